Context: an optimization exercise on an open-source flow, tuned for small area, a short achievable clock period and few clock cycles per item. The choices shown serve that exercise and are no tape-out recipe. Where RTL was checked, it was by simulation tests only, not by an equivalence proof against the original. Order is by start time. A run may have started before the one above it ended, and the first run may already hold edits. Not every run is shown, and edits may drop behaviour that the tests do not exercise. No functional check of the RTL was part of runs 1, 3, 9, 19 and 20. The flow treats the clock pin as an ideal source, which a real chip does not have.

**design.v**
```verilog
module rhc_final (
  input  logic [14:0] qs,
  input  logic [11:0] qh,
  input  logic [2:0]  k,
  input  logic [7:0]  mx,
  output logic [14:0] hue,
  output logic [14:0] sat,
  output logic [14:0] bri
);
  logic [27:0] pb;
  always_comb begin
    hue  = {7'(qh[11:8]) + 7'(k) * 7'd15, qh[7:0]};
    sat  = (mx != 8'd0) ? qs : 15'd0;
    pb   = 28'(mx) * 28'd822413;
    bri  = pb[27:13];
  end
endmodule
module rhc_div_cell (
  input  logic [7:0] r,
  input  logic       b,
  input  logic [7:0] den,
  output logic [7:0] r_n,
  output logic       q
);
  logic [9:0] t;
  always_comb begin
    t   = {1'b0, r, b} - {2'b00, den};
    q   = ~t[9];
    r_n = q ? t[7:0] : {r[6:0], b};
  end
endmodule
module rhc_div4_cell (
  input  logic [7:0] r,
  input  logic [1:0] b,
  input  logic [7:0] den,
  input  logic [9:0] den3,
  output logic [7:0] r_n,
  output logic [1:0] q
);
  logic [9:0]  r4;
  logic [10:0] t1, t2, t3;
  logic c1, c2, c3;
  always_comb begin
    r4 = {r, b};
    t1 = {1'b0, r4} - {3'b000, den};
    t2 = {1'b0, r4} - {2'b00, den, 1'b0};
    t3 = {1'b0, r4} - {1'b0, den3};
    c1 = ~t1[10];
    c2 = ~t2[10];
    c3 = ~t3[10];
    q  = {c2, c3 | (c1 & ~c2)};
    if (c3)      r_n = t3[7:0];
    else if (c2) r_n = t2[7:0];
    else if (c1) r_n = t1[7:0];
    else         r_n = r4[7:0];
  end
endmodule
module rhc_front (
  input  logic [7:0] r,
  input  logic [7:0] g,
  input  logic [7:0] b,
  output logic [7:0] d,
  output logic [7:0] dh,
  output logic [7:0] mx,
  output logic [7:0] np,
  output logic [2:0] k
);
  logic [8:0] drg, dgr, dgb, dbg, dbr, drb;
  logic ge_rg, ge_rb, ge_gb, eq;
  always_comb begin
    drg = {1'b0, r} - {1'b0, g};
    dgr = {1'b0, g} - {1'b0, r};
    dgb = {1'b0, g} - {1'b0, b};
    dbg = {1'b0, b} - {1'b0, g};
    dbr = {1'b0, b} - {1'b0, r};
    drb = {1'b0, r} - {1'b0, b};
    ge_rg = ~drg[8];
    ge_rb = ~drb[8];
    ge_gb = ~dgb[8];
    eq = (r == g) && (g == b);
    if (ge_rg && ge_rb) begin         
      mx = r;
      if (ge_gb) begin d = drb[7:0]; k = 3'd0; np = dgb[7:0]; end    
      else       begin d = drg[7:0]; k = 3'd5; np = drb[7:0]; end    
    end else if (ge_gb) begin         
      mx = g;
      if (!ge_rb) begin d = dgr[7:0]; k = 3'd2; np = dbr[7:0]; end   
      else        begin d = dgb[7:0]; k = 3'd1; np = dgr[7:0]; end   
    end else begin                    
      mx = b;
      if (ge_rg) begin d = dbg[7:0]; k = 3'd4; np = drg[7:0]; end    
      else       begin d = dbr[7:0]; k = 3'd3; np = dbg[7:0]; end    
    end
    dh = {d[7:1], d[0] | eq};
  end
endmodule
module rgb_to_hsv_converter_top (
  input  logic        clk,
  input  logic        rst,
  input  logic        in_valid,
  output logic        in_stall,
  input  logic [7:0]  red,
  input  logic [7:0]  green,
  input  logic [7:0]  blue,
  output logic        out_valid,
  input  logic        out_stall,
  output logic [14:0] hue,
  output logic [14:0] saturation,
  output logic [14:0] brightness
);
  logic skid_v;
  wire  adv = ~skid_v;
  assign in_stall = skid_v;
  logic       v0;
  logic [7:0] r0, g0, b0;
  always_ff @(posedge clk) begin
    if (rst) v0 <= 1'b0;
    else if (adv) v0 <= in_valid;
    if (adv) begin r0 <= red; g0 <= green; b0 <= blue; end
  end
  wire [7:0] f1_d, f1_dh, f1_mx, f1_np; wire [2:0] f1_k;
  rhc_front f1 (.r(r0), .g(g0), .b(b0), .d(f1_d), .dh(f1_dh), .mx(f1_mx), .np(f1_np), .k(f1_k));
  logic v1;
  logic [7:0] p1_d;
  logic [0:0] p1_eq;
  logic [7:0] p1_mx;
  logic [7:0] p1_np;
  logic [2:0] p1_k;
  always_ff @(posedge clk) begin
    if (rst) v1 <= 1'b0;
    else if (adv) v1 <= v0;
    if (adv) begin
      p1_d <= f1_d;
      p1_eq <= f1_dh[0] ^ f1_d[0];
      p1_mx <= f1_mx;
      p1_np <= f1_np;
      p1_k <= f1_k;
    end
  end
  wire [14:0] f2_n = {p1_d, 6'd0} + {1'b0, p1_d, 5'd0} + {5'd0, p1_d, 2'd0};
  wire [9:0] f2_ts = {1'b0, p1_mx, 1'b0} + {2'b0, p1_mx};
  wire [7:0] f2_rs = f2_n[14:7]; wire [6:0] f2_bs = f2_n[6:0];
  wire [5:0] w3 = f2_bs[5:0];
  wire [7:0] st4_r; wire st4_q;
  rhc_div_cell st4 (.r(f2_rs), .b(f2_bs[6]), .den(p1_mx), .r_n(st4_r), .q(st4_q));
  wire [7:0] f5_dh = {p1_d[7:1], p1_d[0] | p1_eq};
  wire [11:0] f5_m = {p1_np, 4'd0} - {4'd0, p1_np};
  wire [9:0] f5_th = {1'b0, f5_dh, 1'b0} + {2'b0, f5_dh};
  wire [7:0] f5_rh = f5_m[11:4]; wire [3:0] f5_bh = f5_m[3:0];
  logic v2;
  logic [2:0] p2_k;
  logic [7:0] p2_rs;
  logic [5:0] p2_bs;
  logic [7:0] p2_Ds;
  logic [9:0] p2_Ts;
  logic [0:0] p2_qs;
  logic [7:0] p2_rh;
  logic [3:0] p2_bh;
  logic [7:0] p2_Dh;
  logic [9:0] p2_Th;
  always_ff @(posedge clk) begin
    if (rst) v2 <= 1'b0;
    else if (adv) v2 <= v1;
    if (adv) begin
      p2_k <= p1_k;
      p2_rs <= st4_r;
      p2_bs <= w3;
      p2_Ds <= p1_mx;
      p2_Ts <= f2_ts;
      p2_qs <= st4_q;
      p2_rh <= f5_rh;
      p2_bh <= f5_bh;
      p2_Dh <= f5_dh;
      p2_Th <= f5_th;
    end
  end
  wire [4:0] w6 = p2_bs[4:0];
  wire [3:0] w7 = w6[3:0];
  wire [7:0] st8_r; wire [1:0] st8_q;
  rhc_div4_cell st8 (.r(p2_rs), .b({p2_bs[5], w6[4]}), .den(p2_Ds), .den3(p2_Ts), .r_n(st8_r), .q(st8_q));
  wire [2:0] w9 = {p2_qs, st8_q};
  wire [2:0] w10 = w7[2:0];
  wire [1:0] w11 = w10[1:0];
  wire [7:0] st12_r; wire [1:0] st12_q;
  rhc_div4_cell st12 (.r(st8_r), .b({w7[3], w10[2]}), .den(p2_Ds), .den3(p2_Ts), .r_n(st12_r), .q(st12_q));
  wire [4:0] w13 = {w9, st12_q};
  wire [2:0] w14 = p2_bh[2:0];
  wire [1:0] w15 = w14[1:0];
  wire [7:0] st16_r; wire [1:0] st16_q;
  rhc_div4_cell st16 (.r(p2_rh), .b({p2_bh[3], w14[2]}), .den(p2_Dh), .den3(p2_Th), .r_n(st16_r), .q(st16_q));
  wire [0:0] w17 = w15[0:0];
  wire [7:0] st18_r; wire [1:0] st18_q;
  rhc_div4_cell st18 (.r(st16_r), .b({w15[1], w17[0]}), .den(p2_Dh), .den3(p2_Th), .r_n(st18_r), .q(st18_q));
  wire [3:0] w19 = {st16_q, st18_q};
  logic v3;
  logic [2:0] p3_k;
  logic [7:0] p3_rs;
  logic [1:0] p3_bs;
  logic [7:0] p3_Ds;
  logic [9:0] p3_Ts;
  logic [4:0] p3_qs;
  logic [7:0] p3_rh;
  logic [7:0] p3_Dh;
  logic [9:0] p3_Th;
  logic [3:0] p3_qh;
  always_ff @(posedge clk) begin
    if (rst) v3 <= 1'b0;
    else if (adv) v3 <= v2;
    if (adv) begin
      p3_k <= p2_k;
      p3_rs <= st12_r;
      p3_bs <= w11;
      p3_Ds <= p2_Ds;
      p3_Ts <= p2_Ts;
      p3_qs <= w13;
      p3_rh <= st18_r;
      p3_Dh <= p2_Dh;
      p3_Th <= p2_Th;
      p3_qh <= w19;
    end
  end
  wire [0:0] w20 = p3_bs[0:0];
  wire [7:0] st21_r; wire [1:0] st21_q;
  rhc_div4_cell st21 (.r(p3_rs), .b({p3_bs[1], w20[0]}), .den(p3_Ds), .den3(p3_Ts), .r_n(st21_r), .q(st21_q));
  wire [6:0] w22 = {p3_qs, st21_q};
  wire [7:0] st23_r; wire [1:0] st23_q;
  rhc_div4_cell st23 (.r(st21_r), .b({1'b0, 1'b0}), .den(p3_Ds), .den3(p3_Ts), .r_n(st23_r), .q(st23_q));
  wire [8:0] w24 = {w22, st23_q};
  wire [7:0] st25_r; wire [1:0] st25_q;
  rhc_div4_cell st25 (.r(p3_rh), .b({1'b0, 1'b0}), .den(p3_Dh), .den3(p3_Th), .r_n(st25_r), .q(st25_q));
  wire [5:0] w26 = {p3_qh, st25_q};
  wire [7:0] st27_r; wire [1:0] st27_q;
  rhc_div4_cell st27 (.r(st25_r), .b({1'b0, 1'b0}), .den(p3_Dh), .den3(p3_Th), .r_n(st27_r), .q(st27_q));
  wire [7:0] w28 = {w26, st27_q};
  logic v4;
  logic [2:0] p4_k;
  logic [7:0] p4_rs;
  logic [7:0] p4_Ds;
  logic [9:0] p4_Ts;
  logic [8:0] p4_qs;
  logic [7:0] p4_rh;
  logic [7:0] p4_Dh;
  logic [9:0] p4_Th;
  logic [7:0] p4_qh;
  always_ff @(posedge clk) begin
    if (rst) v4 <= 1'b0;
    else if (adv) v4 <= v3;
    if (adv) begin
      p4_k <= p3_k;
      p4_rs <= st23_r;
      p4_Ds <= p3_Ds;
      p4_Ts <= p3_Ts;
      p4_qs <= w24;
      p4_rh <= st27_r;
      p4_Dh <= p3_Dh;
      p4_Th <= p3_Th;
      p4_qh <= w28;
    end
  end
  wire [7:0] st29_r; wire [1:0] st29_q;
  rhc_div4_cell st29 (.r(p4_rs), .b({1'b0, 1'b0}), .den(p4_Ds), .den3(p4_Ts), .r_n(st29_r), .q(st29_q));
  wire [10:0] w30 = {p4_qs, st29_q};
  wire [7:0] st31_r; wire [1:0] st31_q;
  rhc_div4_cell st31 (.r(st29_r), .b({1'b0, 1'b0}), .den(p4_Ds), .den3(p4_Ts), .r_n(st31_r), .q(st31_q));
  wire [12:0] w32 = {w30, st31_q};
  wire [7:0] st33_r; wire [1:0] st33_q;
  rhc_div4_cell st33 (.r(p4_rh), .b({1'b0, 1'b0}), .den(p4_Dh), .den3(p4_Th), .r_n(st33_r), .q(st33_q));
  wire [9:0] w34 = {p4_qh, st33_q};
  wire [7:0] st35_r; wire [1:0] st35_q;
  rhc_div4_cell st35 (.r(st33_r), .b({1'b0, 1'b0}), .den(p4_Dh), .den3(p4_Th), .r_n(st35_r), .q(st35_q));
  wire [11:0] w36 = {w34, st35_q};
  logic v5;
  logic [2:0] p5_k;
  logic [7:0] p5_rs;
  logic [7:0] p5_Ds;
  logic [9:0] p5_Ts;
  logic [12:0] p5_qs;
  logic [11:0] p5_qh;
  always_ff @(posedge clk) begin
    if (rst) v5 <= 1'b0;
    else if (adv) v5 <= v4;
    if (adv) begin
      p5_k <= p4_k;
      p5_rs <= st31_r;
      p5_Ds <= p4_Ds;
      p5_Ts <= p4_Ts;
      p5_qs <= w32;
      p5_qh <= w36;
    end
  end
  wire [7:0] st37_r; wire [1:0] st37_q;
  rhc_div4_cell st37 (.r(p5_rs), .b({1'b0, 1'b0}), .den(p5_Ds), .den3(p5_Ts), .r_n(st37_r), .q(st37_q));
  wire [14:0] w38 = {p5_qs, st37_q};
  wire [14:0] fin39_h, fin39_s, fin39_v;
  rhc_final fin39 (.qs(w38), .qh(p5_qh), .k(p5_k), .mx(p5_Ds), .hue(fin39_h), .sat(fin39_s), .bri(fin39_v));
  logic [14:0] sk_h, sk_s, sk_v;
  wire out_ready = ~out_valid | ~out_stall;
  always_ff @(posedge clk) begin
    if (rst) skid_v <= 1'b0;
    else if (out_ready) skid_v <= 1'b0;
    else if (!skid_v) skid_v <= v5;
    if (!skid_v) begin
      sk_h <= fin39_h;
      sk_s <= fin39_s;
      sk_v <= fin39_v;
    end
  end
  always_ff @(posedge clk) begin
    if (rst) out_valid <= 1'b0;
    else if (out_ready) out_valid <= skid_v | v5;
    if (out_ready) begin
      hue        <= skid_v ? sk_h : fin39_h;
      saturation <= skid_v ? sk_s : fin39_s;
      brightness <= skid_v ? sk_v : fin39_v;
    end
  end
endmodule
```
**flow/run.sh**
```bash
#!/bin/bash
set -euo pipefail
bash standard.sh SETUP_SLACK_MARGIN=9.8 finish > make_finish.log 2>&1
```
**standard.sh**
```bash
#!/bin/bash
# synth_recipe.tcl (not shown) runs the flow's synth.tcl, then flattens the netlist and writes it again
# the make line also repeats each setting of config.mk as NAME=value (left out here)
make -C /OpenROAD-flow-scripts/flow DESIGN_CONFIG=/design/flow/config.mk WORK_HOME=/design/flow/orfs CLKGATE_MAP_FILE= SYNTH_SCRIPT=/design/flow/synth_recipe.tcl "${@:-finish}"
```
**config.mk**
```make
export PLATFORM = sky130hd
export DESIGN_NAME = rgb_to_hsv_converter_top
export DESIGN_NICKNAME = rgb_to_hsv_converter_top
export VERILOG_FILES = /design/flow/design.v
export SDC_FILE = /design/flow/constraint.sdc
export NUM_CORES = 4
export LEC_CHECK = 0
export CAP_MARGIN = 20
export CORE_MARGIN = 2
export CORE_UTILIZATION = 40
export SLEW_MARGIN = 20
```
**constraint.sdc**
```tcl
create_clock -name core_clock -period 14.0 [get_ports {clk}]
set_input_delay 2.8000 -clock core_clock [delete_from_list [all_inputs] [get_ports {clk}]]
set_output_delay 2.8000 -clock core_clock [all_outputs]
set_load 0.01 [all_outputs]
```
==> summary.md, run 1 <==
| Metric | Value |
|---|---|
| Antenna-violating nets left | `0` |
| Total Routing Usage GR | `0.186` |
| WL final | `79500 um` |
| Clock sinks | `395` |
| Setup TNS | `0 ns` |
| Die height | `284 um` |
| Run status | `complete, no violations` |
| Yosys reg bits | `395` |
| Die Wd | `284 um` |
| DR vias/cell | `5.33` |
| WL/cell | `17.7 um` |
| TritonCTS buffer count | `47` |
| RSZ-0062 raised after global routing | `yes` |
| Worst-skew pair later-pin latency | `0.62 ns` |
| Seq/Total Area, Yosys | `0.361` |
| Prevailing post-synth register cell | `edfxtp_1` |
| Ys Warns | `5` |
| Setup crit start kind | `flop` |
| First-pass GRT wire length | `122000 um` |
| Setup crit end kind | `flop` |
| Clock skew | `0.0544 ns` |
| Placed Cells incl. Taps | `4170` |
| # H-tree levels | `2` |
| CTS tree | `done` |
| R2R cell count | `22` |
| GR Overflow Total | `0` |
| Area Growth Syn to Fin | `24.8%` |
| Input/output buffers | `74` |
| # DRC | `0` |
| Worst r2r src | `p2_bs[4]$_DFFE_PN_` |
| Tightest Pin Transition | `1.02 ns` |
| Largest net degree at the start of global routing | `194` |
| Ports | `75` |
| Mapped Cells | `3098` |
| R2r setup slk | `9.41 ns` |
| Worst Hold Depth | `0` |
| Vias | `24000` |
| Gp weighted congestion | `0.898` |
| Final Hold Vio Count | `0` |
| CORE AREA | `0.0776 mm^2` |
| # rows | `102` |
| Post-Syn Nets | `3632` |
| Final period util | `0.328` |
| Initial Util | `0.404` |
| Slew Viols, Final | `0` |
| Clk pin slew, worst setup/hold paths | `0.06 ns` |
| Setup violators final | `0` |
| Final worst path period need | `4.59 ns` |
| Drt first pass iters | `5` |
| N_diodes | `0` |
| Count of cell types in the netlist | `86` |
| Die area | `0.0807 mm^2` |
| Initial antenna violation count | `0` |
| Worst Hold Path EP | `p4_qs[8]$_DFFE_PN_` |
| Worst Path Max Fanout | `4` |
| Worst EP required | `14.34 ns` |
| Worst path arrival time | `4.93 ns` |
| Post-synth ARST share | `0` |
| Mapped Area | `0.0314 mm^2` |
| Max-slew headroom | `0.322` |
| Hold_buf cts | `0` |
| Synthesized area per cell | `10.1 um^2` |
| Clock Tree Buf Depth | `3` |
| Non-Filler Instances | `4503` |
| EDFF count, synth | `342` |
| MaxCap Viol Count | `0` |
| Clk Tree Root Cell | `clkbuf_16` |
| Hpwl dp | `56500 um` |
| WS Path Type | `flop to flop` |
| Hold Path Class | `flop to flop` |
| Vias in the first global route | `23100` |
| Fin nets | `3959` |
| Initial detailed-routing violation count | `1354` |
| Hold Path Origin | `p3_qs[4]$_DFFE_PN_` |
| Share of post-route cells with drive strength above 1 | `0.214` |
| Maximum clock rate | `218 MHz` |
| Reg2Reg Capture Point | `p3_rs[3]$_DFFE_PN_` |
-- cell type report --
class	count	area, um^2
sequential	395	11300
fill	6989	38400
timing repair buffer	336	2900
multi-input combinational	2332	20900
inverter	313	1210
clock buffer	53	1200
clock inverter	34	339
tap	1040	1300
-- per-layer routing --
metal | share of wire | routed length [um] | track usage | vias up
met3 | 0.036 | 2860 | 0.0236 | 148
met4 | 0.031 | 2460 | 0.0611 | 0
met1 | 0.46 | 36600 | 0.247 | 11400
met5 | 0 | 0 | 0 | -
li1 | - | - | - | 12000
met2 | 0.47 | 37500 | 0.312 | 427
-- registers in the layout, indices dropped and copies added (netlist names), 9 cells and up --
register and flops:
brightness 15, hue 15, saturation 15, sk_h 15, sk_s 15, sk_v 15, p5_qs 13, p5_qh 12
p2_Th 9, p2_Ts 9, p3_Th 9, p3_Ts 9, p4_Th 9, p4_Ts 9, p4_qs 9, p5_Ts 9
-- Yosys cell counts (all sizes together), types with 16 or more instances --
cell,instances,area share
dfxtp,53,0.034
inv,313,0.037
o211ai,20,0.0048
xnor2,140,0.039
mux2i,87,0.028
mux2,39,0.014
or3,16,0.0032
a21oi,217,0.035
nor2b,69,0.014
nand2,140,0.017
nor3b,17,0.0041
nand2b,47,0.0094
nand3,28,0.0045
ha,455,0.18
a211oi,49,0.012
a31oi,31,0.0068
edfxtp,342,0.33
clkbuf,46,0.0055
o21ai,206,0.033
xor2,73,0.020
nor2,184,0.022
fa,51,0.033
nor3,51,0.0088
a22o,18,0.0050
a21boi,19,0.0047
buf,16,0.0026
a21o,88,0.021
o21bai,44,0.011
o21a,47,0.011
-- worst max-delay path by stage --
stage                       start                 end  slack (ns)  cells after the start
5_1_grt        p2_bs[4]$_DFFE_PN_  p3_rs[3]$_DFFE_PN_        9.21                     22
6_report       p2_bs[4]$_DFFE_PN_  p3_rs[3]$_DFFE_PN_        9.41                     22
4_1_cts        p2_bs[4]$_DFFE_PN_  p3_rs[3]$_DFFE_PN_        9.56                     22
3_3_place_gp   p2_Dh[0]$_DFFE_PN_  p3_rh[1]$_DFFE_PN_        8.72                     19
2_1_floorplan   skid_v$_SDFF_PP0_     b0[0]$_DFFE_PN_        8.65                      2
3_5_place_dp   p2_Dh[0]$_DFFE_PN_  p3_rh[1]$_DFFE_PN_        8.62                     19
-- cell families (layout without fill, tap and decap cells) --
kind of cell | Yosys count | after routing | synth area share
buffers and inverters | 375 | 736 | 0.0456
muxes | 126 | 126 | 0.0418
xor gates and xnor gates | 213 | 213 | 0.0595
and+or+nand+nor | 623 | 624 | 0.0982
adders and majority gates | 506 | 506 | 0.214
AOI/OAI and AO/OA | 860 | 863 | 0.180
DFF | 395 | 395 | 0.361
-- critical path: stages, from the launching register on --
cell,delay (ns)
edfxtp_1,0.44
inv_4,0.09
ha_4,0.14
inv_4,0.04
fa_2,0.35
a211oi_2,0.30
o21ai_2,0.11
a21o_1,0.19
a31oi_4,0.17
a21boi_4,0.24
nand2_2,0.09
o21ai_4,0.12
ha_4,0.25
nor2b_4,0.12
o21a_1,0.19
o21ai_2,0.16
a21oi_1,0.08
o21ai_1,0.16
o211ai_1,0.17
nor2_4,0.17
buf_6,0.13
mux2_4,0.30
a221o_1,0.30
-- metrics by stage --
step,cell area (um^2),worst slack [ns],hold WS [ns],util
after floorplan,31700,8.65,0.400,-
after global placement,33600,8.72,0.401,0.433
after detailed placement,33600,8.62,0.405,0.433
after CTS,37300,9.56,0.398,0.481
after global routing,39200,9.21,0.414,0.505
final,39200,9.41,0.402,0.505
-- cells in the final DEF, fill, tap and decap left out, types with 13 or more instances in the layout --
cell type        Yosys  final
inv_2                3     32
o21bai_1            44     33
nor2b_1             69     63
xnor2_1            140    135
dfxtp_1             53     52
a22o_1              18     18
mux2i_1             87     75
nor2_1             183    175
ha_4                 0     52
inv_1              310    270
ha_1               455    391
a21oi_1            213    173
nor3b_1             17     14
fa_1                51     42
a31oi_1             28     22
o21ai_0            201    140
buf_6                1     32
o21ai_2              0     25
nand2b_1            47     44
a21o_1              88     88
clkbuf_16            0     47
o21ai_1              5     35
clkdlybuf4s50_1      0     27
o21a_1              46     44
o211ai_1            20     20
a21oi_2              3     33
buf_4                0    219
or3_1               16     14
mux2_4               0     15
nand3_1             28     28
nor3_1              48     41
edfxtp_1           342    342
nand2_1            140    135
a211oi_1            45     29
a21boi_0            17     13
a211oi_2             4     14
mux2_2              39     24
dlygate4sd2_1        0     46
xor2_1              73     71
-- timing repair --
action / CTS / global route
cloned: 2 / 5
pin swaps: 114 / 128
setup buffers: 148 / 91
gates resized for setup: 283 / 225
setup endpoints to repair: 129 / 80
Power of run 1 is left out: the tool's default activity adds up to more than one toggle a clock period on the data nets, which glitch-free logic cannot reach.
==> run 2: changes to the inputs <==
--- a/design.v
+++ b/design.v
@@ -143,162 +143,254 @@
   wire [5:0] w3 = f2_bs[5:0];
   wire [7:0] st4_r; wire st4_q;
   rhc_div_cell st4 (.r(f2_rs), .b(f2_bs[6]), .den(p1_mx), .r_n(st4_r), .q(st4_q));
-  wire [7:0] f5_dh = {p1_d[7:1], p1_d[0] | p1_eq};
-  wire [11:0] f5_m = {p1_np, 4'd0} - {4'd0, p1_np};
-  wire [9:0] f5_th = {1'b0, f5_dh, 1'b0} + {2'b0, f5_dh};
-  wire [7:0] f5_rh = f5_m[11:4]; wire [3:0] f5_bh = f5_m[3:0];
   logic v2;
+  logic [7:0] p2_d;
+  logic [0:0] p2_eq;
+  logic [7:0] p2_np;
   logic [2:0] p2_k;
   logic [7:0] p2_rs;
   logic [5:0] p2_bs;
   logic [7:0] p2_Ds;
   logic [9:0] p2_Ts;
   logic [0:0] p2_qs;
-  logic [7:0] p2_rh;
-  logic [3:0] p2_bh;
-  logic [7:0] p2_Dh;
-  logic [9:0] p2_Th;
   always_ff @(posedge clk) begin
     if (rst) v2 <= 1'b0;
     else if (adv) v2 <= v1;
     if (adv) begin
+      p2_d <= p1_d;
+      p2_eq <= p1_eq;
+      p2_np <= p1_np;
       p2_k <= p1_k;
       p2_rs <= st4_r;
       p2_bs <= w3;
       p2_Ds <= p1_mx;
       p2_Ts <= f2_ts;
       p2_qs <= st4_q;
-      p2_rh <= f5_rh;
-      p2_bh <= f5_bh;
-      p2_Dh <= f5_dh;
-      p2_Th <= f5_th;
     end
   end
+  wire [7:0] f5_dh = {p2_d[7:1], p2_d[0] | p2_eq};
+  wire [11:0] f5_m = {p2_np, 4'd0} - {4'd0, p2_np};
+  wire [9:0] f5_th = {1'b0, f5_dh, 1'b0} + {2'b0, f5_dh};
+  wire [7:0] f5_rh = f5_m[11:4]; wire [3:0] f5_bh = f5_m[3:0];
   wire [4:0] w6 = p2_bs[4:0];
   wire [3:0] w7 = w6[3:0];
   wire [7:0] st8_r; wire [1:0] st8_q;
   rhc_div4_cell st8 (.r(p2_rs), .b({p2_bs[5], w6[4]}), .den(p2_Ds), .den3(p2_Ts), .r_n(st8_r), .q(st8_q));
   wire [2:0] w9 = {p2_qs, st8_q};
-  wire [2:0] w10 = w7[2:0];
+  wire [2:0] w10 = f5_bh[2:0];
   wire [1:0] w11 = w10[1:0];
   wire [7:0] st12_r; wire [1:0] st12_q;
-  rhc_div4_cell st12 (.r(st8_r), .b({w7[3], w10[2]}), .den(p2_Ds), .den3(p2_Ts), .r_n(st12_r), .q(st12_q));
-  wire [4:0] w13 = {w9, st12_q};
-  wire [2:0] w14 = p2_bh[2:0];
-  wire [1:0] w15 = w14[1:0];
-  wire [7:0] st16_r; wire [1:0] st16_q;
-  rhc_div4_cell st16 (.r(p2_rh), .b({p2_bh[3], w14[2]}), .den(p2_Dh), .den3(p2_Th), .r_n(st16_r), .q(st16_q));
-  wire [0:0] w17 = w15[0:0];
-  wire [7:0] st18_r; wire [1:0] st18_q;
-  rhc_div4_cell st18 (.r(st16_r), .b({w15[1], w17[0]}), .den(p2_Dh), .den3(p2_Th), .r_n(st18_r), .q(st18_q));
-  wire [3:0] w19 = {st16_q, st18_q};
+  rhc_div4_cell st12 (.r(f5_rh), .b({f5_bh[3], w10[2]}), .den(f5_dh), .den3(f5_th), .r_n(st12_r), .q(st12_q));
   logic v3;
   logic [2:0] p3_k;
   logic [7:0] p3_rs;
-  logic [1:0] p3_bs;
+  logic [3:0] p3_bs;
   logic [7:0] p3_Ds;
   logic [9:0] p3_Ts;
-  logic [4:0] p3_qs;
+  logic [2:0] p3_qs;
   logic [7:0] p3_rh;
+  logic [1:0] p3_bh;
   logic [7:0] p3_Dh;
   logic [9:0] p3_Th;
-  logic [3:0] p3_qh;
+  logic [1:0] p3_qh;
   always_ff @(posedge clk) begin
     if (rst) v3 <= 1'b0;
     else if (adv) v3 <= v2;
     if (adv) begin
       p3_k <= p2_k;
-      p3_rs <= st12_r;
-      p3_bs <= w11;
+      p3_rs <= st8_r;
+      p3_bs <= w7;
       p3_Ds <= p2_Ds;
       p3_Ts <= p2_Ts;
-      p3_qs <= w13;
-      p3_rh <= st18_r;
-      p3_Dh <= p2_Dh;
-      p3_Th <= p2_Th;
-      p3_qh <= w19;
+      p3_qs <= w9;
+      p3_rh <= st12_r;
+      p3_bh <= w11;
+      p3_Dh <= f5_dh;
+      p3_Th <= f5_th;
+      p3_qh <= st12_q;
     end
   end
-  wire [0:0] w20 = p3_bs[0:0];
-  wire [7:0] st21_r; wire [1:0] st21_q;
-  rhc_div4_cell st21 (.r(p3_rs), .b({p3_bs[1], w20[0]}), .den(p3_Ds), .den3(p3_Ts), .r_n(st21_r), .q(st21_q));
-  wire [6:0] w22 = {p3_qs, st21_q};
-  wire [7:0] st23_r; wire [1:0] st23_q;
-  rhc_div4_cell st23 (.r(st21_r), .b({1'b0, 1'b0}), .den(p3_Ds), .den3(p3_Ts), .r_n(st23_r), .q(st23_q));
-  wire [8:0] w24 = {w22, st23_q};
-  wire [7:0] st25_r; wire [1:0] st25_q;
-  rhc_div4_cell st25 (.r(p3_rh), .b({1'b0, 1'b0}), .den(p3_Dh), .den3(p3_Th), .r_n(st25_r), .q(st25_q));
-  wire [5:0] w26 = {p3_qh, st25_q};
-  wire [7:0] st27_r; wire [1:0] st27_q;
-  rhc_div4_cell st27 (.r(st25_r), .b({1'b0, 1'b0}), .den(p3_Dh), .den3(p3_Th), .r_n(st27_r), .q(st27_q));
-  wire [7:0] w28 = {w26, st27_q};
+  wire [2:0] w13 = p3_bs[2:0];
+  wire [1:0] w14 = w13[1:0];
+  wire [7:0] st15_r; wire [1:0] st15_q;
+  rhc_div4_cell st15 (.r(p3_rs), .b({p3_bs[3], w13[2]}), .den(p3_Ds), .den3(p3_Ts), .r_n(st15_r), .q(st15_q));
+  wire [4:0] w16 = {p3_qs, st15_q};
+  wire [0:0] w17 = p3_bh[0:0];
+  wire [7:0] st18_r; wire [1:0] st18_q;
+  rhc_div4_cell st18 (.r(p3_rh), .b({p3_bh[1], w17[0]}), .den(p3_Dh), .den3(p3_Th), .r_n(st18_r), .q(st18_q));
+  wire [3:0] w19 = {p3_qh, st18_q};
   logic v4;
   logic [2:0] p4_k;
   logic [7:0] p4_rs;
+  logic [1:0] p4_bs;
   logic [7:0] p4_Ds;
   logic [9:0] p4_Ts;
-  logic [8:0] p4_qs;
+  logic [4:0] p4_qs;
   logic [7:0] p4_rh;
   logic [7:0] p4_Dh;
   logic [9:0] p4_Th;
-  logic [7:0] p4_qh;
+  logic [3:0] p4_qh;
   always_ff @(posedge clk) begin
     if (rst) v4 <= 1'b0;
     else if (adv) v4 <= v3;
     if (adv) begin
       p4_k <= p3_k;
-      p4_rs <= st23_r;
+      p4_rs <= st15_r;
+      p4_bs <= w14;
       p4_Ds <= p3_Ds;
       p4_Ts <= p3_Ts;
-      p4_qs <= w24;
-      p4_rh <= st27_r;
+      p4_qs <= w16;
+      p4_rh <= st18_r;
       p4_Dh <= p3_Dh;
       p4_Th <= p3_Th;
-      p4_qh <= w28;
+      p4_qh <= w19;
     end
   end
-  wire [7:0] st29_r; wire [1:0] st29_q;
-  rhc_div4_cell st29 (.r(p4_rs), .b({1'b0, 1'b0}), .den(p4_Ds), .den3(p4_Ts), .r_n(st29_r), .q(st29_q));
-  wire [10:0] w30 = {p4_qs, st29_q};
-  wire [7:0] st31_r; wire [1:0] st31_q;
-  rhc_div4_cell st31 (.r(st29_r), .b({1'b0, 1'b0}), .den(p4_Ds), .den3(p4_Ts), .r_n(st31_r), .q(st31_q));
-  wire [12:0] w32 = {w30, st31_q};
-  wire [7:0] st33_r; wire [1:0] st33_q;
-  rhc_div4_cell st33 (.r(p4_rh), .b({1'b0, 1'b0}), .den(p4_Dh), .den3(p4_Th), .r_n(st33_r), .q(st33_q));
-  wire [9:0] w34 = {p4_qh, st33_q};
-  wire [7:0] st35_r; wire [1:0] st35_q;
-  rhc_div4_cell st35 (.r(st33_r), .b({1'b0, 1'b0}), .den(p4_Dh), .den3(p4_Th), .r_n(st35_r), .q(st35_q));
-  wire [11:0] w36 = {w34, st35_q};
+  wire [0:0] w20 = p4_bs[0:0];
+  wire [7:0] st21_r; wire [1:0] st21_q;
+  rhc_div4_cell st21 (.r(p4_rs), .b({p4_bs[1], w20[0]}), .den(p4_Ds), .den3(p4_Ts), .r_n(st21_r), .q(st21_q));
+  wire [6:0] w22 = {p4_qs, st21_q};
+  wire [7:0] st23_r; wire [1:0] st23_q;
+  rhc_div4_cell st23 (.r(p4_rh), .b({1'b0, 1'b0}), .den(p4_Dh), .den3(p4_Th), .r_n(st23_r), .q(st23_q));
+  wire [5:0] w24 = {p4_qh, st23_q};
   logic v5;
   logic [2:0] p5_k;
   logic [7:0] p5_rs;
   logic [7:0] p5_Ds;
   logic [9:0] p5_Ts;
-  logic [12:0] p5_qs;
-  logic [11:0] p5_qh;
+  logic [6:0] p5_qs;
+  logic [7:0] p5_rh;
+  logic [7:0] p5_Dh;
+  logic [9:0] p5_Th;
+  logic [5:0] p5_qh;
   always_ff @(posedge clk) begin
     if (rst) v5 <= 1'b0;
     else if (adv) v5 <= v4;
     if (adv) begin
       p5_k <= p4_k;
-      p5_rs <= st31_r;
+      p5_rs <= st21_r;
       p5_Ds <= p4_Ds;
       p5_Ts <= p4_Ts;
-      p5_qs <= w32;
-      p5_qh <= w36;
+      p5_qs <= w22;
+      p5_rh <= st23_r;
+      p5_Dh <= p4_Dh;
+      p5_Th <= p4_Th;
+      p5_qh <= w24;
+    end
+  end
+  wire [7:0] st25_r; wire [1:0] st25_q;
+  rhc_div4_cell st25 (.r(p5_rs), .b({1'b0, 1'b0}), .den(p5_Ds), .den3(p5_Ts), .r_n(st25_r), .q(st25_q));
+  wire [8:0] w26 = {p5_qs, st25_q};
+  wire [7:0] st27_r; wire [1:0] st27_q;
+  rhc_div4_cell st27 (.r(p5_rh), .b({1'b0, 1'b0}), .den(p5_Dh), .den3(p5_Th), .r_n(st27_r), .q(st27_q));
+  wire [7:0] w28 = {p5_qh, st27_q};
+  logic v6;
+  logic [2:0] p6_k;
+  logic [7:0] p6_rs;
+  logic [7:0] p6_Ds;
+  logic [9:0] p6_Ts;
+  logic [8:0] p6_qs;
+  logic [7:0] p6_rh;
+  logic [7:0] p6_Dh;
+  logic [9:0] p6_Th;
+  logic [7:0] p6_qh;
+  always_ff @(posedge clk) begin
+    if (rst) v6 <= 1'b0;
+    else if (adv) v6 <= v5;
+    if (adv) begin
+      p6_k <= p5_k;
+      p6_rs <= st25_r;
+      p6_Ds <= p5_Ds;
+      p6_Ts <= p5_Ts;
+      p6_qs <= w26;
+      p6_rh <= st27_r;
+      p6_Dh <= p5_Dh;
+      p6_Th <= p5_Th;
+      p6_qh <= w28;
+    end
+  end
+  wire [7:0] st29_r; wire [1:0] st29_q;
+  rhc_div4_cell st29 (.r(p6_rs), .b({1'b0, 1'b0}), .den(p6_Ds), .den3(p6_Ts), .r_n(st29_r), .q(st29_q));
+  wire [10:0] w30 = {p6_qs, st29_q};
+  wire [7:0] st31_r; wire [1:0] st31_q;
+  rhc_div4_cell st31 (.r(p6_rh), .b({1'b0, 1'b0}), .den(p6_Dh), .den3(p6_Th), .r_n(st31_r), .q(st31_q));
+  wire [9:0] w32 = {p6_qh, st31_q};
+  logic v7;
+  logic [2:0] p7_k;
+  logic [7:0] p7_rs;
+  logic [7:0] p7_Ds;
+  logic [9:0] p7_Ts;
+  logic [10:0] p7_qs;
+  logic [7:0] p7_rh;
+  logic [7:0] p7_Dh;
+  logic [9:0] p7_Th;
+  logic [9:0] p7_qh;
+  always_ff @(posedge clk) begin
+    if (rst) v7 <= 1'b0;
+    else if (adv) v7 <= v6;
+    if (adv) begin
+      p7_k <= p6_k;
+      p7_rs <= st29_r;
+      p7_Ds <= p6_Ds;
+      p7_Ts <= p6_Ts;
+      p7_qs <= w30;
+      p7_rh <= st31_r;
+      p7_Dh <= p6_Dh;
+      p7_Th <= p6_Th;
+      p7_qh <= w32;
+    end
+  end
+  wire [7:0] st33_r; wire [1:0] st33_q;
+  rhc_div4_cell st33 (.r(p7_rs), .b({1'b0, 1'b0}), .den(p7_Ds), .den3(p7_Ts), .r_n(st33_r), .q(st33_q));
+  wire [12:0] w34 = {p7_qs, st33_q};
+  wire [7:0] st35_r; wire [1:0] st35_q;
+  rhc_div4_cell st35 (.r(p7_rh), .b({1'b0, 1'b0}), .den(p7_Dh), .den3(p7_Th), .r_n(st35_r), .q(st35_q));
+  wire [11:0] w36 = {p7_qh, st35_q};
+  logic v8;
+  logic [2:0] p8_k;
+  logic [7:0] p8_rs;
+  logic [7:0] p8_Ds;
+  logic [9:0] p8_Ts;
+  logic [12:0] p8_qs;
+  logic [11:0] p8_qh;
+  always_ff @(posedge clk) begin
+    if (rst) v8 <= 1'b0;
+    else if (adv) v8 <= v7;
+    if (adv) begin
+      p8_k <= p7_k;
+      p8_rs <= st33_r;
+      p8_Ds <= p7_Ds;
+      p8_Ts <= p7_Ts;
+      p8_qs <= w34;
+      p8_qh <= w36;
     end
   end
   wire [7:0] st37_r; wire [1:0] st37_q;
-  rhc_div4_cell st37 (.r(p5_rs), .b({1'b0, 1'b0}), .den(p5_Ds), .den3(p5_Ts), .r_n(st37_r), .q(st37_q));
-  wire [14:0] w38 = {p5_qs, st37_q};
+  rhc_div4_cell st37 (.r(p8_rs), .b({1'b0, 1'b0}), .den(p8_Ds), .den3(p8_Ts), .r_n(st37_r), .q(st37_q));
+  wire [14:0] w38 = {p8_qs, st37_q};
+  logic v9;
+  logic [2:0] p9_k;
+  logic [7:0] p9_Ds;
+  logic [14:0] p9_qs;
+  logic [11:0] p9_qh;
+  always_ff @(posedge clk) begin
+    if (rst) v9 <= 1'b0;
+    else if (adv) v9 <= v8;
+    if (adv) begin
+      p9_k <= p8_k;
+      p9_Ds <= p8_Ds;
+      p9_qs <= w38;
+      p9_qh <= p8_qh;
+    end
+  end
   wire [14:0] fin39_h, fin39_s, fin39_v;
-  rhc_final fin39 (.qs(w38), .qh(p5_qh), .k(p5_k), .mx(p5_Ds), .hue(fin39_h), .sat(fin39_s), .bri(fin39_v));
+  rhc_final fin39 (.qs(p9_qs), .qh(p9_qh), .k(p9_k), .mx(p9_Ds), .hue(fin39_h), .sat(fin39_s), .bri(fin39_v));
   logic [14:0] sk_h, sk_s, sk_v;
   wire out_ready = ~out_valid | ~out_stall;
   always_ff @(posedge clk) begin
     if (rst) skid_v <= 1'b0;
     else if (out_ready) skid_v <= 1'b0;
-    else if (!skid_v) skid_v <= v5;
+    else if (!skid_v) skid_v <= v9;
     if (!skid_v) begin
       sk_h <= fin39_h;
       sk_s <= fin39_s;
@@ -307,7 +399,7 @@
   end
   always_ff @(posedge clk) begin
     if (rst) out_valid <= 1'b0;
-    else if (out_ready) out_valid <= skid_v | v5;
+    else if (out_ready) out_valid <= skid_v | v9;
     if (out_ready) begin
       hue        <= skid_v ? sk_h : fin39_h;
       saturation <= skid_v ? sk_s : fin39_s;
==> run 2 against run 1 <==
Still clean on timing, DRC and antenna. First-iteration DRC count shrank 0.96%. Register-to-register slack gained 0.50 ns. Final cell count grew 8.5%. Sequential share of layout area grew 13 points. Critical path depth shrank 21. Global-route usage shrank 2.7 points. Critical path type is now flop to output pin. Largest cell class unchanged.
==> summary.md, run 2 <==
| Metric | Value |
|---|---|
| Run status | `complete, no violations` |
| Die Wd | `315 um` |
| DR vias/cell | `5.08` |
| Count of cell types in the netlist | `79` |
| Top-count cell post-synth | `edfxtp_1` |
| Fillcell total | `8843` |
| Placed Cells incl. Taps | `4747` |
| WL final | `77500 um` |
| Ports | `75` |
| Post-synth ARST share | `0` |
| Cell taking the most area after synthesis | `edfxtp_1` |
| Non-Filler Instances | `4888` |
| Slew Viols, Final | `0` |
| Worst EP required | `11.20 ns` |
| GR Overflow Total | `0` |
| N_diodes | `0` |
| Buf+Inv Stages, Crit Path | `1` |
| Critical path cell sequence | `dlygate4sd2_1` |
| RSZ-0062 raised after global routing | `yes` |
| Clock skew | `0.0339 ns` |
| # H-tree levels | `3` |
| Share of the synthesized area in the top cell type | `0.442` |
| Hold_buf cts | `0` |
| Most common cell after layout, fill and taps aside | `edfxtp_1` |
| Setup violators final | `0` |
| Seq/Total Area, Yosys | `0.471` |
| Die height | `315 um` |
| Initial Util | `0.405` |
| TritonCTS buffer count | `70` |
| EDFF count, synth | `568` |
| Initial antenna violation count | `0` |
| Worst-skew pair later-pin latency | `0.64 ns` |
| Worst Hold Depth | `0` |
| CTS tree | `done` |
| Antenna-violating nets left | `0` |
| WL/cell | `15.8 um` |
| # DRC | `0` |
| Gp weighted congestion | `0.870` |
| Ys Warns | `5` |
| WS Path Type | `flop to output pin` |
| Prevailing post-synth register cell | `edfxtp_1` |
| CORE AREA | `0.0953 mm^2` |
| Slowest cell delay on critical path | `0.41 ns` |
| Mapped Cells | `3455` |
| Fin nets | `4113` |
| Mapped Area | `0.0386 mm^2` |
| Setup TNS | `0 ns` |
| Final Hold Vio Count | `0` |
| Worst path arrival time | `1.34 ns` |
| Setup crit start kind | `flop` |
| Total Routing Usage GR | `0.158` |
| R2r setup slk | `9.91 ns` |
| Die area | `0.0990 mm^2` |
| Drt first pass iters | `5` |
| Input/output buffers | `74` |
| Hpwl dp | `59000 um` |
| Hold Path Class | `flop to flop` |
| Clock sinks | `625` |
| Tightest Pin Transition | `1.02 ns` |
| Maximum clock rate | `242 MHz` |
| Share of post-route cells with drive strength above 1 | `0.0715` |
| Initial detailed-routing violation count | `1341` |
| Commonest cells post-synth | `edfxtp_1 (568), ha_1 (465), inv_1 (391)` |
| Max-slew headroom | `0.316` |
| Worst Path Max Fanout | `1` |
| R2R cell count | `13` |
| Clock Tree Buf Depth | `3` |
| Clk Tree Root Cell | `clkbuf_16` |
| Setup crit end kind | `output pin` |
| Vias | `24800` |
| Largest cells by area after synthesis | `edfxtp_1 (44%), ha_1 (15%), inv_1 (3.8%), xnor2_1 (3.1%), dfxtp_1 (3.0%)` |
| Crit path max-delay family | `flip-flops` |
| MaxCap Viol Count | `0` |
| Clk pin slew, worst setup/hold paths | `0.06 ns` |
| Post-Syn Nets | `4000` |
| Largest net degree at the start of global routing | `191` |
| First-pass GRT wire length | `127000 um` |
| Area Growth Syn to Fin | `12.6%` |
| Commonest cells after routing, fill and taps aside | `edfxtp_1 (568), ha_1 (459), inv_1 (389), o21ai_0 (217), a21oi_1 (214)` |
| Synthesized area per cell | `11.2 um^2` |
| Yosys reg bits | `625` |
| Final period util | `0.296` |
| Number of cells on the critical path | `1` |
| # rows | `113` |
| Final worst path period need | `4.14 ns` |
| Crit path max-delay cell type | `edfxtp_1` |
| Vias in the first global route | `25000` |
-- run 2: changes by cell type after synthesis, moves of 14 or more --
| cell | change |
|---|---|
| a211oi_1 | -18 |
| a21o_1 | -23 |
| edfxtp_1 | +226 |
| inv_1 | +81 |
| mux2i_1 | -14 |
| nand2_1 | +61 |
| nand2b_1 | +14 |
| nand3_1 | +19 |
| nor2_1 | +15 |
| nor3_1 | -24 |
| o21ai_0 | +20 |
| o21bai_1 | -15 |
-- run 2: metrics by stage --
stage                     utilization  hold slack, ns  area (um^2)  setup WS [ns]
after floorplan                     -           0.400        38600           5.19
final                           0.456           0.408        43500           9.86
after detailed placement        0.429           0.405        40900           9.63
after global routing            0.456           0.417        43500           9.77
after global placement          0.429           0.401        40900           9.62
after CTS                       0.454           0.409        43300           9.74
-- run 2: cell families (layout without fill, tap and decap cells) --
group	count (synthesis)	in the layout	synth area share
AND/OR/NAND/NOR	693	693	0.0862
adder cells (fa/ha/maj)	517	517	0.178
buffers and inverters	464	632	0.0459
AO/OA/AOI/OAI	822	822	0.137
flip-flops	625	625	0.471
multiplexers	120	120	0.0326
XOR/XNOR	214	214	0.0488
-- run 2: layer usage --
layer,vias to the layer above,GRT usage,wire length (um)
li1,12700,-,-
met1,11700,0.190,33400
met2,292,0.293,40200
met3,119,0.0211,2080
met4,0,0.0464,1810
met5,-,0,0
-- run 2: layout make-up --
cell class,instances,area (um^2),area share
multi-input combinational,2366,18800,0.432
sequential,625,18200,0.419
clock buffer,88,1870,0.0431
tap,1265,1580,0.0364
inverter,393,1480,0.0340
timing repair buffer,112,1030,0.0236
clock inverter,39,510,0.0117
-- run 2: worst paths after layout --
| kind | startpoint | endpoint |
|---|---|---|
| max reg2reg | p9_Ds[7]$_DFFE_PN_ | brightness[14]$_DFFE_PP_ |
| min | p6_k[1]$_DFFE_PN_ | p7_k[1]$_DFFE_PN_ |
| max | hue[9]$_DFFE_PP_ | hue[9] |
| min reg2reg | p6_k[1]$_DFFE_PN_ | p7_k[1]$_DFFE_PN_ |
-- run 2: what timing repair did --
item                       CTS  global route
pin swaps                    3            18
setup buffers                6             8
gates resized for setup     59            24
gates cloned                 0             0
setup endpoints to repair   58           218
Testbench counts for the RTL of run 2, summed over its fixed seeds: cycles 12,066, items 12,000.
Power of run 2 is not shown: the default activity estimate is doubtful for this run.
==> run 3: changes to the inputs <==
==> design.v (replaced) <==
module rhc_final (
  input  logic [14:0] qs,
  input  logic [11:0] qh,
  input  logic [2:0]  k,
  input  logic [7:0]  mx,
  output logic [14:0] hue,
  output logic [14:0] sat,
  output logic [14:0] bri
);
  logic [27:0] pb;
  always_comb begin
    hue  = {7'(qh[11:8]) + 7'(k) * 7'd15, qh[7:0]};
    sat  = (mx != 8'd0) ? qs : 15'd0;
    pb   = 28'(mx) * 28'd822413;
    bri  = pb[27:13];
  end
endmodule
module rhc_div_cell (
  input  logic [7:0] r,
  input  logic       b,
  input  logic [7:0] den,
  output logic [7:0] r_n,
  output logic       q
);
  logic [9:0] t;
  always_comb begin
    t   = {1'b0, r, b} - {2'b00, den};
    q   = ~t[9];
    r_n = q ? t[7:0] : {r[6:0], b};
  end
endmodule
module rhc_div4_cell (
  input  logic [7:0] r,
  input  logic [1:0] b,
  input  logic [7:0] den,
  input  logic [9:0] den3,
  output logic [7:0] r_n,
  output logic [1:0] q
);
  logic [9:0]  r4;
  logic [10:0] t1, t2, t3;
  logic c1, c2, c3;
  always_comb begin
    r4 = {r, b};
    t1 = {1'b0, r4} - {3'b000, den};
    t2 = {1'b0, r4} - {2'b00, den, 1'b0};
    t3 = {1'b0, r4} - {1'b0, den3};
    c1 = ~t1[10];
    c2 = ~t2[10];
    c3 = ~t3[10];
    q  = {c2, c3 | (c1 & ~c2)};
    if (c3)      r_n = t3[7:0];
    else if (c2) r_n = t2[7:0];
    else if (c1) r_n = t1[7:0];
    else         r_n = r4[7:0];
  end
endmodule
module rhc_front (
  input  logic [7:0] r,
  input  logic [7:0] g,
  input  logic [7:0] b,
  output logic [7:0] d,
  output logic [7:0] dh,
  output logic [7:0] mx,
  output logic [7:0] np,
  output logic [2:0] k
);
  logic [8:0] drg, dgr, dgb, dbg, dbr, drb;
  logic ge_rg, ge_rb, ge_gb, eq;
  always_comb begin
    drg = {1'b0, r} - {1'b0, g};
    dgr = {1'b0, g} - {1'b0, r};
    dgb = {1'b0, g} - {1'b0, b};
    dbg = {1'b0, b} - {1'b0, g};
    dbr = {1'b0, b} - {1'b0, r};
    drb = {1'b0, r} - {1'b0, b};
    ge_rg = ~drg[8];
    ge_rb = ~drb[8];
    ge_gb = ~dgb[8];
    eq = (r == g) && (g == b);
    if (ge_rg && ge_rb) begin         
      mx = r;
      if (ge_gb) begin d = drb[7:0]; k = 3'd0; np = dgb[7:0]; end    
      else       begin d = drg[7:0]; k = 3'd5; np = drb[7:0]; end    
    end else if (ge_gb) begin         
      mx = g;
      if (!ge_rb) begin d = dgr[7:0]; k = 3'd2; np = dbr[7:0]; end   
      else        begin d = dgb[7:0]; k = 3'd1; np = dgr[7:0]; end   
    end else begin                    
      mx = b;
      if (ge_rg) begin d = dbg[7:0]; k = 3'd4; np = drg[7:0]; end    
      else       begin d = dbr[7:0]; k = 3'd3; np = dbg[7:0]; end    
    end
    dh = {d[7:1], d[0] | eq};
  end
endmodule
module rgb_to_hsv_converter_top (
  input  logic        clk,
  input  logic        rst,
  input  logic        in_valid,
  output logic        in_stall,
  input  logic [7:0]  red,
  input  logic [7:0]  green,
  input  logic [7:0]  blue,
  output logic        out_valid,
  input  logic        out_stall,
  output logic [14:0] hue,
  output logic [14:0] saturation,
  output logic [14:0] brightness
);
  wire adv = ~out_valid | ~out_stall;
  logic       skid_v;
  logic [7:0] sk_r, sk_g, sk_b;
  assign in_stall = skid_v;
  always_ff @(posedge clk) begin
    if (rst) skid_v <= 1'b0;
    else if (skid_v) skid_v <= ~adv;
    else skid_v <= ~adv & in_valid;
    if (!skid_v) begin sk_r <= red; sk_g <= green; sk_b <= blue; end
  end
  logic       v0;
  logic [7:0] r0, g0, b0;
  always_ff @(posedge clk) begin
    if (rst) v0 <= 1'b0;
    else if (adv) v0 <= skid_v | in_valid;
    if (adv) begin
      r0 <= skid_v ? sk_r : red;
      g0 <= skid_v ? sk_g : green;
      b0 <= skid_v ? sk_b : blue;
    end
  end
  wire [7:0] f1_d, f1_dh, f1_mx, f1_np; wire [2:0] f1_k;
  rhc_front f1 (.r(r0), .g(g0), .b(b0), .d(f1_d), .dh(f1_dh), .mx(f1_mx), .np(f1_np), .k(f1_k));
  logic v1;
  logic [7:0] p1_d;
  logic [0:0] p1_eq;
  logic [7:0] p1_mx;
  logic [7:0] p1_np;
  logic [2:0] p1_k;
  always_ff @(posedge clk) begin
    if (rst) v1 <= 1'b0;
    else if (adv) v1 <= v0;
    if (adv) begin
      p1_d <= f1_d;
      p1_eq <= f1_dh[0] ^ f1_d[0];
      p1_mx <= f1_mx;
      p1_np <= f1_np;
      p1_k <= f1_k;
    end
  end
  wire [14:0] f2_n = {p1_d, 6'd0} + {1'b0, p1_d, 5'd0} + {5'd0, p1_d, 2'd0};
  wire [9:0] f2_ts = {1'b0, p1_mx, 1'b0} + {2'b0, p1_mx};
  wire [7:0] f2_rs = f2_n[14:7]; wire [6:0] f2_bs = f2_n[6:0];
  wire [5:0] w3 = f2_bs[5:0];
  wire [7:0] st4_r; wire st4_q;
  rhc_div_cell st4 (.r(f2_rs), .b(f2_bs[6]), .den(p1_mx), .r_n(st4_r), .q(st4_q));
  wire [7:0] f5_dh = {p1_d[7:1], p1_d[0] | p1_eq};
  wire [11:0] f5_m = {p1_np, 4'd0} - {4'd0, p1_np};
  wire [9:0] f5_th = {1'b0, f5_dh, 1'b0} + {2'b0, f5_dh};
  wire [7:0] f5_rh = f5_m[11:4]; wire [3:0] f5_bh = f5_m[3:0];
  logic v2;
  logic [2:0] p2_k;
  logic [7:0] p2_rs;
  logic [5:0] p2_bs;
  logic [7:0] p2_Ds;
  logic [0:0] p2_qs;
  logic [7:0] p2_rh;
  logic [3:0] p2_bh;
  logic [7:0] p2_Dh;
  always_ff @(posedge clk) begin
    if (rst) v2 <= 1'b0;
    else if (adv) v2 <= v1;
    if (adv) begin
      p2_k <= p1_k;
      p2_rs <= st4_r;
      p2_bs <= w3;
      p2_Ds <= p1_mx;
      p2_qs <= st4_q;
      p2_rh <= f5_rh;
      p2_bh <= f5_bh;
      p2_Dh <= f5_dh;
    end
  end
  wire [4:0] w6 = p2_bs[4:0];
  wire [7:0] st7_r; wire st7_q;
  rhc_div_cell st7 (.r(p2_rs), .b(p2_bs[5]), .den(p2_Ds), .r_n(st7_r), .q(st7_q));
  wire [1:0] w8 = {p2_qs, st7_q};
  wire [3:0] w9 = w6[3:0];
  wire [7:0] st10_r; wire st10_q;
  rhc_div_cell st10 (.r(st7_r), .b(w6[4]), .den(p2_Ds), .r_n(st10_r), .q(st10_q));
  wire [2:0] w11 = {w8, st10_q};
  wire [2:0] w12 = p2_bh[2:0];
  wire [7:0] st13_r; wire st13_q;
  rhc_div_cell st13 (.r(p2_rh), .b(p2_bh[3]), .den(p2_Dh), .r_n(st13_r), .q(st13_q));
  wire [1:0] w14 = w12[1:0];
  wire [7:0] st15_r; wire st15_q;
  rhc_div_cell st15 (.r(st13_r), .b(w12[2]), .den(p2_Dh), .r_n(st15_r), .q(st15_q));
  wire [1:0] w16 = {st13_q, st15_q};
  logic v3;
  logic [2:0] p3_k;
  logic [7:0] p3_rs;
  logic [3:0] p3_bs;
  logic [7:0] p3_Ds;
  logic [2:0] p3_qs;
  logic [7:0] p3_rh;
  logic [1:0] p3_bh;
  logic [7:0] p3_Dh;
  logic [1:0] p3_qh;
  always_ff @(posedge clk) begin
    if (rst) v3 <= 1'b0;
    else if (adv) v3 <= v2;
    if (adv) begin
      p3_k <= p2_k;
      p3_rs <= st10_r;
      p3_bs <= w9;
      p3_Ds <= p2_Ds;
      p3_qs <= w11;
      p3_rh <= st15_r;
      p3_bh <= w14;
      p3_Dh <= p2_Dh;
      p3_qh <= w16;
    end
  end
  wire [2:0] w17 = p3_bs[2:0];
  wire [7:0] st18_r; wire st18_q;
  rhc_div_cell st18 (.r(p3_rs), .b(p3_bs[3]), .den(p3_Ds), .r_n(st18_r), .q(st18_q));
  wire [3:0] w19 = {p3_qs, st18_q};
  wire [1:0] w20 = w17[1:0];
  wire [7:0] st21_r; wire st21_q;
  rhc_div_cell st21 (.r(st18_r), .b(w17[2]), .den(p3_Ds), .r_n(st21_r), .q(st21_q));
  wire [4:0] w22 = {w19, st21_q};
  wire [0:0] w23 = p3_bh[0:0];
  wire [7:0] st24_r; wire st24_q;
  rhc_div_cell st24 (.r(p3_rh), .b(p3_bh[1]), .den(p3_Dh), .r_n(st24_r), .q(st24_q));
  wire [2:0] w25 = {p3_qh, st24_q};
  wire [7:0] st26_r; wire st26_q;
  rhc_div_cell st26 (.r(st24_r), .b(w23[0]), .den(p3_Dh), .r_n(st26_r), .q(st26_q));
  wire [3:0] w27 = {w25, st26_q};
  logic v4;
  logic [2:0] p4_k;
  logic [7:0] p4_rs;
  logic [1:0] p4_bs;
  logic [7:0] p4_Ds;
  logic [4:0] p4_qs;
  logic [7:0] p4_rh;
  logic [7:0] p4_Dh;
  logic [3:0] p4_qh;
  always_ff @(posedge clk) begin
    if (rst) v4 <= 1'b0;
    else if (adv) v4 <= v3;
    if (adv) begin
      p4_k <= p3_k;
      p4_rs <= st21_r;
      p4_bs <= w20;
      p4_Ds <= p3_Ds;
      p4_qs <= w22;
      p4_rh <= st26_r;
      p4_Dh <= p3_Dh;
      p4_qh <= w27;
    end
  end
  wire [0:0] w28 = p4_bs[0:0];
  wire [7:0] st29_r; wire st29_q;
  rhc_div_cell st29 (.r(p4_rs), .b(p4_bs[1]), .den(p4_Ds), .r_n(st29_r), .q(st29_q));
  wire [5:0] w30 = {p4_qs, st29_q};
  wire [7:0] st31_r; wire st31_q;
  rhc_div_cell st31 (.r(st29_r), .b(w28[0]), .den(p4_Ds), .r_n(st31_r), .q(st31_q));
  wire [6:0] w32 = {w30, st31_q};
  wire [7:0] st33_r; wire st33_q;
  rhc_div_cell st33 (.r(p4_rh), .b(1'b0), .den(p4_Dh), .r_n(st33_r), .q(st33_q));
  wire [4:0] w34 = {p4_qh, st33_q};
  wire [7:0] st35_r; wire st35_q;
  rhc_div_cell st35 (.r(st33_r), .b(1'b0), .den(p4_Dh), .r_n(st35_r), .q(st35_q));
  wire [5:0] w36 = {w34, st35_q};
  logic v5;
  logic [2:0] p5_k;
  logic [7:0] p5_rs;
  logic [7:0] p5_Ds;
  logic [6:0] p5_qs;
  logic [7:0] p5_rh;
  logic [7:0] p5_Dh;
  logic [5:0] p5_qh;
  always_ff @(posedge clk) begin
    if (rst) v5 <= 1'b0;
    else if (adv) v5 <= v4;
    if (adv) begin
      p5_k <= p4_k;
      p5_rs <= st31_r;
      p5_Ds <= p4_Ds;
      p5_qs <= w32;
      p5_rh <= st35_r;
      p5_Dh <= p4_Dh;
      p5_qh <= w36;
    end
  end
  wire [7:0] st37_r; wire st37_q;
  rhc_div_cell st37 (.r(p5_rs), .b(1'b0), .den(p5_Ds), .r_n(st37_r), .q(st37_q));
  wire [7:0] w38 = {p5_qs, st37_q};
  wire [7:0] st39_r; wire st39_q;
  rhc_div_cell st39 (.r(st37_r), .b(1'b0), .den(p5_Ds), .r_n(st39_r), .q(st39_q));
  wire [8:0] w40 = {w38, st39_q};
  wire [7:0] st41_r; wire st41_q;
  rhc_div_cell st41 (.r(p5_rh), .b(1'b0), .den(p5_Dh), .r_n(st41_r), .q(st41_q));
  wire [6:0] w42 = {p5_qh, st41_q};
  wire [7:0] st43_r; wire st43_q;
  rhc_div_cell st43 (.r(st41_r), .b(1'b0), .den(p5_Dh), .r_n(st43_r), .q(st43_q));
  wire [7:0] w44 = {w42, st43_q};
  logic v6;
  logic [2:0] p6_k;
  logic [7:0] p6_rs;
  logic [7:0] p6_Ds;
  logic [8:0] p6_qs;
  logic [7:0] p6_rh;
  logic [7:0] p6_Dh;
  logic [7:0] p6_qh;
  always_ff @(posedge clk) begin
    if (rst) v6 <= 1'b0;
    else if (adv) v6 <= v5;
    if (adv) begin
      p6_k <= p5_k;
      p6_rs <= st39_r;
      p6_Ds <= p5_Ds;
      p6_qs <= w40;
      p6_rh <= st43_r;
      p6_Dh <= p5_Dh;
      p6_qh <= w44;
    end
  end
  wire [7:0] st45_r; wire st45_q;
  rhc_div_cell st45 (.r(p6_rs), .b(1'b0), .den(p6_Ds), .r_n(st45_r), .q(st45_q));
  wire [9:0] w46 = {p6_qs, st45_q};
  wire [7:0] st47_r; wire st47_q;
  rhc_div_cell st47 (.r(st45_r), .b(1'b0), .den(p6_Ds), .r_n(st47_r), .q(st47_q));
  wire [10:0] w48 = {w46, st47_q};
  wire [7:0] st49_r; wire st49_q;
  rhc_div_cell st49 (.r(p6_rh), .b(1'b0), .den(p6_Dh), .r_n(st49_r), .q(st49_q));
  wire [8:0] w50 = {p6_qh, st49_q};
  wire [7:0] st51_r; wire st51_q;
  rhc_div_cell st51 (.r(st49_r), .b(1'b0), .den(p6_Dh), .r_n(st51_r), .q(st51_q));
  wire [9:0] w52 = {w50, st51_q};
  logic v7;
  logic [2:0] p7_k;
  logic [7:0] p7_rs;
  logic [7:0] p7_Ds;
  logic [10:0] p7_qs;
  logic [7:0] p7_rh;
  logic [7:0] p7_Dh;
  logic [9:0] p7_qh;
  always_ff @(posedge clk) begin
    if (rst) v7 <= 1'b0;
    else if (adv) v7 <= v6;
    if (adv) begin
      p7_k <= p6_k;
      p7_rs <= st47_r;
      p7_Ds <= p6_Ds;
      p7_qs <= w48;
      p7_rh <= st51_r;
      p7_Dh <= p6_Dh;
      p7_qh <= w52;
    end
  end
  wire [7:0] st53_r; wire st53_q;
  rhc_div_cell st53 (.r(p7_rs), .b(1'b0), .den(p7_Ds), .r_n(st53_r), .q(st53_q));
  wire [11:0] w54 = {p7_qs, st53_q};
  wire [7:0] st55_r; wire st55_q;
  rhc_div_cell st55 (.r(st53_r), .b(1'b0), .den(p7_Ds), .r_n(st55_r), .q(st55_q));
  wire [12:0] w56 = {w54, st55_q};
  wire [7:0] st57_r; wire st57_q;
  rhc_div_cell st57 (.r(p7_rh), .b(1'b0), .den(p7_Dh), .r_n(st57_r), .q(st57_q));
  wire [10:0] w58 = {p7_qh, st57_q};
  wire [7:0] st59_r; wire st59_q;
  rhc_div_cell st59 (.r(st57_r), .b(1'b0), .den(p7_Dh), .r_n(st59_r), .q(st59_q));
  wire [11:0] w60 = {w58, st59_q};
  logic v8;
  logic [2:0] p8_k;
  logic [7:0] p8_rs;
  logic [7:0] p8_Ds;
  logic [12:0] p8_qs;
  logic [11:0] p8_qh;
  always_ff @(posedge clk) begin
    if (rst) v8 <= 1'b0;
    else if (adv) v8 <= v7;
    if (adv) begin
      p8_k <= p7_k;
      p8_rs <= st55_r;
      p8_Ds <= p7_Ds;
      p8_qs <= w56;
      p8_qh <= w60;
    end
  end
  wire [7:0] st61_r; wire st61_q;
  rhc_div_cell st61 (.r(p8_rs), .b(1'b0), .den(p8_Ds), .r_n(st61_r), .q(st61_q));
  wire [13:0] w62 = {p8_qs, st61_q};
  wire [7:0] st63_r; wire st63_q;
  rhc_div_cell st63 (.r(st61_r), .b(1'b0), .den(p8_Ds), .r_n(st63_r), .q(st63_q));
  wire [14:0] w64 = {w62, st63_q};
  logic v9;
  logic [2:0] p9_k;
  logic [7:0] p9_Ds;
  logic [14:0] p9_qs;
  logic [11:0] p9_qh;
  always_ff @(posedge clk) begin
    if (rst) v9 <= 1'b0;
    else if (adv) v9 <= v8;
    if (adv) begin
      p9_k <= p8_k;
      p9_Ds <= p8_Ds;
      p9_qs <= w64;
      p9_qh <= p8_qh;
    end
  end
  wire [14:0] fin65_h, fin65_s, fin65_v;
  rhc_final fin65 (.qs(p9_qs), .qh(p9_qh), .k(p9_k), .mx(p9_Ds), .hue(fin65_h), .sat(fin65_s), .bri(fin65_v));
  always_ff @(posedge clk) begin
    if (rst) out_valid <= 1'b0;
    else if (adv) out_valid <= v9;
    if (adv) begin
      hue        <= fin65_h;
      saturation <= fin65_s;
      brightness <= fin65_v;
    end
  end
endmodule
==> run 3 against run 2 <==
Still clean. Register-to-register slack improved by 0.02 ns. Setup slack better by 0.027 ns. Clock-buffer cell count fell by 18. Global-route usage increased by 1.2 points. Core utilization increased by 0.63 points. Wire length is 9.2% lower. Critical path depth unchanged. Design area shrank 16%. Critical endpoint is now brightness[7].
==> summary.md, run 3 <==
| Metric | Value |
|---|---|
| Run status | `complete, no violations` |
| Clock Tree Buf Depth | `3` |
| Crit path max-delay family | `flip-flops` |
| Vias in the first global route | `23000` |
| Setup TNS | `0 ns` |
| Gp weighted congestion | `0.882` |
| Die area | `0.0827 mm^2` |
| Antenna-violating nets left | `0` |
| Final period util | `0.294` |
| Mapped Area | `0.0322 mm^2` |
| Commonest cells post-synth | `edfxtp_1 (464), ha_1 (335), inv_1 (245)` |
| Largest cells by area after synthesis | `edfxtp_1 (43%), ha_1 (13%), mux2_2 (5.6%), a21oi_1 (3.1%), fa_1 (3.0%)` |
| TritonCTS buffer count | `59` |
| Share of the synthesized area in the top cell type | `0.433` |
| First-pass GRT wire length | `116000 um` |
| MaxCap Viol Count | `0` |
| Hpwl dp | `51900 um` |
| DR vias/cell | `5.42` |
| Initial detailed-routing violation count | `1329` |
| Input/output buffers | `74` |
| Maximum clock rate | `243 MHz` |
| Clk pin slew, worst setup/hold paths | `0.06 ns` |
| Seq/Total Area, Yosys | `0.456` |
| R2R cell count | `15` |
| Top-count cell post-synth | `edfxtp_1` |
| Share of post-route cells with drive strength above 1 | `0.121` |
| # H-tree levels | `2` |
| Ports | `75` |
| Total Routing Usage GR | `0.170` |
| Worst Hold Depth | `0` |
| Hold_buf cts | `0` |
| Die Wd | `288 um` |
| CTS tree | `done` |
| Setup crit start kind | `flop` |
| RSZ-0062 raised after global routing | `no` |
| Slew Viols, Final | `0` |
| Final worst path period need | `4.11 ns` |
| Area Growth Syn to Fin | `13.9%` |
| Worst-skew pair later-pin latency | `0.62 ns` |
| Worst path arrival time | `1.31 ns` |
| Number of cells on the critical path | `1` |
| Cell taking the most area after synthesis | `edfxtp_1` |
| Max-slew headroom | `0.314` |
| Crit path max-delay cell type | `edfxtp_1` |
| Count of cell types in the netlist | `80` |
| Clock sinks | `500` |
| Clock skew | `0.0124 ns` |
| Die height | `288 um` |
| CORE AREA | `0.0793 mm^2` |
| Mapped Cells | `2837` |
| Initial Util | `0.406` |
| WS Path Type | `flop to output pin` |
| Slowest cell delay on critical path | `0.38 ns` |
| Synthesized area per cell | `11.3 um^2` |
| Final Hold Vio Count | `0` |
| Tightest Pin Transition | `1.03 ns` |
| Worst EP required | `11.20 ns` |
| Critical path cell sequence | `dlygate4sd2_1` |
| Post-Syn Nets | `3248` |
| Fin nets | `3376` |
| Setup violators final | `0` |
| R2r setup slk | `9.93 ns` |
| Drt first pass iters | `5` |
| Largest net degree at the start of global routing | `85` |
| Most common cell after layout, fill and taps aside | `edfxtp_1` |
| Vias | `22000` |
| Ys Warns | `4` |
| Yosys reg bits | `500` |
| Post-synth ARST share | `0` |
| WL final | `70300 um` |
| # rows | `103` |
| Hold Path Class | `flop to flop` |
| Initial antenna violation count | `0` |
| WL/cell | `17.3 um` |
| EDFF count, synth | `464` |
| Buf+Inv Stages, Crit Path | `1` |
| # DRC | `0` |
| N_diodes | `0` |
| Prevailing post-synth register cell | `edfxtp_1` |
| Setup crit end kind | `output pin` |
| GR Overflow Total | `0` |
| Clk Tree Root Cell | `clkbuf_16` |
| Worst Path Max Fanout | `1` |
| Commonest cells after routing, fill and taps aside | `edfxtp_1 (464), ha_1 (332), inv_1 (242), a21oi_1 (192), nor2_1 (182)` |
## run 3: changes by cell type after synthesis, sizes merged, moves of 51 or more
cell and delta:
o21ai -97, mux2i -51, edfxtp -104, nand2 -77, mux2 +112, ha -130, inv -148
## run 3: metrics by stage
stage,instance area [um^2],setup WS [ns],util,hold WS (ns),std cells
floorplan,32200,9.40,-,0.400,2837
global route,36600,9.78,0.462,0.411,4063
CTS,36300,9.81,0.458,0.400,4047
detailed placement,34100,7.91,0.430,0.405,3926
global placement,34100,8.00,0.430,0.401,3926
finish,36600,9.89,0.462,0.407,4063
## run 3: worst paths after layout
check | start | endpoint
hold / removal | p5_qs[6]$_DFFE_PN_ | p6_qs[8]$_DFFE_PN_
hold reg to reg | p5_qs[6]$_DFFE_PN_ | p6_qs[8]$_DFFE_PN_
setup / recovery | brightness[7]$_DFFE_PN_ | brightness[7]
setup reg to reg | p2_bh[3]$_DFFE_PN_ | p3_rh[3]$_DFFE_PN_
## run 3: kinds of logic (layout without fill, tap and decap cells)
group | after synthesis | after routing | share of synthesized area
adders and majority gates | 383 | 383 | 0.160
xor gates and xnor gates | 148 | 148 | 0.0403
DFF | 500 | 500 | 0.456
buffers and inverters | 290 | 466 | 0.0353
muxes | 181 | 181 | 0.0625
AOI/OAI and AO/OA | 728 | 728 | 0.152
and+or+nand+nor | 607 | 607 | 0.0944
## run 3: metal layers
layer / share of wire / GRT usage / vias to the layer above
met5: 0 / 0 / -
met4: 0.035 / 0.0674 / 0
met3: 0.032 / 0.0215 / 144
met2: 0.51 / 0.310 / 417
met1: 0.43 / 0.202 / 10600
li1: - / - / 10800
## run 3: cell type report
class | count | area [um^2]
fillers | 7222 | 42600
multi-input cells | 2047 | 16600
flip-flops and latches | 500 | 14700
clock buffers | 70 | 1580
well taps | 1050 | 1310
repair buffers | 111 | 1130
inverters | 245 | 936
clock inverters | 39 | 405
repair inverters | 1 | 8.76
## run 3: timing repair
item / 4_1_cts / 5_1_grt
resized for setup: 69 / 54
cloned: 4 / 1
endpoints found under the setup margin: 389 / 239
pin swaps: 4 / 7
setup buffers: 8 / 15
Power of run 3 is not shown: the default activity estimate is doubtful for this run.
==> run 4: changes to the inputs <==
--- a/design.v
+++ b/design.v
@@ -65,32 +65,30 @@
   output logic [7:0] np,
   output logic [2:0] k
 );
-  logic [8:0] drg, dgr, dgb, dbg, dbr, drb;
   logic ge_rg, ge_rb, ge_gb, eq;
+  logic [7:0] mn, md, na, nb;
   always_comb begin
-    drg = {1'b0, r} - {1'b0, g};
-    dgr = {1'b0, g} - {1'b0, r};
-    dgb = {1'b0, g} - {1'b0, b};
-    dbg = {1'b0, b} - {1'b0, g};
-    dbr = {1'b0, b} - {1'b0, r};
-    drb = {1'b0, r} - {1'b0, b};
-    ge_rg = ~drg[8];
-    ge_rb = ~drb[8];
-    ge_gb = ~dgb[8];
+    ge_rg = r >= g;
+    ge_rb = r >= b;
+    ge_gb = g >= b;
     eq = (r == g) && (g == b);
     if (ge_rg && ge_rb) begin         
       mx = r;
-      if (ge_gb) begin d = drb[7:0]; k = 3'd0; np = dgb[7:0]; end    
-      else       begin d = drg[7:0]; k = 3'd5; np = drb[7:0]; end    
+      if (ge_gb) begin md = g; mn = b; k = 3'd0; end
+      else       begin md = b; mn = g; k = 3'd5; end
     end else if (ge_gb) begin         
       mx = g;
-      if (!ge_rb) begin d = dgr[7:0]; k = 3'd2; np = dbr[7:0]; end   
-      else        begin d = dgb[7:0]; k = 3'd1; np = dgr[7:0]; end   
+      if (!ge_rb) begin md = b; mn = r; k = 3'd2; end
+      else        begin md = r; mn = b; k = 3'd1; end
     end else begin                    
       mx = b;
-      if (ge_rg) begin d = dbg[7:0]; k = 3'd4; np = drg[7:0]; end    
-      else       begin d = dbr[7:0]; k = 3'd3; np = dbg[7:0]; end    
+      if (ge_rg) begin md = r; mn = g; k = 3'd4; end
+      else       begin md = g; mn = r; k = 3'd3; end
     end
+    d  = mx - mn;
+    na = k[0] ? mx : md;
+    nb = k[0] ? md : mn;
+    np = na - nb;
     dh = {d[7:1], d[0] | eq};
   end
 endmodule
==> run 4 against run 3 <==
Still clean on timing, DRC and antenna. Die area is 7.3% lower. Register-to-register slack better by 0.02 ns. Fmax hardly changed. Core utilization is 0.78 points higher.
==> summary.md, run 4 <==
| Metric | Value |
|---|---|
| Seq/Total Area, Yosys | `0.492` |
| R2R cell count | `17` |
| Cell taking the most area after synthesis | `edfxtp_1` |
| Final period util | `0.294` |
| Worst path arrival time | `4.42 ns` |
| Post-Syn Nets | `2957` |
| Fin nets | `3131` |
| Buf+Inv Stages, Crit Path | `4` |
| Worst hold margin | `0.417 ns` |
| Die height | `277 um` |
| Initial antenna violation count | `0` |
| R2r setup slk | `9.95 ns` |
| Setup crit end kind | `flop` |
| Initial detailed-routing violation count | `872` |
| Initial Util | `0.402` |
| Final core occ | `0.470` |
| Largest net degree at the start of global routing | `88` |
| Commonest cells post-synth | `edfxtp_1 (464), ha_1 (325), inv_1 (273)` |
| Worst EP required | `14.30 ns` |
| Top-count cell post-synth | `edfxtp_1` |
| Final worst path period need | `4.11 ns` |
| Crit path max-delay family | `buffers and inverters` |
| First-pass GRT wire length | `95100 um` |
| CTS tree | `done` |
| Drt first pass iters | `5` |
| Vias in the first global route | `20000` |
| Die Wd | `277 um` |
| Final Hold Vio Count | `0` |
| Hpwl dp | `40600 um` |
| Prevailing post-synth register cell | `edfxtp_1` |
| Hold Path Origin | `p8_qh[8]$_DFFE_PN_` |
| Area Growth Syn to Fin | `16.9%` |
| Commonest cells after routing, fill and taps aside | `edfxtp_1 (464), ha_1 (312), inv_1 (262), a21oi_1 (208), nor2_1 (172)` |
| DR vias/cell | `5.12` |
| Ports | `75` |
| # rows | `100` |
| Mapped Cells | `2560` |
| Worst Path Max Fanout | `87` |
| Hold_buf cts | `0` |
| Clk Tree Root Cell | `clkbuf_16` |
| Most common cell after layout, fill and taps aside | `edfxtp_1` |
| CORE AREA | `0.0741 mm^2` |
| Clock skew | `0.0305 ns` |
| Yosys reg bits | `500` |
| Critical path cell sequence | `clkdlybuf4s50_1 -> and2_4 -> inv_16 -> buf_16 -> clkbuf_16` |
| Max-slew headroom | `0.490` |
| Slew Viols, Final | `0` |
| GR Overflow Total | `0` |
| Tightest Pin Transition | `0.763 ns` |
| Placed Area | `0.0317 mm^2` |
| Gp weighted congestion | `0.853` |
| Slowest cell delay on critical path | `0.40 ns` |
| Mapped Area | `0.0298 mm^2` |
| Worst Hold Path EP | `p9_qh[8]$_DFFE_PN_` |
| Hold Path Class | `flop to flop` |
| Largest cells by area after synthesis | `edfxtp_1 (47%), ha_1 (14%), mux2_2 (5.0%), a21oi_1 (3.9%), inv_1 (3.4%)` |
| Clock sinks | `500` |
| Setup crit start kind | `primary input` |
| EDFF count, synth | `464` |
| Die area | `0.0767 mm^2` |
| Setup TNS | `0 ns` |
| Count of cell types in the netlist | `62` |
| Input/output buffers | `74` |
| Worst-skew pair later-pin latency | `0.61 ns` |
| Run status | `complete, no violations` |
| Fillcell total | `6600` |
| RSZ-0062 raised after global routing | `yes` |
| TritonCTS buffer count | `56` |
| Total Routing Usage GR | `0.148` |
| Synthesized area per cell | `11.6 um^2` |
| Antenna-violating nets left | `0` |
| Clk pin slew, worst setup/hold paths | `0.06 ns` |
| N_diodes | `0` |
| Design area | `0.0348 mm^2` |
| Ys Warns | `4` |
| WS Path Type | `primary input to flop` |
| Crit path max-delay cell type | `clkdlybuf4s50_1` |
| WL/cell | `15.3 um` |
| MaxCap Viol Count | `0` |
| Post-synth ARST share | `0` |
| Vias | `19200` |
| # H-tree levels | `2` |
| Share of post-route cells with drive strength above 1 | `0.153` |
| Worst Hold Depth | `0` |
| Maximum clock rate | `243 MHz` |
| Worst r2r src | `p9_Ds[4]$_DFFE_PN_` |
| WL final | `57200 um` |
| Reg2Reg Capture Point | `brightness[11]$_DFFE_PN_` |
| Setup violators final | `0` |
| Clock Tree Buf Depth | `3` |
| Share of the synthesized area in the top cell type | `0.468` |
| # DRC | `0` |
==> run 4: per-layer routing <==
layer  share of wire  up-vias  global-route usage
met5               0        -                   0
met4           0.032        0              0.0557
met3           0.030      114              0.0217
met2            0.52      261               0.275
met1            0.42     9210               0.170
li1                -     9601                   -
==> run 4: cell type report <==
type | instances | area (um^2) | area share
Clock buffer | 67 | 1460 | 0.0420
Clock inverter | 38 | 424 | 0.0122
Inverter | 273 | 1040 | 0.0299
Multi-Input combinational cell | 1752 | 14600 | 0.419
Sequential cell | 500 | 14700 | 0.421
Tap cell | 969 | 1210 | 0.0348
Timing Repair Buffer | 150 | 1410 | 0.0404
Timing Repair inverter | 1 | 8.76 | 0.000252
==> run 4: timing repair <==
action | CTS | global route
resized for setup | 138 | 109
setup buffers | 22 | 43
setup endpoints to repair | 468 | 305
pin swaps | 11 | 19
cloned | 2 | 1
==> run 4: kinds of logic after synthesis <==
family | synth area share
compound gates | 0.119
xor+xnor | 0.0482
fa+ha+maj | 0.166
buf+inv | 0.0390
flops | 0.492
mux | 0.0557
simple gates | 0.0798
==> run 4: through the flow <==
stage                     std cells  worst slack (ns)
after CTS                      3706              9.80
after global routing           3750              9.71
after floorplan                2560              9.40
final                          3750              9.89
after global placement         3577              7.82
after detailed placement       3577              7.73
==> run 4: how the worst max path moves through the flow <==
stage	start	slack, ns	cells after the start	to
detailed placement	out_stall	7.73	5	p7_rh[3]$_DFFE_PN_
global route	p9_Ds[3]$_DFFE_PN_	9.71	19	brightness[11]$_DFFE_PN_
floorplan	out_stall	9.40	3	b0[0]$_DFFE_PN_
global placement	out_stall	7.82	5	p7_rh[4]$_DFFE_PN_
finish	out_stall	9.89	5	brightness[3]$_DFFE_PN_
CTS	out_stall	9.80	5	p8_rs[5]$_DFFE_PN_
Testbench counts for the RTL of run 4, summed over its fixed seeds: cycles 12,066, items 12,000.
Power of run 4 is not shown: default switching activity piles up to over one toggle a cycle in this logic, so the estimate is an artifact.
==> run 5: changes to the inputs <==
==> flow/run.sh (replaced) <==
#!/bin/bash
set -euo pipefail
bash standard.sh SETUP_SLACK_MARGIN=10.3 finish > make_finish.log 2>&1
==> run 5 against run 4 <==
Clock skew decreased by 0.011 ns. Non-clock buffer count is 238 higher. Core utilization grew 4.7 points. Highest routed layer unchanged. Global-route usage up 1.5 points. Register-to-register slack improved by 0.02 ns. Via count up 7.2%. Flip-flop and latch count did not move. Wire length is 13% higher.
==> summary.md, run 5 <==
| Metric | Value |
|---|---|
| R2r setup slk | `9.97 ns` |
| TritonCTS buffer count | `57` |
| Initial antenna violation count | `0` |
| Worst setup path startpoint | `p9_Ds[7]$_DFFE_PN_` |
| EDFF count, synth | `464` |
| Slowest cell delay on critical path | `0.59 ns` |
| Fin nets | `3375` |
| Crit path max-delay cell type | `fa_2` |
| Vias | `20600` |
| Hpwl dp | `40700 um` |
| Most common cell after layout, fill and taps aside | `edfxtp_1` |
| Worst hold margin | `0.404 ns` |
| Final worst path period need | `4.03 ns` |
| Total Routing Usage GR | `0.163` |
| Gp weighted congestion | `0.828` |
| Die Wd | `277 um` |
| Worst EP required | `14.37 ns` |
| R2R cell count | `15` |
| First-pass GRT wire length | `103000 um` |
| Commonest cells post-synth | `edfxtp_1 (464), ha_1 (325), inv_1 (273)` |
| CTS tree | `done` |
| Worst path arrival time | `4.40 ns` |
| Setup crit end kind | `flop` |
| Hold Path Class | `flop to flop` |
| Clock sinks | `500` |
| Post-synth ARST share | `0` |
| Maximum clock rate | `248 MHz` |
| Run status | `complete, no violations` |
| Top-count cell post-synth | `edfxtp_1` |
| Placed Cells incl. Taps | `3576` |
| Hold Path Origin | `p6_qh[5]$_DFFE_PN_` |
| Reg area | `0.0147 mm^2` |
| Reg2Reg Capture Point | `brightness[13]$_DFFE_PN_` |
| Synthesized area per cell | `11.6 um^2` |
| Setup crit start kind | `flop` |
| Max-slew headroom | `0.511` |
| Clk Tree Root Cell | `clkbuf_16` |
| Antenna-violating nets left | `0` |
| CORE AREA | `0.0741 mm^2` |
| Worst Path Max Fanout | `5` |
| WS Path Type | `flop to flop` |
| Tightest Pin Transition | `0.731 ns` |
| Number of cells on the critical path | `15` |
| Die height | `277 um` |
| Ports | `75` |
| MaxCap Viol Count | `0` |
| WL/cell | `16.2 um` |
| Mapped Cells | `2560` |
| Non-Filler Instances | `3994` |
| # rows | `100` |
| Setup violators final | `0` |
| Worst r2r src | `p9_Ds[7]$_DFFE_PN_` |
| Slew Viols, Final | `0` |
| Crit path max-delay family | `adder cells` |
| Largest net degree at the start of global routing | `104` |
| Prevailing post-synth register cell | `edfxtp_1` |
| Yosys reg bits | `500` |
| Largest cells by area after synthesis | `edfxtp_1 (47%), ha_1 (14%), mux2_2 (5.0%), a21oi_1 (3.9%), inv_1 (3.4%)` |
| Area Growth Syn to Fin | `28.7%` |
| Crit path capture | `brightness[13]$_DFFE_PN_` |
| Final Hold Vio Count | `0` |
| Setup TNS | `0 ns` |
| Mapped Area | `0.0298 mm^2` |
| N_diodes | `0` |
| # H-tree levels | `2` |
| Fillcell total | `6342` |
| # DRC | `0` |
| Final period util | `0.288` |
| Vias in the first global route | `21200` |
| Initial detailed-routing violation count | `935` |
| Input/output buffers | `74` |
| Share of the synthesized area in the top cell type | `0.468` |
| DR vias/cell | `5.15` |
| RSZ-0062 raised after global routing | `yes` |
| Drt first pass iters | `5` |
| Initial Util | `0.402` |
| Cell taking the most area after synthesis | `edfxtp_1` |
| Share of post-route cells with drive strength above 1 | `0.308` |
| Clock Tree Buf Depth | `3` |
| Critical path cell sequence | `inv_2 -> ha_4 -> fa_2 -> fa_2 -> ha_4 -> ha_4 -> a211o_1 -> nor4_4 -> o31ai_4 -> nor4_4 -> buf_4 -> buf_6 -> o31ai_4 -> buf_4 -> xor2_1` |
| Worst-skew pair later-pin latency | `0.61 ns` |
| Commonest cells after routing, fill and taps aside | `edfxtp_1 (464), ha_1 (266), buf_4 (263), inv_1 (231), a21oi_1 (168)` |
| Seq/Total Area, Yosys | `0.492` |
| GR Overflow Total | `0` |
| Most used cell along the critical path | `ha_4` |
| Ys Warns | `4` |
| Multi-input gate area | `0.0161 mm^2` |
| Die area | `0.0767 mm^2` |
| Buf+Inv Stages, Crit Path | `4` |
| Clock skew | `0.0196 ns` |
| Post-Syn Nets | `2957` |
| Clk pin slew, worst setup/hold paths | `0.06 ns` |
| WL final | `64800 um` |
| Count of cell types in the netlist | `62` |
-- run 5: per-stage QoR --
step | area, um^2 | utilization | worst slack, ns
floorplan | 30200 | - | 9.40
global placement | 32000 | 0.432 | 7.70
detailed placement | 32000 | 0.432 | 7.63
CTS | 36400 | 0.492 | 9.98
global route | 38300 | 0.517 | 9.89
finish | 38300 | 0.517 | 9.97
-- run 5: repair_timing --
item | CTS | global route
setup buffers | 190 | 105
setup endpoints to repair | 658 | 416
pin swaps | 111 | 157
gates cloned | 14 | 3
hold buffers | 0 | 0
resized for setup | 431 | 238
-- run 5: worst min path at each step --
stage	slack, ns	depth (start not counted)	to
global route	0.40	0	p7_qh[7]$_DFFE_PN_
global placement	0.40	0	p9_qh[4]$_DFFE_PN_
CTS	0.40	0	p7_qh[7]$_DFFE_PN_
floorplan	0.40	0	hue[0]$_DFFE_PN_
detailed placement	0.40	0	p4_k[0]$_DFFE_PN_
finish	0.40	0	p7_qh[7]$_DFFE_PN_
-- run 5: cell type report --
class / instances / area share
clock buffer: 71 / 0.0408
clock inverter: 35 / 0.00895
inverter: 273 / 0.0272
multi-input combinational: 1753 / 0.419
sequential: 500 / 0.383
tap: 969 / 0.0316
timing repair buffer: 388 / 0.0875
timing repair inverter: 5 / 0.00196
-- run 5: kinds of logic (layout without fill, tap and decap cells) --
logic type,after synthesis,after routing,synth area share
simple gates,498,499,0.0798
buf+inv,308,772,0.0390
flops,500,500,0.492
fa+ha+maj,369,369,0.166
xor+xnor,164,164,0.0482
mux,149,149,0.0557
compound gates,572,572,0.119
-- run 5: metal layers --
metal | routed length [um] | share of wire | global-route usage
met1 | 26000 | 0.40 | 0.183
met2 | 34400 | 0.53 | 0.310
met3 | 1990 | 0.031 | 0.0211
met4 | 2380 | 0.037 | 0.0610
met5 | 0 | 0 | 0
Power of run 5 is left out for the same reason.
==> run 6: changes to the inputs <==
==> flow/run.sh (replaced) <==
#!/bin/bash
set -euo pipefail
bash standard.sh SETUP_SLACK_MARGIN=9.5 finish > make_finish.log 2>&1
==> run 6 against run 5 <==
Hold slack better by 0.011 ns. Global-route usage down 1.9 points. Non-clock buffer count shrank 292. Clock skew grew 0.013 ns. Synthesized cell count did not move. First-iteration DRC count is 7.0% lower. Register-to-register slack got worse by 0.28 ns. Via count fell by 8.6%. Design area is 12% lower. Core utilization is 6.0 points lower. Wire length is 15% lower.
==> summary.md, run 6 <==
| Metric | Value |
|---|---|
| Run status | `complete, no violations` |
| Input/output buffers | `74` |
| Max-slew headroom | `0.470` |
| Die area | `0.0767 mm^2` |
| Non-Filler Instances | `3695` |
| Hold Path Class | `flop to flop` |
| Most common cell after layout, fill and taps aside | `edfxtp_1` |
| Die Wd | `277 um` |
| GR Overflow Total | `0` |
| # DRC | `0` |
| Clock skew | `0.0324 ns` |
| Largest cells by area after synthesis | `edfxtp_1 (47%), ha_1 (14%), mux2_2 (5.0%), a21oi_1 (3.9%), inv_1 (3.4%)` |
| First-pass GRT wire length | `93000 um` |
| Share of the synthesized area in the top cell type | `0.468` |
| Worst Hold Depth | `0` |
| Vias in the first global route | `19600` |
| Simple-gate portion of the synthesized area | `0.0798` |
| Post-Syn Nets | `2957` |
| Initial detailed-routing violation count | `870` |
| Slew Viols, Final | `0` |
| Commonest cells after routing, fill and taps aside | `edfxtp_1 (464), ha_1 (325), inv_1 (270), a21oi_1 (222), nor2_1 (175)` |
| DR vias/cell | `5.09` |
| Mapped Area | `0.0298 mm^2` |
| Compound-Gate Fraction of Synth Area | `0.119` |
| WL final | `55000 um` |
| Mapped Cells | `2560` |
| TritonCTS buffer count | `56` |
| # H-tree levels | `2` |
| Mux cell area share after synthesis | `0.0557` |
| # rows | `100` |
| CORE AREA | `0.0741 mm^2` |
| EDFF count, synth | `464` |
| XOR/XNOR Fraction of Synth Area | `0.0482` |
| Largest net degree at the start of global routing | `92` |
| Setup TNS | `0 ns` |
| Clock Tree Buf Depth | `3` |
| Cell taking the most area after synthesis | `edfxtp_1` |
| WL/cell | `14.9 um` |
| Final worst path period need | `4.36 ns` |
| R2R cell count | `15` |
| Worst EP required | `14.28 ns` |
| Antenna-violating nets left | `0` |
| Synthesized area per cell | `11.6 um^2` |
| Maximum clock rate | `230 MHz` |
| CTS tree | `done` |
| Worst Path Max Fanout | `80` |
| Fin nets | `3077` |
| Gp weighted congestion | `0.859` |
| Hpwl dp | `40400 um` |
| Top-count cell post-synth | `edfxtp_1` |
| N_diodes | `0` |
| Count of cell types in the netlist | `62` |
| Clk pin slew, worst setup/hold paths | `0.06 ns` |
| Worst path arrival time | `4.63 ns` |
| Vias | `18800` |
| Commonest cells post-synth | `edfxtp_1 (464), ha_1 (325), inv_1 (273)` |
| Main combinational cell family by area after synthesis | `adder cells` |
| RSZ-0062 raised after global routing | `no` |
| MaxCap Viol Count | `0` |
| Post-synth ARST share | `0` |
| Prevailing post-synth register cell | `edfxtp_1` |
| Worst hold margin | `0.415 ns` |
| Final core occ | `0.458` |
| Initial antenna violation count | `0` |
| Die height | `277 um` |
| Setup crit end kind | `flop` |
| Worst-skew pair later-pin latency | `0.62 ns` |
| Tightest Pin Transition | `0.795 ns` |
| WS Path Type | `primary input to flop` |
| Drt first pass iters | `5` |
| Final Hold Vio Count | `0` |
| Placed Cells incl. Taps | `3577` |
| Setup crit start kind | `primary input` |
| Clk Tree Root Cell | `clkbuf_16` |
| Total Routing Usage GR | `0.144` |
| Ys Warns | `4` |
| Hold_buf cts | `0` |
| Initial Util | `0.402` |
| Clock sinks | `500` |
| Post-synthesis adder-cell area fraction | `0.166` |
| Share of post-route cells with drive strength above 1 | `0.115` |
| Area Growth Syn to Fin | `13.9%` |
| Seq/Total Area, Yosys | `0.492` |
| Ports | `75` |
| Yosys reg bits | `500` |
| Setup violators final | `0` |
| Final period util | `0.311` |
==> run 6: cell counts after synthesis <==
No cell type changed its count.
==> run 6: path summary, 6_finish.rpt <==
path	from	endpoint	slack, ns
setup reg to reg	p9_Ds[4]$_DFFE_PN_	brightness[11]$_DFFE_PN_	9.69
hold / removal	p4_k[2]$_DFFE_PN_	p5_k[2]$_DFFE_PN_	0.41
setup / recovery	out_stall	brightness[4]$_DFFE_PN_	9.64
hold reg to reg	p4_k[2]$_DFFE_PN_	p5_k[2]$_DFFE_PN_	0.41
==> run 6: cell type report <==
type	instances	area, um^2
inverters	273	1040
clock buffers	67	1470
repair inverters	1	8.76
well taps	969	1210
flip-flops and latches	500	14700
multi-input cells	1752	14200
fillers	6660	40200
repair buffers	96	967
clock inverters	37	347
==> run 6: stage by stage <==
stage,worst slack [ns],area (um^2)
CTS,9.50,33700
finish,9.64,33900
detailed placement,7.81,31700
global placement,7.90,31700
global route,9.47,33900
floorplan,9.40,29800
==> run 6: cells by family (layout without fill, tap and decap cells) <==
group,count (synthesis),after routing
compound gates,572,572
xor+xnor,164,164
fa+ha+maj,369,369
buf+inv,308,474
flops,500,500
mux,149,149
simple gates,498,498
==> run 6: critical path, cell delays in order <==
cell,delay [ns]
clkdlybuf4s50_1,0.41
and2_4,0.23
inv_16,0.23
buf_12,0.41
buf_12,0.40
==> run 6: what timing repair did <==
action,4_1_cts,5_1_grt
setup endpoints to repair,409,181
setup buffers,4,9
cloned,1,0
pin swaps,2,7
gates resized for setup,38,56
==> run 6: layer usage <==
layer | track usage | vias up | share of wire
li1 | - | 9506 | -
met1 | 0.164 | 8946 | 0.42
met2 | 0.273 | 243 | 0.52
met3 | 0.0192 | 107 | 0.026
met4 | 0.0506 | 0 | 0.028
met5 | 0 | - | 0
Power of run 6 is left out for the same reason.
==> run 7: changes to the inputs <==
==> flow/run.sh (replaced) <==
#!/bin/bash
set -euo pipefail
bash standard.sh SETUP_SLACK_MARGIN=9.8 \
  "BUFFER_PORTS_ARGS=-buffer_cell sky130_fd_sc_hd__buf_2" \
  "CTS_ARGS=-sink_clustering_enable -repair_clock_nets -dont_use_dummy_load -buf_list sky130_fd_sc_hd__clkbuf_8 -sink_clustering_size 20" \
  finish > make_finish.log 2>&1
==> run 7 against run 6 <==
Global-route usage is 0.11 points higher. Register-to-register slack better by 0.12 ns. Clock-buffer cell count increased by 21. Sequential share of layout area rose by 0.11 points. Hold slack worse by 0.039 ns. Via count is 1.7% higher. Wire length up 1.6%. Non-clock buffer count up 59. Critical path depth increased by 11. Design area is 0.25% lower. Critical path type is now flop to flop. Largest cell class unchanged.
==> summary.md, run 7 <==
| Metric | Value |
|---|---|
| CORE AREA | `0.0741 mm^2` |
| Worst path arrival time | `4.58 ns` |
| Max-slew headroom | `0.372` |
| Share of post-route cells with drive strength above 1 | `0.186` |
| Total Routing Usage GR | `0.145` |
| Placed Cells incl. Taps | `3577` |
| Drt first pass iters | `5` |
| Largest cells by area after synthesis | `edfxtp_1 (47%), ha_1 (14%), mux2_2 (5.0%), a21oi_1 (3.9%), inv_1 (3.4%)` |
| Most common cell after layout, fill and taps aside | `edfxtp_1` |
| Maximum clock rate | `239 MHz` |
| Synthesized area per cell | `11.6 um^2` |
| CTS tree | `done` |
| Initial detailed-routing violation count | `895` |
| Mapped Area | `0.0298 mm^2` |
| Setup violators final | `0` |
| Run status | `complete, no violations` |
| Placed Area | `0.0313 mm^2` |
| Non-Filler Instances | `3740` |
| Prevailing post-synth register cell | `edfxtp_1` |
| WS Path Type | `flop to flop` |
| Final Hold Vio Count | `0` |
| Area Growth Syn to Fin | `13.6%` |
| Largest net degree at the start of global routing | `93` |
| DR vias/cell | `5.11` |
| Input/output buffers | `74` |
| WL final | `55900 um` |
| Worst EP required | `14.39 ns` |
| GR Overflow Total | `0` |
| WL/cell | `14.9 um` |
| Clock skew | `0.0578 ns` |
| R2r setup slk | `9.81 ns` |
| Mapped Cells | `2560` |
| Design area | `0.0338 mm^2` |
| Final period util | `0.299` |
| EDFF count, synth | `464` |
| Initial Util | `0.402` |
| Clk pin slew, worst setup/hold paths | `0.06 ns` |
| Gp weighted congestion | `0.840` |
| RSZ-0062 raised after global routing | `yes` |
| Fillcell total | `6698` |
| Vias | `19100` |
| Tightest Pin Transition | `0.942 ns` |
| # DRC | `0` |
| Hold Path Class | `flop to flop` |
| Setup crit start kind | `flop` |
| Clock Tree Buf Depth | `3` |
| Die area | `0.0767 mm^2` |
| Setup TNS | `0 ns` |
| Post-synth ARST share | `0` |
| Antenna-violating nets left | `0` |
| TritonCTS buffer count | `88` |
| # rows | `100` |
| Ys Warns | `4` |
| Final worst path period need | `4.19 ns` |
| # H-tree levels | `3` |
| Cell taking the most area after synthesis | `edfxtp_1` |
| Vias in the first global route | `19900` |
| Clock sinks | `500` |
| Die Wd | `277 um` |
| First-pass GRT wire length | `93000 um` |
| Post-Syn Nets | `2957` |
| Clk Tree Root Cell | `clkbuf_8` |
| Slew Viols, Final | `0` |
| Hpwl dp | `40300 um` |
| Worst-skew pair later-pin latency | `0.66 ns` |
| Fin nets | `3169` |
| Worst Path Max Fanout | `4` |
| Ports | `75` |
| Commonest cells after routing, fill and taps aside | `edfxtp_1 (464), ha_1 (307), inv_1 (260), a21oi_1 (207), nor2_1 (172)` |
| Yosys reg bits | `500` |
| Seq/Total Area, Yosys | `0.492` |
| Die height | `277 um` |
| Count of cell types in the netlist | `62` |
| Top-count cell post-synth | `edfxtp_1` |
| Initial antenna violation count | `1` |
| Commonest cells post-synth | `edfxtp_1 (464), ha_1 (325), inv_1 (273)` |
| MaxCap Viol Count | `0` |
| Worst hold margin | `0.375 ns` |
| Share of the synthesized area in the top cell type | `0.468` |
| Setup crit end kind | `flop` |
==> run 7: cell counts after synthesis <==
No cell type changed its count.
==> run 7: worst paths after layout <==
check                                           endpoint               start  cells past startpoint
worst max-delay path            brightness[12]$_DFFE_PN_  p9_Ds[7]$_DFFE_PN_                     16
worst min-delay path                   p4_k[0]$_DFFE_PN_   p3_k[0]$_DFFE_PN_                      0
worst max register to register  brightness[12]$_DFFE_PN_  p9_Ds[7]$_DFFE_PN_                     16
worst min register to register         p4_k[0]$_DFFE_PN_   p3_k[0]$_DFFE_PN_                      0
==> run 7: routing by layer <==
| layer | wire length [um] | part of all wire | global-route usage | up-vias |
|---|---|---|---|---|
| met2 | 29400 | 0.53 | 0.276 | 287 |
| met1 | 23000 | 0.41 | 0.158 | 9112 |
| met5 | 0 | 0 | 0 | - |
| met3 | 1680 | 0.030 | 0.0245 | 119 |
| li1 | - | - | - | 9598 |
| met4 | 1780 | 0.032 | 0.0571 | 0 |
==> run 7: cells by family after synthesis <==
logic type      count (synthesis)  share of synthesized area
simple gates                  498                     0.0798
buf+inv                       308                     0.0390
mux                           149                     0.0557
flops                         500                      0.492
fa+ha+maj                     369                      0.166
xor+xnor                      164                     0.0482
compound gates                572                      0.119
==> run 7: through the flow <==
step            util  setup slack [ns]
3_3_place_gp   0.423              8.34
5_1_grt        0.457              9.64
4_1_cts        0.445              9.77
2_1_floorplan      -              9.40
3_5_place_dp   0.423              8.28
6_report       0.457              9.81
==> run 7: area by class of cell <==
cell class | count | area (um^2) | share of cell area
multi-input combinational | 1753 | 14700 | 0.433
sequential | 500 | 14700 | 0.433
tap | 969 | 1210 | 0.0358
antenna | 1 | 2.50 | 0.0000740
timing repair buffer | 155 | 1040 | 0.0308
clock buffer | 88 | 1210 | 0.0358
timing repair inverter | 1 | 8.76 | 0.000259
inverter | 273 | 1040 | 0.0308
==> run 7: worst max-delay path, stage by stage, from the launching register on <==
cell      delay, ns
edfxtp_1       0.44
buf_6          0.16
ha_4           0.24
ha_4           0.23
fa_1           0.53
ha_4           0.22
ha_4           0.26
nand4_1        0.14
nor4_4         0.31
nor4_2         0.07
o31ai_2        0.24
buf_4          0.16
nor4_4         0.03
buf_4          0.16
o41ai_4        0.46
o31ai_2        0.14
xnor2_1        0.13
==> run 7: repair_timing <==
action	in CTS	in global routing
endpoints found under the setup margin	409	113
pin swaps	11	42
hold buffers	0	0
gates resized for setup	82	113
gates cloned	1	1
setup buffers	24	48
hold endpoints to repair	0	0
Power of run 7 is left out for the same reason.
==> run 8: changes to the inputs <==
==> flow/run.sh (replaced) <==
#!/bin/bash
set -euo pipefail
bash standard.sh SETUP_SLACK_MARGIN=9.8 finish > make_finish.log 2>&1
--- a/config.mk
+++ b/config.mk
@@ -5,6 +5,7 @@
 export SDC_FILE = /design/flow/constraint.sdc
 export NUM_CORES = 4
 export LEC_CHECK = 0
+export ABC_AREA = 1
 export CAP_MARGIN = 20
 export CORE_MARGIN = 2
 export CORE_UTILIZATION = 40
==> run 8 against run 7 <==
Wire length grew 4.7%. Fmax is 1.8% higher. Non-clock buffer count is 65 lower. Area after synthesis increased by 2.8%. Highest routed layer unchanged. Critical endpoint is now saturation[13]. Flip-flop and latch count unchanged. Design area rose by 2.4%. Setup slack gained 0.076 ns. Clock-buffer cell count decreased by 19. Clock skew is 0.037 ns lower. Critical path type is now flop to output pin. Via count up 6.9%. Register-to-register slack improved by 0.27 ns.
==> summary.md, run 8 <==
| Metric | Value |
|---|---|
| Run status | `complete, no violations` |
| Count of cell types in the netlist | `56` |
| Seq/Total Area, Yosys | `0.478` |
| WL/cell | `14.0 um` |
| Mapped Area | `0.0306 mm^2` |
| Worst Hold Path EP | `hue[7]$_DFFE_PN_` |
| Mapped Cells | `3035` |
| Final Hold Vio Count | `0` |
| # H-tree levels | `2` |
| Commonest cells post-synth | `nand2_1 (617), edfxtp_1 (464), inv_1 (359)` |
| R2R cell count | `19` |
| Reg2Reg Capture Point | `p2_rs[6]$_DFFE_PN_` |
| Crit path max-delay family | `flip-flops` |
| # DRC | `0` |
| Worst path arrival time | `1.31 ns` |
| Initial detailed-routing violation count | `1010` |
| Top-count cell post-synth | `nand2_1` |
| EDFF count, synth | `464` |
| Fillcell total | `7096` |
| Die Wd | `281 um` |
| Ports | `75` |
| Cell taking the most area after synthesis | `edfxtp_1` |
| Tightest Pin Transition | `0.796 ns` |
| Vias | `20400` |
| Die height | `281 um` |
| Final period util | `0.294` |
| Worst setup path startpoint | `saturation[13]$_SDFFCE_PN0N_` |
| WL final | `58500 um` |
| Critical path cell sequence | `dlygate4sd2_1` |
| Slowest cell delay on critical path | `0.40 ns` |
| Slew Viols, Final | `0` |
| Hold Path Class | `flop to flop` |
| Initial Util | `0.404` |
| Most common cell after layout, fill and taps aside | `nand2_1` |
| Ys Warns | `4` |
| Setup crit start kind | `flop` |
| Multi-input gate area | `0.0143 mm^2` |
| Clock Tree Buf Depth | `3` |
| R2r setup slk | `10.08 ns` |
| Drt first pass iters | `6` |
| Yosys reg bits | `500` |
| N_diodes | `0` |
| Commonest cells after routing, fill and taps aside | `nand2_1 (614), edfxtp_1 (464), inv_1 (359), ha_1 (325), a21oi_1 (227)` |
| Max-slew headroom | `0.469` |
| Area Growth Syn to Fin | `13.1%` |
| Maximum clock rate | `243 MHz` |
| Worst EP required | `11.20 ns` |
| First-pass GRT wire length | `97400 um` |
| Setup TNS | `0 ns` |
| Die area | `0.0788 mm^2` |
| Largest net degree at the start of global routing | `78` |
| Antenna-violating nets left | `0` |
| Setup violators final | `0` |
| Setup crit end kind | `output pin` |
| CTS tree | `done` |
| Vias in the first global route | `20000` |
| RSZ-0062 raised after global routing | `no` |
| Clk Tree Root Cell | `clkbuf_16` |
| Post-synth ARST share | `0` |
| Worst-skew pair later-pin latency | `0.61 ns` |
| Fin nets | `3544` |
| GR Overflow Total | `0` |
| Hold Path Origin | `p9_qh[7]$_DFFE_PN_` |
| Gp weighted congestion | `0.833` |
| Initial antenna violation count | `0` |
| Clk pin slew, worst setup/hold paths | `0.06 ns` |
| Hpwl dp | `42900 um` |
| Final worst path period need | `4.11 ns` |
| Synthesized area per cell | `10.1 um^2` |
| TritonCTS buffer count | `57` |
| Clock sinks | `500` |
| Worst r2r src | `p1_d[0]$_DFFE_PN_` |
| Clock skew | `0.0205 ns` |
| WS Path Type | `flop to output pin` |
| # rows | `101` |
| CORE AREA | `0.0758 mm^2` |
| Share of post-route cells with drive strength above 1 | `0.0918` |
| Reg area | `0.0147 mm^2` |
| Hold_buf cts | `0` |
| Share of the synthesized area in the top cell type | `0.455` |
| DR vias/cell | `4.90` |
| MaxCap Viol Count | `0` |
| Prevailing post-synth register cell | `edfxtp_1` |
| Crit path max-delay cell type | `edfxtp_1` |
| Input/output buffers | `74` |
| Worst Path Max Fanout | `1` |
| Worst Hold Depth | `0` |
| Total Routing Usage GR | `0.151` |
| Largest cells by area after synthesis | `edfxtp_1 (45%), ha_1 (13%), nand2_1 (7.6%), inv_1 (4.4%), a21oi_1 (3.7%)` |
| Post-Syn Nets | `3432` |
| Buf+Inv Stages, Crit Path | `1` |
-- run 8: cells by family (layout without fill, tap and decap cells) --
| logic type | Yosys count | count (layout) | share of synthesized area |
|---|---|---|---|
| AND/OR/NAND/NOR | 980 | 986 | 0.141 |
| AO/OA/AOI/OAI | 539 | 539 | 0.0990 |
| flip-flops | 500 | 500 | 0.478 |
| buffers and inverters | 446 | 596 | 0.0601 |
| adder cells (fa/ha/maj) | 369 | 369 | 0.162 |
| XOR/XNOR | 175 | 175 | 0.0500 |
| multiplexers | 26 | 26 | 0.00956 |
-- run 8: final cells by class --
cell class	count	share of cell area
clock buffers	69	0.0455
clock inverters	34	0.0120
inverters	403	0.0438
multi-input cells	2095	0.412
flip-flops and latches	500	0.423
well taps	978	0.0353
repair buffers	90	0.0277
-- run 8: metal layers --
metal	track usage	vias to the layer above	wire (um)
met2	0.273	275	29100
met5	0	-	0
met4	0.0420	0	1290
met3	0.0214	83	1880
met1	0.187	9455	26200
li1	-	10600	-
-- run 8: worst max-delay path by stage --
stage / end / slack [ns] / cells after the start
6_report: saturation[13] / 9.89 / 1
3_5_place_dp: saturation[1]$_SDFFCE_PN0N_ / 7.77 / 4
2_1_floorplan: b0[0]$_DFFE_PN_ / 9.55 / 2
4_1_cts: brightness[1]$_DFFE_PN_ / 9.81 / 4
3_3_place_gp: saturation[10]$_SDFFCE_PN0N_ / 7.82 / 4
5_1_grt: saturation[12] / 9.82 / 1
-- run 8: metrics by stage --
step	cells	hold slack, ns	worst slack [ns]	utilization	instance area (um^2)
3_5_place_dp	4050	0.405	7.77	0.426	32300
6_report	4169	0.401	9.89	0.457	34600
5_1_grt	4169	0.412	9.82	0.457	34600
3_3_place_gp	4050	0.401	7.82	0.426	32300
2_1_floorplan	3035	0.400	9.55	-	30700
4_1_cts	4159	0.400	9.81	0.454	34400
-- run 8: repair_timing --
item	CTS	global route
setup endpoints to repair	419	188
gates resized for setup	74	18
cloned	3	6
pin swaps	1	4
setup buffers	3	4
Power of run 8 is left out for the same reason.
==> run 9: changes to the inputs <==
==> design.v (replaced) <==
module rhc_final (
  input  logic [14:0] qs,
  input  logic [11:0] qh,
  input  logic [2:0]  k,
  input  logic [7:0]  mx,
  output logic [14:0] hue,
  output logic [14:0] sat,
  output logic [14:0] bri
);
  logic [27:0] pb;
  always_comb begin
    hue  = {7'(qh[11:8]) + 7'(k) * 7'd15, qh[7:0]};
    sat  = (mx != 8'd0) ? qs : 15'd0;
    pb   = 28'(mx) * 28'd822413;
    bri  = pb[27:13];
  end
endmodule
module rhc_div_cell (
  input  logic [7:0] r,
  input  logic       b,
  input  logic [7:0] den,
  output logic [7:0] r_n,
  output logic       q
);
  logic [9:0] t;
  always_comb begin
    t   = {1'b0, r, b} - {2'b00, den};
    q   = ~t[9];
    r_n = q ? t[7:0] : {r[6:0], b};
  end
endmodule
module rhc_div4_cell (
  input  logic [7:0] r,
  input  logic [1:0] b,
  input  logic [7:0] den,
  input  logic [9:0] den3,
  output logic [7:0] r_n,
  output logic [1:0] q
);
  logic [9:0]  r4;
  logic [10:0] t1, t2, t3;
  logic c1, c2, c3;
  always_comb begin
    r4 = {r, b};
    t1 = {1'b0, r4} - {3'b000, den};
    t2 = {1'b0, r4} - {2'b00, den, 1'b0};
    t3 = {1'b0, r4} - {1'b0, den3};
    c1 = ~t1[10];
    c2 = ~t2[10];
    c3 = ~t3[10];
    q  = {c2, c3 | (c1 & ~c2)};
    if (c3)      r_n = t3[7:0];
    else if (c2) r_n = t2[7:0];
    else if (c1) r_n = t1[7:0];
    else         r_n = r4[7:0];
  end
endmodule
module rhc_front (
  input  logic [7:0] r,
  input  logic [7:0] g,
  input  logic [7:0] b,
  output logic [7:0] d,
  output logic [7:0] dh,
  output logic [7:0] mx,
  output logic [7:0] np,
  output logic [2:0] k
);
  logic ge_rg, ge_rb, ge_gb, eq;
  logic [7:0] mn, md, na, nb;
  always_comb begin
    ge_rg = r >= g;
    ge_rb = r >= b;
    ge_gb = g >= b;
    eq = (r == g) && (g == b);
    if (ge_rg && ge_rb) begin         
      mx = r;
      if (ge_gb) begin md = g; mn = b; k = 3'd0; end
      else       begin md = b; mn = g; k = 3'd5; end
    end else if (ge_gb) begin         
      mx = g;
      if (!ge_rb) begin md = b; mn = r; k = 3'd2; end
      else        begin md = r; mn = b; k = 3'd1; end
    end else begin                    
      mx = b;
      if (ge_rg) begin md = r; mn = g; k = 3'd4; end
      else       begin md = g; mn = r; k = 3'd3; end
    end
    d  = mx - mn;
    na = k[0] ? mx : md;
    nb = k[0] ? md : mn;
    np = na - nb;
    dh = {d[7:1], d[0] | eq};
  end
endmodule
module rgb_to_hsv_converter_top (
  input  logic        clk,
  input  logic        rst,
  input  logic        in_valid,
  output logic        in_stall,
  input  logic [7:0]  red,
  input  logic [7:0]  green,
  input  logic [7:0]  blue,
  output logic        out_valid,
  input  logic        out_stall,
  output logic [14:0] hue,
  output logic [14:0] saturation,
  output logic [14:0] brightness
);
  wire adv = ~out_valid | ~out_stall;
  logic       skid_v;
  logic [7:0] sk_r, sk_g, sk_b;
  assign in_stall = skid_v;
  always_ff @(posedge clk) begin
    if (rst) skid_v <= 1'b0;
    else if (skid_v) skid_v <= ~adv;
    else skid_v <= ~adv & in_valid;
    if (!skid_v) begin sk_r <= red; sk_g <= green; sk_b <= blue; end
  end
  logic       v0;
  logic [7:0] r0, g0, b0;
  always_ff @(posedge clk) begin
    if (rst) v0 <= 1'b0;
    else if (adv) v0 <= skid_v | in_valid;
    if (adv) begin
      r0 <= skid_v ? sk_r : red;
      g0 <= skid_v ? sk_g : green;
      b0 <= skid_v ? sk_b : blue;
    end
  end
  wire [7:0] f1_d, f1_dh, f1_mx, f1_np; wire [2:0] f1_k;
  rhc_front f1 (.r(r0), .g(g0), .b(b0), .d(f1_d), .dh(f1_dh), .mx(f1_mx), .np(f1_np), .k(f1_k));
  logic v1;
  logic [7:0] p1_d;
  logic [0:0] p1_eq;
  logic [7:0] p1_mx;
  logic [7:0] p1_np;
  logic [2:0] p1_k;
  always_ff @(posedge clk) begin
    if (rst) v1 <= 1'b0;
    else if (adv) v1 <= v0;
    if (adv) begin
      p1_d <= f1_d;
      p1_eq <= f1_dh[0] ^ f1_d[0];
      p1_mx <= f1_mx;
      p1_np <= f1_np;
      p1_k <= f1_k;
    end
  end
  wire [14:0] f2_n = {p1_d, 6'd0} + {1'b0, p1_d, 5'd0} + {5'd0, p1_d, 2'd0};
  wire [9:0] f2_ts = {1'b0, p1_mx, 1'b0} + {2'b0, p1_mx};
  wire [7:0] f2_rs = f2_n[14:7]; wire [6:0] f2_bs = f2_n[6:0];
  wire [5:0] w3 = f2_bs[5:0];
  wire [7:0] st4_r; wire st4_q;
  rhc_div_cell st4 (.r(f2_rs), .b(f2_bs[6]), .den(p1_mx), .r_n(st4_r), .q(st4_q));
  wire [7:0] f5_dh = {p1_d[7:1], p1_d[0] | p1_eq};
  wire [11:0] f5_m = {p1_np, 4'd0} - {4'd0, p1_np};
  wire [9:0] f5_th = {1'b0, f5_dh, 1'b0} + {2'b0, f5_dh};
  wire [7:0] f5_rh = f5_m[11:4]; wire [3:0] f5_bh = f5_m[3:0];
  logic v2;
  logic [2:0] p2_k;
  logic [7:0] p2_rs;
  logic [5:0] p2_bs;
  logic [7:0] p2_Ds;
  logic [0:0] p2_qs;
  logic [7:0] p2_rh;
  logic [3:0] p2_bh;
  logic [7:0] p2_Dh;
  always_ff @(posedge clk) begin
    if (rst) v2 <= 1'b0;
    else if (adv) v2 <= v1;
    if (adv) begin
      p2_k <= p1_k;
      p2_rs <= st4_r;
      p2_bs <= w3;
      p2_Ds <= p1_mx;
      p2_qs <= st4_q;
      p2_rh <= f5_rh;
      p2_bh <= f5_bh;
      p2_Dh <= f5_dh;
    end
  end
  wire [4:0] w6 = p2_bs[4:0];
  wire [7:0] st7_r; wire st7_q;
  rhc_div_cell st7 (.r(p2_rs), .b(p2_bs[5]), .den(p2_Ds), .r_n(st7_r), .q(st7_q));
  wire [1:0] w8 = {p2_qs, st7_q};
  wire [3:0] w9 = w6[3:0];
  wire [7:0] st10_r; wire st10_q;
  rhc_div_cell st10 (.r(st7_r), .b(w6[4]), .den(p2_Ds), .r_n(st10_r), .q(st10_q));
  wire [2:0] w11 = {w8, st10_q};
  wire [2:0] w12 = w9[2:0];
  wire [7:0] st13_r; wire st13_q;
  rhc_div_cell st13 (.r(st10_r), .b(w9[3]), .den(p2_Ds), .r_n(st13_r), .q(st13_q));
  wire [3:0] w14 = {w11, st13_q};
  wire [2:0] w15 = p2_bh[2:0];
  wire [7:0] st16_r; wire st16_q;
  rhc_div_cell st16 (.r(p2_rh), .b(p2_bh[3]), .den(p2_Dh), .r_n(st16_r), .q(st16_q));
  wire [1:0] w17 = w15[1:0];
  wire [7:0] st18_r; wire st18_q;
  rhc_div_cell st18 (.r(st16_r), .b(w15[2]), .den(p2_Dh), .r_n(st18_r), .q(st18_q));
  wire [1:0] w19 = {st16_q, st18_q};
  wire [0:0] w20 = w17[0:0];
  wire [7:0] st21_r; wire st21_q;
  rhc_div_cell st21 (.r(st18_r), .b(w17[1]), .den(p2_Dh), .r_n(st21_r), .q(st21_q));
  wire [2:0] w22 = {w19, st21_q};
  logic v3;
  logic [2:0] p3_k;
  logic [7:0] p3_rs;
  logic [2:0] p3_bs;
  logic [7:0] p3_Ds;
  logic [3:0] p3_qs;
  logic [7:0] p3_rh;
  logic [0:0] p3_bh;
  logic [7:0] p3_Dh;
  logic [2:0] p3_qh;
  always_ff @(posedge clk) begin
    if (rst) v3 <= 1'b0;
    else if (adv) v3 <= v2;
    if (adv) begin
      p3_k <= p2_k;
      p3_rs <= st13_r;
      p3_bs <= w12;
      p3_Ds <= p2_Ds;
      p3_qs <= w14;
      p3_rh <= st21_r;
      p3_bh <= w20;
      p3_Dh <= p2_Dh;
      p3_qh <= w22;
    end
  end
  wire [1:0] w23 = p3_bs[1:0];
  wire [7:0] st24_r; wire st24_q;
  rhc_div_cell st24 (.r(p3_rs), .b(p3_bs[2]), .den(p3_Ds), .r_n(st24_r), .q(st24_q));
  wire [4:0] w25 = {p3_qs, st24_q};
  wire [0:0] w26 = w23[0:0];
  wire [7:0] st27_r; wire st27_q;
  rhc_div_cell st27 (.r(st24_r), .b(w23[1]), .den(p3_Ds), .r_n(st27_r), .q(st27_q));
  wire [5:0] w28 = {w25, st27_q};
  wire [7:0] st29_r; wire st29_q;
  rhc_div_cell st29 (.r(st27_r), .b(w26[0]), .den(p3_Ds), .r_n(st29_r), .q(st29_q));
  wire [6:0] w30 = {w28, st29_q};
  wire [7:0] st31_r; wire st31_q;
  rhc_div_cell st31 (.r(p3_rh), .b(p3_bh[0]), .den(p3_Dh), .r_n(st31_r), .q(st31_q));
  wire [3:0] w32 = {p3_qh, st31_q};
  wire [7:0] st33_r; wire st33_q;
  rhc_div_cell st33 (.r(st31_r), .b(1'b0), .den(p3_Dh), .r_n(st33_r), .q(st33_q));
  wire [4:0] w34 = {w32, st33_q};
  wire [7:0] st35_r; wire st35_q;
  rhc_div_cell st35 (.r(st33_r), .b(1'b0), .den(p3_Dh), .r_n(st35_r), .q(st35_q));
  wire [5:0] w36 = {w34, st35_q};
  logic v4;
  logic [2:0] p4_k;
  logic [7:0] p4_rs;
  logic [7:0] p4_Ds;
  logic [6:0] p4_qs;
  logic [7:0] p4_rh;
  logic [7:0] p4_Dh;
  logic [5:0] p4_qh;
  always_ff @(posedge clk) begin
    if (rst) v4 <= 1'b0;
    else if (adv) v4 <= v3;
    if (adv) begin
      p4_k <= p3_k;
      p4_rs <= st29_r;
      p4_Ds <= p3_Ds;
      p4_qs <= w30;
      p4_rh <= st35_r;
      p4_Dh <= p3_Dh;
      p4_qh <= w36;
    end
  end
  wire [7:0] st37_r; wire st37_q;
  rhc_div_cell st37 (.r(p4_rs), .b(1'b0), .den(p4_Ds), .r_n(st37_r), .q(st37_q));
  wire [7:0] w38 = {p4_qs, st37_q};
  wire [7:0] st39_r; wire st39_q;
  rhc_div_cell st39 (.r(st37_r), .b(1'b0), .den(p4_Ds), .r_n(st39_r), .q(st39_q));
  wire [8:0] w40 = {w38, st39_q};
  wire [7:0] st41_r; wire st41_q;
  rhc_div_cell st41 (.r(st39_r), .b(1'b0), .den(p4_Ds), .r_n(st41_r), .q(st41_q));
  wire [9:0] w42 = {w40, st41_q};
  wire [7:0] st43_r; wire st43_q;
  rhc_div_cell st43 (.r(p4_rh), .b(1'b0), .den(p4_Dh), .r_n(st43_r), .q(st43_q));
  wire [6:0] w44 = {p4_qh, st43_q};
  wire [7:0] st45_r; wire st45_q;
  rhc_div_cell st45 (.r(st43_r), .b(1'b0), .den(p4_Dh), .r_n(st45_r), .q(st45_q));
  wire [7:0] w46 = {w44, st45_q};
  wire [7:0] st47_r; wire st47_q;
  rhc_div_cell st47 (.r(st45_r), .b(1'b0), .den(p4_Dh), .r_n(st47_r), .q(st47_q));
  wire [8:0] w48 = {w46, st47_q};
  logic v5;
  logic [2:0] p5_k;
  logic [7:0] p5_rs;
  logic [7:0] p5_Ds;
  logic [9:0] p5_qs;
  logic [7:0] p5_rh;
  logic [7:0] p5_Dh;
  logic [8:0] p5_qh;
  always_ff @(posedge clk) begin
    if (rst) v5 <= 1'b0;
    else if (adv) v5 <= v4;
    if (adv) begin
      p5_k <= p4_k;
      p5_rs <= st41_r;
      p5_Ds <= p4_Ds;
      p5_qs <= w42;
      p5_rh <= st47_r;
      p5_Dh <= p4_Dh;
      p5_qh <= w48;
    end
  end
  wire [7:0] st49_r; wire st49_q;
  rhc_div_cell st49 (.r(p5_rs), .b(1'b0), .den(p5_Ds), .r_n(st49_r), .q(st49_q));
  wire [10:0] w50 = {p5_qs, st49_q};
  wire [7:0] st51_r; wire st51_q;
  rhc_div_cell st51 (.r(st49_r), .b(1'b0), .den(p5_Ds), .r_n(st51_r), .q(st51_q));
  wire [11:0] w52 = {w50, st51_q};
  wire [7:0] st53_r; wire st53_q;
  rhc_div_cell st53 (.r(st51_r), .b(1'b0), .den(p5_Ds), .r_n(st53_r), .q(st53_q));
  wire [12:0] w54 = {w52, st53_q};
  wire [7:0] st55_r; wire st55_q;
  rhc_div_cell st55 (.r(p5_rh), .b(1'b0), .den(p5_Dh), .r_n(st55_r), .q(st55_q));
  wire [9:0] w56 = {p5_qh, st55_q};
  wire [7:0] st57_r; wire st57_q;
  rhc_div_cell st57 (.r(st55_r), .b(1'b0), .den(p5_Dh), .r_n(st57_r), .q(st57_q));
  wire [10:0] w58 = {w56, st57_q};
  wire [7:0] st59_r; wire st59_q;
  rhc_div_cell st59 (.r(st57_r), .b(1'b0), .den(p5_Dh), .r_n(st59_r), .q(st59_q));
  wire [11:0] w60 = {w58, st59_q};
  logic v6;
  logic [2:0] p6_k;
  logic [7:0] p6_rs;
  logic [7:0] p6_Ds;
  logic [12:0] p6_qs;
  logic [11:0] p6_qh;
  always_ff @(posedge clk) begin
    if (rst) v6 <= 1'b0;
    else if (adv) v6 <= v5;
    if (adv) begin
      p6_k <= p5_k;
      p6_rs <= st53_r;
      p6_Ds <= p5_Ds;
      p6_qs <= w54;
      p6_qh <= w60;
    end
  end
  wire [7:0] st61_r; wire st61_q;
  rhc_div_cell st61 (.r(p6_rs), .b(1'b0), .den(p6_Ds), .r_n(st61_r), .q(st61_q));
  wire [13:0] w62 = {p6_qs, st61_q};
  wire [7:0] st63_r; wire st63_q;
  rhc_div_cell st63 (.r(st61_r), .b(1'b0), .den(p6_Ds), .r_n(st63_r), .q(st63_q));
  wire [14:0] w64 = {w62, st63_q};
  wire [14:0] fin65_h, fin65_s, fin65_v;
  rhc_final fin65 (.qs(w64), .qh(p6_qh), .k(p6_k), .mx(p6_Ds), .hue(fin65_h), .sat(fin65_s), .bri(fin65_v));
  always_ff @(posedge clk) begin
    if (rst) out_valid <= 1'b0;
    else if (adv) out_valid <= v6;
    if (adv) begin
      hue        <= fin65_h;
      saturation <= fin65_s;
      brightness <= fin65_v;
    end
  end
endmodule
==> run 9 against run 8 <==
Highest routed layer unchanged. Setup slack got worse by 0.40 ns. Via count is 11% higher. Wire length increased by 20%. Design area grew 5.3%.
==> summary.md, run 9 <==
| Metric | Value |
|---|---|
| Clock skew | `0.0279 ns` |
| Initial Util | `0.405` |
| Yosys reg bits | `362` |
| CTS tree | `done` |
| Ys Warns | `4` |
| Gp weighted congestion | `0.921` |
| R2R cell count | `26` |
| Share of the synthesized area in the top cell type | `0.362` |
| Largest cells by area after synthesis | `edfxtp_1 (36%), ha_1 (15%), nand2_1 (10%), inv_1 (6.1%), a21oi_1 (3.8%)` |
| Input/output buffers | `74` |
| Maximum clock rate | `221 MHz` |
| Vias in the first global route | `22100` |
| Mapped Cells | `3088` |
| Vias | `22800` |
| Clk Tree Root Cell | `clkbuf_16` |
| Worst Hold Depth | `0` |
| Final period util | `0.323` |
| Clk pin slew, worst setup/hold paths | `0.07 ns` |
| EDFF count, synth | `329` |
| Area Growth Syn to Fin | `33.6%` |
| Prevailing post-synth register cell | `edfxtp_1` |
| # H-tree levels | `2` |
| MaxCap Viol Count | `0` |
| Clock sinks | `362` |
| Slew Viols, Final | `0` |
| Post-synth ARST share | `0` |
| Largest net degree at the start of global routing | `78` |
| Clock Tree Buf Depth | `3` |
| Worst path arrival time | `4.85 ns` |
| Total Routing Usage GR | `0.188` |
| Setup crit end kind | `flop` |
| Synthesized area per cell | `8.85 um^2` |
| Die height | `265 um` |
| Final worst path period need | `4.52 ns` |
| Commonest cells after routing, fill and taps aside | `nand2_1 (634), inv_1 (370), buf_4 (342), edfxtp_1 (329), ha_1 (211)` |
| WS Path Type | `flop to flop` |
| Tightest Pin Transition | `0.974 ns` |
| Reg area | `0.0105 mm^2` |
| Run status | `complete, no violations` |
| TritonCTS buffer count | `43` |
| Hold Path Class | `flop to flop` |
| Top flop regs | `brightness x15, hue x15, saturation x15` |
| WL final | `70200 um` |
| Fillcell total | `5845` |
| Post-Syn Nets | `3484` |
| GR Overflow Total | `0` |
| Worst EP required | `14.33 ns` |
| Max-slew headroom | `0.346` |
| RSZ-0062 raised after global routing | `yes` |
| Cell taking the most area after synthesis | `edfxtp_1` |
| Hpwl dp | `45800 um` |
| Setup crit start kind | `flop` |
| Die area | `0.0704 mm^2` |
| First-pass GRT wire length | `109000 um` |
| Worst Path Max Fanout | `6` |
| Setup violators final | `0` |
| Antenna-violating nets left | `0` |
| Fin nets | `3959` |
| Worst-skew pair later-pin latency | `0.60 ns` |
| Drt first pass iters | `8` |
| N_diodes | `0` |
| Commonest cells post-synth | `nand2_1 (754), inv_1 (442), edfxtp_1 (329)` |
| DR vias/cell | `5.10` |
| Most common cell after layout, fill and taps aside | `nand2_1` |
| Setup TNS | `0 ns` |
| Final Hold Vio Count | `0` |
| Non-Filler Instances | `4468` |
| Mapped Area | `0.0273 mm^2` |
| Initial detailed-routing violation count | `1164` |
| # rows | `95` |
| CORE AREA | `0.0674 mm^2` |
| Top-count cell post-synth | `nand2_1` |
| Die Wd | `265 um` |
| Share of post-route cells with drive strength above 1 | `0.293` |
| Initial antenna violation count | `2` |
| WL/cell | `15.7 um` |
| Multi-input gate area | `0.0179 mm^2` |
| Ports | `75` |
| # DRC | `0` |
| Placed Cells incl. Taps | `4011` |
| Seq/Total Area, Yosys | `0.386` |
| Count of cell types in the netlist | `64` |
-- run 9: critical path, cell delays in order (launching register included) --
cell	delay (ns)
edfxtp_1	0.46
inv_2	0.12
ha_4	0.21
a21oi_2	0.11
a21boi_2	0.18
nand2_1	0.08
nand2_2	0.12
nand2_4	0.12
buf_4	0.17
o21ai_1	0.15
inv_1	0.09
ha_4	0.28
nand2_1	0.07
nor2_1	0.14
nand2_1	0.11
nand3_4	0.13
clkinvlp_4	0.14
nand2_1	0.07
o21ai_1	0.08
ha_1	0.34
a21oi_2	0.16
o211ai_1	0.15
a21oi_1	0.18
nand2_1	0.11
nor2_4	0.25
buf_12	0.17
o21ai_2	0.06
-- run 9: area by class of cell --
type | count | area share
clock inverters | 23 | 0.00593
well taps | 873 | 0.0299
multi-input cells | 2253 | 0.491
repair inverters | 2 | 0.000343
clock buffers | 54 | 0.0329
inverters | 457 | 0.0485
repair buffers | 444 | 0.103
flip-flops and latches | 362 | 0.289
-- run 9: path summary, 6_finish.rpt --
check,start,to,slack [ns]
hold reg to reg,p4_qs[6]$_DFFE_PN_,p5_qs[9]$_DFFE_PN_,0.41
setup reg to reg,p3_Dh[6]$_DFFE_PN_,p4_rh[2]$_DFFE_PN_,9.48
hold / removal,p4_qs[6]$_DFFE_PN_,p5_qs[9]$_DFFE_PN_,0.41
setup / recovery,p3_Dh[6]$_DFFE_PN_,p4_rh[2]$_DFFE_PN_,9.48
-- run 9: stage by stage --
stage,util,hold slack (ns),setup slack [ns],area [um^2]
2_1_floorplan,-,0.400,9.79,27600
3_3_place_gp,0.435,0.400,8.17,29300
3_5_place_dp,0.435,0.405,8.07,29300
4_1_cts,0.508,0.409,9.62,34200
5_1_grt,0.541,0.416,9.23,36500
6_report,0.541,0.407,9.48,36500
-- run 9: cells by family after synthesis --
logic type,share of synthesized area
xor+xnor,0.0564
flops,0.386
buf+inv,0.0692
fa+ha+maj,0.180
simple gates,0.202
compound gates,0.0965
mux,0.00989
-- run 9: what timing repair did --
action | in CTS | in global routing
setup buffers | 208 | 153
pin swaps | 144 | 179
cloned | 14 | 5
hold buffers | 0 | 0
resized for setup | 388 | 240
endpoints found under the setup margin | 407 | 226
-- run 9: per-layer routing --
layer / up-vias / wire, um / track usage
met1: 10700 / 29700 / 0.231
met5: - / 0 / 0
li1: 11400 / - / -
met3: 157 / 2410 / 0.0242
met4: 0 / 2700 / 0.0725
met2: 463 / 35300 / 0.336
Power of run 9 is left out for the same reason.
==> run 10: changes to the inputs <==
==> design.v: back to that of run 4 <==
==> flow/run.sh (replaced) <==
#!/bin/bash
set -euo pipefail
bash standard.sh SETUP_SLACK_MARGIN=9.8 \
  "BUFFER_PORTS_ARGS=-buffer_cell sky130_fd_sc_hd__buf_2" \
  "CTS_ARGS=-sink_clustering_enable -repair_clock_nets -dont_use_dummy_load -buf_list sky130_fd_sc_hd__clkbuf_16 -sink_clustering_size 30" \
  finish > make_finish.log 2>&1
==> run 10 against run 9 <==
Still clean. Die area grew 12%. Critical path depth shrank 25. Sequential share of layout area grew 15 points. Register-to-register slack gained 0.56 ns. Via count shrank 11%. Wire length shrank 19%. Global-route usage shrank 4.3 points.
==> summary.md, run 10 <==
| Metric | Value |
|---|---|
| CORE AREA | `0.0758 mm^2` |
| Antenna-violating nets left | `0` |
| Mapped Cells | `3035` |
| Vias in the first global route | `19600` |
| # rows | `101` |
| Die Wd | `281 um` |
| Seq/Total Area, Yosys | `0.478` |
| Run status | `complete, no violations` |
| Post-Syn Nets | `3432` |
| Reg area | `0.0147 mm^2` |
| Vias | `20200` |
| WL/cell | `13.8 um` |
| Buf+Inv Stages, Crit Path | `1` |
| Final worst path period need | `4.12 ns` |
| # H-tree levels | `2` |
| Final Hold Vio Count | `0` |
| Largest net degree at the start of global routing | `81` |
| Setup crit end kind | `output pin` |
| Initial antenna violation count | `0` |
| Top-count cell post-synth | `nand2_1` |
| Cell taking the most area after synthesis | `edfxtp_1` |
| Hpwl dp | `42600 um` |
| WL final | `56600 um` |
| Commonest cells post-synth | `nand2_1 (617), edfxtp_1 (464), inv_1 (359)` |
| CTS tree | `done` |
| Crit path max-delay family | `flip-flops` |
| RSZ-0062 raised after global routing | `no` |
| Setup violators final | `0` |
| Die area | `0.0788 mm^2` |
| Slowest cell delay on critical path | `0.56 ns` |
| Clock skew | `0.0717 ns` |
| Mapped Area | `0.0306 mm^2` |
| Total Routing Usage GR | `0.146` |
| WS Path Type | `flop to output pin` |
| GR Overflow Total | `0` |
| TritonCTS buffer count | `54` |
| Placed Area | `0.0320 mm^2` |
| Initial detailed-routing violation count | `1061` |
| Worst-skew pair later-pin latency | `0.62 ns` |
| Input/output buffers | `74` |
| Critical path cell sequence | `buf_2` |
| Gp weighted congestion | `0.836` |
| Share of the synthesized area in the top cell type | `0.455` |
| Slew Viols, Final | `0` |
| Largest cells by area after synthesis | `edfxtp_1 (45%), ha_1 (13%), nand2_1 (7.6%), inv_1 (4.4%), a21oi_1 (3.7%)` |
| Post-synth ARST share | `0` |
| N_diodes | `0` |
| Maximum clock rate | `242 MHz` |
| Clk pin slew, worst setup/hold paths | `0.05 ns` |
| # DRC | `0` |
| Prevailing post-synth register cell | `edfxtp_1` |
| Clock sinks | `500` |
| DR vias/cell | `4.93` |
| Commonest cells after routing, fill and taps aside | `nand2_1 (614), edfxtp_1 (464), inv_1 (359), ha_1 (325), a21oi_1 (229)` |
| Initial Util | `0.404` |
| Setup crit start kind | `flop` |
| Count of cell types in the netlist | `56` |
| Die height | `281 um` |
| Synthesized area per cell | `10.1 um^2` |
| EDFF count, synth | `464` |
| Area Growth Syn to Fin | `9.26%` |
| Crit path max-delay cell type | `dfxtp_1` |
| Fin nets | `3528` |
| Drt first pass iters | `5` |
| Worst path arrival time | `1.32 ns` |
| Yosys reg bits | `500` |
| Final period util | `0.295` |
| First-pass GRT wire length | `94400 um` |
| Max-slew headroom | `0.450` |
| Tightest Pin Transition | `0.825 ns` |
| Placed Cells incl. Taps | `4050` |
| Clk Tree Root Cell | `clkbuf_16` |
| Clock Tree Buf Depth | `3` |
| Hold Path Class | `flop to flop` |
| Setup TNS | `0 ns` |
| Most common cell after layout, fill and taps aside | `nand2_1` |
| Non-Filler Instances | `4107` |
| Worst EP required | `11.20 ns` |
| MaxCap Viol Count | `0` |
| Ys Warns | `4` |
| Design area | `0.0335 mm^2` |
| Share of post-route cells with drive strength above 1 | `0.100` |
| Worst Path Max Fanout | `3` |
| Ports | `75` |
| Fillcell total | `7169` |
| Multi-input gate area | `0.0142 mm^2` |
-- run 10: final cells by class --
type / count / area share
clock buffer: 54 / 0.0404
inverter: 403 / 0.0454
multi-input combinational: 2091 / 0.425
sequential: 500 / 0.438
tap: 978 / 0.0366
timing repair buffer: 81 / 0.0146
-- run 10: per-stage QoR --
| stage | utilization | hold WS, ns | setup WS [ns] |
|---|---|---|---|
| 2_1_floorplan | - | 0.400 | 9.55 |
| 3_3_place_gp | 0.422 | 0.401 | 8.28 |
| 3_5_place_dp | 0.422 | 0.405 | 8.23 |
| 4_1_cts | 0.440 | 0.374 | 9.82 |
| 5_1_grt | 0.441 | 0.391 | 9.79 |
| 6_report | 0.441 | 0.379 | 9.88 |
-- run 10: timing repair --
item / 4_1_cts / 5_1_grt
gates resized for setup: 17 / 13
setup buffers: 1 / 0
pin swaps: 1 / 1
gates cloned: 1 / 1
hold buffers: 0 / 0
endpoints found under the setup margin: 286 / 156
-- run 10: path summary, 6_finish.rpt --
| check | from | end | slack [ns] | depth (start not counted) |
|---|---|---|---|---|
| max | out_valid$_SDFFE_PP0N_ | out_valid | 9.88 | 1 |
| min | p9_qh[7]$_DFFE_PN_ | hue[7]$_DFFE_PN_ | 0.38 | 0 |
| max reg2reg | p9_Ds[3]$_DFFE_PN_ | brightness[12]$_DFFE_PN_ | 10.04 | 13 |
| min reg2reg | p9_qh[7]$_DFFE_PN_ | hue[7]$_DFFE_PN_ | 0.38 | 0 |
-- run 10: cells by family after synthesis --
kind of cell	Yosys count	share of synthesized area
xor+xnor	175	0.0500
mux	26	0.00956
flops	500	0.478
buf+inv	446	0.0601
compound gates	539	0.0990
simple gates	980	0.141
fa+ha+maj	369	0.162
-- run 10: metal layers --
layer | GRT usage | up-vias | wire length, um
met5 | 0 | - | 0
met4 | 0.0469 | 0 | 1540
met3 | 0.0217 | 88 | 1890
met2 | 0.264 | 256 | 28000
met1 | 0.176 | 9345 | 25200
li1 | - | 10600 | -
Testbench counts for the RTL of run 10, summed over its fixed seeds: cycles 12,066, items 12,000.
Power of run 10 is left out for the same reason.
==> run 11: changes to the inputs <==
--- a/config.mk
+++ b/config.mk
@@ -8,5 +8,5 @@
 export ABC_AREA = 1
 export CAP_MARGIN = 20
 export CORE_MARGIN = 2
-export CORE_UTILIZATION = 40
+export CORE_UTILIZATION = 60
 export SLEW_MARGIN = 20
==> run 11 against run 10 <==
Still clean on timing, DRC and antenna. Area after synthesis unchanged. First-iteration DRC count up 13%. Global-route usage up 8.4 points. Clock skew down 0.021 ns. Fmax about the same. Synthesized cell count unchanged. Flip-flop and latch count unchanged. Core utilization up 22 points. Hold slack better by 0.037 ns. Wire length up 4.9%. Critical path depth unchanged. Critical path type unchanged. Critical endpoint unchanged.
==> summary.md, run 11 <==
| Metric | Value |
|---|---|
| WL final | `59400 um` |
| Largest net degree at the start of global routing | `86` |
| Initial detailed-routing violation count | `1197` |
| Reg2Reg Capture Point | `brightness[12]$_DFFE_PN_` |
| Die height | `230 um` |
| R2R cell count | `12` |
| Critical path cell sequence | `buf_2` |
| Gp weighted congestion | `0.909` |
| Vias | `20700` |
| WL/cell | `15.6 um` |
| Drt first pass iters | `5` |
| CTS tree | `done` |
| Share of post-route cells with drive strength above 1 | `0.101` |
| R2r setup slk | `10.09 ns` |
| Worst EP required | `11.20 ns` |
| Final worst path period need | `4.12 ns` |
| Worst setup path startpoint | `out_valid$_SDFFE_PP0N_` |
| GR Overflow Total | `0` |
| Ports | `75` |
| EDFF count, synth | `464` |
| Post-synth ARST share | `0` |
| Max-slew headroom | `0.511` |
| Setup crit start kind | `flop` |
| First-pass GRT wire length | `98700 um` |
| Antenna-violating nets left | `0` |
| Clk pin slew, worst setup/hold paths | `0.06 ns` |
| Clock Tree Buf Depth | `3` |
| Share of the synthesized area in the top cell type | `0.455` |
| Most common cell after layout, fill and taps aside | `nand2_1` |
| TritonCTS buffer count | `52` |
| Post-Syn Nets | `3432` |
| Buf+Inv Stages, Crit Path | `1` |
| Slew Viols, Final | `0` |
| Fin nets | `3527` |
| CORE AREA | `0.0503 mm^2` |
| Prevailing post-synth register cell | `edfxtp_1` |
| Final Hold Vio Count | `0` |
| Count of cell types in the netlist | `56` |
| Clock sinks | `500` |
| Setup TNS | `0 ns` |
| Number of cells on the critical path | `1` |
| Final core occ | `0.657` |
| Worst r2r src | `p9_Ds[6]$_DFFE_PN_` |
| Mapped Area | `0.0306 mm^2` |
| Vias in the first global route | `20700` |
| MaxCap Viol Count | `0` |
| Total Routing Usage GR | `0.229` |
| Tightest Pin Transition | `0.734 ns` |
| Die area | `0.0529 mm^2` |
| Hold_buf cts | `0` |
| Seq/Total Area, Yosys | `0.478` |
| Largest cells by area after synthesis | `edfxtp_1 (45%), ha_1 (13%), nand2_1 (7.6%), inv_1 (4.4%), a21oi_1 (3.7%)` |
| Slowest cell delay on critical path | `0.54 ns` |
| # rows | `82` |
| Hold Path Class | `flop to flop` |
| Design area | `0.0330 mm^2` |
| # H-tree levels | `2` |
| Main combinational cell family by area after synthesis | `adder cells` |
| Final period util | `0.294` |
| Commonest cells after routing, fill and taps aside | `nand2_1 (612), edfxtp_1 (464), inv_1 (359), ha_1 (325), a21oi_1 (229)` |
| Compound-Gate Fraction of Synth Area | `0.0990` |
| N_diodes | `0` |
| Worst Path Max Fanout | `3` |
| Ys Warns | `4` |
| Run status | `complete, no violations` |
| Crit path max-delay family | `flip-flops` |
| XOR/XNOR Fraction of Synth Area | `0.0500` |
| Clock skew | `0.0511 ns` |
| Clk Tree Root Cell | `clkbuf_16` |
| Commonest cells post-synth | `nand2_1 (617), edfxtp_1 (464), inv_1 (359)` |
| Worst hold margin | `0.415 ns` |
| # DRC | `0` |
| Crit path capture | `out_valid` |
| Hpwl dp | `45000 um` |
| Postcts setup bufs | `0` |
| Maximum clock rate | `243 MHz` |
| Setup violators final | `0` |
| Initial Util | `0.609` |
| Crit path max-delay cell type | `dfxtp_1` |
| WS Path Type | `flop to output pin` |
| Initial antenna violation count | `0` |
| Mux cell area share after synthesis | `0.00956` |
| Worst path arrival time | `1.32 ns` |
| Synthesized area per cell | `10.1 um^2` |
| Post-synthesis adder-cell area fraction | `0.162` |
| Cell taking the most area after synthesis | `edfxtp_1` |
| Die Wd | `230 um` |
| Input/output buffers | `74` |
| Placed Area | `0.0316 mm^2` |
| Simple-gate portion of the synthesized area | `0.141` |
| Worst-skew pair later-pin latency | `0.60 ns` |
| Mapped Cells | `3035` |
| Yosys reg bits | `500` |
| RSZ-0062 raised after global routing | `no` |
| Top-count cell post-synth | `nand2_1` |
| Setup crit end kind | `output pin` |
| Area Growth Syn to Fin | `7.90%` |
| DR vias/cell | `5.44` |
run 11: stage by stage:
step | instances | setup slack [ns]
2_1_floorplan | 3035 | 9.55
3_3_place_gp | 3745 | 8.25
3_5_place_dp | 3745 | 8.18
4_1_cts | 3798 | 9.80
5_1_grt | 3800 | 9.81
6_report | 3800 | 9.88
run 11: cells by family (layout without fill, tap and decap cells):
logic type,after synthesis,after routing
XOR/XNOR,175,175
adder cells (fa/ha/maj),369,369
flip-flops,500,500
AND/OR/NAND/NOR,980,983
multiplexers,26,26
AO/OA/AOI/OAI,539,539
buffers and inverters,446,536
run 11: final cells by class:
cell class	instances	area [um^2]
Fill cell	3948	17200
Sequential cell	500	14700
Multi-Input combinational cell	2092	14200
Inverter	403	1520
Clock buffer	52	1300
Tap cell	672	841
Timing Repair Buffer	81	485
run 11: how the worst min path moves through the flow:
stage                                    end  slack [ns]  depth (start not counted)                from
after global placement    p9_qh[2]$_DFFE_PN_        0.40                          0  p8_qh[2]$_DFFE_PN_
after floorplan             hue[0]$_DFFE_PN_        0.40                          0  p9_qh[0]$_DFFE_PN_
after global routing       p8_k[1]$_DFFE_PN_        0.42                          0   p7_k[1]$_DFFE_PN_
after detailed placement  p6_qh[4]$_DFFE_PN_        0.40                          0  p5_qh[2]$_DFFE_PN_
final                      p8_k[1]$_DFFE_PN_        0.42                          0   p7_k[1]$_DFFE_PN_
after CTS                  p8_k[1]$_DFFE_PN_        0.42                          0   p7_k[1]$_DFFE_PN_
run 11: repair_timing:
| action | in CTS | in global routing |
|---|---|---|
| resized for setup | 14 | 17 |
| gates cloned | 1 | 2 |
| setup endpoints to repair | 188 | 146 |
| pin swaps | 1 | 2 |
run 11: layer usage:
layer,GRT usage,vias to the layer above,wire [um]
met1,0.278,9622,25400
li1,-,10600,-
met5,0,-,0
met4,0.0829,0,1780
met2,0.415,374,30200
met3,0.0313,117,2030
Power of run 11 is left out for the same reason.
==> run 12: changes to the inputs <==
--- a/design.v
+++ b/design.v
@@ -392,26 +392,11 @@
   wire [7:0] st63_r; wire st63_q;
   rhc_div_cell st63 (.r(st61_r), .b(1'b0), .den(p8_Ds), .r_n(st63_r), .q(st63_q));
   wire [14:0] w64 = {w62, st63_q};
-  logic v9;
-  logic [2:0] p9_k;
-  logic [7:0] p9_Ds;
-  logic [14:0] p9_qs;
-  logic [11:0] p9_qh;
-  always_ff @(posedge clk) begin
-    if (rst) v9 <= 1'b0;
-    else if (adv) v9 <= v8;
-    if (adv) begin
-      p9_k <= p8_k;
-      p9_Ds <= p8_Ds;
-      p9_qs <= w64;
-      p9_qh <= p8_qh;
-    end
-  end
   wire [14:0] fin65_h, fin65_s, fin65_v;
-  rhc_final fin65 (.qs(p9_qs), .qh(p9_qh), .k(p9_k), .mx(p9_Ds), .hue(fin65_h), .sat(fin65_s), .bri(fin65_v));
+  rhc_final fin65 (.qs(w64), .qh(p8_qh), .k(p8_k), .mx(p8_Ds), .hue(fin65_h), .sat(fin65_s), .bri(fin65_v));
   always_ff @(posedge clk) begin
     if (rst) out_valid <= 1'b0;
-    else if (adv) out_valid <= v9;
+    else if (adv) out_valid <= v8;
     if (adv) begin
       hue        <= fin65_h;
       saturation <= fin65_s;
==> flow/run.sh (replaced) <==
#!/bin/bash
set -euo pipefail
bash standard.sh SETUP_SLACK_MARGIN=10.0 \
  "BUFFER_PORTS_ARGS=-buffer_cell sky130_fd_sc_hd__buf_2" \
  "CTS_ARGS=-sink_clustering_enable -repair_clock_nets -dont_use_dummy_load -buf_list sky130_fd_sc_hd__clkbuf_16 -sink_clustering_size 30" \
  finish > make_finish.log 2>&1
==> run 12 against run 11 <==
Flip-flop and latch count fell by 39. Non-clock buffer count increased by 24. Sequential share of layout area down 2.7 points. Design area down 2.0%. Die area decreased by 2.9%. Register-to-register slack about the same. Setup slack improved by 0.12 ns. Final cell count down 0.95%. Via count shrank 1.2%. Clock-buffer cell count down 2. Clock skew shrank 0.0099 ns. Critical path depth stayed put. Critical path type unchanged. Critical endpoint unchanged. Highest routed layer unchanged.
==> summary.md, run 12 <==
| Metric | Value |
|---|---|
| Worst Path Max Fanout | `3` |
| Post-Syn Nets | `3377` |
| Mapped Cells | `2979` |
| Final period util | `0.286` |
| GR Util met2 | `0.451` |
| Fin nets | `3500` |
| Worst Hold Depth | `0` |
| Simple-gate portion of the synthesized area | `0.147` |
| Compound-Gate Fraction of Synth Area | `0.103` |
| Synthesized area per cell | `9.97 um^2` |
| Design area | `0.0324 mm^2` |
| Crit path max-delay cell type | `dfxtp_2` |
| CTS tree | `done` |
| R2r setup slk | `10.08 ns` |
| Largest net degree at the start of global routing | `92` |
| Maximum clock rate | `250 MHz` |
| Run status | `complete, no violations` |
| Placed Area | `0.0306 mm^2` |
| Setup TNS | `0 ns` |
| Initial Util | `0.607` |
| GR Overflow Total | `0` |
| Ys Warns | `4` |
| Reg area | `0.0135 mm^2` |
| RSZ-0062 raised after global routing | `yes` |
| Seq/Total Area, Yosys | `0.454` |
| XOR/XNOR Fraction of Synth Area | `0.0544` |
| Most common cell after layout, fill and taps aside | `nand2_1` |
| Initial antenna violation count | `0` |
| Tightest Pin Transition | `0.792 ns` |
| Final Hold Vio Count | `0` |
| DR vias/cell | `5.43` |
| Count of cell types in the netlist | `60` |
| Clock sinks | `461` |
| Total Routing Usage GR | `0.241` |
| Commonest cells post-synth | `nand2_1 (626), edfxtp_1 (426), inv_1 (379)` |
| Setup violators final | `0` |
| Setup crit start kind | `flop` |
| Met3 Usage GRT | `0.0262` |
| Main combinational cell family by area after synthesis | `adder cells` |
| Mux cell area share after synthesis | `0.00947` |
| Critical path cell sequence | `buf_2` |
| Worst Hold Path EP | `p4_qh[3]$_DFFE_PN_` |
| Gp weighted congestion | `0.920` |
| # rows | `81` |
| Worst setup path startpoint | `out_valid$_SDFFE_PP0N_` |
| First-pass GRT wire length | `98700 um` |
| Hpwl dp | `44800 um` |
| Top flop regs | `brightness x15, hue x15, saturation x15` |
| Antenna-violating nets left | `0` |
| Slowest cell delay on critical path | `0.45 ns` |
| Yosys reg bits | `461` |
| R2R cell count | `14` |
| WS Path Type | `flop to output pin` |
| Hold Path Class | `flop to flop` |
| Area Growth Syn to Fin | `9.01%` |
| Slew Viols, Final | `0` |
| WL final | `60200 um` |
| Share of post-route cells with drive strength above 1 | `0.131` |
| Top-count cell post-synth | `nand2_1` |
| Initial detailed-routing violation count | `1168` |
| # DRC | `0` |
| Worst-skew pair later-pin latency | `0.58 ns` |
| Vias in the first global route | `20500` |
| Post-synth ARST share | `0` |
| Prevailing post-synth register cell | `edfxtp_1` |
| WL/cell | `16.0 um` |
| EDFF count, synth | `426` |
| Worst path arrival time | `1.20 ns` |
| Clk pin slew, worst setup/hold paths | `0.07 ns` |
| Ports | `75` |
| Buf+Inv Stages, Crit Path | `1` |
| GR Layer Usage met1 | `0.282` |
| Clock skew | `0.0412 ns` |
| Worst r2r src | `p8_Ds[5]$_DFFE_PN_` |
| Share of the synthesized area in the top cell type | `0.431` |
| Largest cells by area after synthesis | `edfxtp_1 (43%), ha_1 (14%), nand2_1 (7.9%), inv_1 (4.8%), a21oi_1 (3.6%)` |
| Worst setup margin | `10.00 ns` |
| Die area | `0.0513 mm^2` |
| Cell taking the most area after synthesis | `edfxtp_1` |
| TritonCTS buffer count | `50` |
| Reg2Reg Capture Point | `brightness[8]$_DFFE_PN_` |
| Clk Tree Root Cell | `clkbuf_16` |
| Input/output buffers | `74` |
| N_diodes | `0` |
| # H-tree levels | `2` |
| Hold Path Origin | `p3_qh[1]$_DFFE_PN_` |
| Die Wd | `227 um` |
| CORE AREA | `0.0490 mm^2` |
| GRT Max-Usage Layer | `met2` |
| Vias | `20400` |
| Setup crit end kind | `output pin` |
| Mapped Area | `0.0297 mm^2` |
| Commonest cells after routing, fill and taps aside | `nand2_1 (618), edfxtp_1 (426), inv_1 (375), ha_1 (323), a21oi_1 (206)` |
| Clock Tree Buf Depth | `3` |
| Die height | `227 um` |
| Drt first pass iters | `6` |
| Worst EP required | `11.20 ns` |
| Fillcell total | `3881` |
| MaxCap Viol Count | `0` |
| Post-synthesis adder-cell area fraction | `0.167` |
| Crit path max-delay family | `flip-flops` |
| Multi-input gate area | `0.0145 mm^2` |
| Max-slew headroom | `0.472` |
| Final worst path period need | `4.00 ns` |
| Dpl ws | `8.22 ns` |
-- run 12: changes by cell type after synthesis, moves of 10 or more --
cell      delta
xor2_1      +23
o21ai_0     -19
o21ai_2     +29
inv_1       +20
a21oi_1     -15
o21ai_1     -13
edfxtp_1    -38
inv_2       -10
nor2_1      -20
xnor2_1     -19
buf_2       -11
-- run 12: worst max path at each step --
stage | endpoint | slack, ns | cells after the start
floorplan | b0[0]$_DFFE_PN_ | 9.63 | 2
global placement | saturation[7]$_SDFFCE_PN0N_ | 8.27 | 4
detailed placement | saturation[4]$_SDFFCE_PN0N_ | 8.22 | 4
CTS | out_valid | 9.96 | 1
global route | saturation[6]$_SDFFCE_PN0N_ | 9.94 | 4
finish | out_valid | 10.00 | 1
-- run 12: repair_timing --
item,4_1_cts,5_1_grt
gates cloned,5,3
setup buffers,9,15
pin swaps,2,9
setup endpoints to repair,360,190
resized for setup,21,40
hold buffers,0,0
-- run 12: layout make-up --
| type | count | share of cell area |
|---|---|---|
| timing repair buffer | 105 | 0.0226 |
| sequential | 461 | 0.417 |
| multi-input combinational | 2067 | 0.448 |
| clock buffer | 50 | 0.0386 |
| tap | 664 | 0.0256 |
| inverter | 417 | 0.0488 |
-- run 12: kinds of logic after synthesis --
family	Yosys count
compound gates	521
xor+xnor	182
fa+ha+maj	370
buf+inv	456
flops	461
mux	25
simple gates	964
-- run 12: routing by layer --
metal | share of wire | vias to the layer above | wire, um
li1 | - | 10400 | -
met3 | 0.033 | 113 | 2000
met1 | 0.42 | 9590 | 25100
met2 | 0.52 | 368 | 31100
met4 | 0.033 | 0 | 1990
met5 | 0 | - | 0
-- run 12: metrics by stage --
stage	util	hold slack, ns	std cells
after floorplan	-	0.400	2979
final	0.662	0.412	3764
after CTS	0.656	0.403	3746
after global placement	0.626	0.400	3682
after global routing	0.662	0.412	3764
after detailed placement	0.626	0.405	3682
Testbench counts for the RTL of run 12, summed over its fixed seeds: cycles 12,060, items 12,000.
Power of run 12 is left out for the same reason.
==> run 13: changes to the inputs <==
==> flow/run.sh (replaced) <==
#!/bin/bash
set -euo pipefail
bash standard.sh SETUP_SLACK_MARGIN=9.8 \
  "BUFFER_PORTS_ARGS=-buffer_cell sky130_fd_sc_hd__buf_2" \
  "CTS_ARGS=-sink_clustering_enable -repair_clock_nets -dont_use_dummy_load -buf_list sky130_fd_sc_hd__clkbuf_16 -sink_clustering_size 30" \
  finish > make_finish.log 2>&1
==> run 13 against run 12 <==
Critical path depth grew 1. Die area unchanged. Design area decreased by 0.80%. Synthesized cell count is the same. Sequential share of layout area up 0.32 points. Core utilization fell by 0.53 points. Register-to-register slack got worse by 0.05 ns. Critical path type unchanged. Largest cell class unchanged.
==> summary.md, run 13 <==
| Metric | Value |
|---|---|
| Run status | `complete, no violations` |
| Ys Warns | `4` |
| Setup crit start kind | `flop` |
| Top-count cell post-synth | `nand2_1` |
| Post-synth ARST share | `0` |
| Setup crit end kind | `output pin` |
| Prevailing post-synth register cell | `edfxtp_1` |
| Commonest cells after routing, fill and taps aside | `nand2_1 (619), edfxtp_1 (426), inv_1 (376), ha_1 (325), a21oi_1 (211)` |
| Largest cells by area after synthesis | `edfxtp_1 (43%), ha_1 (14%), nand2_1 (7.9%), inv_1 (4.8%), a21oi_1 (3.6%)` |
| Clk pin slew, worst setup/hold paths | `0.06 ns` |
| # DRC | `0` |
| Most common cell after layout, fill and taps aside | `nand2_1` |
| Clk Tree Root Cell | `clkbuf_16` |
| Clock skew | `0.0450 ns` |
| Final period util | `0.294` |
| CTS tree | `done` |
| Top flop regs | `brightness x15, hue x15, saturation x15` |
| WL final | `58200 um` |
| Vias | `20300` |
| Worst EP required | `11.20 ns` |
| Die area | `0.0513 mm^2` |
| Setup TNS | `0 ns` |
| CORE AREA | `0.0490 mm^2` |
| Clock Tree Buf Depth | `3` |
| Die height | `227 um` |
| Input/output buffers | `74` |
| Gp weighted congestion | `0.915` |
| Yosys reg bits | `461` |
| Hpwl dp | `44800 um` |
| Post-Syn Nets | `3377` |
| Placed Area | `0.0306 mm^2` |
| RSZ-0062 raised after global routing | `no` |
| Cell taking the most area after synthesis | `edfxtp_1` |
| Die Wd | `227 um` |
| Maximum clock rate | `243 MHz` |
| Worst-skew pair later-pin latency | `0.58 ns` |
| Share of the synthesized area in the top cell type | `0.431` |
| Mapped Cells | `2979` |
| Setup violators final | `0` |
| TritonCTS buffer count | `50` |
| Synthesized area per cell | `9.97 um^2` |
| Mapped Area | `0.0297 mm^2` |
| DR vias/cell | `5.42` |
| Fin nets | `3484` |
| Commonest cells post-synth | `nand2_1 (626), edfxtp_1 (426), inv_1 (379)` |
| Initial detailed-routing violation count | `1234` |
| Share of post-route cells with drive strength above 1 | `0.122` |
| Seq/Total Area, Yosys | `0.454` |
| Vias in the first global route | `20500` |
| WL/cell | `15.5 um` |
| Total Routing Usage GR | `0.234` |
| Drt first pass iters | `5` |
| EDFF count, synth | `426` |
| Design area | `0.0321 mm^2` |
| Initial Util | `0.607` |
| Antenna-violating nets left | `0` |
| Worst path arrival time | `1.32 ns` |
| Tightest Pin Transition | `0.768 ns` |
| Largest net degree at the start of global routing | `90` |
| Max-slew headroom | `0.488` |
| Worst Path Max Fanout | `26` |
| MaxCap Viol Count | `0` |
| Count of cell types in the netlist | `60` |
| Ports | `75` |
| WS Path Type | `flop to output pin` |
| Hold Path Class | `flop to flop` |
| Slew Viols, Final | `0` |
| # H-tree levels | `2` |
| N_diodes | `0` |
| Final Hold Vio Count | `0` |
| Initial antenna violation count | `0` |
| Area Growth Syn to Fin | `8.14%` |
| Final worst path period need | `4.12 ns` |
| First-pass GRT wire length | `96800 um` |
| # rows | `81` |
| Clock sinks | `461` |
| GR Overflow Total | `0` |
-- run 13: cell counts after synthesis --
Identical to the previous run, type by type.
-- run 13: per-layer routing --
layer  up-vias  wire length [um]  track usage
met1      9534             24600        0.278
met4         0              1870       0.0834
met3       121              2010       0.0273
met5         -                 0            0
met2       358             29800        0.435
li1      10300                 -            -
-- run 13: kinds of logic (layout without fill, tap and decap cells) --
logic type,Yosys count,after routing,synth area share
and+or+nand+nor,964,964,0.147
AOI/OAI and AO/OA,521,522,0.103
adders and majority gates,370,370,0.167
xor gates and xnor gates,182,182,0.0544
muxes,25,25,0.00947
buffers and inverters,456,560,0.0648
DFF,461,461,0.454
-- run 13: final timing paths --
path,startpoint,endpoint,slack (ns),cells past startpoint
max,skid_v$_SDFF_PP0_,in_stall,9.88,2
min,p7_qh[1]$_DFFE_PN_,p8_qh[3]$_DFFE_PN_,0.41,0
max reg2reg,p8_Ds[2]$_DFFE_PN_,brightness[8]$_DFFE_PN_,10.03,14
min reg2reg,p7_qh[1]$_DFFE_PN_,p8_qh[3]$_DFFE_PN_,0.41,0
-- run 13: per-stage QoR --
step	worst slack [ns]	utilization	cells	hold WS (ns)
floorplan	9.63	-	2979	0.400
global placement	8.48	0.626	3684	0.401
detailed placement	8.40	0.626	3684	0.405
CTS	9.80	0.652	3734	0.410
global route	9.80	0.656	3748	0.421
finish	9.88	0.656	3748	0.411
-- run 13: final cells by class --
class / count / area, um^2
Sequential cell: 461 / 13500
Timing Repair Buffer: 93 / 571
Fill cell: 3907 / 16800
Inverter: 417 / 1580
Tap cell: 664 / 831
Multi-Input combinational cell: 2063 / 14400
Clock buffer: 50 / 1250
-- run 13: what timing repair did --
action | 4_1_cts | 5_1_grt
resized for setup | 14 | 29
hold buffers | 0 | 0
pin swaps | 0 | 2
setup buffers | 0 | 13
cloned | 0 | 1
setup endpoints to repair | 172 | 188
-- run 13: worst max-delay path: stages (launching register included) --
cell     delay [ns]
dfxtp_1        0.34
buf_8          0.23
buf_2          0.17
Power of run 13 is left out for the same reason.
==> run 14: changes to the inputs <==
==> flow/run.sh (replaced) <==
#!/bin/bash
set -euo pipefail
bash standard.sh SETUP_SLACK_MARGIN=10.0 \
  "BUFFER_PORTS_ARGS=-buffer_cell sky130_fd_sc_hd__buf_2" \
  "CTS_ARGS=-sink_clustering_enable -repair_clock_nets -dont_use_dummy_load -buf_list sky130_fd_sc_hd__clkbuf_16 -sink_clustering_size 30 -sink_clustering_max_diameter 200" \
  finish > make_finish.log 2>&1
==> run 14 against run 13 <==
Critical path depth decreased by 1. Sequential share of layout area increased by 0.53 points. Design area decreased by 1.2%. Setup slack improved by 0.090 ns. Flip-flop and latch count unchanged. Die area unchanged. Non-clock buffer count increased by 23. Via count about the same. Wire length increased by 3.5%. Fmax increased by 2.2%.
==> summary.md, run 14 <==
| Metric | Value |
|---|---|
| Seq/Total Area, Yosys | `0.454` |
| R2R cell count | `13` |
| N_diodes | `0` |
| Uppermost routed layer | `met4` |
| Met2 WL | `31300 um` |
| Reg2Reg Capture Point | `brightness[8]$_DFFE_PN_` |
| Antenna-violating nets left | `0` |
| CORE AREA | `0.0490 mm^2` |
| Largest net degree at the start of global routing | `92` |
| Yosys reg bits | `461` |
| Initial detailed-routing violation count | `1190` |
| Ys Warns | `4` |
| Initial antenna violation count | `0` |
| Crit path max-delay family | `flip-flops` |
| Final Hold Vio Count | `0` |
| Top-count cell post-synth | `nand2_1` |
| Final period util | `0.288` |
| Vias in the first global route | `20200` |
| Fin nets | `3482` |
| Slew Viols, Final | `0` |
| Share of post-route cells with drive strength above 1 | `0.128` |
| Post-Syn Nets | `3377` |
| Cell taking the most area after synthesis | `edfxtp_1` |
| Hpwl dp | `44800 um` |
| Hold_buf cts | `0` |
| Crit path max-delay cell type | `dfxtp_4` |
| Total Routing Usage GR | `0.237` |
| Share of the synthesized area in the top cell type | `0.431` |
| Area Growth Syn to Fin | `6.85%` |
| Prevailing post-synth register cell | `edfxtp_1` |
| Die area | `0.0513 mm^2` |
| WS Path Type | `flop to output pin` |
| Clk pin slew, worst setup/hold paths | `0.11 ns` |
| Die Wd | `227 um` |
| Worst Path Max Fanout | `4` |
| Clk Tree Root Cell | `clkbuf_16` |
| Gp weighted congestion | `0.920` |
| Worst Hold Path EP | `p6_qs[5]$_DFFE_PN_` |
| Buf+Inv Stages, Crit Path | `1` |
| Clock sinks | `461` |
| Post-synth ARST share | `0` |
| Most common cell after layout, fill and taps aside | `nand2_1` |
| Clock Tree Buf Depth | `3` |
| Tightest Pin Transition | `0.813 ns` |
| Hold Path Origin | `p5_qs[3]$_DFFE_PN_` |
| GR Overflow Total | `0` |
| Die height | `227 um` |
| # DRC | `0` |
| Setup crit end kind | `output pin` |
| Drt first pass iters | `5` |
| Ports | `75` |
| Setup violators final | `0` |
| Worst setup path startpoint | `out_valid$_SDFFE_PP0N_` |
| Mapped Area | `0.0297 mm^2` |
| Vias | `20300` |
| Run status | `complete, no violations` |
| R2r setup slk | `10.20 ns` |
| MaxCap Viol Count | `0` |
| Count of cell types in the netlist | `60` |
| Wire length on met3 | `1550 um` |
| Initial Util | `0.607` |
| Max-slew headroom | `0.458` |
| Hold Path Class | `flop to flop` |
| Setup crit start kind | `flop` |
| Maximum clock rate | `248 MHz` |
| # rows | `81` |
| Met1 WL | `25700 um` |
| Clock skew | `0.0417 ns` |
| Top flop regs | `brightness x15, hue x15, saturation x15` |
| EDFF count, synth | `426` |
| WL/cell | `16.1 um` |
| CTS tree | `done` |
| First-pass GRT wire length | `97800 um` |
| TritonCTS buffer count | `19` |
| Final worst path period need | `4.03 ns` |
| RSZ-0062 raised after global routing | `yes` |
| Worst-skew pair later-pin latency | `0.57 ns` |
| Critical path cell sequence | `buf_2` |
| Commonest cells after routing, fill and taps aside | `nand2_1 (617), edfxtp_1 (426), inv_1 (373), ha_1 (323), a21oi_1 (205)` |
| Setup TNS | `0 ns` |
| DR vias/cell | `5.43` |
| Worst path arrival time | `1.23 ns` |
| Slowest cell delay on critical path | `0.49 ns` |
| Input/output buffers | `74` |
| Mapped Cells | `2979` |
| Worst r2r src | `p8_Ds[4]$_DFFE_PN_` |
| Commonest cells post-synth | `nand2_1 (626), edfxtp_1 (426), inv_1 (379)` |
| Largest cells by area after synthesis | `edfxtp_1 (43%), ha_1 (14%), nand2_1 (7.9%), inv_1 (4.8%), a21oi_1 (3.6%)` |
| # H-tree levels | `1` |
| Synthesized area per cell | `9.97 um^2` |
| Worst EP required | `11.20 ns` |
| WL final | `60300 um` |
| Worst Hold Depth | `0` |
[run 14: cell counts after synthesis]
No cell type changed its count.
[run 14: cells by family (layout without fill, tap and decap cells)]
group	count (synthesis)	count (layout)	share of synthesized area
muxes	25	25	0.00947
DFF	461	461	0.454
xor gates and xnor gates	182	182	0.0544
adders and majority gates	370	370	0.167
and+or+nand+nor	964	970	0.147
AOI/OAI and AO/OA	521	522	0.103
buffers and inverters	456	552	0.0648
[run 14: stage by stage]
stage          hold slack (ns)   util  instances  area [um^2]  setup WS, ns
3_3_place_gp             0.400  0.626       3682        30600          8.27
3_5_place_dp             0.405  0.626       3682        30600          8.22
6_report                 0.429  0.649       3746        31700          9.97
5_1_grt                  0.436  0.649       3746        31700          9.93
4_1_cts                  0.427  0.641       3716        31400          10.0
2_1_floorplan            0.400      -       2979        29700          9.63
[run 14: worst reg2reg max path: stages, from the launching register on]
cell      delay, ns
edfxtp_1       0.53
ha_1           0.36
ha_1           0.31
fa_1           0.50
ha_1           0.31
ha_1           0.45
nand2_2        0.17
inv_2          0.11
nand3_1        0.10
o21bai_1       0.26
a21oi_2        0.07
nor2_1         0.14
nor2_2         0.07
xnor2_2        0.17
[run 14: worst max-delay path by stage]
stage                                       end  slack (ns)  depth (start not counted)
global placement    saturation[7]$_SDFFCE_PN0N_        8.27                          4
detailed placement  saturation[4]$_SDFFCE_PN0N_        8.22                          4
CTS                          p6_qs[1]$_DFFE_PN_        10.0                          4
floorplan                       b0[0]$_DFFE_PN_        9.63                          2
global route                          out_valid        9.93                          1
finish                                out_valid        9.97                          1
[run 14: layer usage]
metal  up-vias  track usage
li1      10300            -
met1      9588        0.284
met2       339        0.451
met3       103       0.0200
met4         0       0.0677
met5         -            0
[run 14: cell type report]
cell class | count | area, um^2
well taps | 664 | 831
clock buffers | 19 | 475
inverters | 417 | 1580
fillers | 3960 | 17200
multi-input cells | 2069 | 14500
repair buffers | 116 | 820
flip-flops and latches | 461 | 13500
[run 14: repair_timing]
action / 4_1_cts / 5_1_grt
setup endpoints to repair: 363 / 203
pin swaps: 2 / 13
gates resized for setup: 22 / 48
setup buffers: 10 / 25
cloned: 5 / 5
Power of run 14 is left out for the same reason.
==> run 15: changes to the inputs <==
--- a/design.v
+++ b/design.v
@@ -7,12 +7,20 @@
   output logic [14:0] sat,
   output logic [14:0] bri
 );
-  logic [27:0] pb;
+  localparam logic [21*16-1:0] TA = {16'hf800, 16'h07c0, 16'he738, 16'h96b4, 16'hcc66, 16'hd5aa, 16'h78f0, 16'h64cc, 16'h52aa, 16'h07c0, 16'he738, 16'h96b4, 16'hcc66, 16'hd5aa, 16'h78f0, 16'h64cc, 16'h52aa, 16'h07c0, 16'he738, 16'h96b4, 16'hcc66};
+  localparam logic [17*16-1:0] TB = {16'hf800, 16'h07c0, 16'he738, 16'h96b4, 16'hcc66, 16'hd5aa, 16'h78f0, 16'h64cc, 16'h52aa, 16'h07c0, 16'he738, 16'hd6b4, 16'h8ce6, 16'h952a, 16'h3878, 16'h3666, 16'had55};
+  logic [15:0] ha, hb;
+  logic [20:0] ta, tsum;
+  logic [16:0] tb;
   always_comb begin
+    ha = 16'd1 << mx[7:4];
+    hb = 16'd1 << mx[3:0];
+    for (int i = 0; i < 21; i++) ta[i] = |(ha & TA[i*16 +: 16]);
+    for (int i = 0; i < 17; i++) tb[i] = |(hb & TB[i*16 +: 16]);
+    tsum = ta + 21'(tb);
+    bri  = tsum[20:6];
     hue  = {7'(qh[11:8]) + 7'(k) * 7'd15, qh[7:0]};
     sat  = (mx != 8'd0) ? qs : 15'd0;
-    pb   = 28'(mx) * 28'd822413;
-    bri  = pb[27:13];
   end
 endmodule
 module rhc_div_cell (
==> flow/run.sh (replaced) <==
#!/bin/bash
set -euo pipefail
bash standard.sh SETUP_SLACK_MARGIN=10.0 \
  "BUFFER_PORTS_ARGS=-buffer_cell sky130_fd_sc_hd__buf_2" \
  "CTS_ARGS=-sink_clustering_enable -repair_clock_nets -dont_use_dummy_load -buf_list sky130_fd_sc_hd__clkbuf_16 -sink_clustering_size 22 -sink_clustering_max_diameter 150" \
  finish > make_finish.log 2>&1
==> run 15 against run 14 <==
Still clean on timing, DRC and antenna. Via count decreased by 3.1%. Register-to-register slack better by 0.02 ns. Critical path depth grew 2. Fmax down 0.80%. Synthesized cell count shrank 3.9%. Die area down 4.6%. Global-route usage decreased by 0.70 points. Setup slack lost 0.032 ns. Wire length decreased by 6.6%. Core utilization increased by 0.22 points. Clock-buffer cell count grew 5. Largest cell class is now flip-flops and latches.
==> summary.md, run 15 <==
| Metric | Value |
|---|---|
| CORE AREA | `0.0466 mm^2` |
| DR vias/cell | `5.54` |
| Most common cell after layout, fill and taps aside | `nand2_1` |
| MaxCap Viol Count | `0` |
| Hold_buf cts | `0` |
| Dpl ws | `9.12 ns` |
| Worst EP required | `14.21 ns` |
| Reg area | `0.0135 mm^2` |
| Initial Util | `0.609` |
| WL final | `56300 um` |
| N_diodes | `0` |
| Hold Path Origin | `p4_qs[1]$_DFFE_PN_` |
| # rows | `79` |
| Mapped Area | `0.0283 mm^2` |
| WL/cell | `15.8 um` |
| Clk Tree Root Cell | `clkbuf_16` |
| Final Hold Vio Count | `0` |
| Synthesized area per cell | `9.89 um^2` |
| Multi-input gate area | `0.0132 mm^2` |
| Clock skew | `0.0485 ns` |
| Main combinational cell family by area after synthesis | `adder cells` |
| Commonest cells after routing, fill and taps aside | `nand2_1 (509), edfxtp_1 (426), inv_1 (362), ha_1 (279), a21oi_1 (245)` |
| Clk pin slew, worst setup/hold paths | `0.10 ns` |
| Antenna-violating nets left | `0` |
| R2R cell count | `22` |
| Input/output buffers | `74` |
| Setup violators final | `0` |
| Worst Hold Path EP | `p5_qs[3]$_DFFE_PN_` |
| Critical path cell sequence | `buf_2 -> nand2_8 -> bufbuf_16` |
| Top-count cell post-synth | `nand2_1` |
| R2r setup slk | `10.22 ns` |
| GR Overflow Total | `0` |
| Largest net degree at the start of global routing | `110` |
| Share of the synthesized area in the top cell type | `0.452` |
| Worst Hold Depth | `0` |
| Run status | `complete, no violations` |
| Gp weighted congestion | `0.939` |
| Post-Syn Nets | `3201` |
| Die height | `221 um` |
| Worst r2r src | `g0[3]$_DFFE_PN_` |
| Worst Path Max Fanout | `109` |
| Setup crit start kind | `primary input` |
| Compound-Gate Fraction of Synth Area | `0.116` |
| Post-synth ARST share | `0` |
| Final period util | `0.290` |
| CTS tree | `done` |
| Commonest cells post-synth | `nand2_1 (519), edfxtp_1 (426), inv_1 (367)` |
| Design area | `0.0303 mm^2` |
| Reg2Reg Capture Point | `p1_np[7]$_DFFE_PN_` |
| Placed Area | `0.0292 mm^2` |
| Crit path max-delay cell type | `bufbuf_16` |
| Area Growth Syn to Fin | `6.92%` |
| Setup crit end kind | `flop` |
| Vias | `19700` |
| Fin nets | `3291` |
| Slowest cell delay on critical path | `0.64 ns` |
| Max-slew headroom | `0.417` |
| Tightest Pin Transition | `0.875 ns` |
| Post-synthesis adder-cell area fraction | `0.144` |
| Simple-gate portion of the synthesized area | `0.131` |
| Prevailing post-synth register cell | `edfxtp_1` |
| Top flop regs | `brightness x15, hue x15, saturation x15` |
| # DRC | `0` |
| Placed Cells incl. Taps | `3505` |
| EDFF count, synth | `426` |
| Initial detailed-routing violation count | `1086` |
| Drt first pass iters | `5` |
| First-pass GRT wire length | `93700 um` |
| Vias in the first global route | `19700` |
| Mux cell area share after synthesis | `0.0115` |
| XOR/XNOR Fraction of Synth Area | `0.0584` |
| Worst path arrival time | `4.28 ns` |
| TritonCTS buffer count | `24` |
| Worst-skew pair later-pin latency | `0.60 ns` |
| Non-Filler Instances | `3559` |
| Worst setup margin | `9.94 ns` |
| Maximum clock rate | `246 MHz` |
| Clock sinks | `461` |
| Share of post-route cells with drive strength above 1 | `0.108` |
| Die Wd | `221 um` |
| # H-tree levels | `1` |
| Hpwl dp | `42600 um` |
| Setup TNS | `0 ns` |
| Ys Warns | `4` |
| Mapped Cells | `2864` |
| RSZ-0062 raised after global routing | `yes` |
| Initial antenna violation count | `0` |
| Ports | `75` |
| Seq/Total Area, Yosys | `0.476` |
| Die area | `0.0490 mm^2` |
| Hold Path Class | `flop to flop` |
| Fillcell total | `3701` |
| Slew Viols, Final | `0` |
| Cell taking the most area after synthesis | `edfxtp_1` |
| Count of cell types in the netlist | `56` |
| Final worst path period need | `4.06 ns` |
| Largest cells by area after synthesis | `edfxtp_1 (45%), ha_1 (12%), nand2_1 (6.9%), inv_1 (4.9%), a21oi_1 (4.4%)` |
| Yosys reg bits | `461` |
| Total Routing Usage GR | `0.230` |
| Clock Tree Buf Depth | `3` |
| WS Path Type | `primary input to flop` |
run 15: per-stage QoR:
stage                      util  hold slack, ns
final                     0.651           0.404
after CTS                 0.644           0.401
after global routing      0.651           0.422
after detailed placement  0.628           0.405
after floorplan               -           0.400
after global placement    0.628           0.401
run 15: layout make-up:
type / instances / share of cell area
Sequential cell: 461 / 0.446
Multi-Input combinational cell: 1967 / 0.437
Inverter: 395 / 0.0496
Tap cell: 607 / 0.0251
Timing Repair Buffer: 105 / 0.0227
Clock buffer: 24 / 0.0198
run 15: worst max path at each step:
stage,endpoint,depth (start not counted),startpoint,slack (ns)
floorplan,b0[0]$_DFFE_PN_,2,out_stall,9.63
global placement,hue[11]$_DFFE_PN_,3,out_stall,9.18
detailed placement,hue[11]$_DFFE_PN_,3,out_stall,9.12
CTS,in_stall,1,skid_v$_SDFF_PP0_,9.90
global route,p1_np[7]$_DFFE_PN_,25,g0[3]$_DFFE_PN_,9.85
finish,p3_Dh[2]$_DFFE_PN_,3,out_stall,9.94
run 15: critical path, delay by kind of cell:
| family | cells | cell delay, ns |
|---|---|---|
| buf+inv | 2 | 0.77 |
| simple gates | 1 | 0.56 |
run 15: cell families after synthesis:
| group | count (synthesis) |
|---|---|
| AOI/OAI and AO/OA | 580 |
| xor gates and xnor gates | 189 |
| adders and majority gates | 309 |
| buffers and inverters | 438 |
| DFF | 461 |
| muxes | 29 |
| and+or+nand+nor | 858 |
run 15: repair_timing:
item / CTS / global route
setup endpoints to repair: 349 / 313
resized for setup: 14 / 36
pin swaps: 1 / 5
setup buffers: 5 / 22
cloned: 2 / 1
run 15: metal layers:
metal	up-vias	GRT usage	wire (um)
li1	9977	-	-
met1	9295	0.280	23500
met2	339	0.429	29600
met3	91	0.0208	1690
met4	0	0.0721	1450
met5	-	0	0
Testbench counts for the RTL of run 15, summed over its fixed seeds: cycles 12,060, items 12,000.
Power of run 15 is left out for the same reason.
==> run 16: changes to the inputs <==
==> flow/run.sh (replaced) <==
#!/bin/bash
set -euo pipefail
bash standard.sh SETUP_SLACK_MARGIN=10.0 \
  "BUFFER_PORTS_ARGS=-buffer_cell sky130_fd_sc_hd__buf_2" \
  "CTS_ARGS=-sink_clustering_enable -repair_clock_nets -dont_use_dummy_load -buf_list sky130_fd_sc_hd__clkbuf_16 -sink_clustering_size 30" \
  finish > make_finish.log 2>&1
==> run 16 against run 15 <==
Register-to-register slack lost 0.02 ns. First-iteration DRC count grew 4.6%. Highest routed layer unchanged. Setup slack gained 0.14 ns. Flip-flop and latch count is the same. Still clean. Core utilization grew 1.4 points. Critical path type is now flop to output pin. Global-route usage grew 0.40 points. Design area grew 2.2%.
==> summary.md, run 16 <==
| Metric | Value |
|---|---|
| CTS tree | `done` |
| Total Routing Usage GR | `0.234` |
| MaxCap Viol Count | `0` |
| Vias | `19800` |
| Clk Tree Root Cell | `clkbuf_16` |
| Max-slew headroom | `0.555` |
| CORE AREA | `0.0466 mm^2` |
| WL/cell | `15.9 um` |
| Run status | `complete, no violations` |
| Largest net degree at the start of global routing | `94` |
| Commonest cells post-synth | `nand2_1 (519), edfxtp_1 (426), inv_1 (367)` |
| Clock sinks | `461` |
| Final core occ | `0.665` |
| Multi-input gate area | `0.0132 mm^2` |
| Largest cells by area after synthesis | `edfxtp_1 (45%), ha_1 (12%), nand2_1 (6.9%), inv_1 (4.9%), a21oi_1 (4.4%)` |
| Hold_buf cts | `0` |
| Non-Filler Instances | `3588` |
| Reg area | `0.0135 mm^2` |
| Worst setup path startpoint | `out_valid$_SDFFE_PP0N_` |
| TritonCTS buffer count | `50` |
| Slowest cell delay on critical path | `0.40 ns` |
| Worst Path Max Fanout | `3` |
| Worst EP required | `11.20 ns` |
| Worst-skew pair later-pin latency | `0.59 ns` |
| Hpwl dp | `42600 um` |
| Maximum clock rate | `255 MHz` |
| Worst Hold Depth | `0` |
| Yosys reg bits | `461` |
| Most common cell after layout, fill and taps aside | `nand2_1` |
| Worst path arrival time | `1.12 ns` |
| Mapped Area | `0.0283 mm^2` |
| Gp weighted congestion | `0.939` |
| Clock Tree Buf Depth | `3` |
| Clock skew | `0.0318 ns` |
| Initial Util | `0.609` |
| Final period util | `0.280` |
| Reg2Reg Capture Point | `p1_np[5]$_DFFE_PN_` |
| DR vias/cell | `5.52` |
| Tightest Pin Transition | `0.667 ns` |
| Crit path max-delay cell type | `dfxtp_4` |
| Ys Warns | `4` |
| Worst r2r src | `g0[3]$_DFFE_PN_` |
| N_diodes | `0` |
| Drt first pass iters | `5` |
| # DRC | `0` |
| Clk pin slew, worst setup/hold paths | `0.05 ns` |
| Share of the synthesized area in the top cell type | `0.452` |
| EDFF count, synth | `426` |
| Die Wd | `221 um` |
| Die height | `221 um` |
| Number of cells on the critical path | `1` |
| Commonest cells after routing, fill and taps aside | `nand2_1 (509), edfxtp_1 (426), inv_1 (362), ha_1 (279), a21oi_1 (245)` |
| R2r setup slk | `10.20 ns` |
| Fin nets | `3320` |
| Setup TNS | `0 ns` |
| Top flop regs | `brightness x15, hue x15, saturation x15` |
| Critical path cell sequence | `buf_2` |
| Top-count cell post-synth | `nand2_1` |
| Area Growth Syn to Fin | `9.28%` |
| # rows | `79` |
| Share of post-route cells with drive strength above 1 | `0.117` |
| Initial antenna violation count | `0` |
| First-pass GRT wire length | `94600 um` |
| Setup violators final | `0` |
| Seq/Total Area, Yosys | `0.476` |
| Ports | `75` |
| Crit path capture | `out_valid` |
| RSZ-0062 raised after global routing | `yes` |
| WS Path Type | `flop to output pin` |
| Cell taking the most area after synthesis | `edfxtp_1` |
| Count of cell types in the netlist | `56` |
| Input/output buffers | `74` |
| Die area | `0.0490 mm^2` |
| Prevailing post-synth register cell | `edfxtp_1` |
| Setup crit end kind | `output pin` |
| Synthesized area per cell | `9.89 um^2` |
| Post-synth ARST share | `0` |
| R2R cell count | `19` |
| Final worst path period need | `3.92 ns` |
| Buf+Inv Stages, Crit Path | `1` |
| Slew Viols, Final | `0` |
| Mapped Cells | `2864` |
| Antenna-violating nets left | `0` |
| GR Overflow Total | `0` |
| Initial detailed-routing violation count | `1136` |
| Crit path max-delay family | `flip-flops` |
| # H-tree levels | `2` |
| Fillcell total | `3628` |
| Hold Path Class | `flop to flop` |
| WL final | `57100 um` |
| Setup crit start kind | `flop` |
| Final Hold Vio Count | `0` |
| Placed Cells incl. Taps | `3505` |
| Vias in the first global route | `20000` |
| Post-Syn Nets | `3201` |
[run 16: cell counts after synthesis]
Identical to the previous run, type by type.
[run 16: what timing repair did]
action | 4_1_cts | 5_1_grt
setup buffers | 3 | 25
endpoints found under the setup margin | 354 | 72
pin swaps | 2 | 6
cloned | 3 | 2
resized for setup | 20 | 30
[run 16: per-layer routing]
metal / track usage / vias up / part of all wire
met5: 0 / - / 0
met4: 0.0881 / 0 / 0.030
met3: 0.0280 / 111 / 0.030
met2: 0.432 / 330 / 0.53
met1: 0.277 / 9341 / 0.41
li1: - / 10000 / -
[run 16: how the worst min path moves through the flow]
| stage | startpoint | end |
|---|---|---|
| after detailed placement | p6_qs[0]$_DFFE_PN_ | p7_qs[2]$_DFFE_PN_ |
| after CTS | p4_qs[1]$_DFFE_PN_ | p5_qs[3]$_DFFE_PN_ |
| after floorplan | p8_qh[0]$_DFFE_PN_ | hue[0]$_DFFE_PN_ |
| after global placement | p7_qh[5]$_DFFE_PN_ | p8_qh[7]$_DFFE_PN_ |
| final | p4_qs[1]$_DFFE_PN_ | p5_qs[3]$_DFFE_PN_ |
| after global routing | p4_qs[1]$_DFFE_PN_ | p5_qs[3]$_DFFE_PN_ |
[run 16: cell families after synthesis]
logic type,Yosys count,synth area share
xor gates and xnor gates,189,0.0584
muxes,29,0.0115
adders and majority gates,309,0.144
buffers and inverters,438,0.0626
DFF,461,0.476
and+or+nand+nor,858,0.131
AOI/OAI and AO/OA,580,0.116
[run 16: cell type report]
cell class	instances	area share
repair buffers	106	0.0225
clock buffers	50	0.0404
well taps	607	0.0245
repair inverters	1	0.000162
inverters	395	0.0487
multi-input cells	1968	0.428
flip-flops and latches	461	0.436
[run 16: worst register-to-register path: stages, from the launching register on]
cell and delay (ns):
edfxtp_1 0.46, ha_1 0.36, nand4_1 0.14, nor3_2 0.28, nor2_4 0.10, nand2_4 0.13
nor2_4 0.07, inv_2 0.11, nand2_2 0.12, nand2_1 0.09, o221ai_1 0.20, nand2_1 0.11
nand2_1 0.06, ha_1 0.34, a21o_1 0.21, a31oi_2 0.25, inv_1 0.09, a21oi_1 0.14
o21ai_0 0.11, xor2_1 0.16
[run 16: metrics by stage]
stage / setup slack, ns / hold WS, ns / instance area (um^2)
after detailed placement: 9.12 / 0.405 / 29200
after global placement: 9.18 / 0.401 / 29200
final: 10.08 / 0.398 / 31000
after floorplan: 9.63 / 0.400 / 28400
after CTS: 9.82 / 0.398 / 30600
after global routing: 9.81 / 0.413 / 31000
Power of run 16 is left out for the same reason.
==> run 17: changes to the inputs <==
==> flow/run.sh (replaced) <==
#!/bin/bash
set -euo pipefail
bash standard.sh SETUP_SLACK_MARGIN=10.2 \
  "BUFFER_PORTS_ARGS=-buffer_cell sky130_fd_sc_hd__buf_2" \
  "CTS_ARGS=-sink_clustering_enable -repair_clock_nets -dont_use_dummy_load -buf_list sky130_fd_sc_hd__clkbuf_16 -sink_clustering_size 30" \
  finish > make_finish.log 2>&1
==> run 17 against run 16 <==
Core utilization is 1.3 points higher. Sequential share of layout area fell by 0.81 points. Non-clock buffer count rose by 23. Critical endpoint is now saturation[3]. Synthesized cell count did not move. Fmax hardly changed. Flip-flop and latch count is the same.
==> summary.md, run 17 <==
| Metric | Value |
|---|---|
| N_diodes | `0` |
| Worst setup path startpoint | `saturation[3]$_SDFFCE_PN0N_` |
| Non-Filler Instances | `3616` |
| Initial antenna violation count | `0` |
| Input/output buffers | `74` |
| Worst setup margin | `10.08 ns` |
| Vias in the first global route | `20100` |
| Clk Tree Root Cell | `clkbuf_16` |
| # rows | `79` |
| Crit path capture | `saturation[3]` |
| Ys Warns | `4` |
| Gp weighted congestion | `0.939` |
| Commonest cells post-synth | `nand2_1 (519), edfxtp_1 (426), inv_1 (367)` |
| Die area | `0.0490 mm^2` |
| R2R cell count | `17` |
| Final worst path period need | `3.92 ns` |
| Placed Cells incl. Taps | `3505` |
| Vias | `20200` |
| GR Overflow Total | `0` |
| WS Path Type | `flop to output pin` |
| TritonCTS buffer count | `50` |
| Hpwl dp | `42600 um` |
| MaxCap Viol Count | `0` |
| Final Hold Vio Count | `0` |
| Crit path max-delay cell type | `edfxtp_1` |
| Post-Syn Nets | `3201` |
| Die height | `221 um` |
| Top-count cell post-synth | `nand2_1` |
| Share of the synthesized area in the top cell type | `0.452` |
| Slew Viols, Final | `0` |
| Worst hold margin | `0.396 ns` |
| Setup TNS | `0 ns` |
| Prevailing post-synth register cell | `edfxtp_1` |
| Most common cell after layout, fill and taps aside | `nand2_1` |
| Seq/Total Area, Yosys | `0.476` |
| EDFF count, synth | `426` |
| Setup crit end kind | `output pin` |
| Worst path arrival time | `1.12 ns` |
| Clock sinks | `461` |
| Buf+Inv Stages, Crit Path | `1` |
| Yosys reg bits | `461` |
| # DRC | `0` |
| Maximum clock rate | `255 MHz` |
| WL final | `58600 um` |
| Critical path cell sequence | `buf_2` |
| Reg2Reg Capture Point | `p1_d[7]$_DFFE_PN_` |
| Clock Tree Buf Depth | `3` |
| Fin nets | `3348` |
| Cell taking the most area after synthesis | `edfxtp_1` |
| Clk pin slew, worst setup/hold paths | `0.05 ns` |
| WL/cell | `16.2 um` |
| Crit path max-delay family | `flip-flops` |
| Setup violators final | `0` |
| Top flop regs | `brightness x15, hue x15, saturation x15` |
| RSZ-0062 raised after global routing | `yes` |
| Tightest Pin Transition | `0.672 ns` |
| First-pass GRT wire length | `95500 um` |
| Largest cells by area after synthesis | `edfxtp_1 (45%), ha_1 (12%), nand2_1 (6.9%), inv_1 (4.9%), a21oi_1 (4.4%)` |
| Post-synth ARST share | `0` |
| Ports | `75` |
| Mapped Cells | `2864` |
| Die Wd | `221 um` |
| Synthesized area per cell | `9.89 um^2` |
| Drt first pass iters | `6` |
| Commonest cells after routing, fill and taps aside | `nand2_1 (500), edfxtp_1 (426), inv_1 (353), ha_1 (272), a21oi_1 (240)` |
| Run status | `complete, no violations` |
| Area Growth Syn to Fin | `11.3%` |
| Final period util | `0.280` |
| Mapped Area | `0.0283 mm^2` |
| DR vias/cell | `5.58` |
| Worst Path Max Fanout | `1` |
| Clock skew | `0.0329 ns` |
| # H-tree levels | `2` |
| Dpl ws | `9.12 ns` |
| CORE AREA | `0.0466 mm^2` |
| Max-slew headroom | `0.551` |
| Slowest cell delay on critical path | `0.38 ns` |
| Initial Util | `0.609` |
| Worst r2r src | `g0[2]$_DFFE_PN_` |
| Count of cell types in the netlist | `56` |
| Total Routing Usage GR | `0.236` |
| Share of post-route cells with drive strength above 1 | `0.141` |
| Initial detailed-routing violation count | `1235` |
| Antenna-violating nets left | `0` |
| Hold Path Class | `flop to flop` |
| Setup crit start kind | `flop` |
| Worst-skew pair later-pin latency | `0.59 ns` |
| CTS tree | `done` |
| Number of cells on the critical path | `1` |
| R2r setup slk | `10.28 ns` |
| Worst EP required | `11.20 ns` |
| Largest net degree at the start of global routing | `94` |
[run 17: cell counts after synthesis]
Identical to the previous run, type by type.
[run 17: final cells by class]
type / count / area (um^2)
fillers: 3537 / 15000
multi-input cells: 1972 / 13600
flip-flops and latches: 461 / 13500
inverters: 395 / 1520
clock buffers: 50 / 1250
repair buffers: 129 / 903
well taps: 607 / 759
repair inverters: 2 / 12.5
[run 17: kinds of logic after synthesis]
| group | Yosys count | synth area share |
|---|---|---|
| buf+inv | 438 | 0.0626 |
| flops | 461 | 0.476 |
| fa+ha+maj | 309 | 0.144 |
| mux | 29 | 0.0115 |
| simple gates | 858 | 0.131 |
| compound gates | 580 | 0.116 |
| xor+xnor | 189 | 0.0584 |
[run 17: stage by stage]
stage	utilization	area, um^2
floorplan	-	28400
global placement	0.628	29200
detailed placement	0.628	29200
CTS	0.661	30800
global route	0.678	31500
finish	0.678	31500
[run 17: how the worst min path moves through the flow]
stage                            start                 end  slack, ns  cells after the start
floorplan           p8_qh[0]$_DFFE_PN_    hue[0]$_DFFE_PN_       0.40                      0
global placement    p7_qh[5]$_DFFE_PN_  p8_qh[7]$_DFFE_PN_       0.40                      0
detailed placement  p6_qs[0]$_DFFE_PN_  p7_qs[2]$_DFFE_PN_       0.40                      0
CTS                 p4_qs[1]$_DFFE_PN_  p5_qs[3]$_DFFE_PN_       0.40                      0
global route        p4_qs[1]$_DFFE_PN_  p5_qs[3]$_DFFE_PN_       0.41                      0
finish              p4_qs[1]$_DFFE_PN_  p5_qs[3]$_DFFE_PN_       0.40                      0
[run 17: metal layers]
metal  track usage  vias to the layer above  part of all wire
met5             0                        -                 0
met4        0.0911                        0             0.032
met3        0.0282                      131             0.032
met2         0.435                      375              0.53
met1         0.281                     9554              0.41
li1              -                    10100                 -
[run 17: timing repair]
action	4_1_cts	5_1_grt
resized for setup	40	100
setup buffers	10	41
pin swaps	4	34
endpoints found under the setup margin	434	238
hold buffers	0	0
gates cloned	4	6
[run 17: worst register-to-register path, cell delays in order (launching register included)]
cell        delay [ns]
edfxtp_1          0.47
ha_1              0.34
nand4_1           0.15
nor3_4            0.26
nor2_4            0.10
nand2_8           0.12
clkinvlp_4        0.16
buf_4             0.19
o22ai_1           0.15
nand2_1           0.07
nand2_1           0.11
ha_1              0.29
a21oi_2           0.19
nor2_1            0.06
a211oi_1          0.25
o31ai_1           0.15
xor2_1            0.20
xor2_1            0.16
Power of run 17 is left out for the same reason.
==> run 18: changes to the inputs <==
==> flow/run.sh (replaced) <==
#!/bin/bash
set -euo pipefail
bash standard.sh SETUP_SLACK_MARGIN=10.0 \
  "BUFFER_PORTS_ARGS=-buffer_cell sky130_fd_sc_hd__buf_2" \
  "CTS_ARGS=-sink_clustering_enable -repair_clock_nets -dont_use_dummy_load -buf_list sky130_fd_sc_hd__clkbuf_16 -sink_clustering_size 32 -sink_clustering_max_diameter 120" \
  finish > make_finish.log 2>&1
==> run 18 against run 17 <==
Design area is 4.3% lower. Fmax decreased by 1.4%. Flip-flop and latch count unchanged. Synthesized cell count stayed put. Setup slack got worse by 0.057 ns. Critical path depth unchanged. Global-route usage is 0.89 points lower. Still clean on timing, DRC and antenna. Core utilization is 2.9 points lower.
==> summary.md, run 18 <==
| Metric | Value |
|---|---|
| Post-Syn Nets | `3201` |
| Top flop regs | `brightness x15, hue x15, saturation x15` |
| Vias in the first global route | `19700` |
| Mux cell area share after synthesis | `0.0115` |
| Buf+Inv Stages, Crit Path | `1` |
| Count of cell types in the netlist | `56` |
| Clk Tree Root Cell | `clkbuf_16` |
| TritonCTS buffer count | `18` |
| Vias | `19700` |
| Largest cells by area after synthesis | `edfxtp_1 (45%), ha_1 (12%), nand2_1 (6.9%), inv_1 (4.9%), a21oi_1 (4.4%)` |
| Initial detailed-routing violation count | `1133` |
| Top-count cell post-synth | `nand2_1` |
| DR vias/cell | `5.54` |
| WS Path Type | `flop to output pin` |
| Share of the synthesized area in the top cell type | `0.452` |
| Prevailing post-synth register cell | `edfxtp_1` |
| Cell taking the most area after synthesis | `edfxtp_1` |
| Ports | `75` |
| Share of post-route cells with drive strength above 1 | `0.108` |
| Hold Path Origin | `p7_qs[1]$_DFFE_PN_` |
| Max-slew headroom | `0.563` |
| # DRC | `0` |
| Yosys reg bits | `461` |
| Crit path max-delay cell type | `dfxtp_2` |
| Worst r2r src | `g0[3]$_DFFE_PN_` |
| Antenna-violating nets left | `0` |
| Setup TNS | `0 ns` |
| Die Wd | `221 um` |
| Run status | `complete, no violations` |
| Critical path cell sequence | `buf_2` |
| Initial antenna violation count | `0` |
| Clock Tree Buf Depth | `3` |
| Seq/Total Area, Yosys | `0.476` |
| Hold_buf cts | `0` |
| GR Overflow Total | `0` |
| Initial Util | `0.609` |
| Most common cell after layout, fill and taps aside | `nand2_1` |
| Die height | `221 um` |
| # H-tree levels | `1` |
| CORE AREA | `0.0466 mm^2` |
| WL/cell | `15.8 um` |
| Total Routing Usage GR | `0.227` |
| XOR/XNOR Fraction of Synth Area | `0.0584` |
| Gp weighted congestion | `0.939` |
| Reg area | `0.0135 mm^2` |
| Tightest Pin Transition | `0.655 ns` |
| # rows | `79` |
| EDFF count, synth | `426` |
| Commonest cells after routing, fill and taps aside | `nand2_1 (508), edfxtp_1 (426), inv_1 (362), ha_1 (279), a21oi_1 (245)` |
| Hold Path Class | `flop to flop` |
| Mapped Area | `0.0283 mm^2` |
| Setup crit end kind | `output pin` |
| Drt first pass iters | `5` |
| Mapped Cells | `2864` |
| R2R cell count | `22` |
| Post-synth ARST share | `0` |
| Fillcell total | `3720` |
| Worst path arrival time | `1.18 ns` |
| Clock sinks | `461` |
| Multi-input gate area | `0.0132 mm^2` |
| CTS tree | `done` |
| Clk pin slew, worst setup/hold paths | `0.12 ns` |
| Ys Warns | `4` |
| Worst EP required | `11.20 ns` |
| Hpwl dp | `42600 um` |
| Worst Hold Depth | `0` |
| Simple-gate portion of the synthesized area | `0.131` |
| Fin nets | `3293` |
| Worst-skew pair later-pin latency | `0.56 ns` |
| Final period util | `0.284` |
| Largest net degree at the start of global routing | `110` |
| Die area | `0.0490 mm^2` |
| Maximum clock rate | `251 MHz` |
| Main combinational cell family by area after synthesis | `adder cells` |
| Reg2Reg Capture Point | `p1_np[7]$_DFFE_PN_` |
| Post-synthesis adder-cell area fraction | `0.144` |
| RSZ-0062 raised after global routing | `yes` |
| Crit path max-delay family | `flip-flops` |
| Final worst path period need | `3.98 ns` |
| Setup violators final | `0` |
| Slowest cell delay on critical path | `0.45 ns` |
| Synthesized area per cell | `9.89 um^2` |
| Slew Viols, Final | `0` |
| N_diodes | `0` |
| Commonest cells post-synth | `nand2_1 (519), edfxtp_1 (426), inv_1 (367)` |
| MaxCap Viol Count | `0` |
| Worst Path Max Fanout | `3` |
| Input/output buffers | `74` |
| Worst Hold Path EP | `p8_qs[3]$_DFFE_PN_` |
| First-pass GRT wire length | `93000 um` |
| Final Hold Vio Count | `0` |
| Compound-Gate Fraction of Synth Area | `0.116` |
| Area Growth Syn to Fin | `6.54%` |
| WL final | `56400 um` |
| R2r setup slk | `10.16 ns` |
| Setup crit start kind | `flop` |
| Clock skew | `0.0409 ns` |
## run 18: cell counts after synthesis
Identical to the previous run, type by type.
## run 18: cell type report
cell class,instances,share of cell area
Multi-Input combinational cell,1969,0.439
Sequential cell,461,0.447
Tap cell,607,0.0252
Inverter,395,0.0500
Clock buffer,18,0.0149
Timing Repair Buffer,111,0.0239
## run 18: cell families after synthesis
logic type	after synthesis
buffers and inverters	438
adder cells (fa/ha/maj)	309
flip-flops	461
AO/OA/AOI/OAI	580
XOR/XNOR	189
AND/OR/NAND/NOR	858
multiplexers	29
## run 18: layer usage
metal | share of wire | up-vias | track usage | routed length (um)
met5 | 0 | - | 0 | 0
met4 | 0.024 | 0 | 0.0641 | 1380
li1 | - | 9972 | - | -
met1 | 0.42 | 9341 | 0.276 | 23600
met2 | 0.53 | 327 | 0.429 | 29900
met3 | 0.026 | 88 | 0.0201 | 1460
## run 18: repair_timing
item,CTS,global route
setup buffers,4,29
pin swaps,1,7
resized for setup,16,33
cloned,2,3
endpoints found under the setup margin,349,312
## run 18: how the worst max path moves through the flow
stage               slack (ns)  cells after the start                 end                    from
CTS                       9.87                      1            in_stall       skid_v$_SDFF_PP0_
detailed placement        9.12                      3   hue[11]$_DFFE_PN_               out_stall
floorplan                 9.63                      2     b0[0]$_DFFE_PN_               out_stall
finish                   10.02                      1           out_valid  out_valid$_SDFFE_PP0N_
global placement          9.18                      3   hue[11]$_DFFE_PN_               out_stall
global route              9.80                     22  p1_np[7]$_DFFE_PN_         g0[3]$_DFFE_PN_
## run 18: through the flow
step / std cells / hold WS (ns) / setup slack (ns) / instance area [um^2] / utilization
global placement: 3505 / 0.401 / 9.18 / 29200 / 0.628
CTS: 3529 / 0.427 / 9.87 / 29800 / 0.640
detailed placement: 3505 / 0.405 / 9.12 / 29200 / 0.628
finish: 3561 / 0.430 / 10.02 / 30200 / 0.648
global route: 3561 / 0.438 / 9.80 / 30200 / 0.648
floorplan: 2864 / 0.400 / 9.63 / 28400 / -
Power of run 18 is left out for the same reason.
==> run 19: changes to the inputs <==
--- a/design.v
+++ b/design.v
@@ -195,216 +195,149 @@
   wire [7:0] st10_r; wire st10_q;
   rhc_div_cell st10 (.r(st7_r), .b(w6[4]), .den(p2_Ds), .r_n(st10_r), .q(st10_q));
   wire [2:0] w11 = {w8, st10_q};
-  wire [2:0] w12 = p2_bh[2:0];
+  wire [2:0] w12 = w9[2:0];
   wire [7:0] st13_r; wire st13_q;
-  rhc_div_cell st13 (.r(p2_rh), .b(p2_bh[3]), .den(p2_Dh), .r_n(st13_r), .q(st13_q));
-  wire [1:0] w14 = w12[1:0];
-  wire [7:0] st15_r; wire st15_q;
-  rhc_div_cell st15 (.r(st13_r), .b(w12[2]), .den(p2_Dh), .r_n(st15_r), .q(st15_q));
-  wire [1:0] w16 = {st13_q, st15_q};
+  rhc_div_cell st13 (.r(st10_r), .b(w9[3]), .den(p2_Ds), .r_n(st13_r), .q(st13_q));
+  wire [3:0] w14 = {w11, st13_q};
+  wire [1:0] w15 = w12[1:0];
+  wire [7:0] st16_r; wire st16_q;
+  rhc_div_cell st16 (.r(st13_r), .b(w12[2]), .den(p2_Ds), .r_n(st16_r), .q(st16_q));
+  wire [4:0] w17 = {w14, st16_q};
+  wire [2:0] w18 = p2_bh[2:0];
+  wire [7:0] st19_r; wire st19_q;
+  rhc_div_cell st19 (.r(p2_rh), .b(p2_bh[3]), .den(p2_Dh), .r_n(st19_r), .q(st19_q));
+  wire [1:0] w20 = w18[1:0];
+  wire [7:0] st21_r; wire st21_q;
+  rhc_div_cell st21 (.r(st19_r), .b(w18[2]), .den(p2_Dh), .r_n(st21_r), .q(st21_q));
+  wire [1:0] w22 = {st19_q, st21_q};
+  wire [0:0] w23 = w20[0:0];
+  wire [7:0] st24_r; wire st24_q;
+  rhc_div_cell st24 (.r(st21_r), .b(w20[1]), .den(p2_Dh), .r_n(st24_r), .q(st24_q));
+  wire [2:0] w25 = {w22, st24_q};
+  wire [7:0] st26_r; wire st26_q;
+  rhc_div_cell st26 (.r(st24_r), .b(w23[0]), .den(p2_Dh), .r_n(st26_r), .q(st26_q));
+  wire [3:0] w27 = {w25, st26_q};
   logic v3;
   logic [2:0] p3_k;
   logic [7:0] p3_rs;
-  logic [3:0] p3_bs;
+  logic [1:0] p3_bs;
   logic [7:0] p3_Ds;
-  logic [2:0] p3_qs;
+  logic [4:0] p3_qs;
   logic [7:0] p3_rh;
-  logic [1:0] p3_bh;
   logic [7:0] p3_Dh;
-  logic [1:0] p3_qh;
+  logic [3:0] p3_qh;
   always_ff @(posedge clk) begin
     if (rst) v3 <= 1'b0;
     else if (adv) v3 <= v2;
     if (adv) begin
       p3_k <= p2_k;
-      p3_rs <= st10_r;
-      p3_bs <= w9;
+      p3_rs <= st16_r;
+      p3_bs <= w15;
       p3_Ds <= p2_Ds;
-      p3_qs <= w11;
-      p3_rh <= st15_r;
-      p3_bh <= w14;
+      p3_qs <= w17;
+      p3_rh <= st26_r;
       p3_Dh <= p2_Dh;
-      p3_qh <= w16;
+      p3_qh <= w27;
     end
   end
-  wire [2:0] w17 = p3_bs[2:0];
-  wire [7:0] st18_r; wire st18_q;
-  rhc_div_cell st18 (.r(p3_rs), .b(p3_bs[3]), .den(p3_Ds), .r_n(st18_r), .q(st18_q));
-  wire [3:0] w19 = {p3_qs, st18_q};
-  wire [1:0] w20 = w17[1:0];
-  wire [7:0] st21_r; wire st21_q;
-  rhc_div_cell st21 (.r(st18_r), .b(w17[2]), .den(p3_Ds), .r_n(st21_r), .q(st21_q));
-  wire [4:0] w22 = {w19, st21_q};
-  wire [0:0] w23 = p3_bh[0:0];
-  wire [7:0] st24_r; wire st24_q;
-  rhc_div_cell st24 (.r(p3_rh), .b(p3_bh[1]), .den(p3_Dh), .r_n(st24_r), .q(st24_q));
-  wire [2:0] w25 = {p3_qh, st24_q};
-  wire [7:0] st26_r; wire st26_q;
-  rhc_div_cell st26 (.r(st24_r), .b(w23[0]), .den(p3_Dh), .r_n(st26_r), .q(st26_q));
-  wire [3:0] w27 = {w25, st26_q};
+  wire [0:0] w28 = p3_bs[0:0];
+  wire [7:0] st29_r; wire st29_q;
+  rhc_div_cell st29 (.r(p3_rs), .b(p3_bs[1]), .den(p3_Ds), .r_n(st29_r), .q(st29_q));
+  wire [5:0] w30 = {p3_qs, st29_q};
+  wire [7:0] st31_r; wire st31_q;
+  rhc_div_cell st31 (.r(st29_r), .b(w28[0]), .den(p3_Ds), .r_n(st31_r), .q(st31_q));
+  wire [6:0] w32 = {w30, st31_q};
+  wire [7:0] st33_r; wire st33_q;
+  rhc_div_cell st33 (.r(st31_r), .b(1'b0), .den(p3_Ds), .r_n(st33_r), .q(st33_q));
+  wire [7:0] w34 = {w32, st33_q};
+  wire [7:0] st35_r; wire st35_q;
+  rhc_div_cell st35 (.r(st33_r), .b(1'b0), .den(p3_Ds), .r_n(st35_r), .q(st35_q));
+  wire [8:0] w36 = {w34, st35_q};
+  wire [7:0] st37_r; wire st37_q;
+  rhc_div_cell st37 (.r(p3_rh), .b(1'b0), .den(p3_Dh), .r_n(st37_r), .q(st37_q));
+  wire [4:0] w38 = {p3_qh, st37_q};
+  wire [7:0] st39_r; wire st39_q;
+  rhc_div_cell st39 (.r(st37_r), .b(1'b0), .den(p3_Dh), .r_n(st39_r), .q(st39_q));
+  wire [5:0] w40 = {w38, st39_q};
+  wire [7:0] st41_r; wire st41_q;
+  rhc_div_cell st41 (.r(st39_r), .b(1'b0), .den(p3_Dh), .r_n(st41_r), .q(st41_q));
+  wire [6:0] w42 = {w40, st41_q};
+  wire [7:0] st43_r; wire st43_q;
+  rhc_div_cell st43 (.r(st41_r), .b(1'b0), .den(p3_Dh), .r_n(st43_r), .q(st43_q));
+  wire [7:0] w44 = {w42, st43_q};
   logic v4;
   logic [2:0] p4_k;
   logic [7:0] p4_rs;
-  logic [1:0] p4_bs;
   logic [7:0] p4_Ds;
-  logic [4:0] p4_qs;
+  logic [8:0] p4_qs;
   logic [7:0] p4_rh;
   logic [7:0] p4_Dh;
-  logic [3:0] p4_qh;
+  logic [7:0] p4_qh;
   always_ff @(posedge clk) begin
     if (rst) v4 <= 1'b0;
     else if (adv) v4 <= v3;
     if (adv) begin
       p4_k <= p3_k;
-      p4_rs <= st21_r;
-      p4_bs <= w20;
+      p4_rs <= st35_r;
       p4_Ds <= p3_Ds;
-      p4_qs <= w22;
-      p4_rh <= st26_r;
+      p4_qs <= w36;
+      p4_rh <= st43_r;
       p4_Dh <= p3_Dh;
-      p4_qh <= w27;
-    end
-  end
-  wire [0:0] w28 = p4_bs[0:0];
-  wire [7:0] st29_r; wire st29_q;
-  rhc_div_cell st29 (.r(p4_rs), .b(p4_bs[1]), .den(p4_Ds), .r_n(st29_r), .q(st29_q));
-  wire [5:0] w30 = {p4_qs, st29_q};
-  wire [7:0] st31_r; wire st31_q;
-  rhc_div_cell st31 (.r(st29_r), .b(w28[0]), .den(p4_Ds), .r_n(st31_r), .q(st31_q));
-  wire [6:0] w32 = {w30, st31_q};
-  wire [7:0] st33_r; wire st33_q;
-  rhc_div_cell st33 (.r(p4_rh), .b(1'b0), .den(p4_Dh), .r_n(st33_r), .q(st33_q));
-  wire [4:0] w34 = {p4_qh, st33_q};
-  wire [7:0] st35_r; wire st35_q;
-  rhc_div_cell st35 (.r(st33_r), .b(1'b0), .den(p4_Dh), .r_n(st35_r), .q(st35_q));
-  wire [5:0] w36 = {w34, st35_q};
-  logic v5;
-  logic [2:0] p5_k;
-  logic [7:0] p5_rs;
-  logic [7:0] p5_Ds;
-  logic [6:0] p5_qs;
-  logic [7:0] p5_rh;
-  logic [7:0] p5_Dh;
-  logic [5:0] p5_qh;
-  always_ff @(posedge clk) begin
-    if (rst) v5 <= 1'b0;
-    else if (adv) v5 <= v4;
-    if (adv) begin
-      p5_k <= p4_k;
-      p5_rs <= st31_r;
-      p5_Ds <= p4_Ds;
-      p5_qs <= w32;
-      p5_rh <= st35_r;
-      p5_Dh <= p4_Dh;
-      p5_qh <= w36;
-    end
-  end
-  wire [7:0] st37_r; wire st37_q;
-  rhc_div_cell st37 (.r(p5_rs), .b(1'b0), .den(p5_Ds), .r_n(st37_r), .q(st37_q));
-  wire [7:0] w38 = {p5_qs, st37_q};
-  wire [7:0] st39_r; wire st39_q;
-  rhc_div_cell st39 (.r(st37_r), .b(1'b0), .den(p5_Ds), .r_n(st39_r), .q(st39_q));
-  wire [8:0] w40 = {w38, st39_q};
-  wire [7:0] st41_r; wire st41_q;
-  rhc_div_cell st41 (.r(p5_rh), .b(1'b0), .den(p5_Dh), .r_n(st41_r), .q(st41_q));
-  wire [6:0] w42 = {p5_qh, st41_q};
-  wire [7:0] st43_r; wire st43_q;
-  rhc_div_cell st43 (.r(st41_r), .b(1'b0), .den(p5_Dh), .r_n(st43_r), .q(st43_q));
-  wire [7:0] w44 = {w42, st43_q};
-  logic v6;
-  logic [2:0] p6_k;
-  logic [7:0] p6_rs;
-  logic [7:0] p6_Ds;
-  logic [8:0] p6_qs;
-  logic [7:0] p6_rh;
-  logic [7:0] p6_Dh;
-  logic [7:0] p6_qh;
-  always_ff @(posedge clk) begin
-    if (rst) v6 <= 1'b0;
-    else if (adv) v6 <= v5;
-    if (adv) begin
-      p6_k <= p5_k;
-      p6_rs <= st39_r;
-      p6_Ds <= p5_Ds;
-      p6_qs <= w40;
-      p6_rh <= st43_r;
-      p6_Dh <= p5_Dh;
-      p6_qh <= w44;
+      p4_qh <= w44;
     end
   end
   wire [7:0] st45_r; wire st45_q;
-  rhc_div_cell st45 (.r(p6_rs), .b(1'b0), .den(p6_Ds), .r_n(st45_r), .q(st45_q));
-  wire [9:0] w46 = {p6_qs, st45_q};
+  rhc_div_cell st45 (.r(p4_rs), .b(1'b0), .den(p4_Ds), .r_n(st45_r), .q(st45_q));
+  wire [9:0] w46 = {p4_qs, st45_q};
   wire [7:0] st47_r; wire st47_q;
-  rhc_div_cell st47 (.r(st45_r), .b(1'b0), .den(p6_Ds), .r_n(st47_r), .q(st47_q));
+  rhc_div_cell st47 (.r(st45_r), .b(1'b0), .den(p4_Ds), .r_n(st47_r), .q(st47_q));
   wire [10:0] w48 = {w46, st47_q};
   wire [7:0] st49_r; wire st49_q;
-  rhc_div_cell st49 (.r(p6_rh), .b(1'b0), .den(p6_Dh), .r_n(st49_r), .q(st49_q));
-  wire [8:0] w50 = {p6_qh, st49_q};
+  rhc_div_cell st49 (.r(st47_r), .b(1'b0), .den(p4_Ds), .r_n(st49_r), .q(st49_q));
+  wire [11:0] w50 = {w48, st49_q};
   wire [7:0] st51_r; wire st51_q;
-  rhc_div_cell st51 (.r(st49_r), .b(1'b0), .den(p6_Dh), .r_n(st51_r), .q(st51_q));
-  wire [9:0] w52 = {w50, st51_q};
-  logic v7;
-  logic [2:0] p7_k;
-  logic [7:0] p7_rs;
-  logic [7:0] p7_Ds;
-  logic [10:0] p7_qs;
-  logic [7:0] p7_rh;
-  logic [7:0] p7_Dh;
-  logic [9:0] p7_qh;
-  always_ff @(posedge clk) begin
-    if (rst) v7 <= 1'b0;
-    else if (adv) v7 <= v6;
-    if (adv) begin
-      p7_k <= p6_k;
-      p7_rs <= st47_r;
-      p7_Ds <= p6_Ds;
-      p7_qs <= w48;
-      p7_rh <= st51_r;
-      p7_Dh <= p6_Dh;
-      p7_qh <= w52;
-    end
-  end
+  rhc_div_cell st51 (.r(st49_r), .b(1'b0), .den(p4_Ds), .r_n(st51_r), .q(st51_q));
+  wire [12:0] w52 = {w50, st51_q};
   wire [7:0] st53_r; wire st53_q;
-  rhc_div_cell st53 (.r(p7_rs), .b(1'b0), .den(p7_Ds), .r_n(st53_r), .q(st53_q));
-  wire [11:0] w54 = {p7_qs, st53_q};
+  rhc_div_cell st53 (.r(p4_rh), .b(1'b0), .den(p4_Dh), .r_n(st53_r), .q(st53_q));
+  wire [8:0] w54 = {p4_qh, st53_q};
   wire [7:0] st55_r; wire st55_q;
-  rhc_div_cell st55 (.r(st53_r), .b(1'b0), .den(p7_Ds), .r_n(st55_r), .q(st55_q));
-  wire [12:0] w56 = {w54, st55_q};
+  rhc_div_cell st55 (.r(st53_r), .b(1'b0), .den(p4_Dh), .r_n(st55_r), .q(st55_q));
+  wire [9:0] w56 = {w54, st55_q};
   wire [7:0] st57_r; wire st57_q;
-  rhc_div_cell st57 (.r(p7_rh), .b(1'b0), .den(p7_Dh), .r_n(st57_r), .q(st57_q));
-  wire [10:0] w58 = {p7_qh, st57_q};
+  rhc_div_cell st57 (.r(st55_r), .b(1'b0), .den(p4_Dh), .r_n(st57_r), .q(st57_q));
+  wire [10:0] w58 = {w56, st57_q};
   wire [7:0] st59_r; wire st59_q;
-  rhc_div_cell st59 (.r(st57_r), .b(1'b0), .den(p7_Dh), .r_n(st59_r), .q(st59_q));
+  rhc_div_cell st59 (.r(st57_r), .b(1'b0), .den(p4_Dh), .r_n(st59_r), .q(st59_q));
   wire [11:0] w60 = {w58, st59_q};
-  logic v8;
-  logic [2:0] p8_k;
-  logic [7:0] p8_rs;
-  logic [7:0] p8_Ds;
-  logic [12:0] p8_qs;
-  logic [11:0] p8_qh;
+  logic v5;
+  logic [2:0] p5_k;
+  logic [7:0] p5_rs;
+  logic [7:0] p5_Ds;
+  logic [12:0] p5_qs;
+  logic [11:0] p5_qh;
   always_ff @(posedge clk) begin
-    if (rst) v8 <= 1'b0;
-    else if (adv) v8 <= v7;
+    if (rst) v5 <= 1'b0;
+    else if (adv) v5 <= v4;
     if (adv) begin
-      p8_k <= p7_k;
-      p8_rs <= st55_r;
-      p8_Ds <= p7_Ds;
-      p8_qs <= w56;
-      p8_qh <= w60;
+      p5_k <= p4_k;
+      p5_rs <= st51_r;
+      p5_Ds <= p4_Ds;
+      p5_qs <= w52;
+      p5_qh <= w60;
     end
   end
   wire [7:0] st61_r; wire st61_q;
-  rhc_div_cell st61 (.r(p8_rs), .b(1'b0), .den(p8_Ds), .r_n(st61_r), .q(st61_q));
-  wire [13:0] w62 = {p8_qs, st61_q};
+  rhc_div_cell st61 (.r(p5_rs), .b(1'b0), .den(p5_Ds), .r_n(st61_r), .q(st61_q));
+  wire [13:0] w62 = {p5_qs, st61_q};
   wire [7:0] st63_r; wire st63_q;
-  rhc_div_cell st63 (.r(st61_r), .b(1'b0), .den(p8_Ds), .r_n(st63_r), .q(st63_q));
+  rhc_div_cell st63 (.r(st61_r), .b(1'b0), .den(p5_Ds), .r_n(st63_r), .q(st63_q));
   wire [14:0] w64 = {w62, st63_q};
   wire [14:0] fin65_h, fin65_s, fin65_v;
-  rhc_final fin65 (.qs(w64), .qh(p8_qh), .k(p8_k), .mx(p8_Ds), .hue(fin65_h), .sat(fin65_s), .bri(fin65_v));
+  rhc_final fin65 (.qs(w64), .qh(p5_qh), .k(p5_k), .mx(p5_Ds), .hue(fin65_h), .sat(fin65_s), .bri(fin65_v));
   always_ff @(posedge clk) begin
     if (rst) out_valid <= 1'b0;
-    else if (adv) out_valid <= v8;
+    else if (adv) out_valid <= v5;
     if (adv) begin
       hue        <= fin65_h;
       saturation <= fin65_s;
==> flow/run.sh (replaced) <==
#!/bin/bash
# Standard ORFS layout with these changes (the clock and constraints are
# unchanged):
# - synthesis leaves adders to ABC (no ADDER_MAP_FILE full-adder cell
#   mapping); registers come out the same as in the standard synthesis;
# - port buffers of a plain buffer cell;
# - a clock tree without dummy loads.
set -euo pipefail
bash standard.sh ADDER_MAP_FILE= SETUP_SLACK_MARGIN=10.0 \
  "BUFFER_PORTS_ARGS=-buffer_cell sky130_fd_sc_hd__buf_2" \
  "CTS_ARGS=-sink_clustering_enable -repair_clock_nets -dont_use_dummy_load -buf_list sky130_fd_sc_hd__clkbuf_16 -sink_clustering_size 30" \
  finish > make_finish.log 2>&1
==> run 19 against run 18 <==
The flow now stops in 5_1_grt. Area after synthesis shrank 9.3%. Synthesized cell count grew 34%.
==> summary.md, run 19 <==
| Metric | Value |
|---|---|
| Share of the synthesized area in the top cell type | `0.326` |
| EDFF count, synth | `279` |
| Synthesized area per cell | `6.71 um^2` |
| Total Routing Usage GR | `0.812` |
| Worst EP kind | `sequential cell input` |
| Prevailing post-synth register cell | `edfxtp_1` |
| Hpwl dp | `49300 um` |
| Gp weighted congestion | `0.939` |
| # rows | `75` |
| Die height | `211 um` |
| TritonCTS buffer count | `38` |
| Clk Tree Root Cell | `clkbuf_16` |
| Clock sinks | `311` |
| Cell taking the most area after synthesis | `edfxtp_1` |
| Initial Util | `0.610` |
| Post-synth ARST share | `0` |
| GR Overflow Total | `369` |
| Stop Error | `[ERROR GRT-0232] Routing congestion too high. Check the congestion heatmap in the GUI.` |
| Run status | `stopped before the end` |
| Largest cells by area after synthesis | `edfxtp_1 (33%), nand2_1 (20%), nand3_1 (8.3%), inv_1 (6.6%), nor2_1 (4.9%)` |
| Count of cell types in the netlist | `67` |
| Ys Warns | `4` |
| Mapped Area | `0.0257 mm^2` |
| Mapped Cells | `3832` |
| Largest net degree at the start of global routing | `84` |
| Worst setup endpoint GRT | `p4_rs[3]$_DFFE_PN_/D` |
| Die Wd | `211 um` |
| Yosys reg bits | `311` |
| Top-count cell post-synth | `nand2_1` |
| # H-tree levels | `2` |
| Clock Tree Buf Depth | `3` |
| Halt Stage | `5_1_grt` |
| Commonest cells post-synth | `nand2_1 (1373), inv_1 (449), nand3_1 (427)` |
| Hold_buf cts | `0` |
| Post-Syn Nets | `3860` |
| Input/output buffers | `74` |
| Ports | `75` |
| Seq/Total Area, Yosys | `0.351` |
-- run 19: cell count changes after synthesis, moves of 147 or more --
cell | previous run | this run
nand2_1 | 519 | 1373
a21oi_1 | 247 | 84
edfxtp_1 | 426 | 279
ha_1 | 279 | 0
nor2_1 | 137 | 338
nand3_1 | 80 | 427
-- run 19: worst min-delay path by stage --
stage / to / slack [ns] / cells after the start / startpoint
2_1_floorplan: hue[0]$_DFFE_PN_ / 0.40 / 0 / p5_qh[0]$_DFFE_PN_
3_3_place_gp: p5_qh[5]$_DFFE_PN_ / 0.40 / 0 / p4_qh[1]$_DFFE_PN_
3_5_place_dp: hue[1]$_DFFE_PN_ / 0.40 / 0 / p5_qh[1]$_DFFE_PN_
4_1_cts: p5_k[1]$_DFFE_PN_ / 0.41 / 0 / p4_k[1]$_DFFE_PN_
-- run 19: cells by family after synthesis --
kind of cell / count (synthesis) / share of synthesized area
flops: 311 / 0.351
compound gates: 357 / 0.0827
buf+inv: 552 / 0.0867
xor+xnor: 134 / 0.0462
mux: 24 / 0.0105
fa+ha+maj: 3 / 0.00117
simple gates: 2451 / 0.422
-- run 19: per-layer routing --
layer  overflow  GRT usage
met1         12      0.783
met2        196      0.952
met3         20      0.717
met4        140      0.838
met5          1      0.347
-- run 19: stage by stage --
stage	setup WS [ns]	instances	instance area, um^2	util	hold slack (ns)
global placement	8.13	4399	26800	0.636	0.402
floorplan	9.50	3832	26100	-	0.400
CTS	9.73	4868	34400	0.815	0.414
detailed placement	8.00	4399	26800	0.636	0.405
-- run 19: repair_timing --
action / 4_1_cts
gates resized for setup: 821
pin swaps: 341
endpoints found under the setup margin: 223
setup buffers: 397
gates cloned: 34
==> run 20: changes to the inputs <==
--- a/design.v
+++ b/design.v
@@ -199,145 +199,168 @@
   wire [7:0] st13_r; wire st13_q;
   rhc_div_cell st13 (.r(st10_r), .b(w9[3]), .den(p2_Ds), .r_n(st13_r), .q(st13_q));
   wire [3:0] w14 = {w11, st13_q};
-  wire [1:0] w15 = w12[1:0];
+  wire [2:0] w15 = p2_bh[2:0];
   wire [7:0] st16_r; wire st16_q;
-  rhc_div_cell st16 (.r(st13_r), .b(w12[2]), .den(p2_Ds), .r_n(st16_r), .q(st16_q));
-  wire [4:0] w17 = {w14, st16_q};
-  wire [2:0] w18 = p2_bh[2:0];
-  wire [7:0] st19_r; wire st19_q;
-  rhc_div_cell st19 (.r(p2_rh), .b(p2_bh[3]), .den(p2_Dh), .r_n(st19_r), .q(st19_q));
-  wire [1:0] w20 = w18[1:0];
+  rhc_div_cell st16 (.r(p2_rh), .b(p2_bh[3]), .den(p2_Dh), .r_n(st16_r), .q(st16_q));
+  wire [1:0] w17 = w15[1:0];
+  wire [7:0] st18_r; wire st18_q;
+  rhc_div_cell st18 (.r(st16_r), .b(w15[2]), .den(p2_Dh), .r_n(st18_r), .q(st18_q));
+  wire [1:0] w19 = {st16_q, st18_q};
+  wire [0:0] w20 = w17[0:0];
   wire [7:0] st21_r; wire st21_q;
-  rhc_div_cell st21 (.r(st19_r), .b(w18[2]), .den(p2_Dh), .r_n(st21_r), .q(st21_q));
-  wire [1:0] w22 = {st19_q, st21_q};
-  wire [0:0] w23 = w20[0:0];
-  wire [7:0] st24_r; wire st24_q;
-  rhc_div_cell st24 (.r(st21_r), .b(w20[1]), .den(p2_Dh), .r_n(st24_r), .q(st24_q));
-  wire [2:0] w25 = {w22, st24_q};
-  wire [7:0] st26_r; wire st26_q;
-  rhc_div_cell st26 (.r(st24_r), .b(w23[0]), .den(p2_Dh), .r_n(st26_r), .q(st26_q));
-  wire [3:0] w27 = {w25, st26_q};
+  rhc_div_cell st21 (.r(st18_r), .b(w17[1]), .den(p2_Dh), .r_n(st21_r), .q(st21_q));
+  wire [2:0] w22 = {w19, st21_q};
   logic v3;
   logic [2:0] p3_k;
   logic [7:0] p3_rs;
-  logic [1:0] p3_bs;
+  logic [2:0] p3_bs;
   logic [7:0] p3_Ds;
-  logic [4:0] p3_qs;
+  logic [3:0] p3_qs;
   logic [7:0] p3_rh;
+  logic [0:0] p3_bh;
   logic [7:0] p3_Dh;
-  logic [3:0] p3_qh;
+  logic [2:0] p3_qh;
   always_ff @(posedge clk) begin
     if (rst) v3 <= 1'b0;
     else if (adv) v3 <= v2;
     if (adv) begin
       p3_k <= p2_k;
-      p3_rs <= st16_r;
-      p3_bs <= w15;
+      p3_rs <= st13_r;
+      p3_bs <= w12;
       p3_Ds <= p2_Ds;
-      p3_qs <= w17;
-      p3_rh <= st26_r;
+      p3_qs <= w14;
+      p3_rh <= st21_r;
+      p3_bh <= w20;
       p3_Dh <= p2_Dh;
-      p3_qh <= w27;
+      p3_qh <= w22;
     end
   end
-  wire [0:0] w28 = p3_bs[0:0];
+  wire [1:0] w23 = p3_bs[1:0];
+  wire [7:0] st24_r; wire st24_q;
+  rhc_div_cell st24 (.r(p3_rs), .b(p3_bs[2]), .den(p3_Ds), .r_n(st24_r), .q(st24_q));
+  wire [4:0] w25 = {p3_qs, st24_q};
+  wire [0:0] w26 = w23[0:0];
+  wire [7:0] st27_r; wire st27_q;
+  rhc_div_cell st27 (.r(st24_r), .b(w23[1]), .den(p3_Ds), .r_n(st27_r), .q(st27_q));
+  wire [5:0] w28 = {w25, st27_q};
   wire [7:0] st29_r; wire st29_q;
-  rhc_div_cell st29 (.r(p3_rs), .b(p3_bs[1]), .den(p3_Ds), .r_n(st29_r), .q(st29_q));
-  wire [5:0] w30 = {p3_qs, st29_q};
+  rhc_div_cell st29 (.r(st27_r), .b(w26[0]), .den(p3_Ds), .r_n(st29_r), .q(st29_q));
+  wire [6:0] w30 = {w28, st29_q};
   wire [7:0] st31_r; wire st31_q;
-  rhc_div_cell st31 (.r(st29_r), .b(w28[0]), .den(p3_Ds), .r_n(st31_r), .q(st31_q));
-  wire [6:0] w32 = {w30, st31_q};
+  rhc_div_cell st31 (.r(p3_rh), .b(p3_bh[0]), .den(p3_Dh), .r_n(st31_r), .q(st31_q));
+  wire [3:0] w32 = {p3_qh, st31_q};
   wire [7:0] st33_r; wire st33_q;
-  rhc_div_cell st33 (.r(st31_r), .b(1'b0), .den(p3_Ds), .r_n(st33_r), .q(st33_q));
-  wire [7:0] w34 = {w32, st33_q};
+  rhc_div_cell st33 (.r(st31_r), .b(1'b0), .den(p3_Dh), .r_n(st33_r), .q(st33_q));
+  wire [4:0] w34 = {w32, st33_q};
   wire [7:0] st35_r; wire st35_q;
-  rhc_div_cell st35 (.r(st33_r), .b(1'b0), .den(p3_Ds), .r_n(st35_r), .q(st35_q));
-  wire [8:0] w36 = {w34, st35_q};
-  wire [7:0] st37_r; wire st37_q;
-  rhc_div_cell st37 (.r(p3_rh), .b(1'b0), .den(p3_Dh), .r_n(st37_r), .q(st37_q));
-  wire [4:0] w38 = {p3_qh, st37_q};
-  wire [7:0] st39_r; wire st39_q;
-  rhc_div_cell st39 (.r(st37_r), .b(1'b0), .den(p3_Dh), .r_n(st39_r), .q(st39_q));
-  wire [5:0] w40 = {w38, st39_q};
-  wire [7:0] st41_r; wire st41_q;
-  rhc_div_cell st41 (.r(st39_r), .b(1'b0), .den(p3_Dh), .r_n(st41_r), .q(st41_q));
-  wire [6:0] w42 = {w40, st41_q};
-  wire [7:0] st43_r; wire st43_q;
-  rhc_div_cell st43 (.r(st41_r), .b(1'b0), .den(p3_Dh), .r_n(st43_r), .q(st43_q));
-  wire [7:0] w44 = {w42, st43_q};
+  rhc_div_cell st35 (.r(st33_r), .b(1'b0), .den(p3_Dh), .r_n(st35_r), .q(st35_q));
+  wire [5:0] w36 = {w34, st35_q};
   logic v4;
   logic [2:0] p4_k;
   logic [7:0] p4_rs;
   logic [7:0] p4_Ds;
-  logic [8:0] p4_qs;
+  logic [6:0] p4_qs;
   logic [7:0] p4_rh;
   logic [7:0] p4_Dh;
-  logic [7:0] p4_qh;
+  logic [5:0] p4_qh;
   always_ff @(posedge clk) begin
     if (rst) v4 <= 1'b0;
     else if (adv) v4 <= v3;
     if (adv) begin
       p4_k <= p3_k;
-      p4_rs <= st35_r;
+      p4_rs <= st29_r;
       p4_Ds <= p3_Ds;
-      p4_qs <= w36;
-      p4_rh <= st43_r;
+      p4_qs <= w30;
+      p4_rh <= st35_r;
       p4_Dh <= p3_Dh;
-      p4_qh <= w44;
+      p4_qh <= w36;
     end
   end
+  wire [7:0] st37_r; wire st37_q;
+  rhc_div_cell st37 (.r(p4_rs), .b(1'b0), .den(p4_Ds), .r_n(st37_r), .q(st37_q));
+  wire [7:0] w38 = {p4_qs, st37_q};
+  wire [7:0] st39_r; wire st39_q;
+  rhc_div_cell st39 (.r(st37_r), .b(1'b0), .den(p4_Ds), .r_n(st39_r), .q(st39_q));
+  wire [8:0] w40 = {w38, st39_q};
+  wire [7:0] st41_r; wire st41_q;
+  rhc_div_cell st41 (.r(st39_r), .b(1'b0), .den(p4_Ds), .r_n(st41_r), .q(st41_q));
+  wire [9:0] w42 = {w40, st41_q};
+  wire [7:0] st43_r; wire st43_q;
+  rhc_div_cell st43 (.r(p4_rh), .b(1'b0), .den(p4_Dh), .r_n(st43_r), .q(st43_q));
+  wire [6:0] w44 = {p4_qh, st43_q};
   wire [7:0] st45_r; wire st45_q;
-  rhc_div_cell st45 (.r(p4_rs), .b(1'b0), .den(p4_Ds), .r_n(st45_r), .q(st45_q));
-  wire [9:0] w46 = {p4_qs, st45_q};
+  rhc_div_cell st45 (.r(st43_r), .b(1'b0), .den(p4_Dh), .r_n(st45_r), .q(st45_q));
+  wire [7:0] w46 = {w44, st45_q};
   wire [7:0] st47_r; wire st47_q;
-  rhc_div_cell st47 (.r(st45_r), .b(1'b0), .den(p4_Ds), .r_n(st47_r), .q(st47_q));
-  wire [10:0] w48 = {w46, st47_q};
-  wire [7:0] st49_r; wire st49_q;
-  rhc_div_cell st49 (.r(st47_r), .b(1'b0), .den(p4_Ds), .r_n(st49_r), .q(st49_q));
-  wire [11:0] w50 = {w48, st49_q};
-  wire [7:0] st51_r; wire st51_q;
-  rhc_div_cell st51 (.r(st49_r), .b(1'b0), .den(p4_Ds), .r_n(st51_r), .q(st51_q));
-  wire [12:0] w52 = {w50, st51_q};
-  wire [7:0] st53_r; wire st53_q;
-  rhc_div_cell st53 (.r(p4_rh), .b(1'b0), .den(p4_Dh), .r_n(st53_r), .q(st53_q));
-  wire [8:0] w54 = {p4_qh, st53_q};
-  wire [7:0] st55_r; wire st55_q;
-  rhc_div_cell st55 (.r(st53_r), .b(1'b0), .den(p4_Dh), .r_n(st55_r), .q(st55_q));
-  wire [9:0] w56 = {w54, st55_q};
-  wire [7:0] st57_r; wire st57_q;
-  rhc_div_cell st57 (.r(st55_r), .b(1'b0), .den(p4_Dh), .r_n(st57_r), .q(st57_q));
-  wire [10:0] w58 = {w56, st57_q};
-  wire [7:0] st59_r; wire st59_q;
-  rhc_div_cell st59 (.r(st57_r), .b(1'b0), .den(p4_Dh), .r_n(st59_r), .q(st59_q));
-  wire [11:0] w60 = {w58, st59_q};
+  rhc_div_cell st47 (.r(st45_r), .b(1'b0), .den(p4_Dh), .r_n(st47_r), .q(st47_q));
+  wire [8:0] w48 = {w46, st47_q};
   logic v5;
   logic [2:0] p5_k;
   logic [7:0] p5_rs;
   logic [7:0] p5_Ds;
-  logic [12:0] p5_qs;
-  logic [11:0] p5_qh;
+  logic [9:0] p5_qs;
+  logic [7:0] p5_rh;
+  logic [7:0] p5_Dh;
+  logic [8:0] p5_qh;
   always_ff @(posedge clk) begin
     if (rst) v5 <= 1'b0;
     else if (adv) v5 <= v4;
     if (adv) begin
       p5_k <= p4_k;
-      p5_rs <= st51_r;
+      p5_rs <= st41_r;
       p5_Ds <= p4_Ds;
-      p5_qs <= w52;
-      p5_qh <= w60;
+      p5_qs <= w42;
+      p5_rh <= st47_r;
+      p5_Dh <= p4_Dh;
+      p5_qh <= w48;
+    end
+  end
+  wire [7:0] st49_r; wire st49_q;
+  rhc_div_cell st49 (.r(p5_rs), .b(1'b0), .den(p5_Ds), .r_n(st49_r), .q(st49_q));
+  wire [10:0] w50 = {p5_qs, st49_q};
+  wire [7:0] st51_r; wire st51_q;
+  rhc_div_cell st51 (.r(st49_r), .b(1'b0), .den(p5_Ds), .r_n(st51_r), .q(st51_q));
+  wire [11:0] w52 = {w50, st51_q};
+  wire [7:0] st53_r; wire st53_q;
+  rhc_div_cell st53 (.r(st51_r), .b(1'b0), .den(p5_Ds), .r_n(st53_r), .q(st53_q));
+  wire [12:0] w54 = {w52, st53_q};
+  wire [7:0] st55_r; wire st55_q;
+  rhc_div_cell st55 (.r(p5_rh), .b(1'b0), .den(p5_Dh), .r_n(st55_r), .q(st55_q));
+  wire [9:0] w56 = {p5_qh, st55_q};
+  wire [7:0] st57_r; wire st57_q;
+  rhc_div_cell st57 (.r(st55_r), .b(1'b0), .den(p5_Dh), .r_n(st57_r), .q(st57_q));
+  wire [10:0] w58 = {w56, st57_q};
+  wire [7:0] st59_r; wire st59_q;
+  rhc_div_cell st59 (.r(st57_r), .b(1'b0), .den(p5_Dh), .r_n(st59_r), .q(st59_q));
+  wire [11:0] w60 = {w58, st59_q};
+  logic v6;
+  logic [2:0] p6_k;
+  logic [7:0] p6_rs;
+  logic [7:0] p6_Ds;
+  logic [12:0] p6_qs;
+  logic [11:0] p6_qh;
+  always_ff @(posedge clk) begin
+    if (rst) v6 <= 1'b0;
+    else if (adv) v6 <= v5;
+    if (adv) begin
+      p6_k <= p5_k;
+      p6_rs <= st53_r;
+      p6_Ds <= p5_Ds;
+      p6_qs <= w54;
+      p6_qh <= w60;
     end
   end
   wire [7:0] st61_r; wire st61_q;
-  rhc_div_cell st61 (.r(p5_rs), .b(1'b0), .den(p5_Ds), .r_n(st61_r), .q(st61_q));
-  wire [13:0] w62 = {p5_qs, st61_q};
+  rhc_div_cell st61 (.r(p6_rs), .b(1'b0), .den(p6_Ds), .r_n(st61_r), .q(st61_q));
+  wire [13:0] w62 = {p6_qs, st61_q};
   wire [7:0] st63_r; wire st63_q;
-  rhc_div_cell st63 (.r(st61_r), .b(1'b0), .den(p5_Ds), .r_n(st63_r), .q(st63_q));
+  rhc_div_cell st63 (.r(st61_r), .b(1'b0), .den(p6_Ds), .r_n(st63_r), .q(st63_q));
   wire [14:0] w64 = {w62, st63_q};
   wire [14:0] fin65_h, fin65_s, fin65_v;
-  rhc_final fin65 (.qs(w64), .qh(p5_qh), .k(p5_k), .mx(p5_Ds), .hue(fin65_h), .sat(fin65_s), .bri(fin65_v));
+  rhc_final fin65 (.qs(w64), .qh(p6_qh), .k(p6_k), .mx(p6_Ds), .hue(fin65_h), .sat(fin65_s), .bri(fin65_v));
   always_ff @(posedge clk) begin
     if (rst) out_valid <= 1'b0;
-    else if (adv) out_valid <= v5;
+    else if (adv) out_valid <= v6;
     if (adv) begin
       hue        <= fin65_h;
       saturation <= fin65_s;
==> run 20 against run 19 <==
The run now finishes clean. Synthesized cell count increased by 3.8%. Area after synthesis increased by 7.1%.
==> summary.md, run 20 <==
| Metric | Value |
|---|---|
| Mapped Area | `0.0275 mm^2` |
| Initial detailed-routing violation count | `1501` |
| Post-Syn Nets | `4004` |
| Share of the synthesized area in the top cell type | `0.359` |
| First-pass GRT wire length | `102000 um` |
| Worst Hold Path EP | `p6_qh[7]$_DFFE_PN_` |
| Most common cell after layout, fill and taps aside | `nand2_1` |
| Tightest Pin Transition | `0.836 ns` |
| Worst-skew pair later-pin latency | `0.56 ns` |
| Final Hold Vio Count | `0` |
| Slew Viols, Final | `0` |
| Hold_buf cts | `0` |
| RSZ-0062 raised after global routing | `yes` |
| CTS tree | `done` |
| Vias in the first global route | `22500` |
| Worst EP required | `14.17 ns` |
| WS Path Type | `primary input to flop` |
| Top-count cell post-synth | `nand2_1` |
| Largest net degree at the start of global routing | `108` |
| Hpwl dp | `47300 um` |
| Hold Path Origin | `p5_qh[4]$_DFFE_PN_` |
| Count of cell types in the netlist | `62` |
| Clk pin slew, worst setup/hold paths | `0.05 ns` |
| # H-tree levels | `2` |
| DR vias/cell | `5.25` |
| Clock skew | `0.0423 ns` |
| Maximum clock rate | `252 MHz` |
| Seq/Total Area, Yosys | `0.383` |
| Setup crit start kind | `primary input` |
| Initial antenna violation count | `0` |
| Ports | `75` |
| Worst path arrival time | `4.14 ns` |
| WL/cell | `13.1 um` |
| Commonest cells post-synth | `nand2_1 (1463), inv_1 (501), nand3_1 (416)` |
| Die height | `218 um` |
| Yosys reg bits | `362` |
| N_diodes | `0` |
| Hold Path Class | `flop to flop` |
| WL final | `62500 um` |
| # rows | `78` |
| Max-slew headroom | `0.442` |
| Setup violators final | `0` |
| Worst r2r src | `p5_Ds[2]$_DFFE_PN_` |
| Top flop regs | `brightness x15, hue x15, saturation x15` |
| Die Wd | `218 um` |
| Prevailing post-synth register cell | `edfxtp_1` |
| Area Growth Syn to Fin | `11.9%` |
| Total Routing Usage GR | `0.257` |
| Clk Tree Root Cell | `clkbuf_16` |
| Vias | `25000` |
| Reg2Reg Capture Point | `p6_qs[0]$_DFFE_PN_` |
| Commonest cells after routing, fill and taps aside | `nand2_1 (1445), inv_1 (487), nand3_1 (402), edfxtp_1 (329), nor2_1 (309)` |
| Synthesized area per cell | `6.93 um^2` |
| Worst Hold Depth | `0` |
| Input/output buffers | `74` |
| Antenna-violating nets left | `0` |
| Final core occ | `0.679` |
| Clock sinks | `362` |
| Clock Tree Buf Depth | `3` |
| Largest cells by area after synthesis | `edfxtp_1 (36%), nand2_1 (20%), nand3_1 (7.6%), inv_1 (6.8%), nor2_1 (4.5%)` |
| TritonCTS buffer count | `43` |
| Post-synth ARST share | `0` |
| Setup TNS | `0 ns` |
| Cell taking the most area after synthesis | `edfxtp_1` |
| CORE AREA | `0.0454 mm^2` |
| R2R cell count | `24` |
| Setup crit end kind | `flop` |
| Ys Warns | `4` |
| Die area | `0.0476 mm^2` |
| Drt first pass iters | `7` |
| Share of post-route cells with drive strength above 1 | `0.140` |
| Worst Path Max Fanout | `107` |
| MaxCap Viol Count | `0` |
| EDFF count, synth | `329` |
| Fin nets | `4188` |
| # DRC | `0` |
| GR Overflow Total | `0` |
| Final worst path period need | `3.97 ns` |
| Final period util | `0.284` |
| Initial Util | `0.607` |
| Mapped Cells | `3976` |
| Run status | `complete, no violations` |
| R2r setup slk | `10.29 ns` |
| Gp weighted congestion | `0.898` |
==> run 20: changes by cell type after synthesis, moves of 10 or more <==
cell	before	now
nand2_1	1373	1463
o22ai_1	3	13
nand4_1	49	66
nand2_2	88	68
edfxtp_1	279	329
inv_1	449	501
or2_2	34	24
o21ai_0	155	132
nand3_1	427	416
==> run 20: through the flow <==
step / worst slack (ns) / area (um^2) / hold slack, ns / cells
after global placement: 9.16 / 28400 / 0.401 / 4610
final: 10.03 / 30800 / 0.416 / 4758
after CTS: 9.85 / 29600 / 0.414 / 4653
after detailed placement: 9.12 / 28400 / 0.405 / 4610
after floorplan: 9.87 / 27600 / 0.400 / 3976
after global routing: 9.92 / 30800 / 0.421 / 4758
==> run 20: area by class of cell <==
cell class,count,area (um^2)
Clock buffer,43,1080
Sequential cell,362,10500
Fill cell,4011,14600
Timing Repair Buffer,176,1160
Inverter,559,2130
Timing Repair inverter,2,12.5
Tap cell,600,751
Multi-Input combinational cell,3016,15200
==> run 20: worst max path at each step <==
stage / start / to / slack [ns] / cells past startpoint
after detailed placement: out_stall / saturation[4]$_SDFFCE_PN0N_ / 9.12 / 3
final: out_stall / brightness[4]$_DFFE_PN_ / 10.03 / 3
after CTS: skid_v$_SDFF_PP0_ / in_stall / 9.85 / 1
after global routing: out_stall / p5_Dh[3]$_DFFE_PN_ / 9.92 / 3
after global placement: out_stall / p6_rs[3]$_DFFE_PN_ / 9.16 / 3
after floorplan: out_stall / b0[0]$_DFFE_PN_ / 9.87 / 2
==> run 20: worst max-delay path: stages <==
cell,delay (ns)
buf_2,0.13
nand2_8,0.51
buf_8,0.53
==> run 20: routing by layer <==
layer | track usage | vias to the layer above | share of wire
met5 | 0 | - | 0
met4 | 0.0898 | 0 | 0.028
met3 | 0.0255 | 115 | 0.034
met2 | 0.459 | 431 | 0.49
met1 | 0.325 | 11200 | 0.44
li1 | - | 13300 | -
==> run 20: cell families (layout without fill, tap and decap cells) <==
group,count (synthesis),count (layout),synth area share
AOI/OAI and AO/OA,327,328,0.0703
DFF,362,362,0.383
buffers and inverters,603,780,0.0868
muxes,24,24,0.00981
xor gates and xnor gates,139,139,0.0445
and+or+nand+nor,2518,2522,0.405
adders and majority gates,3,3,0.00109
==> run 20: repair_timing <==
| action | in CTS | in global routing |
|---|---|---|
| cloned | 0 | 7 |
| endpoints found under the hold margin | 0 | 0 |
| gates resized for setup | 13 | 132 |
| endpoints found under the setup margin | 260 | 318 |
| setup buffers | 0 | 98 |
| pin swaps | 0 | 17 |
Power of run 20 is left out for the same reason.
==> run 21: changes to the inputs <==
==> design.v: back to that of run 15 <==
==> flow/run.sh (replaced) <==
#!/bin/bash
set -euo pipefail
bash standard.sh SETUP_SLACK_MARGIN=10.0 \
  "BUFFER_PORTS_ARGS=-buffer_cell sky130_fd_sc_hd__buf_2" \
  "CTS_ARGS=-sink_clustering_enable -repair_clock_nets -dont_use_dummy_load -buf_list sky130_fd_sc_hd__clkbuf_16 -sink_clustering_size 24 -sink_clustering_max_diameter 100" \
  finish > make_finish.log 2>&1
==> run 21 against run 20 <==
Still clean on timing, DRC and antenna. Flip-flop and latch count rose by 99. Critical path depth fell by 2. Via count shrank 21%. Setup slack better by 0.040 ns. Global-route usage decreased by 2.6 points. Clock skew rose by 0.012 ns. Design area down 1.8%. Critical endpoint is now saturation[3].
==> summary.md, run 21 <==
| Metric | Value |
|---|---|
| Run status | `complete, no violations` |
| Reg area | `0.0135 mm^2` |
| Post-synth ARST share | `0` |
| First-pass GRT wire length | `94400 um` |
| Synthesized area per cell | `9.89 um^2` |
| Fillcell total | `3705` |
| # rows | `79` |
| Prevailing post-synth register cell | `edfxtp_1` |
| Worst-skew pair later-pin latency | `0.59 ns` |
| Crit path max-delay cell type | `edfxtp_1` |
| Commonest cells post-synth | `nand2_1 (519), edfxtp_1 (426), inv_1 (367)` |
| TritonCTS buffer count | `23` |
| Placed Area | `0.0292 mm^2` |
| Initial antenna violation count | `0` |
| Initial Util | `0.609` |
| Seq/Total Area, Yosys | `0.476` |
| Most common cell after layout, fill and taps aside | `nand2_1` |
| Slowest cell delay on critical path | `0.40 ns` |
| Worst r2r src | `g0[4]$_DFFE_PN_` |
| Cell taking the most area after synthesis | `edfxtp_1` |
| Crit path capture | `saturation[3]` |
| Top-count cell post-synth | `nand2_1` |
| Gp weighted congestion | `0.939` |
| Clock sinks | `461` |
| Share of the synthesized area in the top cell type | `0.452` |
| Share of post-route cells with drive strength above 1 | `0.108` |
| Design area | `0.0303 mm^2` |
| CORE AREA | `0.0466 mm^2` |
| Crit path max-delay family | `flip-flops` |
| Hpwl dp | `42600 um` |
| Ys Warns | `4` |
| Initial detailed-routing violation count | `1181` |
| WS Path Type | `flop to output pin` |
| Final Hold Vio Count | `0` |
| R2r setup slk | `10.12 ns` |
| Setup crit start kind | `flop` |
| Dpl ws | `9.12 ns` |
| Worst setup path startpoint | `saturation[3]$_SDFFCE_PN0N_` |
| Die height | `221 um` |
| EDFF count, synth | `426` |
| Worst path arrival time | `1.13 ns` |
| Largest cells by area after synthesis | `edfxtp_1 (45%), ha_1 (12%), nand2_1 (6.9%), inv_1 (4.9%), a21oi_1 (4.4%)` |
| Max-slew headroom | `0.484` |
| Maximum clock rate | `254 MHz` |
| Setup TNS | `0 ns` |
| Area Growth Syn to Fin | `6.84%` |
| Final core occ | `0.650` |
| Vias | `19700` |
| Critical path cell sequence | `buf_2` |
| Vias in the first global route | `19900` |
| R2R cell count | `23` |
| GR Overflow Total | `0` |
| Die area | `0.0490 mm^2` |
| Clock Tree Buf Depth | `3` |
| Largest net degree at the start of global routing | `94` |
| Count of cell types in the netlist | `56` |
| Mapped Cells | `2864` |
| N_diodes | `0` |
| # H-tree levels | `1` |
| Setup crit end kind | `output pin` |
| DR vias/cell | `5.55` |
| WL final | `56900 um` |
| Final period util | `0.281` |
| CTS tree | `done` |
| WL/cell | `16.0 um` |
| RSZ-0062 raised after global routing | `yes` |
| Mapped Area | `0.0283 mm^2` |
| Tightest Pin Transition | `0.773 ns` |
| Number of cells on the critical path | `1` |
| Worst EP required | `11.20 ns` |
| Setup violators final | `0` |
| Die Wd | `221 um` |
| # DRC | `0` |
| Worst Path Max Fanout | `1` |
| Commonest cells after routing, fill and taps aside | `nand2_1 (509), edfxtp_1 (426), inv_1 (362), ha_1 (278), a21oi_1 (245)` |
| Clock skew | `0.0548 ns` |
| Input/output buffers | `74` |
| Drt first pass iters | `5` |
| Buf+Inv Stages, Crit Path | `1` |
| Hold Path Class | `flop to flop` |
| Post-Syn Nets | `3201` |
| Ports | `75` |
| Total Routing Usage GR | `0.231` |
| Multi-input gate area | `0.0133 mm^2` |
| Clk Tree Root Cell | `clkbuf_16` |
| Top flop regs | `brightness x15, hue x15, saturation x15` |
| Reg2Reg Capture Point | `p1_np[7]$_DFFE_PN_` |
| Antenna-violating nets left | `0` |
| Final worst path period need | `3.93 ns` |
| Clk pin slew, worst setup/hold paths | `0.09 ns` |
| Fin nets | `3287` |
| Slew Viols, Final | `0` |
| MaxCap Viol Count | `0` |
| Worst setup margin | `10.07 ns` |
| Yosys reg bits | `461` |
==> run 21: cell types whose count changed after synthesis, moves of 34 or more <==
cell / delta
a21oi_1: +170
edfxtp_1: +97
ha_1: +279
inv_1: -134
nand2_1: -944
nand2_2: -34
nand3_1: -336
nand4_1: -46
nor2_1: -192
o21ai_1: +84
==> run 21: through the flow <==
| step | hold WS [ns] | std cells |
|---|---|---|
| 2_1_floorplan | 0.400 | 2864 |
| 3_3_place_gp | 0.401 | 3505 |
| 3_5_place_dp | 0.405 | 3505 |
| 4_1_cts | 0.392 | 3535 |
| 5_1_grt | 0.415 | 3555 |
| 6_report | 0.389 | 3555 |
==> run 21: routing by layer <==
layer,track usage,up-vias,routed length (um)
met2,0.434,352,29900
met1,0.280,9330,23700
met3,0.0215,102,1820
li1,-,9958,-
met5,0,-,0
met4,0.0719,0,1510
==> run 21: what timing repair did <==
item,in CTS,in global routing
pin swaps,2,3
gates resized for setup,14,40
gates cloned,3,2
endpoints found under the setup margin,351,144
setup buffers,4,18
hold buffers,0,0
==> run 21: cells by family after synthesis <==
group                    count (synthesis)  share of synthesized area
AO/OA/AOI/OAI                          580                      0.116
XOR/XNOR                               189                     0.0584
adder cells (fa/ha/maj)                309                      0.144
buffers and inverters                  438                     0.0626
flip-flops                             461                      0.476
multiplexers                            29                     0.0115
AND/OR/NAND/NOR                        858                      0.131
==> run 21: final cells by class <==
cell class              instances  share of cell area
multi-input cells            1968               0.439
repair inverters                1            0.000248
well taps                     607              0.0251
inverters                     395              0.0497
repair buffers                100              0.0214
clock buffers                  23              0.0190
flip-flops and latches        461               0.446
==> run 21: how the worst min path moves through the flow <==
stage | startpoint | to | slack (ns) | depth (start not counted)
3_3_place_gp | p7_qh[5]$_DFFE_PN_ | p8_qh[7]$_DFFE_PN_ | 0.40 | 0
4_1_cts | p4_qh[0]$_DFFE_PN_ | p5_qh[2]$_DFFE_PN_ | 0.39 | 0
2_1_floorplan | p8_qh[0]$_DFFE_PN_ | hue[0]$_DFFE_PN_ | 0.40 | 0
3_5_place_dp | p6_qs[0]$_DFFE_PN_ | p7_qs[2]$_DFFE_PN_ | 0.40 | 0
5_1_grt | p4_qh[0]$_DFFE_PN_ | p5_qh[2]$_DFFE_PN_ | 0.41 | 0
6_report | p4_qh[0]$_DFFE_PN_ | p5_qh[2]$_DFFE_PN_ | 0.39 | 0
Testbench counts for the RTL of run 21, summed over its fixed seeds: cycles 12,060, items 12,000.
Power of run 21 is left out for the same reason.
==> run 22: changes to the inputs <==
==> flow/run.sh (replaced) <==
#!/bin/bash
set -euo pipefail
bash standard.sh SETUP_SLACK_MARGIN=10.0 TNS_END_PERCENT=20 \
  "BUFFER_PORTS_ARGS=-buffer_cell sky130_fd_sc_hd__buf_2" \
  "CTS_ARGS=-sink_clustering_enable -repair_clock_nets -dont_use_dummy_load -buf_list sky130_fd_sc_hd__clkbuf_16 -sink_clustering_size 24 -sink_clustering_max_diameter 100" \
  finish > make_finish.log 2>&1
==> run 22 against run 21 <==
Core utilization rose by 0.34 points. Hold slack improved by 0.024 ns. Clock skew fell by 0.021 ns. Setup slack got worse by 0.091 ns. Area after synthesis did not move. Wire length rose by 0.86%. Largest cell class unchanged. Critical path depth rose by 1.
==> summary.md, run 22 <==
| Metric | Value |
|---|---|
| Run status | `complete, no violations` |
| Total Routing Usage GR | `0.232` |
| Reg2Reg Capture Point | `p8_rs[1]$_DFFE_PN_` |
| TritonCTS buffer count | `23` |
| GRT Max-Usage Layer | `met2` |
| Setup violators final | `0` |
| Fillcell total | `3736` |
| Post-synth ARST share | `0` |
| N_diodes | `0` |
| R2R cell count | `19` |
| # H-tree levels | `1` |
| Clock Tree Buf Depth | `3` |
| Worst EP required | `11.20 ns` |
| Tightest Pin Transition | `0.780 ns` |
| Clock skew | `0.0338 ns` |
| CORE AREA | `0.0466 mm^2` |
| Initial Util | `0.609` |
| Setup crit end kind | `output pin` |
| First-pass GRT wire length | `93900 um` |
| Largest cells by area after synthesis | `edfxtp_1 (45%), ha_1 (12%), nand2_1 (6.9%), inv_1 (4.9%), a21oi_1 (4.4%)` |
| Gp weighted congestion | `0.883` |
| Slew Viols, Final | `0` |
| Commonest cells after routing, fill and taps aside | `nand2_1 (510), edfxtp_1 (426), inv_1 (363), ha_1 (278), a21oi_1 (245)` |
| # DRC | `0` |
| Worst Hold Depth | `0` |
| Mapped Cells | `2864` |
| Synthesized area per cell | `9.89 um^2` |
| Maximum clock rate | `248 MHz` |
| Worst Path Max Fanout | `13` |
| Die area | `0.0490 mm^2` |
| WL/cell | `16.1 um` |
| GR Util met2 | `0.439` |
| Fin nets | `3297` |
| Final worst path period need | `4.02 ns` |
| Hold_buf cts | `0` |
| DR vias/cell | `5.48` |
| # rows | `79` |
| WS Path Type | `flop to output pin` |
| Vias in the first global route | `19400` |
| CTS tree | `done` |
| Final Hold Vio Count | `0` |
| Max-slew headroom | `0.480` |
| RSZ-0062 raised after global routing | `yes` |
| Area Growth Syn to Fin | `7.40%` |
| GR Layer Usage met1 | `0.280` |
| Share of post-route cells with drive strength above 1 | `0.109` |
| Initial antenna violation count | `0` |
| Worst Hold Path EP | `p8_qh[9]$_DFFE_PN_` |
| EDFF count, synth | `426` |
| Post-Syn Nets | `3201` |
| Vias | `19500` |
| WL final | `57400 um` |
| Mapped Area | `0.0283 mm^2` |
| Input/output buffers | `74` |
| Setup TNS | `0 ns` |
| Prevailing post-synth register cell | `edfxtp_1` |
| Commonest cells post-synth | `nand2_1 (519), edfxtp_1 (426), inv_1 (367)` |
| Hold Path Class | `flop to flop` |
| Antenna-violating nets left | `0` |
| Worst-skew pair later-pin latency | `0.57 ns` |
| Count of cell types in the netlist | `56` |
| Most common cell after layout, fill and taps aside | `nand2_1` |
| Yosys reg bits | `461` |
| Cell taking the most area after synthesis | `edfxtp_1` |
| Ys Warns | `4` |
| Initial detailed-routing violation count | `1274` |
| Top flop regs | `brightness x15, hue x15, saturation x15` |
| R2r setup slk | `10.17 ns` |
| Final period util | `0.287` |
| Die height | `221 um` |
| Top-count cell post-synth | `nand2_1` |
| Clock sinks | `461` |
| Worst path arrival time | `1.22 ns` |
| Ports | `75` |
| Die Wd | `221 um` |
| Share of the synthesized area in the top cell type | `0.452` |
| Hpwl dp | `42100 um` |
| Largest net degree at the start of global routing | `79` |
| Clk Tree Root Cell | `clkbuf_16` |
| Met3 Usage GRT | `0.0212` |
| Setup crit start kind | `flop` |
| Seq/Total Area, Yosys | `0.476` |
| Worst r2r src | `p7_Ds[2]$_DFFE_PN_` |
| MaxCap Viol Count | `0` |
| Drt first pass iters | `5` |
| GR Overflow Total | `0` |
| Clk pin slew, worst setup/hold paths | `0.10 ns` |
| Hold Path Origin | `p7_qh[7]$_DFFE_PN_` |
## run 22: worst max-delay path by stage
stage	from	to	slack (ns)	depth (start not counted)
global placement	out_stall	p4_qs[1]$_DFFE_PN_	8.33	4
floorplan	out_stall	b0[0]$_DFFE_PN_	9.63	2
finish	skid_v$_SDFF_PP0_	in_stall	9.98	2
detailed placement	out_stall	p4_rs[6]$_DFFE_PN_	8.25	4
CTS	skid_v$_SDFF_PP0_	in_stall	9.94	2
global route	p2_Ds[2]$_DFFE_PN_	p3_rs[2]$_DFFE_PN_	9.86	18
## run 22: timing repair
item | 4_1_cts | 5_1_grt
setup buffers | 3 | 24
pin swaps | 1 | 11
cloned | 6 | 3
endpoints found under the setup margin | 345 | 76
resized for setup | 23 | 32
## run 22: stage by stage
step           worst slack [ns]  area [um^2]  hold WS (ns)  utilization  std cells
2_1_floorplan              9.63        28400         0.400            -       2864
3_3_place_gp               8.33        29200         0.400        0.628       3506
3_5_place_dp               8.25        29200         0.405        0.628       3506
4_1_cts                    9.94        30100         0.415        0.646       3538
5_1_grt                    9.86        30400         0.423        0.654       3565
6_report                   9.98        30400         0.413        0.654       3565
## run 22: cell type report
class,count,area (um^2),share of cell area
inverter,395,1510,0.0495
multi-input combinational,1970,13300,0.436
timing repair buffer,109,811,0.0266
sequential,461,13500,0.444
tap,607,759,0.0250
clock buffer,23,576,0.0189
## run 22: metal layers
metal,wire (um),vias to the layer above,part of all wire
li1,-,9973,-
met2,30000,321,0.52
met1,24400,9133,0.43
met3,1490,92,0.026
met4,1510,0,0.026
met5,0,-,0
## run 22: kinds of logic (layout without fill, tap and decap cells)
family | count (synthesis) | in the layout | synth area share
AND/OR/NAND/NOR | 858 | 863 | 0.131
AO/OA/AOI/OAI | 580 | 580 | 0.116
flip-flops | 461 | 461 | 0.476
buffers and inverters | 438 | 527 | 0.0626
adder cells (fa/ha/maj) | 309 | 309 | 0.144
XOR/XNOR | 189 | 189 | 0.0584
multiplexers | 29 | 29 | 0.0115
## run 22: critical path: stages (launching register included)
cell     delay (ns)
dfxtp_4        0.37
buf_12         0.14
buf_2          0.14
Power of run 22 is left out for the same reason.
==> run 23: changes to the inputs <==
==> flow/run.sh (replaced) <==
#!/bin/bash
set -euo pipefail
bash standard.sh SETUP_SLACK_MARGIN=10.15 \
  "BUFFER_PORTS_ARGS=-buffer_cell sky130_fd_sc_hd__buf_2" \
  "CTS_ARGS=-sink_clustering_enable -repair_clock_nets -dont_use_dummy_load -buf_list sky130_fd_sc_hd__clkbuf_16 -sink_clustering_size 24 -sink_clustering_max_diameter 100" \
  finish > make_finish.log 2>&1
==> run 23 against run 22 <==
Non-clock buffer count grew 12. Critical path type unchanged. Fmax grew 2.3%. Register-to-register slack gained 0.14 ns. Die area is the same. Hold slack lost 0.025 ns. Critical endpoint is now saturation[3]. Sequential share of layout area shrank 0.36 points. First-iteration DRC count shrank 5.7%. Critical path depth shrank 1. Synthesized cell count is the same. Highest routed layer unchanged. Clock skew grew 0.019 ns.
==> summary.md, run 23 <==
| Metric | Value |
|---|---|
| Top-count cell post-synth | `nand2_1` |
| Hold_buf cts | `0` |
| Commonest cells after routing, fill and taps aside | `nand2_1 (501), edfxtp_1 (426), inv_1 (356), ha_1 (274), a21oi_1 (244)` |
| Final Hold Vio Count | `0` |
| Hpwl dp | `42600 um` |
| Top flop regs | `brightness x15, hue x15, saturation x15` |
| Worst Path Max Fanout | `1` |
| MaxCap Viol Count | `0` |
| Count of cell types in the netlist | `56` |
| Drt first pass iters | `5` |
| Die area | `0.0490 mm^2` |
| N_diodes | `0` |
| # H-tree levels | `1` |
| Buf+Inv Stages, Crit Path | `1` |
| Synthesized area per cell | `9.89 um^2` |
| Share of post-route cells with drive strength above 1 | `0.125` |
| Seq/Total Area, Yosys | `0.476` |
| WL/cell | `16.2 um` |
| Vias | `19900` |
| First-pass GRT wire length | `94200 um` |
| Commonest cells post-synth | `nand2_1 (519), edfxtp_1 (426), inv_1 (367)` |
| Initial antenna violation count | `0` |
| WL final | `57900 um` |
| Final worst path period need | `3.93 ns` |
| Clk Tree Root Cell | `clkbuf_16` |
| # rows | `79` |
| EDFF count, synth | `426` |
| CTS tree | `done` |
| Mapped Area | `0.0283 mm^2` |
| Total Routing Usage GR | `0.231` |
| RSZ-0062 raised after global routing | `yes` |
| Input/output buffers | `74` |
| DR vias/cell | `5.55` |
| Die Wd | `221 um` |
| Ports | `75` |
| Fin nets | `3313` |
| TritonCTS buffer count | `23` |
| Non-Filler Instances | `3581` |
| CORE AREA | `0.0466 mm^2` |
| Setup crit start kind | `flop` |
| Dpl ws | `9.12 ns` |
| Hold Path Class | `flop to flop` |
| Post-Syn Nets | `3201` |
| Slowest cell delay on critical path | `0.40 ns` |
| GR Overflow Total | `0` |
| Largest cells by area after synthesis | `edfxtp_1 (45%), ha_1 (12%), nand2_1 (6.9%), inv_1 (4.9%), a21oi_1 (4.4%)` |
| Max-slew headroom | `0.490` |
| Ys Warns | `4` |
| Setup crit end kind | `output pin` |
| Crit path max-delay cell type | `edfxtp_1` |
| Largest net degree at the start of global routing | `110` |
| Yosys reg bits | `461` |
| Clock skew | `0.0532 ns` |
| Gp weighted congestion | `0.939` |
| Slew Viols, Final | `0` |
| WS Path Type | `flop to output pin` |
| Final period util | `0.281` |
| Critical path cell sequence | `buf_2` |
| Mapped Cells | `2864` |
| Die height | `221 um` |
| Prevailing post-synth register cell | `edfxtp_1` |
| Initial Util | `0.609` |
| Maximum clock rate | `254 MHz` |
| Setup violators final | `0` |
| Worst EP required | `11.20 ns` |
| Setup TNS | `0 ns` |
| # DRC | `0` |
| Share of the synthesized area in the top cell type | `0.452` |
| Clock Tree Buf Depth | `3` |
| Tightest Pin Transition | `0.766 ns` |
| Run status | `complete, no violations` |
| Antenna-violating nets left | `0` |
| Most common cell after layout, fill and taps aside | `nand2_1` |
| Post-synth ARST share | `0` |
| Worst setup margin | `10.07 ns` |
| Worst-skew pair later-pin latency | `0.59 ns` |
| Clock sinks | `461` |
| Vias in the first global route | `19900` |
| Cell taking the most area after synthesis | `edfxtp_1` |
| Crit path max-delay family | `flip-flops` |
| Worst path arrival time | `1.13 ns` |
| Placed Cells incl. Taps | `3505` |
| Area Growth Syn to Fin | `8.27%` |
| Initial detailed-routing violation count | `1201` |
| Clk pin slew, worst setup/hold paths | `0.09 ns` |
## run 23: cell counts after synthesis
Identical to the previous run, type by type.
## run 23: logic make-up (layout without fill, tap and decap cells)
kind of cell / count (synthesis) / after routing / synth area share
xor gates and xnor gates: 189 / 189 / 0.0584
AOI/OAI and AO/OA: 580 / 580 / 0.116
muxes: 29 / 29 / 0.0115
buffers and inverters: 438 / 540 / 0.0626
adders and majority gates: 309 / 309 / 0.144
DFF: 461 / 461 / 0.476
and+or+nand+nor: 858 / 866 / 0.131
## run 23: what timing repair did
action,CTS,global route
setup buffers,8,35
setup endpoints to repair,431,465
gates resized for setup,30,77
gates cloned,3,7
pin swaps,2,21
## run 23: metal layers
metal,up-vias,track usage,part of all wire
met3,109,0.0214,0.030
met4,0,0.0717,0.027
met2,359,0.431,0.52
met1,9397,0.280,0.42
met5,-,0,0
li1,10000,-,-
## run 23: final cells by class
| type | count | area, um^2 |
|---|---|---|
| repair inverters | 1 | 7.51 |
| multi-input cells | 1973 | 13500 |
| fillers | 3658 | 15900 |
| repair buffers | 121 | 843 |
| well taps | 607 | 759 |
| flip-flops and latches | 461 | 13500 |
| inverters | 395 | 1510 |
| clock buffers | 23 | 576 |
## run 23: path summary, 6_finish.rpt
path | startpoint | to | slack [ns] | cells past startpoint
max | saturation[3]$_SDFFCE_PN0N_ | saturation[3] | 10.07 | 1
min | p4_qh[0]$_DFFE_PN_ | p5_qh[2]$_DFFE_PN_ | 0.39 | 0
max reg2reg | b0[5]$_DFFE_PN_ | p1_np[7]$_DFFE_PN_ | 10.31 | 22
min reg2reg | p4_qh[0]$_DFFE_PN_ | p5_qh[2]$_DFFE_PN_ | 0.39 | 0
## run 23: stage by stage
step / util / cell area [um^2] / hold WS (ns)
after floorplan: - / 28400 / 0.400
after global placement: 0.628 / 29200 / 0.401
after detailed placement: 0.628 / 29200 / 0.405
after CTS: 0.645 / 30000 / 0.392
after global routing: 0.659 / 30700 / 0.415
final: 0.659 / 30700 / 0.388
Power of run 23 is left out for the same reason.
==> run 24: changes to the inputs <==
==> flow/run.sh (replaced) <==
#!/bin/bash
set -euo pipefail
bash standard.sh SETUP_SLACK_MARGIN=10.0 \
  "BUFFER_PORTS_ARGS=-buffer_cell sky130_fd_sc_hd__buf_2" \
  "CTS_ARGS=-sink_clustering_enable -repair_clock_nets -dont_use_dummy_load -buf_list sky130_fd_sc_hd__clkbuf_16 -sink_clustering_size 24 -sink_clustering_max_diameter 100" \
  finish > make_finish.log 2>&1
--- a/config.mk
+++ b/config.mk
@@ -8,5 +8,5 @@
 export ABC_AREA = 1
 export CAP_MARGIN = 20
 export CORE_MARGIN = 2
-export CORE_UTILIZATION = 60
+export CORE_UTILIZATION = 75
 export SLEW_MARGIN = 20
==> run 24 against run 23 <==
Critical path depth did not move. Die area fell by 20%. Global-route usage rose by 7.5 points. Final cell count fell by 3.0%. Hold slack improved by 0.037 ns. Sequential share of layout area rose by 0.58 points. Setup slack got worse by 0.019 ns. Synthesized cell count did not move. Non-clock buffer count fell by 8. Critical path type unchanged. Critical endpoint is now out_valid.
==> summary.md, run 24 <==
| Metric | Value |
|---|---|
| Run status | `complete, no violations` |
| CTS tree | `done` |
| Antenna-violating nets left | `0` |
| EDFF count, synth | `426` |
| Slew Viols, Final | `0` |
| Die area | `0.0393 mm^2` |
| Clk pin slew, worst setup/hold paths | `0.09 ns` |
| Crit path max-delay family | `flip-flops` |
| WL final | `60500 um` |
| Post-Syn Nets | `3201` |
| Seq/Total Area, Yosys | `0.476` |
| WL/cell | `17.4 um` |
| Top-count cell post-synth | `nand2_1` |
| Initial antenna violation count | `0` |
| Worst setup path startpoint | `out_valid$_SDFFE_PP0N_` |
| GR Overflow Total | `0` |
| Max-slew headroom | `0.537` |
| Fin nets | `3301` |
| Clock sinks | `461` |
| Clock Tree Buf Depth | `3` |
| Mapped Cells | `2864` |
| Gp weighted congestion | `0.906` |
| Initial Util | `0.758` |
| Buf+Inv Stages, Crit Path | `1` |
| Worst Path Max Fanout | `3` |
| # DRC | `0` |
| Total Routing Usage GR | `0.305` |
| Top flop regs | `brightness x15, hue x15, saturation x15` |
| Setup TNS | `0 ns` |
| Largest cells by area after synthesis | `edfxtp_1 (45%), ha_1 (12%), nand2_1 (6.9%), inv_1 (4.9%), a21oi_1 (4.4%)` |
| Slowest cell delay on critical path | `0.42 ns` |
| Prevailing post-synth register cell | `edfxtp_1` |
| Share of the synthesized area in the top cell type | `0.452` |
| Area Growth Syn to Fin | `6.86%` |
| Commonest cells post-synth | `nand2_1 (519), edfxtp_1 (426), inv_1 (367)` |
| Ports | `75` |
| Worst-skew pair later-pin latency | `0.58 ns` |
| Hold Path Class | `flop to flop` |
| Count of cell types in the netlist | `56` |
| R2r setup slk | `10.13 ns` |
| Crit path max-delay cell type | `dfxtp_4` |
| Worst r2r src | `g0[4]$_DFFE_PN_` |
| N_diodes | `0` |
| Worst path arrival time | `1.15 ns` |
| Tightest Pin Transition | `0.694 ns` |
| Clock skew | `0.0443 ns` |
| Setup violators final | `0` |
| CORE AREA | `0.0374 mm^2` |
| R2R cell count | `20` |
| Drt first pass iters | `7` |
| Ys Warns | `4` |
| Synthesized area per cell | `9.89 um^2` |
| # rows | `71` |
| Crit path capture | `out_valid` |
| Reg2Reg Capture Point | `p1_np[6]$_DFFE_PN_` |
| Mapped Area | `0.0283 mm^2` |
| DR vias/cell | `5.93` |
| Vias in the first global route | `20500` |
| Worst EP required | `11.20 ns` |
| Final worst path period need | `3.95 ns` |
| Setup crit end kind | `output pin` |
| Yosys reg bits | `461` |
| # H-tree levels | `1` |
| Largest net degree at the start of global routing | `107` |
| Hpwl dp | `43900 um` |
| Cell taking the most area after synthesis | `edfxtp_1` |
| Number of cells on the critical path | `1` |
| Most common cell after layout, fill and taps aside | `nand2_1` |
| Final period util | `0.282` |
| Critical path cell sequence | `buf_2` |
| MaxCap Viol Count | `0` |
| TritonCTS buffer count | `23` |
| Die height | `198 um` |
| Input/output buffers | `74` |
| Worst Hold Depth | `0` |
| Clk Tree Root Cell | `clkbuf_16` |
| Setup crit start kind | `flop` |
| Initial detailed-routing violation count | `1526` |
| Die Wd | `198 um` |
| Hold_buf cts | `0` |
| WS Path Type | `flop to output pin` |
| Commonest cells after routing, fill and taps aside | `nand2_1 (507), edfxtp_1 (426), inv_1 (361), ha_1 (278), a21oi_1 (241)` |
| Share of post-route cells with drive strength above 1 | `0.114` |
| Final Hold Vio Count | `0` |
| Vias | `20600` |
| Post-synth ARST share | `0` |
| Maximum clock rate | `253 MHz` |
| First-pass GRT wire length | `96800 um` |
| RSZ-0062 raised after global routing | `yes` |
## run 24: cell counts after synthesis
Identical to the previous run, type by type.
## run 24: stage by stage
stage	area (um^2)	setup WS, ns	std cells	hold WS, ns	util
3_3_place_gp	29100	8.93	3409	0.401	0.778
6_report	30300	10.05	3473	0.425	0.810
4_1_cts	29800	9.88	3440	0.426	0.798
3_5_place_dp	29100	8.83	3409	0.405	0.778
2_1_floorplan	28400	9.63	2864	0.400	-
5_1_grt	30300	9.85	3473	0.432	0.810
## run 24: cells by family after synthesis
family / after synthesis / synth area share
AOI/OAI and AO/OA: 580 / 0.116
xor gates and xnor gates: 189 / 0.0584
adders and majority gates: 309 / 0.144
buffers and inverters: 438 / 0.0626
DFF: 461 / 0.476
muxes: 29 / 0.0115
and+or+nand+nor: 858 / 0.131
## run 24: metal layers
metal,track usage,wire [um],up-vias
met1,0.359,23300,9708
met5,0,0,-
met4,0.128,2810,0
met3,0.0300,2900,199
met2,0.569,31500,717
li1,-,-,9988
## run 24: what timing repair did
item,in CTS,in global routing
resized for setup,19,52
pin swaps,2,11
gates cloned,2,4
endpoints found under the setup margin,375,181
setup buffers,6,29
## run 24: area by class of cell
class	count	area, um^2
Sequential cell	461	13500
Multi-Input combinational cell	1969	13300
Fill cell	2237	7120
Inverter	395	1510
Timing Repair Buffer	113	736
Tap cell	511	639
Clock buffer	23	576
Timing Repair inverter	1	7.51
## run 24: worst min-delay path by stage
stage	endpoint	slack, ns	start
6_report	p8_qs[11]$_DFFE_PN_	0.42	p7_qs[9]$_DFFE_PN_
3_5_place_dp	p7_k[0]$_DFFE_PN_	0.40	p6_k[0]$_DFFE_PN_
3_3_place_gp	p6_qs[4]$_DFFE_PN_	0.40	p5_qs[2]$_DFFE_PN_
4_1_cts	p8_qh[8]$_DFFE_PN_	0.43	p7_qh[6]$_DFFE_PN_
5_1_grt	p6_qs[2]$_DFFE_PN_	0.43	p5_qs[0]$_DFFE_PN_
2_1_floorplan	hue[0]$_DFFE_PN_	0.40	p8_qh[0]$_DFFE_PN_
Power of run 24 is left out for the same reason.
==> run 25: changes to the inputs <==
--- a/config.mk
+++ b/config.mk
@@ -8,5 +8,6 @@
 export ABC_AREA = 1
 export CAP_MARGIN = 20
 export CORE_MARGIN = 2
-export CORE_UTILIZATION = 75
+export CORE_UTILIZATION = 60
+export PLACE_DENSITY = 0.75
 export SLEW_MARGIN = 20
==> run 25 against run 24 <==
Critical path type unchanged. Global-route usage fell by 8.3 points. Critical path depth did not move. Non-clock buffer count fell by 11. Final cell count rose by 2.4%. Via count fell by 3.9%. Largest cell class unchanged.
==> summary.md, run 25 <==
| Metric | Value |
|---|---|
| Run status | `complete, no violations` |
| Max-slew headroom | `0.456` |
| WL/cell | `15.5 um` |
| Maximum clock rate | `251 MHz` |
| Worst path arrival time | `1.19 ns` |
| Seq/Total Area, Yosys | `0.476` |
| Drt first pass iters | `6` |
| Prevailing post-synth register cell | `edfxtp_1` |
| Count of cell types in the netlist | `56` |
| Worst-skew pair later-pin latency | `0.57 ns` |
| Die Wd | `221 um` |
| Yosys reg bits | `461` |
| Mapped Area | `0.0283 mm^2` |
| Area Growth Syn to Fin | `6.71%` |
| Hpwl dp | `41800 um` |
| Vias | `19800` |
| Die area | `0.0490 mm^2` |
| EDFF count, synth | `426` |
| Worst setup path startpoint | `out_valid$_SDFFE_PP0N_` |
| Commonest cells after routing, fill and taps aside | `nand2_1 (509), edfxtp_1 (426), inv_1 (362), ha_1 (279), a21oi_1 (245)` |
| Commonest cells post-synth | `nand2_1 (519), edfxtp_1 (426), inv_1 (367)` |
| N_diodes | `0` |
| Mux cell area share after synthesis | `0.0115` |
| Crit path max-delay family | `flip-flops` |
| Crit path capture | `out_valid` |
| Synthesized area per cell | `9.89 um^2` |
| Simple-gate portion of the synthesized area | `0.131` |
| Post-Syn Nets | `3201` |
| Share of the synthesized area in the top cell type | `0.452` |
| Worst Path Max Fanout | `4` |
| Fin nets | `3289` |
| Compound-Gate Fraction of Synth Area | `0.116` |
| MaxCap Viol Count | `0` |
| CORE AREA | `0.0466 mm^2` |
| Ys Warns | `4` |
| Largest cells by area after synthesis | `edfxtp_1 (45%), ha_1 (12%), nand2_1 (6.9%), inv_1 (4.9%), a21oi_1 (4.4%)` |
| Hold_buf cts | `0` |
| Initial Util | `0.609` |
| Setup TNS | `0 ns` |
| Ports | `75` |
| Crit path max-delay cell type | `dfxtp_4` |
| Final worst path period need | `3.99 ns` |
| Number of cells on the critical path | `1` |
| Input/output buffers | `74` |
| Top-count cell post-synth | `nand2_1` |
| TritonCTS buffer count | `23` |
| # H-tree levels | `1` |
| Vias in the first global route | `19900` |
| Share of post-route cells with drive strength above 1 | `0.107` |
| Hold Path Class | `flop to flop` |
| Initial detailed-routing violation count | `1179` |
| Initial antenna violation count | `0` |
| Clock skew | `0.0439 ns` |
| Die height | `221 um` |
| Clock sinks | `461` |
| Setup crit start kind | `flop` |
| Post-synth ARST share | `0` |
| Total Routing Usage GR | `0.223` |
| R2r setup slk | `10.18 ns` |
| Clk Tree Root Cell | `clkbuf_16` |
| Reg2Reg Capture Point | `p1_np[7]$_DFFE_PN_` |
| Slowest cell delay on critical path | `0.46 ns` |
| GR Overflow Total | `0` |
| R2R cell count | `21` |
| CTS tree | `done` |
| Clk pin slew, worst setup/hold paths | `0.10 ns` |
| Worst r2r src | `r0[7]$_DFFE_PN_` |
| First-pass GRT wire length | `91700 um` |
| Worst hold margin | `0.417 ns` |
| Buf+Inv Stages, Crit Path | `1` |
| Top flop regs | `brightness x15, hue x15, saturation x15` |
| Critical path cell sequence | `buf_2` |
| WS Path Type | `flop to output pin` |
| Mapped Cells | `2864` |
| Final period util | `0.285` |
| Setup violators final | `0` |
| Final Hold Vio Count | `0` |
| Tightest Pin Transition | `0.815 ns` |
| Setup crit end kind | `output pin` |
| Slew Viols, Final | `0` |
| Post-synthesis adder-cell area fraction | `0.144` |
| RSZ-0062 raised after global routing | `yes` |
| Cell taking the most area after synthesis | `edfxtp_1` |
| Worst EP required | `11.20 ns` |
| Most common cell after layout, fill and taps aside | `nand2_1` |
| XOR/XNOR Fraction of Synth Area | `0.0584` |
| DR vias/cell | `5.57` |
| Fillcell total | `3596` |
| Antenna-violating nets left | `0` |
| WL final | `55100 um` |
| Clock Tree Buf Depth | `3` |
| Largest net degree at the start of global routing | `86` |
| Multi-input gate area | `0.0133 mm^2` |
| Gp weighted congestion | `0.879` |
| # DRC | `0` |
| # rows | `79` |
| Main combinational cell family by area after synthesis | `adder cells` |
| Reg area | `0.0135 mm^2` |
[run 25: how the worst min path moves through the flow]
| stage | start | slack (ns) | cells past startpoint | end |
|---|---|---|---|---|
| after detailed placement | p2_qs$_DFFE_PN_ | 0.40 | 0 | p3_qs[2]$_DFFE_PN_ |
| after floorplan | p8_qh[0]$_DFFE_PN_ | 0.40 | 0 | hue[0]$_DFFE_PN_ |
| final | p2_bh[0]$_DFFE_PN_ | 0.42 | 0 | p3_bh[0]$_DFFE_PN_ |
| after CTS | p2_bh[0]$_DFFE_PN_ | 0.40 | 0 | p3_bh[0]$_DFFE_PN_ |
| after global routing | p5_qs[6]$_DFFE_PN_ | 0.43 | 0 | p6_qs[8]$_DFFE_PN_ |
| after global placement | p5_qh[1]$_DFFE_PN_ | 0.40 | 0 | p6_qh[3]$_DFFE_PN_ |
[run 25: metrics by stage]
stage / area [um^2] / worst slack [ns] / std cells / util
3_5_place_dp: 29200 / 8.09 / 3506 / 0.628
4_1_cts: 30000 / 9.99 / 3535 / 0.643
6_report: 30200 / 10.01 / 3557 / 0.649
5_1_grt: 30200 / 9.93 / 3557 / 0.649
2_1_floorplan: 28400 / 9.63 / 2864 / -
3_3_place_gp: 29200 / 8.19 / 3506 / 0.628
[run 25: cell type report]
type                    instances  share of cell area
inverters                     395              0.0498
well taps                     607              0.0251
repair inverters                1            0.000248
multi-input cells            1968               0.438
repair buffers                102              0.0209
flip-flops and latches        461               0.447
clock buffers                  23              0.0190
[run 25: kinds of logic after synthesis]
family / Yosys count
AOI/OAI and AO/OA: 580
buffers and inverters: 438
muxes: 29
and+or+nand+nor: 858
DFF: 461
xor gates and xnor gates: 189
adders and majority gates: 309
[run 25: what timing repair did]
item,CTS,global route
gates cloned,2,2
setup endpoints to repair,338,154
setup buffers,4,20
pin swaps,2,9
gates resized for setup,25,34
[run 25: metal layers]
metal	track usage	vias up	wire length [um]
li1	-	9979	-
met1	0.259	9370	23000
met2	0.432	362	29300
met3	0.0202	87	1580
met4	0.0643	0	1320
met5	0	-	0
Power of run 25 is left out for the same reason.

==> separate check: timing with driven ports <==
The flow's constraints put no driver on any port. The routed layouts listed below were extracted and timed again, unchanged, in two steps. Step 1, drivers: a clkbuf_16 drives clk and a buf_2 each remaining input, both assumed. Step 2 moves the port delays by t, midway between the first and last clock arrival at a register: inputs arrive t later, outputs are due t later. That takes back most of the time a late clock gives input paths. a / b / c = ideal / step 1 / step 2; a / b = the first two.
run | shift t [ns] | setup WS [ns] | latest minus earliest clock arrival (ns) | pins driven straight from the clock port
run 1 | 0.653 | 9.412 / 9.412 / 9.412 | 0.056 / 0.057 | 1
run 2 | 0.679 | 9.863 / 9.801 / 9.790 | 0.037 / 0.037 | 1
run 3 | 0.673 | 9.890 / 9.831 / 9.267 | 0.020 / 0.019 | 1
run 4 | 0.657 | 9.888 / 9.860 / 9.268 | 0.035 / 0.035 | 1
run 5 | 0.665 | 9.974 / 9.964 / 9.688 | 0.025 / 0.025 | 1
run 6 | 0.659 | 9.645 / 9.653 / 9.020 | 0.034 / 0.034 | 1
run 7 | 0.684 | 9.810 / 9.810 / 9.247 | 0.062 / 0.062 | 1
run 8 | 0.661 | 9.886 / 9.825 / 9.286 | 0.025 / 0.025 | 1
run 9 | 0.645 | 9.482 / 9.482 / 9.482 | 0.029 / 0.029 | 1
run 10 | 0.647 | 9.876 / 9.813 / 9.381 | 0.077 / 0.077 | 1
run 11 | 0.641 | 9.878 / 9.818 / 9.354 | 0.057 / 0.057 | 1
run 12 | 0.623 | 10.002 / 9.945 / 9.437 | 0.045 / 0.045 | 1
run 13 | 0.625 | 9.880 / 9.818 / 9.371 | 0.049 / 0.049 | 1
run 14 | 0.607 | 9.970 / 9.908 / 9.499 | 0.043 / 0.043 | 1
run 15 | 0.627 | 9.938 / 9.976 / 9.349 | 0.056 / 0.057 | 1
run 16 | 0.636 | 10.079 / 10.017 / 9.572 | 0.036 / 0.036 | 1
run 17 | 0.637 | 10.076 / 10.016 / 9.704 | 0.037 / 0.037 | 1
run 18 | 0.599 | 10.019 / 9.960 / 9.599 | 0.052 / 0.051 | 1
run 20 | 0.604 | 10.026 / 9.970 / 9.465 | 0.044 / 0.044 | 1
run 21 | 0.623 | 10.066 / 10.010 / 9.546 | 0.057 / 0.057 | 1
run 22 | 0.621 | 9.975 / 9.915 / 9.516 | 0.038 / 0.039 | 1
run 23 | 0.624 | 10.067 / 10.009 / 9.698 | 0.055 / 0.054 | 1
run 24 | 0.615 | 10.048 / 9.991 / 9.621 | 0.049 / 0.049 | 1
run 25 | 0.605 | 10.014 / 9.961 / 9.529 | 0.052 / 0.053 | 1
After both steps setup and hold are still met in every run listed. The setup slack of run 6, which loses most, moves by +0.008 ns with the drivers and by -0.625 ns with both steps.
